Background: an optimization exercise with open tools, aiming at small area. Do not read the settings as production practice.
At most, simulation tests tie the RTL to the original design; equivalence was not proved.
Order is by start time. A run may have started before the one above it ended, and the first run may already hold edits.
The series may have gaps, and a smaller design here may also do less where the tests do not look.
Only the layout flow was run in runs 5 to 7 and 12; the RTL was not checked for function there.
Power is estimated from default activity; no workload was simulated.

[design.v]
`default_nettype none
package cpu16_pkg;
	typedef logic [15:0] word_t;
	typedef logic [$clog2(16)-1:0] reg_idx_t;
	typedef logic [7:0] opcode_t;
	typedef logic [4:0] flags_t;
	typedef enum logic [1:0] {
		R_TYPE = 2'b00,
		I_TYPE = 2'b01,
		P_TYPE = 2'b10,
		J_TYPE = 2'b11
	} instr_type_t;
	typedef enum logic [3:0] {
		OP_ADD,
		OP_ADDC,
		OP_SUB,
		OP_AND,
		OP_OR,
		OP_XOR,
		OP_NOT,
		OP_LSH,
		OP_RSH,
		OP_ALSH,
		OP_ARSH,
		OP_PASS_B
	} alu_op_t;
endpackage
`default_nettype wire
`timescale 1ns/100ps
`default_nettype none
module decoder (
	input  cpu16_pkg::word_t       instr,
	input  logic                   instr_valid,
	input  cpu16_pkg::flags_t      flags,
	output cpu16_pkg::reg_idx_t    rd_a_idx,
	output cpu16_pkg::reg_idx_t    rd_b_idx,
	output cpu16_pkg::reg_idx_t    wr_idx,
	output cpu16_pkg::alu_op_t     alu_op,
	output logic                   use_imm,
	output cpu16_pkg::word_t       imm,
	output logic                   set_flags,
	output logic                   wb_en,
	output logic                   wb_sel_mem,
	output logic                   wb_sel_link,
	output logic                   mem_we,
	output logic                   jump_taken,
	output cpu16_pkg::instr_type_t itype
);
	cpu16_pkg::opcode_t opcode;
	logic    cond_met;
	logic    is_store;
	logic    arith_op;
	assign opcode = {instr[15:12], instr[7:4]};
	always_comb
	begin
		case (instr[11:8])
			4'b0000:  cond_met = flags[4];
			4'b0001:  cond_met = !flags[4];
			4'b0010:  cond_met = flags[3];
			4'b0011:  cond_met = !flags[3];
			4'b0100:  cond_met = flags[1];
			4'b0101:  cond_met = !flags[1];
			4'b0110:  cond_met = flags[0];
			4'b0111:  cond_met = !flags[0];
			4'b1000:  cond_met = flags[2];
			4'b1001:  cond_met = !flags[2];
			4'b1010:  cond_met = !flags[1] && !flags[4];
			4'b1011:  cond_met = flags[1] || flags[4];
			4'b1100:  cond_met = !flags[0] && !flags[4];
			4'b1101:  cond_met = flags[0] || flags[4];
			4'b1110: cond_met = 1'b1;
			default:   cond_met = 1'b0;
		endcase
	end
	always_comb
	begin
		rd_a_idx = instr[11:8];
		rd_b_idx = instr[3:0];
		wr_idx = instr[11:8];
		use_imm = 1'b0;
		imm = '0;
		itype = cpu16_pkg::R_TYPE;
		wb_en = 1'b0;
		wb_sel_mem = 1'b0;
		wb_sel_link = 1'b0;
		is_store = 1'b0;
		casez (opcode)
			8'b0101_????, 8'b0110_????, 8'b0111_????, 8'b1010_????, 8'b1001_????,
			8'b1011_0000, 8'b1100_0000, 8'b0001_????, 8'b0010_????, 8'b0011_????:
			begin
				use_imm = 1'b1;
				imm = {{8{instr[7]}}, instr[7:0]};
				itype = cpu16_pkg::I_TYPE;
				wb_en = !(opcode == 8'b1011_0000 || opcode == 8'b1100_0000);
			end
			8'b1000_000?, 8'b1000_001?, 8'b1000_100?, 8'b1000_101?:
			begin
				use_imm = 1'b1;
				imm = {11'd0, instr[4:0]};
				itype = cpu16_pkg::I_TYPE;
				wb_en = 1'b1;
			end
			8'b0000_0101, 8'b0000_0110, 8'b0000_0111, 8'b0000_0100, 8'b0000_1001, 8'b0000_1011, 8'b0000_1000,
			8'b0000_0001, 8'b0000_0010, 8'b0000_0011, 8'b0000_1111, 8'b1000_0100, 8'b1000_0101, 8'b1000_0110,
			8'b1000_0111, 8'b0000_0000:
			begin
				wb_en = !(opcode == 8'b0000_1011 || opcode == 8'b0000_1000 || opcode == 8'b0000_0000);
			end
			8'b0100_0000:
			begin
				itype = cpu16_pkg::P_TYPE;
				wb_en = 1'b1;
				wb_sel_mem = 1'b1;
			end
			8'b0100_0100:
			begin
				itype = cpu16_pkg::P_TYPE;
				is_store = 1'b1;
			end
			8'b0100_1000:
			begin
				itype = cpu16_pkg::J_TYPE;
				wb_en = 1'b1;
				wb_sel_link = 1'b1;
			end
			8'b0100_1100: itype = cond_met ? cpu16_pkg::J_TYPE : cpu16_pkg::R_TYPE;
			default: itype = cpu16_pkg::R_TYPE;
		endcase
	end
	always_comb
	begin
		casez (opcode)
			8'b0000_0101, 8'b0101_????, 8'b0000_0110, 8'b0110_????:      alu_op = cpu16_pkg::OP_ADD;
			8'b0000_0111, 8'b0111_????, 8'b0000_0100, 8'b1010_????:  alu_op = cpu16_pkg::OP_ADDC;
			8'b0000_1001, 8'b1001_????, 8'b0000_1011, 8'b1011_0000,
			8'b0000_1000, 8'b1100_0000:                           alu_op = cpu16_pkg::OP_SUB;
			8'b0000_0001, 8'b0001_????:                             alu_op = cpu16_pkg::OP_AND;
			8'b0000_0010, 8'b0010_????:                               alu_op = cpu16_pkg::OP_OR;
			8'b0000_0011, 8'b0011_????:                             alu_op = cpu16_pkg::OP_XOR;
			8'b0000_1111:                                        alu_op = cpu16_pkg::OP_NOT;
			8'b1000_0100, 8'b1000_000?:                             alu_op = cpu16_pkg::OP_LSH;
			8'b1000_0101, 8'b1000_001?:                             alu_op = cpu16_pkg::OP_RSH;
			8'b1000_0110, 8'b1000_100?:                           alu_op = cpu16_pkg::OP_ALSH;
			8'b1000_0111, 8'b1000_101?:                           alu_op = cpu16_pkg::OP_ARSH;
			default:                                         alu_op = cpu16_pkg::OP_PASS_B;
		endcase
	end
	assign arith_op = (alu_op == cpu16_pkg::OP_ADD) || (alu_op == cpu16_pkg::OP_ADDC) || (alu_op == cpu16_pkg::OP_SUB);
	assign set_flags = instr_valid && arith_op;
	assign mem_we = instr_valid && is_store;
	assign jump_taken = instr_valid && (itype == cpu16_pkg::J_TYPE);
endmodule
`default_nettype wire
`timescale 1ns/100ps
`default_nettype none
module regfile (
	input  logic                clk,
	input  logic                arst_n,
	input  logic                wr_en,
	input  cpu16_pkg::reg_idx_t wr_idx,
	input  cpu16_pkg::word_t    wr_data,
	input  cpu16_pkg::reg_idx_t rd_a_idx,
	input  cpu16_pkg::reg_idx_t rd_b_idx,
	output cpu16_pkg::word_t    rd_a_data,
	output cpu16_pkg::word_t    rd_b_data
);
	cpu16_pkg::word_t regs [16];
	always_ff @(posedge clk or negedge arst_n)
	begin
		if (!arst_n)
		begin
			for (int i = 0; i < 16; i++)
				regs[i] <= '0;
		end
		else if (wr_en)
		begin
			regs[wr_idx] <= wr_data;
		end
	end
	assign rd_a_data = regs[rd_a_idx];
	assign rd_b_data = regs[rd_b_idx];
endmodule
`default_nettype wire
`timescale 1ns/100ps
`default_nettype none
module alu (
	input  logic               clk,
	input  logic               arst_n,
	input  cpu16_pkg::word_t   a,
	input  cpu16_pkg::word_t   b,
	input  cpu16_pkg::word_t   imm,
	input  logic               use_imm,
	input  cpu16_pkg::alu_op_t alu_op,
	input  logic               set_flags,
	output cpu16_pkg::flags_t  flags,
	output cpu16_pkg::word_t   result
);
	cpu16_pkg::word_t        b_eff;
	logic [4:0]   shamt;
	logic         carry_in;
	logic [16:0]  add_full;
	logic [16:0]  sub_full;
	cpu16_pkg::flags_t       flags_next;
	assign b_eff = use_imm ? imm : b;
	assign shamt = b_eff[4:0];
	assign carry_in = (alu_op == cpu16_pkg::OP_ADDC) && flags[3];
	assign add_full = {1'b0, a} + {1'b0, b_eff} + {16'd0, carry_in};
	assign sub_full = {1'b0, a} - {1'b0, b_eff};
	always_comb
	begin
		case (alu_op)
			cpu16_pkg::OP_ADD, cpu16_pkg::OP_ADDC: result = add_full[15:0];
			cpu16_pkg::OP_SUB:          result = sub_full[15:0];
			cpu16_pkg::OP_AND:          result = a & b_eff;
			cpu16_pkg::OP_OR:           result = a | b_eff;
			cpu16_pkg::OP_XOR:          result = a ^ b_eff;
			cpu16_pkg::OP_NOT:          result = ~b_eff;
			cpu16_pkg::OP_LSH, cpu16_pkg::OP_ALSH: result = a << shamt;
			cpu16_pkg::OP_RSH:          result = a >> shamt;
			cpu16_pkg::OP_ARSH:         result = $signed(a) >>> shamt;
			default:         result = b_eff;
		endcase
	end
	always_comb
	begin
		flags_next[4] = (a == b_eff);
		flags_next[1] = (b_eff > a);
		flags_next[0] = ($signed(b_eff) > $signed(a));
		if (alu_op == cpu16_pkg::OP_SUB)
		begin
			flags_next[3] = sub_full[16];
			flags_next[2] = (a[15] != b_eff[15]) && (sub_full[15] != a[15]);
		end
		else
		begin
			flags_next[3] = add_full[16];
			flags_next[2] = (a[15] == b_eff[15]) && (add_full[15] != a[15]);
		end
	end
	always_ff @(posedge clk or negedge arst_n)
	begin
		if (!arst_n)
			flags <= '0;
		else if (set_flags)
			flags <= flags_next;
	end
endmodule
`default_nettype wire
`timescale 1ns/100ps
`default_nettype none
module exec_core (
	input  logic                clk,
	input  logic                arst_n,
	input  cpu16_pkg::word_t    instr,
	input  logic                instr_valid,
	input  cpu16_pkg::word_t    pc,
	input  cpu16_pkg::word_t    mem_rdata,
	output cpu16_pkg::word_t    mem_addr,
	output cpu16_pkg::word_t    mem_wdata,
	output logic                mem_we,
	output logic                jump_taken,
	output cpu16_pkg::word_t    jump_target,
	output logic                wb_en_o,
	output cpu16_pkg::reg_idx_t wb_idx,
	output cpu16_pkg::word_t    wb_data,
	output cpu16_pkg::flags_t   flags
);
	cpu16_pkg::reg_idx_t    rd_a_idx;
	cpu16_pkg::reg_idx_t    rd_b_idx;
	cpu16_pkg::word_t       rd_a_data;
	cpu16_pkg::word_t       rd_b_data;
	cpu16_pkg::alu_op_t     alu_op;
	logic        use_imm;
	cpu16_pkg::word_t       imm;
	logic        set_flags;
	logic        dec_wb_en;
	logic        wb_sel_mem;
	logic        wb_sel_link;
	cpu16_pkg::word_t       alu_result;
	decoder decoder_i (
		.instr       (instr),
		.instr_valid (instr_valid),
		.flags       (flags),
		.rd_a_idx    (rd_a_idx),
		.rd_b_idx    (rd_b_idx),
		.wr_idx      (wb_idx),
		.alu_op      (alu_op),
		.use_imm     (use_imm),
		.imm         (imm),
		.set_flags   (set_flags),
		.wb_en       (dec_wb_en),
		.wb_sel_mem  (wb_sel_mem),
		.wb_sel_link (wb_sel_link),
		.mem_we      (mem_we),
		.jump_taken  (jump_taken),
		.itype       ()
	);
	regfile regfile_i (
		.clk       (clk),
		.arst_n    (arst_n),
		.wr_en     (wb_en_o),
		.wr_idx    (wb_idx),
		.wr_data   (wb_data),
		.rd_a_idx  (rd_a_idx),
		.rd_b_idx  (rd_b_idx),
		.rd_a_data (rd_a_data),
		.rd_b_data (rd_b_data)
	);
	alu alu_i (
		.clk       (clk),
		.arst_n    (arst_n),
		.a         (rd_a_data),
		.b         (rd_b_data),
		.imm       (imm),
		.use_imm   (use_imm),
		.alu_op    (alu_op),
		.set_flags (set_flags),
		.flags     (flags),
		.result    (alu_result)
	);
	assign mem_addr = rd_b_data;
	assign mem_wdata = rd_a_data;
	assign jump_target = rd_b_data;
	assign wb_en_o = instr_valid && dec_wb_en;
	assign wb_data = wb_sel_link ? cpu16_pkg::word_t'(pc + 16'd1) :
	                 wb_sel_mem  ? mem_rdata :
	                 alu_result;
endmodule
`default_nettype wire
[run.sh]
#!/bin/bash
# synth_recipe.tcl (not shown) runs the flow's synth.tcl, then flattens the netlist and writes it again
# the make line also repeats each setting of config.mk as NAME=value (left out here)
make -C /OpenROAD-flow-scripts/flow DESIGN_CONFIG=/design/flow/config.mk WORK_HOME=/design/flow/orfs CLKGATE_MAP_FILE= SYNTH_SCRIPT=/design/flow/synth_recipe.tcl finish
[constraint.sdc]
create_clock -name core_clock -period 11.0 [get_ports {clk}]
set_input_delay 2.2000 -clock core_clock [delete_from_list [all_inputs] [get_ports {clk}]]
set_output_delay 2.2000 -clock core_clock [all_outputs]
set_load 0.01 [all_outputs]
[config.mk]
export PLATFORM = sky130hd
export DESIGN_NAME = exec_core
export DESIGN_NICKNAME = exec_core
export VERILOG_FILES = /design/flow/design.v
export SDC_FILE = /design/flow/constraint.sdc
export NUM_CORES = 4
export LEC_CHECK = 0
export CAP_MARGIN = 20
export CORE_MARGIN = 2
export CORE_UTILIZATION = 40
export SETUP_SLACK_MARGIN = 0.3
export SLEW_MARGIN = 20
==> flow_metrics.py, run 1 <==
metrics = {
    "outcome": {
        "status": "finished clean",
    },
    "clock_tree": {
        "clock_path_buffers": 3,
        "cts.sink_count": 261,
        "clkSlewWorstSetupHoldPaths_ns": 0.06,
        "cts_tree": "built",
        "clk_latency_ns": 0.60,
        "htree_levels": 1,
        "cts_root_buf": "clkbuf_16",
        "cts_made_buffers": 30,
    },
    "logic_synthesis": {
        "ys_seq_area_share_pct": 31.7,
        "yosys.area.top_type": "dfrtp_1",
        "syn_area_per_cell_sq_um": 8.01,
        "syn_area_sq_um": 20600,
        "synth.distinct_cells": 109,
        "synth-seq-cells": 261,
        "yosysTopAreaCellShare_pct": 31.7,
        "synth_nets": 2691,
        "synth_top_cells_by_area": "dfrtp_1 (32%), o21ai_0 (6.2%), nand2_1 (5.9%), a21oi_1 (4.8%), ha_1 (4.0%)",
        "yosysWarnings": 4,
        "synth-edff-count": 0,
        "async_reset_ff_share_pct": 100,
        "synthCells": 2571,
        "synth_ff_type": "dfrtp_1",
    },
    "floorplan": {
        "row_count": 83,
        "io_pins": 127,
        "start_util_pct": 40.3,
        "core_area_sq_um": 51100,
        "die_h_microns": 231,
        "die_w_microns": 231,
        "die-area_sq_um": 53300,
    },
    "power": {
        "ir_drop_mv": 0.125,
        "power_leakage_nw": 10.1,
        "power_density_nw_per_um2": 196,
    },
    "setup_path": {
        "cp.arrival_ns": 8.49,
        "required_ns": 8.80,
        "crit_type": "in2out",
        "slowest_delay_ns": 0.73,
        "path_max_fanout": 30,
        "crit_chain": "buf_2, nor2_1, nand2_1, buf_4, o2bb2ai_1, o21ai_0, buf_4, inv_1, ha_1, a21oi_1, nor3b_1, a32oi_1, nand2_1, o21ai_0, a221oi_1, xnor2_1, nand2_1, o211ai_1, o21ai_1, buf_4, inv_1, clkdlybuf4s50_1",
        "cp-start-kind": "input port",
        "crit_path_end_kind": "output port",
        "crit_slowest_cell": "o2bb2ai_1",
    },
    "timing": {
        "setup_tns_ns": 0,
        "setup_viol": 0,
        "min_period_ns": 10.69,
        "worst_slack_ns": 0.307,
        "hold_viol": 0,
        "rsz0062_at_grt": "no",
        "final_max_slew_viol_count": 0,
        "maxSlewHeadroom_pct": 20.4,
        "worstMarginPinSlew_ns": 1.19,
        "min_period_over_period_pct": 97.2,
        "clock_skew_ns": 0.0221,
        "fmax_ghz": 0.0935,
    },
    "final_layout": {
        "fin_nets": 2795,
        "final.fill_count": 5151,
        "regArea_sq_um": 6530,
        "layout-drive-gt1-share_pct": 12.2,
        "multi_input_area_sq_um": 12700,
        "syn_to_final_growth_pct": 16.8,
    },
    "placed_design": {
        "dp_hpwl_mm": 78.4,
        "gp_congestion": 1.06,
        "dpl_worst_slack_ns": 0.588,
        "portBuffers": 126,
    },
    "route": {
        "vias": 22600,
        "first_pass_iters": 8,
        "viasPerCell": 6.68,
        "routedWlPerCell_microns": 31.3,
        "ant_nets": 0,
        "wirelength_mm": 106,
        "drt_iter0_markers": 3616,
        "post-route-drc-count": 0,
    },
    "job": {
        "maxCapViolCount": 0,
    },
    "grt": {
        "overflow": 0,
        "grt_max_degree": 131,
        "antenna_found_initial": 1,
        "grt_pass1_vias": 21200,
        "grt_usage_pct": 38.9,
        "grt_first_pass_wirelength_mm": 152,
    },
    "worst_hold_path": {
        "hold_class": "reg2reg",
    },
}
## cells in the final DEF (no fill, tap or decap), types with 11 or more instances in the layout
cell               n
ha_1              66
nand2b_1          32
and2_1            20
a2111oi_0         11
dfrtp_1          261
buf_4            170
nor3_1            32
a221oi_1          30
o21ai_0          257
nor4_1            15
nor3b_1           13
o32ai_1           13
o2bb2ai_1         11
o221ai_1          18
nand3b_1          20
a22o_1            29
a21oi_1          197
mux2i_1           71
a22oi_1           36
xnor2_1           17
clkbuf_16         30
nor2b_1           43
mux2_2            24
nand2_1          320
a211oi_1          17
o22ai_1           31
o211ai_1          26
o21ai_1           21
o21bai_1          11
clkdlybuf4s50_1  117
a32oi_1           20
nand3_1           58
and3_1            37
a221o_1           14
inv_1             87
a31oi_1           33
nor2_1           218
## final cells by class
| cell class | count | share of cell area (%) |
|---|---|---|
| Sequential cell | 261 | 27.2 |
| Multi-Input combinational cell | 1994 | 52.7 |
| Antenna cell | 3 | 0.0312 |
| Clock inverter | 15 | 0.864 |
| Tap cell | 680 | 3.54 |
| Timing Repair Buffer | 298 | 10.8 |
| Inverter | 90 | 1.42 |
| Clock buffer | 40 | 3.49 |
## worst max-delay path, delay by kind of cell
family          cells  cell delay (ns)
fa+ha+maj           1             0.35
xor+xnor            1             0.18
compound gates      8             2.50
simple gates        5             1.54
buf+inv             7             1.70
## report_power, final
part           switching [W]  total (W)  internal [W]  leakage [nW]
combinational        0.00125    0.00204      0.000782          6.29
clock               0.000439    0.00107      0.000631         0.511
sequential          0.000334    0.00159       0.00126          3.29
total                0.00203    0.00470       0.00267          10.1
## metal layers
metal  up-vias  global-route usage [%]  part of all wire (%)
met2      1630                    54.7                    40
met5         -                       0                 0.012
met1     10900                    53.3                    41
li1       9633                       -                     -
met3       399                    9.75                    12
met4         2                    23.4                   7.3
## flip-flops by register name (all words and copies together), names as in the netlist
register        cells
regfile_i.regs    256
alu_i.flags         5
## worst paths after layout
kind | cells past startpoint | slack [ns] | startpoint | end
max in group asynchronous | 2 | 8.29 | arst_n | regfile_i.regs[3][13]
worst max register to register | 22 | 5.44 | regfile_i.regs[3][5] | regfile_i.regs[4][15]
min in group asynchronous | 1 | 1.47 | arst_n | regfile_i.regs[9][2]
worst min-delay path | 2 | 0.48 | regfile_i.regs[8][8] | regfile_i.regs[8][8]
worst min register to register | 2 | 0.48 | regfile_i.regs[8][8] | regfile_i.regs[8][8]
worst max-delay path | 22 | 0.31 | instr[1] | wb_data[15]
## Yosys cell counts, drive strengths merged (32+ instances only)
cell type and count:
nand2b 32, clkbuf 111, buf 115, nand3 60
nor3 36, inv 90, o21ai 283, a31oi 35
a21oi 200, ha 66, nand2 322, nor2 221
o22ai 32, a22oi 37, nor2b 44, mux2i 73
dfrtp 261, and3 37
## metrics by stage
stage / hold WS, ns / total power [W] / cell area (sq um) / util [%] / std cells
2_1_floorplan: 0.450 / 0.00264 / 20600 / - / 2571
3_3_place_gp: 0.470 / 0.00353 / 22900 / 44.8 / 3320
3_5_place_dp: 0.475 / 0.00354 / 22900 / 44.8 / 3320
4_1_cts: 0.489 / 0.00462 / 23900 / 46.8 / 3375
5_1_grt: 0.529 / 0.00491 / 24000 / 47.0 / 3378
6_report: 0.484 / 0.00470 / 24000 / 47.1 / 3381
## cell families (layout without fill, tap and decap cells)
kind of cell / count (synthesis) / after routing / synth area share, %
muxes: 108 / 108 / 6.01
DFF: 261 / 261 / 31.7
AOI/OAI and AO/OA: 919 / 919 / 29.8
and+or+nand+nor: 872 / 872 / 20.0
other: 0 / 3 / 0
xor gates and xnor gates: 26 / 26 / 1.11
buffers and inverters: 316 / 443 / 7.13
adders and majority gates: 69 / 69 / 4.30
## repair_timing
action | CTS | global route
hold buffers | 0 | 0
resized for setup | 0 | 3
setup endpoints to repair | 0 | 5
setup buffers | 0 | 0
==> run 2, diff against run 1 <==
==> design.v (replaced) <==
`default_nettype none
package cpu16_pkg;
	typedef logic [15:0] word_t;
	typedef logic [$clog2(16)-1:0] reg_idx_t;
	typedef logic [4:0] flags_t;
endpackage
`default_nettype wire
`timescale 1ns/100ps
`default_nettype none
module decoder (
	input  cpu16_pkg::word_t  instr,
	input  logic              instr_valid,
	input  cpu16_pkg::flags_t flags,
	output logic              use_imm,
	output logic              op_add,      
	output logic              op_addc,     
	output logic              op_sub,      
	output logic [3:0]        logic_tt,
	output logic              op_shl,
	output logic              op_shr,
	output logic              sh_arith,
	output logic              op_load,
	output logic              op_link,
	output logic              set_flags,
	output logic              wb_en,
	output logic              mem_we,
	output logic              jump_taken
);
	logic [3:0] hi;
	logic [3:0] ext;
	logic       cond_met;
	logic       r0, r4, r8;
	logic       cmp_nowr;
	logic       op_and, op_or, op_xor, op_not;
	assign hi  = instr[15:12];
	assign ext = instr[7:4];
	assign r0 = (hi == 4'h0);
	assign r4 = (hi == 4'h4);
	assign r8 = (hi == 4'h8);
	always_comb
	begin
		case (instr[11:8])
			4'b0000:  cond_met = flags[4];
			4'b0001:  cond_met = !flags[4];
			4'b0010:  cond_met = flags[3];
			4'b0011:  cond_met = !flags[3];
			4'b0100:  cond_met = flags[1];
			4'b0101:  cond_met = !flags[1];
			4'b0110:  cond_met = flags[0];
			4'b0111:  cond_met = !flags[0];
			4'b1000:  cond_met = flags[2];
			4'b1001:  cond_met = !flags[2];
			4'b1010:  cond_met = !flags[1] && !flags[4];
			4'b1011:  cond_met = flags[1] || flags[4];
			4'b1100:  cond_met = !flags[0] && !flags[4];
			4'b1101:  cond_met = flags[0] || flags[4];
			4'b1110: cond_met = 1'b1;
			default:   cond_met = 1'b0;
		endcase
	end
	assign use_imm = !(r0 || r4 || (r8 && ext[2]));
	assign op_addc = (r0 && (ext == 4'h4 || ext == 4'h7)) || hi == 4'h7 || hi == 4'hA;
	assign op_add  = op_addc || (r0 && (ext == 4'h5 || ext == 4'h6)) || hi == 4'h5 || hi == 4'h6;
	assign cmp_nowr = (r0 && (ext == 4'h8 || ext == 4'hB)) ||
	                  ((hi == 4'hB || hi == 4'hC) && ext == 4'h0);
	assign op_sub  = cmp_nowr || (r0 && ext == 4'h9) || hi == 4'h9;
	assign op_and  = (r0 && ext == 4'h1) || hi == 4'h1;
	assign op_or   = (r0 && ext == 4'h2) || hi == 4'h2;
	assign op_xor  = (r0 && ext == 4'h3) || hi == 4'h3;
	assign op_not  = r0 && ext == 4'hF;
	assign op_shr  = r8 && (ext[2] ? (!ext[3] && ext[0]) : ext[1]);
	assign op_shl  = r8 && (ext[2] ? (!ext[3] && !ext[0]) : !ext[1]);
	assign sh_arith = ext[2] ? ext[1] : ext[3];
	assign logic_tt = ({4{op_and}} & 4'b1000) | ({4{op_or}} & 4'b1110) |
	                  ({4{op_xor}} & 4'b0110) | ({4{op_not}} & 4'b0101);
	assign op_load = r4 && ext == 4'h0;
	assign op_link = r4 && ext == 4'h8;
	assign set_flags = instr_valid && (op_add || op_sub);
	assign wb_en = instr_valid && (op_add || (op_sub && !cmp_nowr) || op_and || op_or ||
	               op_xor || op_not || op_shl || op_shr || op_load || op_link);
	assign mem_we = instr_valid && r4 && ext == 4'h4;
	assign jump_taken = instr_valid && r4 && (ext == 4'h8 || (ext == 4'hC && cond_met));
endmodule
`default_nettype wire
`timescale 1ns/100ps
`default_nettype none
module regfile (
	input  logic                clk,
	input  logic                arst_n,
	input  logic                wr_en,
	input  cpu16_pkg::reg_idx_t wr_idx,
	input  cpu16_pkg::word_t    wr_data,
	input  cpu16_pkg::reg_idx_t rd_a_idx,
	input  cpu16_pkg::reg_idx_t rd_b_idx,
	output cpu16_pkg::word_t    rd_a_data,
	output cpu16_pkg::word_t    rd_b_data
);
	cpu16_pkg::word_t     regs [16];
	logic [16-1:0] valid;
	logic [16-1:0] sel_a;
	logic [16-1:0] sel_b;
	logic [16-1:0] sel_w;
	for (genvar i = 0; i < 16; i++)
	begin : g_reg
		assign sel_w[i] = wr_en && (wr_idx == i);
		assign sel_a[i] = valid[i] && (rd_a_idx == i);
		assign sel_b[i] = valid[i] && (rd_b_idx == i);
		always_ff @(posedge clk or negedge arst_n)
		begin
			if (!arst_n)
				valid[i] <= 1'b0;
			else if (sel_w[i])
				valid[i] <= 1'b1;
		end
		always_ff @(posedge clk)
		begin
			if (sel_w[i])
				regs[i] <= wr_data;
		end
	end
	for (genvar j = 0; j < 16; j++)
	begin : g_read
		logic [16-1:0] col;
		for (genvar i = 0; i < 16; i++)
		begin : g_col
			assign col[i] = regs[i][j];
		end
		assign rd_a_data[j] = |(col & sel_a);
		assign rd_b_data[j] = |(col & sel_b);
	end
endmodule
`default_nettype wire
`timescale 1ns/100ps
`default_nettype none
module alu (
	input  logic              clk,
	input  logic              arst_n,
	input  cpu16_pkg::word_t  a,
	input  cpu16_pkg::word_t  b,
	input  logic              op_add,
	input  logic              op_addc,
	input  logic              op_sub,
	input  logic [3:0]        logic_tt,    
	input  logic              op_shl,
	input  logic              op_shr,
	input  logic              sh_arith,
	input  logic              set_flags,
	output cpu16_pkg::flags_t flags,
	output cpu16_pkg::word_t  result
);
	cpu16_pkg::word_t  bx;
	cpu16_pkg::word_t  sum;
	logic [16:0]       c;
	cpu16_pkg::word_t  ap, ag;
	logic [16:0]       lt;
	cpu16_pkg::word_t  logic_res;
	cpu16_pkg::word_t  shift_res;
	cpu16_pkg::word_t  sh0, sh1, sh2, sh3, sh4, sh5;
	logic              sh_fill;
	cpu16_pkg::flags_t flags_next;
	assign bx = b ^ {16{op_sub}};
	assign c[0] = op_sub || (op_addc && flags[3]);
	assign lt[0] = 1'b0;
	assign ap = a ^ bx;
	assign ag = a & bx;
	for (genvar k = 0; k < 4; k++)
	begin : g_cla
		logic [3:0] p4, g4;
		logic       ci;
		assign p4 = ap[4*k +: 4];
		assign g4 = ag[4*k +: 4];
		assign ci = c[4*k];
		assign c[4*k+1] = g4[0] | (p4[0] & ci);
		assign c[4*k+2] = g4[1] | (p4[1] & g4[0]) | (p4[1] & p4[0] & ci);
		assign c[4*k+3] = g4[2] | (p4[2] & g4[1]) | (p4[2] & p4[1] & g4[0]) |
		                  (p4[2] & p4[1] & p4[0] & ci);
		assign c[4*k+4] = g4[3] | (p4[3] & g4[2]) | (p4[3] & p4[2] & g4[1]) |
		                  (p4[3] & p4[2] & p4[1] & g4[0]) | (p4[3] & p4[2] & p4[1] & p4[0] & ci);
	end
	for (genvar i = 0; i < 16; i++)
	begin : g_bit
		assign sum[i] = ap[i] ^ c[i];
		assign lt[i+1] = (a[i] ^ b[i]) ? b[i] : lt[i];
	end
	for (genvar i = 0; i < 16; i++)
	begin : g_logic
		assign logic_res[i] = logic_tt[{a[i], b[i]}];
	end
	assign sh_fill = sh_arith && op_shr && a[15];
	for (genvar i = 0; i < 16; i++)
	begin : g_shift
		assign sh0[i] = op_shl ? a[15-i] : a[i];
		assign sh1[i] = b[0] ? ((i + 1 < 16) ? sh0[(i+1)%16] : sh_fill) : sh0[i];
		assign sh2[i] = b[1] ? ((i + 2 < 16) ? sh1[(i+2)%16] : sh_fill) : sh1[i];
		assign sh3[i] = b[2] ? ((i + 4 < 16) ? sh2[(i+4)%16] : sh_fill) : sh2[i];
		assign sh4[i] = b[3] ? ((i + 8 < 16) ? sh3[(i+8)%16] : sh_fill) : sh3[i];
		assign sh5[i] = b[4] ? sh_fill : sh4[i];
	end
	for (genvar i = 0; i < 16; i++)
	begin : g_shout
		assign shift_res[i] = op_shl ? sh5[15-i] : (op_shr & sh5[i]);
	end
	assign result = ({16{op_add | op_sub}} & sum) | logic_res | shift_res;
	assign flags_next[4] = (a == b);
	assign flags_next[1] = lt[16];
	assign flags_next[0] = lt[16] ^ a[15] ^ b[15];
	assign flags_next[3] = c[16] ^ op_sub;
	assign flags_next[2] = c[16] ^ c[15];
	always_ff @(posedge clk or negedge arst_n)
	begin
		if (!arst_n)
			flags <= '0;
		else if (set_flags)
			flags <= flags_next;
	end
endmodule
`default_nettype wire
`timescale 1ns/100ps
`default_nettype none
module exec_core (
	input  logic                clk,
	input  logic                arst_n,
	input  cpu16_pkg::word_t    instr,
	input  logic                instr_valid,
	input  cpu16_pkg::word_t    pc,
	input  cpu16_pkg::word_t    mem_rdata,
	output cpu16_pkg::word_t    mem_addr,
	output cpu16_pkg::word_t    mem_wdata,
	output logic                mem_we,
	output logic                jump_taken,
	output cpu16_pkg::word_t    jump_target,
	output logic                wb_en_o,
	output cpu16_pkg::reg_idx_t wb_idx,
	output cpu16_pkg::word_t    wb_data,
	output cpu16_pkg::flags_t   flags
);
	cpu16_pkg::word_t rd_a_data;
	cpu16_pkg::word_t rd_b_data;
	cpu16_pkg::word_t b_eff;
	cpu16_pkg::word_t alu_result;
	logic use_imm;
	logic [3:0] logic_tt;
	logic op_add, op_addc, op_sub, op_shl, op_shr, sh_arith;
	logic op_load, op_link, set_flags;
	decoder decoder_i (
		.instr      (instr),
		.instr_valid(instr_valid),
		.flags      (flags),
		.use_imm    (use_imm),
		.op_add     (op_add),
		.op_addc    (op_addc),
		.op_sub     (op_sub),
		.logic_tt   (logic_tt),
		.op_shl     (op_shl),
		.op_shr     (op_shr),
		.sh_arith   (sh_arith),
		.op_load    (op_load),
		.op_link    (op_link),
		.set_flags  (set_flags),
		.wb_en      (wb_en_o),
		.mem_we     (mem_we),
		.jump_taken (jump_taken)
	);
	assign wb_idx = instr[11:8];
	regfile regfile_i (
		.clk       (clk),
		.arst_n    (arst_n),
		.wr_en     (wb_en_o),
		.wr_idx    (instr[11:8]),
		.wr_data   (wb_data),
		.rd_a_idx  (instr[11:8]),
		.rd_b_idx  (instr[3:0]),
		.rd_a_data (rd_a_data),
		.rd_b_data (rd_b_data)
	);
	assign b_eff = use_imm ? {{8{instr[7]}}, instr[7:0]} : rd_b_data;
	alu alu_i (
		.clk       (clk),
		.arst_n    (arst_n),
		.a         (rd_a_data),
		.b         (b_eff),
		.op_add    (op_add),
		.op_addc   (op_addc),
		.op_sub    (op_sub),
		.logic_tt  (logic_tt),
		.op_shl    (op_shl),
		.op_shr    (op_shr),
		.sh_arith  (sh_arith),
		.set_flags (set_flags),
		.flags     (flags),
		.result    (alu_result)
	);
	assign mem_addr = rd_b_data;
	assign mem_wdata = rd_a_data;
	assign jump_target = rd_b_data;
	assign wb_data = op_link ? cpu16_pkg::word_t'(pc + 16'd1) :
	                 op_load ? mem_rdata :
	                 alu_result;
endmodule
`default_nettype wire
==> flow/run.sh (new file) <==
#!/bin/bash
# The standard layout, with two changes: ABC maps the logic with an area-oriented script
# (flow/abc.script), and the port buffers are the smallest buffer cell.
set -euo pipefail
here=$(pwd)
rm -rf "$here/scripts_own"
cp -r "$FLOW_HOME/scripts" "$here/scripts_own"
cp "$here/flow/abc.script" "$here/scripts_own/abc_area.script"
cp "$here/flow/abc.script" "$here/scripts_own/abc_speed.script"
export SCRIPTS_DIR="$here/scripts_own"
export BUFFER_PORTS_ARGS="-buffer_cell sky130_fd_sc_hd__buf_1"
bash standard.sh > "$here/layout_make.log" 2>&1
==> flow/abc.script (new file) <==
strash
&get -n
&st
&dch
&nf -R 1000
&put
==> standard.sh (new file) <==
#!/bin/bash
# synth_recipe.tcl (not shown) runs the flow's synth.tcl, then flattens the netlist and writes it again
# the make line also repeats each setting of config.mk as NAME=value (left out here)
make -C /OpenROAD-flow-scripts/flow DESIGN_CONFIG=/design/flow/config.mk WORK_HOME=/design/flow/orfs CLKGATE_MAP_FILE= SYNTH_SCRIPT=/design/flow/synth_recipe.tcl "${@:-finish}"
--- a/config.mk
+++ b/config.mk
@@ -5,6 +5,7 @@
 export SDC_FILE = /design/flow/constraint.sdc
 export NUM_CORES = 4
 export LEC_CHECK = 0
+export ABC_AREA = 1
 export CAP_MARGIN = 20
 export CORE_MARGIN = 2
 export CORE_UTILIZATION = 40
removed: run.sh
==> flow_metrics.py, run 2 <==
metrics = {
    "setup_path": {
        "reg2reg_to": "alu_i.flags[1]",
        "path_max_fanout": 16,
        "cp-start-kind": "input port",
        "cp.arrival_ns": 8.04,
        "ff2ff_setup_slack_ns": 2.86,
        "required_ns": 8.80,
        "slowest_delay_ns": 0.39,
        "crit_path_end_kind": "output port",
        "r2r_start": "regfile_i.valid[10]",
        "crit_type": "in2out",
        "reg2regPathDepth": 24,
        "crit_slowest_cell": "a222oi_1",
    },
    "floorplan": {
        "row_count": 70,
        "core_area_sq_um": 36500,
        "die-area_sq_um": 38500,
        "start_util_pct": 40.5,
        "die_w_microns": 196,
        "die_h_microns": 196,
        "io_pins": 127,
    },
    "grt": {
        "grt_pass1_vias": 11900,
        "grt_max_degree": 31,
        "antenna_found_initial": 1,
        "grt_first_pass_wirelength_mm": 79.0,
        "grt_usage_pct": 27.4,
        "overflow": 0,
    },
    "timing": {
        "min_period_over_period_pct": 93.1,
        "clock_skew_ns": 0.0163,
        "setup_viol": 0,
        "maxSlewHeadroom_pct": 18.8,
        "hold_viol": 0,
        "timing.hold.ws_ns": 0.527,
        "setup_tns_ns": 0,
        "worstMarginPinSlew_ns": 1.21,
        "rsz0062_at_grt": "no",
        "final_max_slew_viol_count": 0,
        "min_period_ns": 10.24,
        "fmax_ghz": 0.0977,
    },
    "clock_tree": {
        "cts_root_buf": "clkbuf_16",
        "clock_path_buffers": 3,
        "htree_levels": 1,
        "cts.sink_count": 277,
        "cts_hold_buffers": 0,
        "clk_latency_ns": 0.55,
        "cts_tree": "built",
        "clkSlewWorstSetupHoldPaths_ns": 0.06,
        "cts_made_buffers": 27,
    },
    "logic_synthesis": {
        "async_reset_ff_share_pct": 7.58,
        "synth_top_cells_by_area": "edfxtp_1 (52%), a222oi_1 (5.9%), mux2i_1 (4.5%), dfrtp_1 (3.6%), nand2_1 (2.7%)",
        "yosysMostFrequentCell": "edfxtp_1",
        "yosysWarnings": 4,
        "synth_nets": 1304,
        "yosys.area.top_type": "edfxtp_1",
        "synth_ff_type": "edfxtp_1",
        "synth-edff-count": 256,
        "synth-seq-cells": 277,
        "ys_seq_area_share_pct": 55.5,
        "synthTopCellsByCount": "edfxtp_1 (256), nand2_1 (106), a222oi_1 (87)",
        "yosysTopAreaCellShare_pct": 52.0,
        "syn_area_sq_um": 14800,
        "synthCells": 1231,
        "syn_area_per_cell_sq_um": 12.0,
        "synth.distinct_cells": 47,
    },
    "final_layout": {
        "insertedDiodeCount": 0,
        "reg_top3": "regfile_i.regs (256), regfile_i.valid (16), alu_i.flags (5)",
        "finalInstanceArea_sq_um": 17400,
        "final_cell_count_no_fill": 1945,
        "largest_reg_flops": 256,
        "layout-drive-gt1-share_pct": 11.0,
        "fin_nets": 1532,
        "final_common_cell": "edfxtp_1",
        "final_util_pct": 47.6,
        "syn_to_final_growth_pct": 17.6,
        "regMostFlops": "regfile_i.regs",
        "final_cell_mix": "edfxtp_1 (256), buf_1 (124), nand2_1 (106), buf_4 (93), a222oi_1 (87)",
    },
    "placed_design": {
        "dp.cells": 1897,
        "place_area_sq_um": 16500,
        "dp_hpwl_mm": 38.9,
        "portBuffers": 126,
        "gp_congestion": 1.00,
    },
    "route": {
        "drt_iter0_markers": 2477,
        "routedWlPerCell_microns": 27.9,
        "viasPerCell": 6.61,
        "ant_nets": 0,
        "post-route-drc-count": 0,
        "wirelength_mm": 54.3,
        "vias": 12900,
        "first_pass_iters": 13,
    },
    "worst_hold_path": {
        "whs_endpoint": "regfile_i.valid[15]",
        "hold_class": "reg2reg",
        "hp-start": "regfile_i.valid[15]",
        "hold_depth": 1,
    },
    "power": {
        "power_density_nw_per_um2": 162,
        "power_leakage_nw": 5.89,
        "ir_drop_mv": 0.113,
    },
    "outcome": {
        "status": "finished clean",
    },
    "job": {
        "maxCapViolCount": 0,
    },
}
## run 2: final cells by class
class / count / area, sq um
clock buffers: 30 / 687
clock inverters: 17 / 169
fillers: 3317 / 19100
inverters: 22 / 82.6
multi-input cells: 912 / 6490
flip-flops and latches: 277 / 8210
well taps: 468 / 586
repair buffers: 219 / 1170
## run 2: timing repair
action | 4_1_cts | 5_1_grt
setup buffers | 0 | 1
resized for setup | 0 | 11
setup endpoints to repair | 0 | 4
hold endpoints to repair | 0 | 0
## run 2: cell families (layout without fill, tap and decap cells)
group / count (synthesis) / in the layout / synth area share [%]
mux: 72 / 72 / 4.91
buf+inv: 42 / 288 / 1.57
fa+ha+maj: 36 / 36 / 3.01
xor+xnor: 51 / 51 / 3.02
simple gates: 371 / 371 / 12.5
compound gates: 382 / 382 / 19.5
flops: 277 / 277 / 55.5
## run 2: worst max-delay path, delay by kind of cell
kind | cells | cell delay [ns]
buf+inv | 3 | 0.52
fa+ha+maj | 1 | 0.27
simple gates | 11 | 1.75
compound gates | 12 | 2.69
mux | 1 | 0.26
xor+xnor | 2 | 0.33
## run 2: worst max path at each step
stage	to	from	slack [ns]
after detailed placement	wb_data[12]	instr[2]	0.36
final	wb_data[15]	instr[1]	0.76
after CTS	wb_data[12]	instr[1]	0.35
after global placement	alu_i.flags[1]	instr[1]	0.48
after global routing	wb_data[15]	instr[1]	0.37
after floorplan	wb_data[12]	instr[2]	0.53
## run 2: metrics by stage
step / setup slack [ns] / total power, W
2_1_floorplan: 0.530 / 0.00164
3_3_place_gp: 0.480 / 0.00191
3_5_place_dp: 0.364 / 0.00191
4_1_cts: 0.349 / 0.00281
5_1_grt: 0.367 / 0.00291
6_report: 0.762 / 0.00281
## run 2: power breakdown
group | total [W] | internal [W] | switching (W) | leakage [nW]
sequential | 0.00127 | 0.00124 | 0.0000288 | 2.58
combinational | 0.000638 | 0.000210 | 0.000428 | 2.88
clock | 0.000908 | 0.000519 | 0.000389 | 0.428
total | 0.00281 | 0.00197 | 0.000846 | 5.89
## run 2: layer usage
layer	GRT usage [%]	routed length (microns)
met5	0	11
met4	8.64	1920
met3	3.92	5560
met2	43.0	24600
met1	39.4	22200
==> run 3, diff against run 2 <==
==> flow/abc.script (replaced) <==
strash
&get -n
&st
&dch
&nf -R 1000
&put
topo
stime -c
buffer -c
upsize -c
dnsize -c
==> flow_metrics.py, run 3 <==
metrics = {
    "outcome": {
        "status": "finished clean",
    },
    "grt": {
        "grt_max_degree": 31,
        "antenna_found_initial": 3,
        "grt_usage_pct": 26.7,
        "grt_pass1_vias": 12100,
        "overflow": 0,
        "grt_first_pass_wirelength_mm": 78.1,
    },
    "timing": {
        "min_period_ns": 10.22,
        "clock_skew_ns": 0.0231,
        "hold_viol": 0,
        "fmax_ghz": 0.0979,
        "setup_viol": 0,
        "worstMarginPinSlew_ns": 1.09,
        "maxSlewHeadroom_pct": 27.5,
        "final_max_slew_viol_count": 0,
        "min_period_over_period_pct": 92.9,
        "rsz0062_at_grt": "no",
        "setup_tns_ns": 0,
    },
    "final_layout": {
        "finalInstanceArea_sq_um": 17400,
        "final_common_cell": "edfxtp_1",
        "final_util_pct": 46.3,
        "reg_top3": "regfile_i.regs (256), regfile_i.valid (16), alu_i.flags (5)",
        "regMostFlops": "regfile_i.regs",
        "syn_to_final_growth_pct": 14.3,
        "layout-drive-gt1-share_pct": 13.0,
        "insertedDiodeCount": 0,
        "final_cell_mix": "edfxtp_1 (256), buf_1 (126), nand2_1 (106), buf_4 (89), a222oi_1 (87)",
        "largest_reg_flops": 256,
        "fin_nets": 1529,
    },
    "placed_design": {
        "dp_hpwl_mm": 38.2,
        "place_area_sq_um": 16500,
        "gp_congestion": 0.937,
        "portBuffers": 126,
    },
    "logic_synthesis": {
        "synth.distinct_cells": 55,
        "ys_seq_area_share_pct": 54.0,
        "syn_area_per_cell_sq_um": 11.5,
        "yosysTopAreaCellShare_pct": 50.6,
        "async_reset_ff_share_pct": 7.58,
        "synthCells": 1327,
        "synth_top_cells_by_area": "edfxtp_1 (51%), a222oi_1 (5.7%), mux2i_1 (4.3%), dfrtp_1 (3.5%), nand2_1 (2.6%)",
        "yosysWarnings": 4,
        "synth-seq-cells": 277,
        "synth_ff_type": "edfxtp_1",
        "synth_nets": 1400,
        "synth-edff-count": 256,
        "synthTopCellsByCount": "edfxtp_1 (256), nand2_1 (106), clkbuf_1 (88)",
        "yosys.area.top_type": "edfxtp_1",
        "syn_area_sq_um": 15200,
        "yosysMostFrequentCell": "edfxtp_1",
    },
    "floorplan": {
        "die_w_microns": 199,
        "core_area_sq_um": 37600,
        "row_count": 71,
        "start_util_pct": 40.4,
        "die_h_microns": 199,
        "die-area_sq_um": 39600,
        "io_pins": 127,
    },
    "route": {
        "vias": 12700,
        "ant_nets": 0,
        "wirelength_mm": 53.6,
        "routedWlPerCell_microns": 27.0,
        "viasPerCell": 6.40,
        "post-route-drc-count": 0,
        "drt_iter0_markers": 1985,
        "first_pass_iters": 9,
    },
    "clock_tree": {
        "clkSlewWorstSetupHoldPaths_ns": 0.07,
        "cts_made_buffers": 26,
        "htree_levels": 1,
        "clock_path_buffers": 3,
        "cts_hold_buffers": 0,
        "cts_root_buf": "clkbuf_16",
        "cts_tree": "built",
        "clk_latency_ns": 0.55,
        "cts.sink_count": 277,
    },
    "worst_hold_path": {
        "hold_class": "reg2reg",
    },
    "setup_path": {
        "crit_path_end_kind": "output port",
        "cp.arrival_ns": 8.02,
        "cp-start-kind": "input port",
        "required_ns": 8.80,
        "crit_type": "in2out",
        "path_max_fanout": 17,
    },
    "power": {
        "power.total_w": 0.00274,
        "power_density_nw_per_um2": 158,
        "power_leakage_nw": 5.98,
        "ir_drop_mv": 0.131,
    },
    "job": {
        "maxCapViolCount": 0,
    },
}
## run 3: cell count changes after synthesis, moves of 5 or more
| cell | delta |
|---|---|
| buf_1 | +6 |
| or2_0 | -17 |
| mux2_1 | -5 |
| and2_0 | -8 |
| mux2_2 | +5 |
| or2_2 | +16 |
| and2_1 | +8 |
| maj3_1 | -14 |
| maj3_2 | +14 |
| clkinv_1 | -22 |
| inv_1 | +22 |
| clkbuf_1 | +88 |
## run 3: final timing paths
check                                          from            endpoint  slack [ns]  cells past startpoint
min in group asynchronous                    arst_n  regfile_i.valid[2]        1.62                      2
worst min-delay path             regfile_i.valid[7]  regfile_i.valid[7]        0.49                      2
worst min register to register   regfile_i.valid[7]  regfile_i.valid[7]        0.49                      2
worst max-delay path                       instr[1]         wb_data[12]        0.78                     26
worst max register to register  regfile_i.valid[15]      alu_i.flags[0]        3.80                     24
max in group asynchronous                    arst_n      alu_i.flags[3]        9.14                      2
## run 3: power by group
| part | internal (W) | switching [W] | leakage [nW] |
|---|---|---|---|
| sequential | 0.00124 | 0.0000272 | 2.58 |
| clock | 0.000455 | 0.000373 | 0.386 |
| combinational | 0.000217 | 0.000433 | 3.02 |
## run 3: cells by family (layout without fill, tap and decap cells)
family	after synthesis	after routing	share of synthesized area, %
buffers and inverters	138	286	3.92
xor gates and xnor gates	51	51	2.94
DFF	277	277	54.0
adders and majority gates	36	36	3.05
and+or+nand+nor	371	371	12.2
AOI/OAI and AO/OA	382	382	19.0
muxes	72	72	4.86
## run 3: layout make-up
type	count	area, sq um
clock inverters	17	111
flip-flops and latches	277	8210
well taps	511	639
repair buffers	217	1170
fillers	3450	20200
multi-input cells	912	6500
clock buffers	30	666
inverters	22	82.6
## run 3: what timing repair did
item	4_1_cts	5_1_grt
endpoints found under the hold margin	0	0
setup buffers	0	1
pin swaps	0	4
setup endpoints to repair	2	3
resized for setup	2	7
## run 3: per-layer routing
layer / up-vias / routed length (microns) / GRT usage [%]
li1: 5562 / - / -
met1: 6254 / 21700 / 36.2
met2: 765 / 25200 / 44.2
met3: 123 / 4830 / 3.36
met4: 4 / 1810 / 9.43
met5: - / 25 / 0
## run 3: stage by stage
step	instances	hold slack, ns	worst slack, ns
2_1_floorplan	1327	0.444	0.560
3_3_place_gp	1936	0.474	0.376
3_5_place_dp	1936	0.477	0.113
4_1_cts	1983	0.493	0.571
5_1_grt	1986	0.514	0.303
6_report	1986	0.494	0.784
## run 3: critical path, stage by stage
cell and delay, ns:
buf_1 0.14, nor2b_1 0.22, and3_1 0.22, buf_4 0.21, a222oi_1 0.33, and3_1 0.31, nand4_1 0.28, mux2i_1 0.64
xnor2_1 0.14, ha_1 0.36, a21oi_1 0.15, nand2_1 0.09, and2_1 0.18, o21ai_1 0.18, nand2b_1 0.14, a31oi_2 0.24
nor2b_1 0.09, o21ai_1 0.17, nand2b_1 0.14, fa_1 0.49, a221oi_1 0.25, o21ai_0 0.14, o221ai_1 0.18, o21ai_1 0.13
buf_4 0.22, buf_1 0.14
==> run 4, diff against run 3 <==
--- a/config.mk
+++ b/config.mk
@@ -8,6 +8,7 @@
 export ABC_AREA = 1
 export CAP_MARGIN = 20
 export CORE_MARGIN = 2
-export CORE_UTILIZATION = 40
-export SETUP_SLACK_MARGIN = 0.3
+export CORE_UTILIZATION = 65
+export CTS_BUF_LIST = sky130_fd_sc_hd__clkbuf_4 sky130_fd_sc_hd__clkbuf_8
+export SETUP_SLACK_MARGIN = 0.1
 export SLEW_MARGIN = 20
==> flow_metrics.py, run 4 <==
metrics = {
    "final_layout": {
        "reg_top3": "regfile_i.regs (256), regfile_i.valid (16), alu_i.flags (5)",
        "final_cell_count_no_fill": 1808,
        "final_cell_mix": "edfxtp_1 (256), buf_1 (125), nand2_1 (106), a222oi_1 (87), buf_4 (78)",
        "fin_nets": 1533,
        "layout-drive-gt1-share_pct": 14.0,
        "largest_reg_flops": 256,
        "regMostFlops": "regfile_i.regs",
        "syn_to_final_growth_pct": 13.1,
        "final_common_cell": "edfxtp_1",
    },
    "logic_synthesis": {
        "async_reset_ff_share_pct": 7.58,
        "synthCells": 1327,
        "synth.distinct_cells": 55,
        "ys_seq_area_share_pct": 54.0,
        "yosys.area.top_type": "edfxtp_1",
        "yosysWarnings": 4,
        "synth_nets": 1400,
        "synth-seq-cells": 277,
        "synth-edff-count": 256,
        "synth_top_cells_by_area": "edfxtp_1 (51%), a222oi_1 (5.7%), mux2i_1 (4.3%), dfrtp_1 (3.5%), nand2_1 (2.6%)",
        "yosysMostFrequentCell": "edfxtp_1",
        "syn_area_sq_um": 15200,
        "synth_ff_type": "edfxtp_1",
        "synthTopCellsByCount": "edfxtp_1 (256), nand2_1 (106), clkbuf_1 (88)",
        "syn_area_per_cell_sq_um": 11.5,
        "yosysTopAreaCellShare_pct": 50.6,
    },
    "route": {
        "ant_nets": 0,
        "wirelength_mm": 51.5,
        "viasPerCell": 7.36,
        "vias": 13300,
        "drt_iter0_markers": 2662,
        "first_pass_iters": 12,
        "routedWlPerCell_microns": 28.5,
        "post-route-drc-count": 0,
    },
    "setup_path": {
        "reg2regPathDepth": 24,
        "cp.arrival_ns": 8.05,
        "slowest_delay_ns": 0.40,
        "cp-start-kind": "input port",
        "required_ns": 8.80,
        "crit_path_end_kind": "output port",
        "crit_type": "in2out",
        "crit_slowest_cell": "a222oi_1",
        "ff2ff_setup_slack_ns": 3.61,
        "path_max_fanout": 17,
    },
    "power": {
        "power_leakage_nw": 6.03,
        "ir_drop_mv": 0.137,
        "power_density_nw_per_um2": 165,
        "power.total_w": 0.00284,
    },
    "grt": {
        "grt_usage_pct": 41.9,
        "overflow": 0,
        "grt_first_pass_wirelength_mm": 75.7,
        "grt_pass1_vias": 12200,
        "grt_max_degree": 31,
        "antenna_found_initial": 1,
    },
    "clock_tree": {
        "htree_levels": 2,
        "postCtsSetupRepairBufs": 0,
        "cts_hold_buffers": 0,
        "cts_made_buffers": 42,
        "cts_resized": 0,
        "cts.sink_count": 277,
        "clock_path_buffers": 3,
        "clk_latency_ns": 0.58,
        "clkSlewWorstSetupHoldPaths_ns": 0.07,
        "cts_root_buf": "clkbuf_8",
        "cts_tree": "built",
    },
    "placed_design": {
        "portBuffers": 126,
        "gp_congestion": 0.988,
        "dpl_worst_slack_ns": 0.636,
        "dp_hpwl_mm": 36.1,
        "dp.cells": 1728,
    },
    "timing": {
        "setup_viol": 0,
        "clock_skew_ns": 0.0352,
        "maxSlewHeadroom_pct": 23.4,
        "final_max_slew_viol_count": 0,
        "worstMarginPinSlew_ns": 1.15,
        "fmax_ghz": 0.0976,
        "setup_tns_ns": 0,
        "rsz0062_at_grt": "no",
        "hold_viol": 0,
        "worst_slack_ns": 0.751,
        "min_period_ns": 10.25,
        "min_period_over_period_pct": 93.2,
    },
    "floorplan": {
        "io_pins": 127,
        "start_util_pct": 66.7,
        "die_w_microns": 157,
        "die_h_microns": 157,
        "row_count": 55,
        "die-area_sq_um": 24600,
        "core_area_sq_um": 22800,
    },
    "worst_hold_path": {
        "hold_depth": 1,
        "hold_class": "reg2reg",
    },
    "outcome": {
        "status": "finished clean",
    },
    "job": {
        "maxCapViolCount": 0,
    },
}
[run 4: cell counts after synthesis]
Identical to the previous run, type by type.
[run 4: layout make-up]
cell class / count / area [sq um]
flip-flops and latches: 277 / 8210
multi-input cells: 912 / 6480
fillers: 1596 / 5590
repair buffers: 205 / 1070
clock buffers: 57 / 722
well taps: 313 / 392
clock inverters: 21 / 221
inverters: 22 / 82.6
diodes: 1 / 2.50
[run 4: kinds of logic after synthesis]
kind of cell               synth area share, %
adders and majority gates                 3.05
DFF                                       54.0
xor gates and xnor gates                  2.94
AOI/OAI and AO/OA                         19.0
muxes                                     4.86
buffers and inverters                     3.92
and+or+nand+nor                           12.2
[run 4: metal layers]
layer  vias to the layer above  global-route usage, %  wire length [microns]
met5                         -                      0                    109
met4                         2                   20.7                   2720
met3                       201                   8.34                   7620
met2                      1265                   62.2                  22500
met1                      6256                   59.3                  18600
li1                       5579                      -                      -
[run 4: worst paths after layout]
check,start,to
min in group asynchronous,arst_n,regfile_i.valid[3]
hold reg to reg,regfile_i.valid[10],regfile_i.valid[10]
setup / recovery,instr[1],wb_data[15]
hold / removal,regfile_i.valid[10],regfile_i.valid[10]
setup reg to reg,regfile_i.valid[15],alu_i.flags[1]
max in group asynchronous,arst_n,alu_i.flags[3]
[run 4: power breakdown]
| group | leakage, nW | switching (W) | internal [W] |
|---|---|---|---|
| Sequential | 2.58 | 0.0000306 | 0.00124 |
| Clock | 0.493 | 0.000409 | 0.000528 |
| Combinational | 2.95 | 0.000420 | 0.000213 |
| Total | 6.03 | 0.000859 | 0.00198 |
[run 4: worst max-delay path, delay by kind of cell]
kind,cells,cell delay (ns)
AOI/OAI and AO/OA,10,2.11
adders and majority gates,1,0.35
buffers and inverters,4,0.77
xor gates and xnor gates,2,0.31
muxes,1,0.38
and+or+nand+nor,12,1.91
[run 4: stage by stage]
| stage | hold slack [ns] | instance area (sq um) | utilization [%] |
|---|---|---|---|
| 2_1_floorplan | 0.444 | 15200 | - |
| 3_3_place_gp | 0.473 | 16200 | 71.2 |
| 3_5_place_dp | 0.471 | 16200 | 71.2 |
| 4_1_cts | 0.482 | 17200 | 75.3 |
| 5_1_grt | 0.513 | 17200 | 75.4 |
| 6_report | 0.487 | 17200 | 75.4 |
==> run 5, diff against run 4 <==
--- a/design.v
+++ b/design.v
@@ -16,6 +16,7 @@
 	output logic              op_addc,     
 	output logic              op_sub,      
 	output logic [3:0]        logic_tt,
+	output logic              op_not,
 	output logic              op_shl,
 	output logic              op_shr,
 	output logic              sh_arith,
@@ -31,7 +32,7 @@
 	logic       cond_met;
 	logic       r0, r4, r8;
 	logic       cmp_nowr;
-	logic       op_and, op_or, op_xor, op_not;
+	logic       op_and, op_or, op_xor;
 	assign hi  = instr[15:12];
 	assign ext = instr[7:4];
 	assign r0 = (hi == 4'h0);
@@ -71,8 +72,7 @@
 	assign op_shr  = r8 && (ext[2] ? (!ext[3] && ext[0]) : ext[1]);
 	assign op_shl  = r8 && (ext[2] ? (!ext[3] && !ext[0]) : !ext[1]);
 	assign sh_arith = ext[2] ? ext[1] : ext[3];
-	assign logic_tt = ({4{op_and}} & 4'b1000) | ({4{op_or}} & 4'b1110) |
-	                  ({4{op_xor}} & 4'b0110) | ({4{op_not}} & 4'b0101);
+	assign logic_tt = ({4{op_and}} & 4'b0010) | ({4{op_or}} & 4'b0110) | ({4{op_xor}} & 4'b0100);
 	assign op_load = r4 && ext == 4'h0;
 	assign op_link = r4 && ext == 4'h8;
 	assign set_flags = instr_valid && (op_add || op_sub);
@@ -96,26 +96,20 @@
 	output cpu16_pkg::word_t    rd_b_data
 );
 	cpu16_pkg::word_t     regs [16];
-	logic [16-1:0] valid;
+	cpu16_pkg::word_t     wr_word;
 	logic [16-1:0] sel_a;
 	logic [16-1:0] sel_b;
 	logic [16-1:0] sel_w;
+	assign wr_word = wr_data & {16{arst_n}};
 	for (genvar i = 0; i < 16; i++)
 	begin : g_reg
-		assign sel_w[i] = wr_en && (wr_idx == i);
-		assign sel_a[i] = valid[i] && (rd_a_idx == i);
-		assign sel_b[i] = valid[i] && (rd_b_idx == i);
-		always_ff @(posedge clk or negedge arst_n)
-		begin
-			if (!arst_n)
-				valid[i] <= 1'b0;
-			else if (sel_w[i])
-				valid[i] <= 1'b1;
-		end
+		assign sel_w[i] = !arst_n || (wr_en && (wr_idx == i));
+		assign sel_a[i] = (rd_a_idx == i);
+		assign sel_b[i] = (rd_b_idx == i);
 		always_ff @(posedge clk)
 		begin
 			if (sel_w[i])
-				regs[i] <= wr_data;
+				regs[i] <= wr_word;
 		end
 	end
 	for (genvar j = 0; j < 16; j++)
@@ -141,6 +135,7 @@
 	input  logic              op_addc,
 	input  logic              op_sub,
 	input  logic [3:0]        logic_tt,    
+	input  logic              op_not,
 	input  logic              op_shl,
 	input  logic              op_shr,
 	input  logic              sh_arith,
@@ -180,11 +175,11 @@
 	for (genvar i = 0; i < 16; i++)
 	begin : g_bit
 		assign sum[i] = ap[i] ^ c[i];
-		assign lt[i+1] = (a[i] ^ b[i]) ? b[i] : lt[i];
+		assign lt[i+1] = ap[i] ? b[i] : lt[i];
 	end
 	for (genvar i = 0; i < 16; i++)
 	begin : g_logic
-		assign logic_res[i] = logic_tt[{a[i], b[i]}];
+		assign logic_res[i] = logic_tt[{ap[i], ag[i]}];
 	end
 	assign sh_fill = sh_arith && op_shr && a[15];
 	for (genvar i = 0; i < 16; i++)
@@ -200,10 +195,10 @@
 	begin : g_shout
 		assign shift_res[i] = op_shl ? sh5[15-i] : (op_shr & sh5[i]);
 	end
-	assign result = ({16{op_add | op_sub}} & sum) | logic_res | shift_res;
-	assign flags_next[4] = (a == b);
-	assign flags_next[1] = lt[16];
-	assign flags_next[0] = lt[16] ^ a[15] ^ b[15];
+	assign result = ({16{op_add | op_sub}} & sum) | logic_res | ({16{op_not}} & ~b) | shift_res;
+	assign flags_next[4] = op_sub ? (&ap) : !(|ap);
+	assign flags_next[1] = op_sub ? !c[16] : lt[16];
+	assign flags_next[0] = flags_next[1] ^ a[15] ^ b[15];
 	assign flags_next[3] = c[16] ^ op_sub;
 	assign flags_next[2] = c[16] ^ c[15];
 	always_ff @(posedge clk or negedge arst_n)
@@ -240,7 +235,7 @@
 	cpu16_pkg::word_t alu_result;
 	logic use_imm;
 	logic [3:0] logic_tt;
-	logic op_add, op_addc, op_sub, op_shl, op_shr, sh_arith;
+	logic op_add, op_addc, op_sub, op_not, op_shl, op_shr, sh_arith;
 	logic op_load, op_link, set_flags;
 	decoder decoder_i (
 		.instr      (instr),
@@ -251,6 +246,7 @@
 		.op_addc    (op_addc),
 		.op_sub     (op_sub),
 		.logic_tt   (logic_tt),
+		.op_not     (op_not),
 		.op_shl     (op_shl),
 		.op_shr     (op_shr),
 		.sh_arith   (sh_arith),
@@ -283,6 +279,7 @@
 		.op_addc   (op_addc),
 		.op_sub    (op_sub),
 		.logic_tt  (logic_tt),
+		.op_not    (op_not),
 		.op_shl    (op_shl),
 		.op_shr    (op_shr),
 		.sh_arith  (sh_arith),
--- a/config.mk
+++ b/config.mk
@@ -8,7 +8,6 @@
 export ABC_AREA = 1
 export CAP_MARGIN = 20
 export CORE_MARGIN = 2
-export CORE_UTILIZATION = 65
-export CTS_BUF_LIST = sky130_fd_sc_hd__clkbuf_4 sky130_fd_sc_hd__clkbuf_8
-export SETUP_SLACK_MARGIN = 0.1
+export CORE_UTILIZATION = 40
+export SETUP_SLACK_MARGIN = 0.3
 export SLEW_MARGIN = 20
==> flow_metrics.py, run 5 <==
metrics = {
    "placed_design": {
        "portBuffers": 126,
        "gp_congestion": 0.992,
        "dp.cells": 1880,
        "dp_hpwl_mm": 39.1,
    },
    "logic_synthesis": {
        "yosysMostFrequentCell": "edfxtp_1",
        "ys_seq_area_share_pct": 53.6,
        "syn_area_per_cell_sq_um": 10.8,
        "synth_nets": 1421,
        "synthCells": 1349,
        "synth.distinct_cells": 67,
        "syn_area_sq_um": 14600,
        "synth_top_cells_by_area": "edfxtp_1 (53%), a222oi_1 (6.1%), a22oi_1 (4.0%), nand2_1 (3.6%), nor2_1 (2.8%)",
        "synthTopCellsByCount": "edfxtp_1 (256), nand2_1 (140), nor2_1 (110)",
        "yosys.area.top_type": "edfxtp_1",
        "yosysWarnings": 4,
        "yosysTopAreaCellShare_pct": 52.7,
        "synth_ff_type": "edfxtp_1",
        "synth-seq-cells": 261,
        "async_reset_ff_share_pct": 1.92,
        "synth-edff-count": 256,
    },
    "timing": {
        "setup_tns_ns": 0,
        "worstMarginPinSlew_ns": 1.07,
        "final_max_slew_viol_count": 0,
        "clock_skew_ns": 0.0190,
        "maxSlewHeadroom_pct": 28.2,
        "min_period_over_period_pct": 94.7,
        "rsz0062_at_grt": "no",
        "min_period_ns": 10.42,
        "setup_viol": 0,
        "hold_viol": 0,
        "fmax_ghz": 0.0960,
    },
    "grt": {
        "grt_usage_pct": 28.4,
        "overflow": 0,
        "grt_first_pass_wirelength_mm": 80.4,
        "antenna_found_initial": 1,
        "grt_pass1_vias": 11800,
        "grt_max_degree": 38,
    },
    "final_layout": {
        "reg_top3": "regfile_i.regs (256), alu_i.flags (5)",
        "final_common_cell": "edfxtp_1",
        "final_cell_mix": "edfxtp_1 (256), nand2_1 (140), buf_1 (126), nor2_1 (110), a222oi_1 (89)",
        "syn_to_final_growth_pct": 12.8,
        "final_cell_count_no_fill": 1927,
        "insertedDiodeCount": 0,
        "largest_reg_flops": 256,
        "regMostFlops": "regfile_i.regs",
        "layout-drive-gt1-share_pct": 9.14,
        "final.fill_count": 3306,
        "fin_nets": 1520,
    },
    "worst_hold_path": {
        "hp-start": "alu_i.flags[0]",
        "hold_depth": 2,
        "whs_endpoint": "alu_i.flags[0]",
        "hold_class": "reg2reg",
    },
    "clock_tree": {
        "clock_path_buffers": 3,
        "cts.sink_count": 261,
        "postCtsSetupRepairBufs": 0,
        "cts_root_buf": "clkbuf_16",
        "clk_latency_ns": 0.55,
        "cts_tree": "built",
        "cts_hold_buffers": 0,
        "clkSlewWorstSetupHoldPaths_ns": 0.06,
        "cts_made_buffers": 26,
        "cts_resized": 0,
        "htree_levels": 1,
    },
    "route": {
        "post-route-drc-count": 0,
        "ant_nets": 0,
        "viasPerCell": 6.70,
        "routedWlPerCell_microns": 28.7,
        "vias": 12900,
        "drt_iter0_markers": 2436,
        "wirelength_mm": 55.3,
        "first_pass_iters": 9,
    },
    "setup_path": {
        "required_ns": 8.80,
        "ff2ff_setup_slack_ns": 5.11,
        "r2r_start": "regfile_i.regs[3][1]",
        "crit_path_end_kind": "output port",
        "cp-start-kind": "input port",
        "crit_start": "instr[0]",
        "cp.arrival_ns": 8.22,
        "reg2regPathDepth": 21,
        "path_max_fanout": 10,
        "reg2reg_to": "regfile_i.regs[4][12]",
        "crit_type": "in2out",
    },
    "power": {
        "ir_drop_mv": 0.111,
        "power_density_nw_per_um2": 180,
        "power_leakage_nw": 5.95,
    },
    "floorplan": {
        "io_pins": 127,
        "core_area_sq_um": 35700,
        "die_h_microns": 195,
        "die-area_sq_um": 38000,
        "die_w_microns": 195,
        "row_count": 69,
        "start_util_pct": 40.8,
    },
    "job": {
        "maxCapViolCount": 0,
    },
    "outcome": {
        "status": "finished clean",
    },
}
run 5: logic make-up after synthesis:
family          after synthesis  synth area share (%)
compound gates              438                  22.2
simple gates                426                  13.9
flops                       261                  53.6
buf+inv                     139                  4.18
xor+xnor                     36                  2.16
mux                          28                  1.98
fa+ha+maj                    21                  2.01
run 5: metrics by stage:
stage / utilization (%) / total power, W / worst slack (ns) / hold slack [ns] / cell area, sq um
after global placement: 43.5 / 0.00204 / 0.792 / 0.655 / 15600
final: 46.0 / 0.00296 / 0.583 / 0.661 / 16400
after global routing: 46.0 / 0.00307 / 0.316 / 0.687 / 16400
after detailed placement: 43.5 / 0.00205 / 0.721 / 0.645 / 15600
after floorplan: - / 0.00177 / 1.45 / 0.547 / 14600
after CTS: 46.0 / 0.00294 / 0.699 / 0.655 / 16400
run 5: worst max path at each step:
stage	to	slack [ns]	cells past startpoint
after floorplan	wb_data[12]	1.45	25
after global placement	wb_data[12]	0.79	24
after detailed placement	wb_data[12]	0.72	24
after CTS	wb_data[12]	0.70	24
after global routing	wb_data[12]	0.32	25
final	wb_data[12]	0.58	25
run 5: layout make-up:
class / instances / area (sq um) / share of cell area (%)
Sequential cell: 261 / 7810 / 47.5
Multi-Input combinational cell: 949 / 6220 / 37.8
Timing Repair Buffer: 173 / 833 / 5.07
Clock buffer: 31 / 669 / 4.07
Tap cell: 461 / 577 / 3.51
Clock inverter: 15 / 194 / 1.18
Inverter: 37 / 141 / 0.860
run 5: per-layer routing:
| layer | track usage [%] | routed length [microns] |
|---|---|---|
| met1 | 40.9 | 22200 |
| met3 | 4.13 | 5830 |
| met4 | 9.98 | 2130 |
| met2 | 43.8 | 25100 |
| met5 | 0 | 0 |
run 5: worst max-delay path: stages:
cell      delay [ns]
buf_1           0.40
nand2b_2        0.17
nor3_2          0.61
buf_4           0.34
a22oi_1         0.13
nand4_1         0.24
nor2_1          0.11
o21ai_2         0.17
xor2_1          0.17
ha_1            0.36
a21o_1          0.22
a21o_1          0.18
a21oi_1         0.13
o21ai_1         0.17
a221o_1         0.41
nand3_1         0.13
nor2_1          0.08
o31a_1          0.29
or2_1           0.25
fa_1            0.46
a221oi_1        0.28
o211ai_1        0.13
a21oi_1         0.16
o21ai_0         0.21
buf_1           0.18
run 5: power by group:
group          leakage (nW)  switching [W]  internal [W]  total, W
clock                 0.421       0.000379      0.000530  0.000909
combinational          2.81       0.000500      0.000205  0.000705
sequential             2.71      0.0000802       0.00126   0.00134
total                  5.95       0.000959       0.00200   0.00296
==> run 6, diff against run 5 <==
--- a/design.v
+++ b/design.v
@@ -233,6 +233,7 @@
 	cpu16_pkg::word_t rd_b_data;
 	cpu16_pkg::word_t b_eff;
 	cpu16_pkg::word_t alu_result;
+	cpu16_pkg::word_t pc_inc;
 	logic use_imm;
 	logic [3:0] logic_tt;
 	logic op_add, op_addc, op_sub, op_not, op_shl, op_shr, sh_arith;
@@ -290,8 +291,7 @@
 	assign mem_addr = rd_b_data;
 	assign mem_wdata = rd_a_data;
 	assign jump_target = rd_b_data;
-	assign wb_data = op_link ? cpu16_pkg::word_t'(pc + 16'd1) :
-	                 op_load ? mem_rdata :
-	                 alu_result;
-endmodule
-`default_nettype wire
+	assign pc_inc = pc + 16'd1;
+	assign wb_data = alu_result | ({16{op_load}} & mem_rdata) | ({16{op_link}} & pc_inc);
+endmodule
+`default_nettype wire
--- a/config.mk
+++ b/config.mk
@@ -9,5 +9,8 @@
 export CAP_MARGIN = 20
 export CORE_MARGIN = 2
 export CORE_UTILIZATION = 40
+export CTS_BUF_LIST = sky130_fd_sc_hd__clkbuf_8
+export CTS_CLUSTER_DIAMETER = 60
+export CTS_CLUSTER_SIZE = 16
 export SETUP_SLACK_MARGIN = 0.3
 export SLEW_MARGIN = 20
==> flow_metrics.py, run 6 <==
metrics = {
    "logic_synthesis": {
        "syn_area_per_cell_sq_um": 10.9,
        "ys_seq_area_share_pct": 53.7,
        "synth_nets": 1412,
        "synth-seq-cells": 261,
        "synthCells": 1340,
        "yosysWarnings": 4,
        "synthTopCellsByCount": "edfxtp_1 (256), nand2_1 (141), nor2_1 (113)",
        "syn_area_sq_um": 14600,
        "yosysMostFrequentCell": "edfxtp_1",
        "yosys.area.top_type": "edfxtp_1",
        "yosysTopAreaCellShare_pct": 52.8,
        "synth.distinct_cells": 68,
        "synth_ff_type": "edfxtp_1",
        "synth_top_cells_by_area": "edfxtp_1 (53%), a222oi_1 (5.9%), a22oi_1 (4.0%), nand2_1 (3.6%), nor2_1 (2.9%)",
        "async_reset_ff_share_pct": 1.92,
        "synth-edff-count": 256,
    },
    "grt": {
        "grt_max_degree": 38,
        "grt_first_pass_wirelength_mm": 77.4,
        "overflow": 0,
        "grt_pass1_vias": 11700,
        "grt_usage_pct": 27.4,
        "antenna_found_initial": 1,
    },
    "route": {
        "vias": 12500,
        "viasPerCell": 6.58,
        "drt_iter0_markers": 2094,
        "post-route-drc-count": 0,
        "wirelength_mm": 53.2,
        "routedWlPerCell_microns": 28.0,
        "ant_nets": 0,
        "first_pass_iters": 9,
    },
    "timing": {
        "maxSlewHeadroom_pct": 27.9,
        "worstMarginPinSlew_ns": 1.08,
        "min_period_ns": 10.25,
        "setup_viol": 0,
        "hold_viol": 0,
        "final_max_slew_viol_count": 0,
        "rsz0062_at_grt": "no",
        "fmax_ghz": 0.0975,
        "timing.hold.ws_ns": 0.645,
        "min_period_over_period_pct": 93.2,
        "clock_skew_ns": 0.0299,
        "setup_tns_ns": 0,
    },
    "final_layout": {
        "fin_nets": 1506,
        "syn_to_final_growth_pct": 9.44,
        "insertedDiodeCount": 0,
        "regArea_sq_um": 7810,
        "regMostFlops": "regfile_i.regs",
        "largest_reg_flops": 256,
        "final.fill_count": 3392,
        "final_util_pct": 44.6,
        "reg_top3": "regfile_i.regs (256), alu_i.flags (5)",
        "layout-drive-gt1-share_pct": 8.55,
        "final_cell_mix": "edfxtp_1 (256), nand2_1 (141), buf_1 (125), nor2_1 (112), a222oi_1 (86)",
        "final_common_cell": "edfxtp_1",
        "multi_input_area_sq_um": 6250,
    },
    "clock_tree": {
        "clk_latency_ns": 0.56,
        "clkSlewWorstSetupHoldPaths_ns": 0.10,
        "cts_made_buffers": 21,
        "cts_root_buf": "clkbuf_8",
        "cts_tree": "built",
        "cts_hold_buffers": 0,
        "htree_levels": 1,
        "clock_path_buffers": 3,
        "cts.sink_count": 261,
    },
    "power": {
        "power_density_nw_per_um2": 160,
        "power.total_w": 0.00255,
        "p_seq_share_pct": 52.7,
        "clkPwrFrac_pct": 19.5,
        "internal-power_w": 0.00165,
        "p_switching_w": 0.000898,
        "power_leakage_nw": 5.65,
        "switching_share_pct": 35.2,
        "combPwrFrac_pct": 27.9,
        "ir_drop_mv": 0.0708,
    },
    "setup_path": {
        "ff2ff_setup_slack_ns": 5.10,
        "cp-start-kind": "input port",
        "reg2reg_to": "regfile_i.regs[1][15]",
        "required_ns": 8.80,
        "crit_type": "in2out",
        "crit_start": "instr[1]",
        "crit_path_end_kind": "output port",
        "cp.arrival_ns": 8.05,
        "path_max_fanout": 13,
        "reg2regPathDepth": 21,
        "r2r_start": "regfile_i.regs[15][5]",
    },
    "floorplan": {
        "core_area_sq_um": 35700,
        "die_w_microns": 195,
        "die_h_microns": 195,
        "die-area_sq_um": 37900,
        "io_pins": 127,
        "row_count": 69,
        "start_util_pct": 40.7,
    },
    "worst_hold_path": {
        "hold_class": "reg2reg",
        "hp-start": "alu_i.flags[2]",
        "whs_endpoint": "alu_i.flags[2]",
        "hold_depth": 2,
    },
    "placed_design": {
        "dp_hpwl_mm": 38.3,
        "gp_congestion": 0.969,
        "portBuffers": 126,
    },
    "outcome": {
        "status": "finished clean",
    },
    "job": {
        "maxCapViolCount": 0,
    },
}
run 6: changes by cell type after synthesis, sizes merged, moves of 5 or more:
cell     previous run  this run
clkbuf             71        64
a211oi             10         5
buf                31        37
a21oi              79        73
a2111oi             3         9
o21ai              83        68
o31ai               9         1
run 6: critical path: stages:
cell and delay, ns:
buf_1 0.40, nand2b_2 0.27, nor2_1 0.11, buf_4 0.23, a222oi_1 0.37, and4_1 0.25, nand3_1 0.21, mux2i_1 0.36
xnor2_1 0.11, ha_1 0.42, a21o_1 0.21, a21o_1 0.18, a221o_1 0.34, nand3_1 0.12, nor2_1 0.06, o31a_1 0.29
or2_1 0.26, nand3_1 0.10, nand2_1 0.10, a21oi_2 0.25, xnor2_1 0.09, a211o_1 0.31, a2111oi_0 0.43, o31ai_1 0.18
buf_1 0.16
run 6: per-layer routing:
metal  up-vias  global-route usage [%]  share of wire, %
met1      6120                    38.3                41
met4         2                    9.30               3.6
met2       785                    43.6                46
li1       5478                       -                 -
met3       105                    3.99               9.7
met5         -                       0             0.023
run 6: kinds of logic after synthesis:
group / share of synthesized area (%)
flip-flops: 53.7
XOR/XNOR: 2.29
AO/OA/AOI/OAI: 20.8
multiplexers: 2.32
AND/OR/NAND/NOR: 14.8
adder cells (fa/ha/maj): 2.01
buffers and inverters: 4.14
run 6: worst max-delay path by stage:
stage | to
global placement | wb_data[15]
global route | wb_data[15]
detailed placement | wb_data[15]
CTS | wb_data[15]
floorplan | wb_data[15]
finish | wb_data[15]
run 6: final cells by class:
cell class / count / share of cell area, %
well taps: 461 / 3.62
clock inverters: 6 / 0.298
multi-input cells: 942 / 39.2
inverters: 36 / 0.848
clock buffers: 21 / 1.81
repair buffers: 172 / 5.14
flip-flops and latches: 261 / 49.0
run 6: per-stage QoR:
| step | std cells | worst slack, ns | cell area [sq um] |
|---|---|---|---|
| 2_1_floorplan | 1340 | 1.45 | 14600 |
| 3_3_place_gp | 1872 | 0.918 | 15600 |
| 3_5_place_dp | 1872 | 0.756 | 15600 |
| 4_1_cts | 1899 | 0.737 | 15900 |
| 5_1_grt | 1899 | 0.319 | 15900 |
| 6_report | 1899 | 0.747 | 15900 |
run 6: repair_timing:
| item | in CTS | in global routing |
|---|---|---|
| endpoints found under the setup margin | 0 | 1 |
| setup buffers | 0 | 0 |
| resized for setup | 0 | 1 |
| hold endpoints to repair | 0 | 0 |
run 6: power groups by stage:
stage | Clock, W | Combinational [W] | Sequential (W)
floorplan | 0 | 0.000438 | 0.00133
global placement | 0 | 0.000693 | 0.00136
detailed placement | 0 | 0.000696 | 0.00136
CTS | 0.000504 | 0.000698 | 0.00134
global route | 0.000540 | 0.000761 | 0.00136
finish | 0.000497 | 0.000711 | 0.00134
==> run 7, diff against run 6 <==
--- a/config.mk
+++ b/config.mk
@@ -9,8 +9,8 @@
 export CAP_MARGIN = 20
 export CORE_MARGIN = 2
 export CORE_UTILIZATION = 40
-export CTS_BUF_LIST = sky130_fd_sc_hd__clkbuf_8
-export CTS_CLUSTER_DIAMETER = 60
-export CTS_CLUSTER_SIZE = 16
+export CTS_BUF_LIST = sky130_fd_sc_hd__clkbuf_16
+export CTS_CLUSTER_DIAMETER = 80
+export CTS_CLUSTER_SIZE = 30
 export SETUP_SLACK_MARGIN = 0.3
 export SLEW_MARGIN = 20
==> flow_metrics.py, run 7 <==
metrics = {
    "outcome": {
        "status": "finished clean",
    },
    "route": {
        "route.met2.wl_mm": 24.4,
        "post-route-drc-count": 0,
        "wirelength_mm": 53.0,
        "drt_iter0_markers": 2183,
        "drt-met1-wl_mm": 21.3,
        "dr.max_layer_used": "met4",
        "first_pass_iters": 10,
        "routedWlPerCell_microns": 28.0,
        "wl_met3_mm": 5.21,
        "ant_nets": 0,
        "vias": 12400,
        "viasPerCell": 6.58,
    },
    "final_layout": {
        "syn_to_final_growth_pct": 9.69,
        "final_common_cell": "edfxtp_1",
        "final_util_pct": 44.7,
        "regMostFlops": "regfile_i.regs",
        "final_cell_mix": "edfxtp_1 (256), nand2_1 (141), buf_1 (125), nor2_1 (112), a222oi_1 (86)",
        "fin_nets": 1498,
        "largest_reg_flops": 256,
        "final.fill_count": 3383,
        "insertedDiodeCount": 0,
        "layout-drive-gt1-share_pct": 8.12,
        "reg_top3": "regfile_i.regs (256), alu_i.flags (5)",
    },
    "floorplan": {
        "die-area_sq_um": 37900,
        "io_pins": 127,
        "die_w_microns": 195,
        "row_count": 69,
        "start_util_pct": 40.7,
        "core_area_sq_um": 35700,
        "die_h_microns": 195,
    },
    "job": {
        "maxCapViolCount": 0,
    },
    "grt": {
        "grt_max_degree": 38,
        "grt_first_pass_wirelength_mm": 77.1,
        "grt_usage_pct": 27.3,
        "antenna_found_initial": 0,
        "grt_pass1_vias": 11600,
        "overflow": 0,
    },
    "clock_tree": {
        "cts_made_buffers": 13,
        "postCtsSetupRepairBufs": 0,
        "cts.sink_count": 261,
        "clk_latency_ns": 0.50,
        "clock_path_buffers": 3,
        "htree_levels": 1,
        "cts_root_buf": "clkbuf_16",
        "clkSlewWorstSetupHoldPaths_ns": 0.10,
        "cts_tree": "built",
    },
    "setup_path": {
        "crit_start": "instr[3]",
        "ff2ff_setup_slack_ns": 5.08,
        "path_max_fanout": 9,
        "r2r_start": "regfile_i.regs[15][5]",
        "required_ns": 8.80,
        "reg2regPathDepth": 21,
        "reg2reg_to": "regfile_i.regs[7][15]",
        "cp.arrival_ns": 8.04,
        "cp-start-kind": "input port",
        "crit_path_end_kind": "output port",
        "crit_end": "wb_data[15]",
        "crit_type": "in2out",
    },
    "timing": {
        "clock_skew_ns": 0.0161,
        "hold_viol": 0,
        "setup_viol": 0,
        "final_max_slew_viol_count": 0,
        "rsz0062_at_grt": "no",
        "maxSlewHeadroom_pct": 28.9,
        "worst_slack_ns": 0.756,
        "timing.hold.ws_ns": 0.649,
        "setup_tns_ns": 0,
        "worstMarginPinSlew_ns": 1.06,
        "fmax_ghz": 0.0976,
        "min_period_over_period_pct": 93.1,
        "min_period_ns": 10.24,
    },
    "logic_synthesis": {
        "synthCells": 1340,
        "syn_area_sq_um": 14600,
        "synth_nets": 1412,
        "synth.distinct_cells": 68,
        "synth_top_cells_by_area": "edfxtp_1 (53%), a222oi_1 (5.9%), a22oi_1 (4.0%), nand2_1 (3.6%), nor2_1 (2.9%)",
        "yosysTopAreaCellShare_pct": 52.8,
        "synth_ff_type": "edfxtp_1",
        "async_reset_ff_share_pct": 1.92,
        "syn_area_per_cell_sq_um": 10.9,
        "yosysWarnings": 4,
        "synth-edff-count": 256,
        "synthTopCellsByCount": "edfxtp_1 (256), nand2_1 (141), nor2_1 (113)",
        "yosysMostFrequentCell": "edfxtp_1",
        "yosys.area.top_type": "edfxtp_1",
        "synth-seq-cells": 261,
        "ys_seq_area_share_pct": 53.7,
    },
    "placed_design": {
        "portBuffers": 126,
        "dp_hpwl_mm": 38.3,
        "gp_congestion": 0.969,
        "dpl_worst_slack_ns": 0.756,
    },
    "power": {
        "ir_drop_mv": 0.0815,
        "power_leakage_nw": 5.67,
        "power_density_nw_per_um2": 163,
        "power.total_w": 0.00260,
    },
    "worst_hold_path": {
        "hold_class": "reg2reg",
    },
}
[run 7: routing by layer]
metal | GRT usage, % | vias to the layer above
met4 | 9.95 | 0
met3 | 3.73 | 108
met2 | 43.6 | 779
met5 | 0 | -
li1 | - | 5472
met1 | 38.0 | 6076
[run 7: critical path: stages]
cell and delay (ns):
buf_1 0.43, nand2b_2 0.19, nor2_2 0.45, buf_4 0.28, a22o_1 0.15, a221oi_1 0.06
nand4_1 0.12, nand4b_1 0.20, inv_1 0.12, o21ai_0 0.35, xor2_1 0.12, ha_1 0.40
and4_1 0.21, a221o_1 0.40, nand3_1 0.12, nor2_1 0.06, o31a_1 0.29, or2_1 0.26
nand3_1 0.10, nand2_1 0.10, a21oi_2 0.25, xnor2_1 0.09, a211o_1 0.31, a2111oi_0 0.41
o31ai_1 0.17, buf_1 0.16
[run 7: final cells by class]
class,instances,area (sq um),share of cell area (%)
Clock buffer,13,325,2.04
Clock inverter,5,46.3,0.290
Inverter,36,135,0.846
Multi-Input combinational cell,942,6250,39.2
Sequential cell,261,7810,48.9
Tap cell,461,577,3.61
Timing Repair Buffer,172,820,5.13
[run 7: cells by family after synthesis]
| kind of cell | synth area share (%) |
|---|---|
| and+or+nand+nor | 14.8 |
| AOI/OAI and AO/OA | 20.8 |
| DFF | 53.7 |
| buffers and inverters | 4.14 |
| xor gates and xnor gates | 2.29 |
| muxes | 2.32 |
| adders and majority gates | 2.01 |
[run 7: where the power goes]
group / internal, W / switching [W] / leakage (nW)
combinational: 0.000209 / 0.000501 / 2.77
sequential: 0.00126 / 0.0000803 / 2.71
clock: 0.000225 / 0.000316 / 0.184
total: 0.00170 / 0.000897 / 5.67
[run 7: worst min-delay path by stage]
stage	slack (ns)	depth (start not counted)	start	end
after floorplan	0.55	2	alu_i.flags[2]	alu_i.flags[2]
after global placement	0.62	2	alu_i.flags[2]	alu_i.flags[2]
after detailed placement	0.62	2	alu_i.flags[2]	alu_i.flags[2]
after CTS	0.64	2	alu_i.flags[2]	alu_i.flags[2]
after global routing	0.71	2	alu_i.flags[2]	alu_i.flags[2]
final	0.65	2	alu_i.flags[2]	alu_i.flags[2]
[run 7: metrics by stage]
step	cell area [sq um]	instances
final	16000	1890
after CTS	15900	1890
after detailed placement	15600	1872
after floorplan	14600	1340
after global placement	15600	1872
after global routing	16000	1890
[run 7: repair_timing]
item	CTS	global route
gates resized for setup	0	1
endpoints found under the setup margin	0	1
hold buffers	0	0
==> run 8, diff against run 7 <==
--- a/design.v
+++ b/design.v
@@ -96,20 +96,26 @@
 	output cpu16_pkg::word_t    rd_b_data
 );
 	cpu16_pkg::word_t     regs [16];
-	cpu16_pkg::word_t     wr_word;
+	logic [16-1:0] valid;
 	logic [16-1:0] sel_a;
 	logic [16-1:0] sel_b;
 	logic [16-1:0] sel_w;
-	assign wr_word = wr_data & {16{arst_n}};
 	for (genvar i = 0; i < 16; i++)
 	begin : g_reg
-		assign sel_w[i] = !arst_n || (wr_en && (wr_idx == i));
-		assign sel_a[i] = (rd_a_idx == i);
-		assign sel_b[i] = (rd_b_idx == i);
+		assign sel_w[i] = wr_en && (wr_idx == i);
+		assign sel_a[i] = valid[i] && (rd_a_idx == i);
+		assign sel_b[i] = valid[i] && (rd_b_idx == i);
+		always_ff @(posedge clk or negedge arst_n)
+		begin
+			if (!arst_n)
+				valid[i] <= 1'b0;
+			else if (sel_w[i])
+				valid[i] <= 1'b1;
+		end
 		always_ff @(posedge clk)
 		begin
 			if (sel_w[i])
-				regs[i] <= wr_word;
+				regs[i] <= wr_data;
 		end
 	end
 	for (genvar j = 0; j < 16; j++)
--- a/config.mk
+++ b/config.mk
@@ -9,8 +9,8 @@
 export CAP_MARGIN = 20
 export CORE_MARGIN = 2
 export CORE_UTILIZATION = 40
-export CTS_BUF_LIST = sky130_fd_sc_hd__clkbuf_16
-export CTS_CLUSTER_DIAMETER = 80
-export CTS_CLUSTER_SIZE = 30
+export CTS_BUF_LIST = sky130_fd_sc_hd__clkbuf_8
+export CTS_CLUSTER_DIAMETER = 60
+export CTS_CLUSTER_SIZE = 16
 export SETUP_SLACK_MARGIN = 0.3
 export SLEW_MARGIN = 20
==> flow_metrics.py, run 8 <==
metrics = {
    "route": {
        "routedWlPerCell_microns": 27.9,
        "wirelength_mm": 52.9,
        "post-route-drc-count": 0,
        "drt_iter0_markers": 1965,
        "ant_nets": 0,
        "first_pass_iters": 10,
        "vias": 12500,
        "viasPerCell": 6.60,
    },
    "timing": {
        "setup_tns_ns": 0,
        "rsz0062_at_grt": "no",
        "maxSlewHeadroom_pct": 25.2,
        "timing.hold.ws_ns": 0.504,
        "fmax_ghz": 0.0970,
        "worstMarginPinSlew_ns": 1.12,
        "min_period_over_period_pct": 93.7,
        "min_period_ns": 10.31,
        "clock_skew_ns": 0.0261,
        "setup_viol": 0,
        "hold_viol": 0,
        "final_max_slew_viol_count": 0,
    },
    "logic_synthesis": {
        "synthTopCellsByCount": "edfxtp_1 (256), nand2_1 (105), a222oi_1 (89)",
        "synth_xor_area_share_pct": 1.93,
        "syn_area_sq_um": 15000,
        "yosysTopAreaCellShare_pct": 51.4,
        "synth-edff-count": 256,
        "async_reset_ff_share_pct": 7.58,
        "synthCells": 1305,
        "synth-seq-cells": 277,
        "synthAdderAreaFrac_pct": 1.96,
        "yosysWarnings": 4,
        "synth_nets": 1377,
        "synth_top_cells_by_area": "edfxtp_1 (51%), a222oi_1 (6.0%), dfrtp_1 (3.5%), a221oi_1 (2.9%), nand2_1 (2.6%)",
        "yosysMostFrequentCell": "edfxtp_1",
        "synth_comb_area_leader": "compound AO/OA/AOI/OAI gates",
        "synth_ff_type": "edfxtp_1",
        "ys_seq_area_share_pct": 54.9,
        "synth_compound_area_share_pct": 19.8,
        "synth_mux_area_share_pct": 3.11,
        "synth.distinct_cells": 64,
        "synthSimpleGateAreaFrac_pct": 14.0,
        "syn_area_per_cell_sq_um": 11.5,
        "yosys.area.top_type": "edfxtp_1",
    },
    "setup_path": {
        "path_max_fanout": 12,
        "crit_path_end_kind": "output port",
        "crit_type": "in2out",
        "cp-start-kind": "input port",
        "required_ns": 8.80,
        "cp.arrival_ns": 8.11,
    },
    "final_layout": {
        "final_cell_mix": "edfxtp_1 (256), buf_1 (125), nand2_1 (105), a222oi_1 (89), buf_4 (79)",
        "fin_nets": 1488,
        "largest_reg_flops": 256,
        "reg_top3": "regfile_i.regs (256), regfile_i.valid (16), alu_i.flags (5)",
        "layout-drive-gt1-share_pct": 12.0,
        "insertedDiodeCount": 0,
        "syn_to_final_growth_pct": 11.2,
        "regMostFlops": "regfile_i.regs",
        "final_common_cell": "edfxtp_1",
    },
    "clock_tree": {
        "clock_path_buffers": 3,
        "cts_made_buffers": 24,
        "htree_levels": 1,
        "postCtsSetupRepairBufs": 0,
        "cts_root_buf": "clkbuf_8",
        "clk_latency_ns": 0.57,
        "cts.sink_count": 277,
        "cts_tree": "built",
        "clkSlewWorstSetupHoldPaths_ns": 0.09,
    },
    "placed_design": {
        "gp_congestion": 0.988,
        "portBuffers": 126,
        "dp_hpwl_mm": 39.1,
    },
    "floorplan": {
        "row_count": 70,
        "die_w_microns": 197,
        "start_util_pct": 40.7,
        "die_h_microns": 197,
        "io_pins": 127,
        "die-area_sq_um": 38900,
        "core_area_sq_um": 36700,
    },
    "job": {
        "maxCapViolCount": 0,
    },
    "grt": {
        "grt_first_pass_wirelength_mm": 77.0,
        "grt_usage_pct": 26.5,
        "antenna_found_initial": 1,
        "overflow": 0,
        "grt_max_degree": 24,
        "grt_pass1_vias": 11700,
    },
    "power": {
        "power_density_nw_per_um2": 155,
        "power_leakage_nw": 5.61,
        "ir_drop_mv": 0.0828,
    },
    "outcome": {
        "status": "finished clean",
    },
    "worst_hold_path": {
        "hold_class": "reg2reg",
    },
}
[run 8: cell types whose count changed after synthesis, sizes merged, moves of 12 or more]
cell | before | now
dfrtp | 5 | 21
inv | 36 | 19
nand3 | 44 | 30
nand2 | 141 | 105
or2 | 3 | 18
xor2 | 23 | 8
nor2 | 116 | 72
a221oi | 25 | 51
a22oi | 77 | 52
a22o | 19 | 31
mux2i | 21 | 39
clkbuf | 64 | 78
and3 | 12 | 54
o21ai | 68 | 46
[run 8: power breakdown]
part	switching, W	total [W]	internal, W
Combinational	0.000465	0.000679	0.000214
Sequential	0.0000351	0.00128	0.00124
Clock	0.000350	0.000615	0.000264
[run 8: path summary, 6_finish.rpt]
kind                                         start                endpoint  slack [ns]  cells after the start
worst max-delay path                      instr[8]             wb_data[12]        0.69                     26
worst min-delay path            regfile_i.valid[1]      regfile_i.valid[1]        0.50                      1
worst max register to register  regfile_i.valid[8]  regfile_i.regs[11][12]        4.76                     25
worst min register to register  regfile_i.valid[1]      regfile_i.valid[1]        0.50                      1
max in group asynchronous                   arst_n          alu_i.flags[2]        9.17                      2
min in group asynchronous                   arst_n      regfile_i.valid[8]        1.60                      2
[run 8: per-layer routing]
layer / routed length [microns] / share of wire (%) / GRT usage (%)
met5: 0 / 0 / 0
met4: 1550 / 2.9 / 8.88
met3: 5430 / 10 / 5.96
met2: 24400 / 46 / 42.2
met1: 21500 / 41 / 35.7
[run 8: what timing repair did]
action                                  in CTS  in global routing
resized for setup                            0                  4
endpoints found under the setup margin       0                  1
endpoints found under the hold margin        0                  0
hold buffers                                 0                  0
[run 8: kinds of logic (layout without fill, tap and decap cells)]
logic type      after synthesis  count (layout)
mux                          45              45
fa+ha+maj                    21              21
xor+xnor                     33              33
buf+inv                     140             263
simple gates                407             407
compound gates              382             382
flops                       277             277
[run 8: worst max-delay path: stages]
cell	delay, ns
buf_1	0.33
nand2b_2	0.33
nor2_1	0.09
and2_1	0.25
a222oi_1	0.40
and3_1	0.22
nand4_1	0.32
ha_1	0.55
and4_1	0.21
a221o_1	0.41
nand3_1	0.10
nand2_1	0.09
and2_1	0.19
o21ai_0	0.18
nand2b_1	0.13
nand3_1	0.10
nand2_1	0.08
and2_1	0.17
o21ai_0	0.20
nand2b_1	0.14
fa_1	0.46
a221oi_1	0.27
nand2_1	0.08
a21oi_1	0.12
o21ai_1	0.25
buf_1	0.23
[run 8: layout make-up]
class / count / area [sq um]
Fill cell: 3404 / 20100
Sequential cell: 277 / 8210
Multi-Input combinational cell: 888 / 6200
Timing Repair Buffer: 206 / 1080
Tap cell: 468 / 586
Clock buffer: 25 / 344
Clock inverter: 13 / 138
Inverter: 19 / 71.3
[run 8: stage by stage]
step / cells / util, % / area, sq um / power [W] / setup slack (ns)
detailed placement: 1858 / 44.0 / 16100 / 0.00197 / 0.705
floorplan: 1305 / - / 15000 / 0.00169 / 0.670
global placement: 1857 / 44.0 / 16100 / 0.00197 / 0.807
CTS: 1896 / 45.3 / 16600 / 0.00257 / 0.685
global route: 1896 / 45.3 / 16600 / 0.00268 / 0.308
finish: 1896 / 45.3 / 16600 / 0.00257 / 0.689
==> run 9, diff against run 8 <==
==> flow/abc.script (replaced) <==
strash
&get -n
&st
&dch
&nf -R 1000
&put
--- a/config.mk
+++ b/config.mk
@@ -6,11 +6,11 @@
 export NUM_CORES = 4
 export LEC_CHECK = 0
 export ABC_AREA = 1
-export CAP_MARGIN = 20
+export CAP_MARGIN = 0
 export CORE_MARGIN = 2
 export CORE_UTILIZATION = 40
 export CTS_BUF_LIST = sky130_fd_sc_hd__clkbuf_8
 export CTS_CLUSTER_DIAMETER = 60
 export CTS_CLUSTER_SIZE = 16
 export SETUP_SLACK_MARGIN = 0.3
-export SLEW_MARGIN = 20
+export SLEW_MARGIN = 0
==> flow_metrics.py, run 9 <==
metrics = {
    "power": {
        "power.total_w": 0.00251,
        "power_leakage_nw": 5.47,
        "ir_drop_mv": 0.0635,
        "power_density_nw_per_um2": 152,
    },
    "floorplan": {
        "die_w_microns": 194,
        "core_area_sq_um": 35700,
        "row_count": 69,
        "die-area_sq_um": 37800,
        "io_pins": 127,
        "start_util_pct": 40.7,
        "die_h_microns": 194,
    },
    "placed_design": {
        "place_area_sq_um": 16100,
        "gp_congestion": 0.942,
        "dp_hpwl_mm": 38.3,
        "dpl_worst_slack_ns": 0.519,
        "portBuffers": 126,
    },
    "setup_path": {
        "crit_end": "wb_data[12]",
        "path_max_fanout": 12,
        "required_ns": 8.80,
        "r2r_start": "regfile_i.valid[14]",
        "cp-start-kind": "input port",
        "ff2ff_setup_slack_ns": 4.82,
        "crit_path_end_kind": "output port",
        "crit_type": "in2out",
        "cp.arrival_ns": 8.07,
        "reg2regPathDepth": 27,
        "crit_slowest_cell": "ha_1",
        "slowest_delay_ns": 0.51,
        "critPathBufInv": 4,
        "path_delay_family": "simple AND/OR/NAND/NOR gates",
        "crit_start": "instr[9]",
        "reg2reg_to": "regfile_i.regs[15][12]",
        "path_depth": 28,
    },
    "logic_synthesis": {
        "synth_ff_type": "edfxtp_1",
        "yosysWarnings": 4,
        "syn_area_per_cell_sq_um": 12.0,
        "synth.distinct_cells": 52,
        "async_reset_ff_share_pct": 7.58,
        "syn_area_sq_um": 14500,
        "ys_seq_area_share_pct": 56.7,
        "synth_nets": 1276,
        "yosysTopAreaCellShare_pct": 53.0,
        "synth-seq-cells": 277,
        "synthCells": 1204,
        "synth_top_cells_by_area": "edfxtp_1 (53%), a222oi_1 (6.1%), dfrtp_1 (3.6%), a221oi_1 (3.1%), nand2_1 (2.7%)",
        "synth-edff-count": 256,
        "synthTopCellsByCount": "edfxtp_1 (256), nand2_1 (105), a222oi_1 (89)",
        "yosysMostFrequentCell": "edfxtp_1",
        "yosys.area.top_type": "edfxtp_1",
    },
    "final_layout": {
        "fin_nets": 1483,
        "final_cell_mix": "edfxtp_1 (256), buf_1 (123), nand2_1 (104), a222oi_1 (89), buf_4 (77)",
        "regMostFlops": "regfile_i.regs",
        "reg_top3": "regfile_i.regs (256), regfile_i.valid (16), alu_i.flags (5)",
        "layout-drive-gt1-share_pct": 9.78,
        "final_common_cell": "edfxtp_1",
        "final.fill_count": 3299,
        "insertedDiodeCount": 0,
        "syn_to_final_growth_pct": 14.0,
        "largest_reg_flops": 256,
        "finalInstanceArea_sq_um": 16500,
    },
    "clock_tree": {
        "cts_tree": "built",
        "clock_path_buffers": 3,
        "clk_latency_ns": 0.56,
        "htree_levels": 1,
        "cts_made_buffers": 22,
        "cts_root_buf": "clkbuf_8",
        "clkSlewWorstSetupHoldPaths_ns": 0.10,
        "cts.sink_count": 277,
    },
    "grt": {
        "antenna_found_initial": 0,
        "grt_usage_pct": 26.9,
        "overflow": 0,
        "grt_max_degree": 24,
        "grt_first_pass_wirelength_mm": 76.9,
        "grt_pass1_vias": 11800,
    },
    "timing": {
        "setup_viol": 0,
        "rsz0062_at_grt": "no",
        "timing.hold.ws_ns": 0.513,
        "maxSlewHeadroom_pct": 15.8,
        "clock_skew_ns": 0.0199,
        "min_period_ns": 10.27,
        "fmax_ghz": 0.0974,
        "setup_tns_ns": 0,
        "min_period_over_period_pct": 93.4,
        "final_max_slew_viol_count": 0,
        "worst_slack_ns": 0.730,
        "hold_viol": 0,
        "worstMarginPinSlew_ns": 1.26,
    },
    "route": {
        "vias": 12600,
        "wirelength_mm": 52.3,
        "drt_iter0_markers": 2198,
        "routedWlPerCell_microns": 27.8,
        "ant_nets": 0,
        "viasPerCell": 6.67,
        "first_pass_iters": 27,
        "post-route-drc-count": 0,
    },
    "job": {
        "maxCapViolCount": 0,
    },
    "worst_hold_path": {
        "hold_class": "reg2reg",
    },
    "outcome": {
        "status": "finished clean",
    },
}
==> run 9: kinds of logic (layout without fill, tap and decap cells) <==
kind of cell	count (synthesis)	count (layout)	synth area share, %
mux	45	45	3.16
compound gates	382	382	20.3
simple gates	407	407	14.3
fa+ha+maj	21	21	2.02
flops	277	277	56.7
buf+inv	39	256	1.53
xor+xnor	33	33	1.99
==> run 9: worst register-to-register path: cells and delay by family, from the launching register on <==
family	cells	cell delay, ns
XOR/XNOR	1	0.16
multiplexers	1	0.29
flip-flops	1	0.43
adder cells (fa/ha/maj)	2	0.83
AND/OR/NAND/NOR	12	1.89
buffers and inverters	2	0.48
AO/OA/AOI/OAI	9	1.85
==> run 9: worst min path at each step <==
stage,start,endpoint,slack [ns],cells after the start
2_1_floorplan,regfile_i.valid[0],regfile_i.valid[0],0.45,1
3_3_place_gp,regfile_i.valid[0],regfile_i.valid[0],0.48,1
3_5_place_dp,regfile_i.valid[1],regfile_i.valid[1],0.48,1
4_1_cts,regfile_i.valid[0],regfile_i.valid[0],0.51,1
5_1_grt,regfile_i.valid[12],regfile_i.valid[12],0.52,1
6_report,regfile_i.valid[2],regfile_i.valid[2],0.51,1
==> run 9: where the power goes <==
group / switching, W / internal, W / leakage [nW]
sequential: 0.0000338 / 0.00124 / 2.60
clock: 0.000330 / 0.000256 / 0.245
combinational: 0.000448 / 0.000206 / 2.63
==> run 9: routing by layer <==
layer  part of all wire (%)  track usage [%]  vias to the layer above
met5                      0                0                        -
met4                    3.1             8.43                        0
met3                    9.8             4.55                       86
met2                     46             42.5                      819
met1                     41             37.9                     6180
li1                       -                -                     5477
==> run 9: metrics by stage <==
stage / utilization (%) / instances
floorplan: - / 1204
global placement: 45.1 / 1848
detailed placement: 45.1 / 1848
CTS: 46.3 / 1882
global route: 46.4 / 1882
finish: 46.4 / 1882
==> run 9: layout make-up <==
class,instances,area [sq um],area share [%]
sequential,277,8210,49.7
multi-input combinational,888,6180,37.4
timing repair buffer,203,1050,6.38
tap,461,577,3.49
clock buffer,25,344,2.08
clock inverter,9,95.1,0.575
inverter,19,71.3,0.431
==> run 9: what timing repair did <==
| item | 4_1_cts | 5_1_grt |
|---|---|---|
| hold buffers | 0 | 0 |
| setup buffers | 0 | 0 |
| endpoints found under the setup margin | 0 | 4 |
| gates resized for setup | 0 | 13 |
==> run 10, diff against run 9 <==
==> flow/abc.script (replaced) <==
strash
&get -n
&st
&dch
&nf -R 1000
&put
topo
stime -c
buffer -c
upsize -c
dnsize -c
--- a/config.mk
+++ b/config.mk
@@ -6,11 +6,12 @@
 export NUM_CORES = 4
 export LEC_CHECK = 0
 export ABC_AREA = 1
-export CAP_MARGIN = 0
+export CAP_MARGIN = 20
 export CORE_MARGIN = 2
 export CORE_UTILIZATION = 40
 export CTS_BUF_LIST = sky130_fd_sc_hd__clkbuf_8
 export CTS_CLUSTER_DIAMETER = 60
 export CTS_CLUSTER_SIZE = 16
-export SETUP_SLACK_MARGIN = 0.3
-export SLEW_MARGIN = 0
+export GPL_TIMING_DRIVEN = 0
+export SETUP_SLACK_MARGIN = 0.0
+export SLEW_MARGIN = 20
==> flow_metrics.py, run 10 <==
metrics = {
    "outcome": {
        "status": "finished clean",
    },
    "floorplan": {
        "die_w_microns": 197,
        "die-area_sq_um": 38900,
        "die_h_microns": 197,
        "core_area_sq_um": 36700,
        "start_util_pct": 40.7,
        "row_count": 70,
        "io_pins": 127,
    },
    "grt": {
        "grt_pass1_vias": 12100,
        "grt_max_degree": 22,
        "overflow": 0,
        "grt_first_pass_wirelength_mm": 78.8,
        "grt_usage_pct": 27.1,
        "antenna_found_initial": 0,
    },
    "logic_synthesis": {
        "yosysTopAreaCellShare_pct": 51.4,
        "synth-edff-count": 256,
        "syn_area_sq_um": 15000,
        "synth-seq-cells": 277,
        "synthCells": 1305,
        "ys_seq_area_share_pct": 54.9,
        "yosysMostFrequentCell": "edfxtp_1",
        "yosys.area.top_type": "edfxtp_1",
        "syn_area_per_cell_sq_um": 11.5,
        "synth.distinct_cells": 64,
        "synth_top_cells_by_area": "edfxtp_1 (51%), a222oi_1 (6.0%), dfrtp_1 (3.5%), a221oi_1 (2.9%), nand2_1 (2.6%)",
        "async_reset_ff_share_pct": 7.58,
        "synth_nets": 1377,
        "synthTopCellsByCount": "edfxtp_1 (256), nand2_1 (105), a222oi_1 (89)",
        "yosysWarnings": 4,
        "synth_ff_type": "edfxtp_1",
    },
    "power": {
        "p_seq_share_pct": 50.8,
        "switching_share_pct": 33.7,
        "internal-power_w": 0.00166,
        "combPwrFrac_pct": 28.0,
        "power_density_nw_per_um2": 148,
        "power_leakage_nw": 5.76,
        "p_switching_w": 0.000842,
        "clkPwrFrac_pct": 21.2,
        "ir_drop_mv": 0.0903,
    },
    "setup_path": {
        "crit_slowest_cell": "a221o_1",
        "path_common_cell": "nand3_1",
        "ff2ff_setup_slack_ns": 4.61,
        "slowest_delay_ns": 0.41,
        "crit_path_end_kind": "output port",
        "cp.arrival_ns": 8.44,
        "required_ns": 8.80,
        "reg2regPathDepth": 30,
        "crit_start": "instr[8]",
        "path_max_fanout": 13,
        "crit_type": "in2out",
        "cp-start-kind": "input port",
        "reg2reg_to": "regfile_i.regs[15][13]",
        "r2r_start": "regfile_i.valid[14]",
        "crit_end": "wb_data[15]",
    },
    "final_layout": {
        "final_cell_mix": "edfxtp_1 (256), buf_1 (121), nand2_1 (104), a222oi_1 (89), nor2_1 (69)",
        "finalInstanceArea_sq_um": 16900,
        "final.fill_count": 3442,
        "multi_input_area_sq_um": 6310,
        "layout-drive-gt1-share_pct": 13.5,
        "insertedDiodeCount": 0,
        "regMostFlops": "regfile_i.regs",
        "largest_reg_flops": 256,
        "reg_top3": "regfile_i.regs (256), regfile_i.valid (16), alu_i.flags (5)",
        "final_util_pct": 46.0,
        "regArea_sq_um": 8210,
        "syn_to_final_growth_pct": 13.0,
        "fin_nets": 1556,
        "final_common_cell": "edfxtp_1",
    },
    "placed_design": {
        "gp_congestion": 0.993,
        "place_area_sq_um": 16300,
        "dp_hpwl_mm": 40.2,
        "portBuffers": 125,
    },
    "timing": {
        "fmax_ghz": 0.0940,
        "final_max_slew_viol_count": 0,
        "maxSlewHeadroom_pct": 21.2,
        "setup_viol": 0,
        "clock_skew_ns": 0.0359,
        "min_period_over_period_pct": 96.7,
        "hold_viol": 0,
        "min_period_ns": 10.64,
        "worstMarginPinSlew_ns": 1.18,
    },
    "route": {
        "drt_iter0_markers": 1902,
        "post-route-drc-count": 0,
        "wirelength_mm": 54.4,
        "vias": 12800,
        "viasPerCell": 6.51,
        "routedWlPerCell_microns": 27.7,
        "first_pass_iters": 9,
        "ant_nets": 0,
    },
    "clock_tree": {
        "clk_latency_ns": 0.57,
        "cts_tree": "built",
        "cts_root_buf": "clkbuf_8",
        "htree_levels": 1,
        "cts.sink_count": 277,
        "cts_made_buffers": 22,
        "clkSlewWorstSetupHoldPaths_ns": 0.11,
        "clock_path_buffers": 3,
    },
    "worst_hold_path": {
        "hold_class": "reg2reg",
    },
    "job": {
        "maxCapViolCount": 0,
    },
}
run 10: changes by cell type in the layout (fill, tap and decap cells not counted), sizes merged:
cell    delta
inv       +21
clkinv    -16
clkbuf    +68
bufinv     -2
buf        +2
run 10: critical path: cells and delay by family:
family | cells | cell delay [ns]
and+or+nand+nor | 16 | 2.44
AOI/OAI and AO/OA | 6 | 1.78
buffers and inverters | 8 | 1.61
adders and majority gates | 1 | 0.28
xor gates and xnor gates | 1 | 0.11
run 10: power groups by stage:
stage	Sequential (W)	Combinational [W]	Clock (W)
finish	0.00127	0.000701	0.000529
global route	0.00128	0.000755	0.000578
CTS	0.00127	0.000682	0.000539
detailed placement	0.00129	0.000669	0
global placement	0.00130	0.000648	0
floorplan	0.00129	0.000402	0
run 10: how the worst min path moves through the flow:
stage | from | end | slack [ns] | cells past startpoint
2_1_floorplan | regfile_i.valid[12] | regfile_i.valid[12] | 0.45 | 1
3_3_place_gp | regfile_i.valid[1] | regfile_i.valid[1] | 0.46 | 1
3_5_place_dp | regfile_i.valid[2] | regfile_i.valid[2] | 0.47 | 1
4_1_cts | regfile_i.valid[2] | regfile_i.valid[2] | 0.49 | 1
5_1_grt | regfile_i.valid[12] | regfile_i.valid[12] | 0.52 | 1
6_report | regfile_i.valid[2] | regfile_i.valid[2] | 0.49 | 1
run 10: routing by layer:
layer	wire, microns	track usage (%)
met3	4470	3.96
met5	0	0
met1	22400	36.1
met2	25700	45.6
met4	1810	9.22
run 10: repair_timing:
action	4_1_cts	5_1_grt
setup endpoints to repair	7	5
hold buffers	0	0
pin swaps	4	4
setup buffers	6	7
gates resized for setup	23	53
run 10: area by class of cell:
| class | count | share of cell area, % |
|---|---|---|
| Inverter | 19 | 0.422 |
| Tap cell | 468 | 3.47 |
| Clock buffer | 22 | 1.79 |
| Clock inverter | 12 | 0.378 |
| Multi-Input combinational cell | 888 | 37.4 |
| Buffer | 113 | 3.38 |
| Sequential cell | 277 | 48.6 |
| Timing Repair Buffer | 163 | 4.59 |
run 10: stage by stage:
| stage | power, W | instances | setup WS (ns) | setup TNS (ns) | hold slack [ns] |
|---|---|---|---|---|---|
| 2_1_floorplan | 0.00169 | 1305 | 0.670 | 0 | 0.445 |
| 3_3_place_gp | 0.00194 | 1898 | -1.93 | -10.29 | 0.463 |
| 3_5_place_dp | 0.00196 | 1923 | -1.08 | -5.21 | 0.470 |
| 4_1_cts | 0.00249 | 1958 | 0.0172 | 0 | 0.494 |
| 5_1_grt | 0.00261 | 1962 | -0.0279 | -0.0315 | 0.518 |
| 6_report | 0.00250 | 1962 | 0.364 | 0 | 0.494 |
run 10: cells by family after synthesis:
group           synth area share, %
compound gates                 19.8
xor+xnor                       1.93
fa+ha+maj                      1.96
buf+inv                        4.23
flops                          54.9
mux                            3.11
simple gates                   14.0
==> run 11, diff against run 10 <==
--- a/design.v
+++ b/design.v
@@ -121,12 +121,23 @@
 	for (genvar j = 0; j < 16; j++)
 	begin : g_read
 		logic [16-1:0] col;
+		logic [16-1:0] term_a, term_b;
+		logic [5:0]           grp_a, grp_b;
 		for (genvar i = 0; i < 16; i++)
 		begin : g_col
 			assign col[i] = regs[i][j];
 		end
-		assign rd_a_data[j] = |(col & sel_a);
-		assign rd_b_data[j] = |(col & sel_b);
+		assign term_a = col & sel_a;
+		assign term_b = col & sel_b;
+		for (genvar k = 0; k < 5; k++)
+		begin : g_grp
+			assign grp_a[k] = |term_a[3*k +: 3];
+			assign grp_b[k] = |term_b[3*k +: 3];
+		end
+		assign grp_a[5] = term_a[15];
+		assign grp_b[5] = term_b[15];
+		assign rd_a_data[j] = (grp_a[0] | grp_a[1] | grp_a[2]) | (grp_a[3] | grp_a[4] | grp_a[5]);
+		assign rd_b_data[j] = (grp_b[0] | grp_b[1] | grp_b[2]) | (grp_b[3] | grp_b[4] | grp_b[5]);
 	end
 endmodule
 `default_nettype wire
--- a/config.mk
+++ b/config.mk
@@ -12,6 +12,5 @@
 export CTS_BUF_LIST = sky130_fd_sc_hd__clkbuf_8
 export CTS_CLUSTER_DIAMETER = 60
 export CTS_CLUSTER_SIZE = 16
-export GPL_TIMING_DRIVEN = 0
-export SETUP_SLACK_MARGIN = 0.0
+export SETUP_SLACK_MARGIN = 0.3
 export SLEW_MARGIN = 20
==> flow_metrics.py, run 11 <==
metrics = {
    "final_layout": {
        "final_util_pct": 44.1,
        "largest_reg_flops": 256,
        "regArea_sq_um": 8210,
        "final_cell_count_no_fill": 1819,
        "layout-drive-gt1-share_pct": 9.70,
        "syn_to_final_growth_pct": 8.92,
        "final_cell_mix": "edfxtp_1 (256), a222oi_1 (150), buf_1 (126), nand2_1 (104), a21oi_1 (71)",
        "insertedDiodeCount": 0,
        "multi_input_area_sq_um": 6060,
        "final.fill_count": 3407,
        "final_common_cell": "edfxtp_1",
        "regMostFlops": "regfile_i.regs",
        "reg_top3": "regfile_i.regs (256), regfile_i.valid (16), alu_i.flags (5)",
        "fin_nets": 1416,
    },
    "timing": {
        "timing.hold.ws_ns": 0.494,
        "fmax_ghz": 0.0962,
        "hold_viol": 0,
        "clock_skew_ns": 0.0207,
        "final_max_slew_viol_count": 0,
        "min_period_ns": 10.39,
        "rsz0062_at_grt": "no",
        "setup_viol": 0,
        "maxSlewHeadroom_pct": 22.4,
        "setup_tns_ns": 0,
        "worstMarginPinSlew_ns": 1.16,
        "min_period_over_period_pct": 94.5,
    },
    "logic_synthesis": {
        "ys_seq_area_share_pct": 55.6,
        "syn_area_per_cell_sq_um": 11.6,
        "syn_area_sq_um": 14800,
        "yosysWarnings": 4,
        "synth-seq-cells": 277,
        "async_reset_ff_share_pct": 7.58,
        "synth_compound_area_share_pct": 20.5,
        "yosysMostFrequentCell": "edfxtp_1",
        "synthAdderAreaFrac_pct": 1.98,
        "synth_xor_area_share_pct": 1.78,
        "synth_comb_area_leader": "compound AO/OA/AOI/OAI gates",
        "synth_nets": 1347,
        "synth_ff_type": "edfxtp_1",
        "synth-edff-count": 256,
        "synth.distinct_cells": 57,
        "synth_top_cells_by_area": "edfxtp_1 (52%), a222oi_1 (10%), dfrtp_1 (3.6%), mux2i_1 (2.7%), nand2_1 (2.6%)",
        "yosysTopAreaCellShare_pct": 52.1,
        "synth_mux_area_share_pct": 3.26,
        "synthSimpleGateAreaFrac_pct": 12.7,
        "yosys.area.top_type": "edfxtp_1",
        "synthCells": 1275,
        "synthTopCellsByCount": "edfxtp_1 (256), a222oi_1 (150), nand2_1 (104)",
    },
    "route": {
        "post-route-drc-count": 0,
        "first_pass_iters": 14,
        "wirelength_mm": 51.9,
        "drt_iter0_markers": 2750,
        "routedWlPerCell_microns": 28.5,
        "vias": 12500,
        "viasPerCell": 6.85,
        "ant_nets": 0,
    },
    "grt": {
        "grt_max_degree": 31,
        "overflow": 0,
        "grt_pass1_vias": 11500,
        "grt_usage_pct": 26.3,
        "grt_first_pass_wirelength_mm": 75.6,
        "antenna_found_initial": 0,
    },
    "setup_path": {
        "crit_path_end_kind": "output port",
        "required_ns": 8.80,
        "path_max_fanout": 16,
        "reg2regPathDepth": 25,
        "cp-start-kind": "input port",
        "cp.arrival_ns": 8.19,
        "crit_type": "in2out",
    },
    "clock_tree": {
        "cts_tree": "built",
        "cts.sink_count": 277,
        "clkSlewWorstSetupHoldPaths_ns": 0.09,
        "htree_levels": 1,
        "clock_path_buffers": 3,
        "cts_made_buffers": 21,
        "clk_latency_ns": 0.57,
        "cts_root_buf": "clkbuf_8",
    },
    "floorplan": {
        "die_w_microns": 196,
        "start_util_pct": 40.5,
        "io_pins": 127,
        "die-area_sq_um": 38500,
        "core_area_sq_um": 36400,
        "die_h_microns": 196,
        "row_count": 70,
    },
    "placed_design": {
        "gp_congestion": 0.971,
        "dp.cells": 1789,
        "portBuffers": 126,
        "dp_hpwl_mm": 37.1,
    },
    "power": {
        "ir_drop_mv": 0.0616,
        "p_seq_share_pct": 52.7,
        "combPwrFrac_pct": 26.5,
        "power_leakage_nw": 5.50,
        "p_switching_w": 0.000796,
        "power_density_nw_per_um2": 150,
        "clkPwrFrac_pct": 20.8,
        "internal-power_w": 0.00161,
        "switching_share_pct": 33.0,
    },
    "worst_hold_path": {
        "hold_class": "reg2reg",
        "hold_depth": 1,
    },
    "job": {
        "maxCapViolCount": 0,
    },
    "outcome": {
        "status": "finished clean",
    },
}
==> run 11: layout make-up <==
type	count	area share (%)
Clock buffer	21	1.80
Clock inverter	9	0.288
Inverter	19	0.444
Multi-Input combinational cell	854	37.7
Sequential cell	277	51.1
Tap cell	468	3.64
Timing Repair Buffer	171	5.04
==> run 11: final timing paths <==
| path | slack [ns] | to | from |
|---|---|---|---|
| max | 0.61 | wb_data[13] | instr[9] |
| min | 0.49 | regfile_i.valid[9] | regfile_i.valid[9] |
| max reg2reg | 4.68 | regfile_i.regs[6][13] | regfile_i.valid[4] |
| min reg2reg | 0.49 | regfile_i.valid[9] | regfile_i.valid[9] |
| max in group asynchronous | 9.16 | regfile_i.valid[13] | arst_n |
| min in group asynchronous | 1.60 | regfile_i.valid[2] | arst_n |
==> run 11: worst max-delay path, stage by stage <==
cell,delay [ns]
buf_1,0.34
nor2_1,0.20
and3_1,0.46
a222oi_1,0.47
nand3_1,0.22
a211o_1,0.35
ha_1,0.47
a21o_1,0.25
a21o_1,0.19
a221o_1,0.34
nand3_1,0.12
a21oi_1,0.11
o21ai_0,0.23
nand2b_1,0.13
nand3_1,0.10
nand2_1,0.07
and2_1,0.19
o21ai_0,0.20
nand2b_1,0.15
fa_1,0.39
xor2_1,0.17
a22oi_1,0.16
nand3_1,0.10
a21oi_1,0.14
o21ai_1,0.23
buf_1,0.20
==> run 11: per-stage QoR <==
| step | instance area [sq um] | worst slack (ns) | total power, W |
|---|---|---|---|
| 2_1_floorplan | 14800 | 1.14 | 0.00167 |
| 3_3_place_gp | 15700 | 0.742 | 0.00192 |
| 3_5_place_dp | 15700 | 0.622 | 0.00192 |
| 4_1_cts | 16100 | 0.603 | 0.00240 |
| 5_1_grt | 16100 | 0.332 | 0.00251 |
| 6_report | 16100 | 0.608 | 0.00241 |
==> run 11: power groups by stage <==
stage	Clock, W	Sequential, W	Combinational (W)
2_1_floorplan	0	0.00128	0.000388
3_3_place_gp	0	0.00129	0.000626
3_5_place_dp	0	0.00129	0.000628
4_1_cts	0.000506	0.00127	0.000630
5_1_grt	0.000547	0.00127	0.000687
6_report	0.000501	0.00127	0.000638
==> run 11: layer usage <==
metal	share of wire [%]	GRT usage, %	up-vias
met5	0	0	-
met4	3.7	8.59	0
met3	11	3.76	122
li1	-	-	5332
met1	41	38.2	6106
met2	44	40.5	905
==> run 11: repair_timing <==
item / in CTS / in global routing
hold buffers: 0 / 0
setup endpoints to repair: 0 / 3
setup buffers: 0 / 0
resized for setup: 0 / 14
==> run 11: logic make-up after synthesis <==
| logic type | count (synthesis) |
|---|---|
| compound gates | 386 |
| xor+xnor | 30 |
| simple gates | 370 |
| flops | 277 |
| buf+inv | 144 |
| fa+ha+maj | 21 |
| mux | 47 |
==> run 12, diff against run 11 <==
--- a/design.v
+++ b/design.v
@@ -158,6 +158,7 @@
 	input  logic              sh_arith,
 	input  logic              set_flags,
 	output cpu16_pkg::flags_t flags,
+	input  cpu16_pkg::word_t  ext_res,     
 	output cpu16_pkg::word_t  result
 );
 	cpu16_pkg::word_t  bx;
@@ -210,9 +211,9 @@
 	end
 	for (genvar i = 0; i < 16; i++)
 	begin : g_shout
-		assign shift_res[i] = op_shl ? sh5[15-i] : (op_shr & sh5[i]);
+		assign shift_res[i] = (op_shl & sh5[15-i]) | (op_shr & sh5[i]) | (op_not & !b[i]);
 	end
-	assign result = ({16{op_add | op_sub}} & sum) | logic_res | ({16{op_not}} & ~b) | shift_res;
+	assign result = (({16{op_add | op_sub}} & sum) | ext_res) | shift_res | logic_res;
 	assign flags_next[4] = op_sub ? (&ap) : !(|ap);
 	assign flags_next[1] = op_sub ? !c[16] : lt[16];
 	assign flags_next[0] = flags_next[1] ^ a[15] ^ b[15];
@@ -303,12 +304,13 @@
 		.sh_arith  (sh_arith),
 		.set_flags (set_flags),
 		.flags     (flags),
+		.ext_res   (({16{op_load}} & mem_rdata) | ({16{op_link}} & pc_inc)),
 		.result    (alu_result)
 	);
 	assign mem_addr = rd_b_data;
 	assign mem_wdata = rd_a_data;
 	assign jump_target = rd_b_data;
 	assign pc_inc = pc + 16'd1;
-	assign wb_data = alu_result | ({16{op_load}} & mem_rdata) | ({16{op_link}} & pc_inc);
+	assign wb_data = alu_result;
 endmodule
 `default_nettype wire
--- a/config.mk
+++ b/config.mk
@@ -8,7 +8,7 @@
 export ABC_AREA = 1
 export CAP_MARGIN = 20
 export CORE_MARGIN = 2
-export CORE_UTILIZATION = 40
+export CORE_UTILIZATION = 60
 export CTS_BUF_LIST = sky130_fd_sc_hd__clkbuf_8
 export CTS_CLUSTER_DIAMETER = 60
 export CTS_CLUSTER_SIZE = 16
==> flow_metrics.py, run 12 <==
metrics = {
    "setup_path": {
        "crit_slowest_cell": "a211oi_2",
        "path_max_fanout": 13,
        "cp.arrival_ns": 8.22,
        "slowest_delay_ns": 0.39,
        "r2r_start": "regfile_i.valid[3]",
        "reg2reg_to": "regfile_i.regs[15][12]",
        "required_ns": 8.80,
        "path_common_cell": "o21ai_2",
        "crit_path_end_kind": "output port",
        "crit_type": "in2out",
        "cp-start-kind": "input port",
        "reg2regPathDepth": 26,
        "ff2ff_setup_slack_ns": 4.83,
    },
    "clock_tree": {
        "cts_resized": 0,
        "cts_root_buf": "clkbuf_8",
        "clk_latency_ns": 0.56,
        "htree_levels": 1,
        "cts_hold_buffers": 0,
        "cts_made_buffers": 22,
        "clkSlewWorstSetupHoldPaths_ns": 0.09,
        "cts.sink_count": 277,
        "cts_tree": "built",
        "postCtsSetupRepairBufs": 0,
        "clock_path_buffers": 3,
    },
    "logic_synthesis": {
        "synth_top_cells_by_area": "edfxtp_1 (52%), a222oi_1 (11%), dfrtp_1 (3.6%), mux2i_1 (2.7%), nand2_1 (2.6%)",
        "yosysWarnings": 4,
        "synth.distinct_cells": 63,
        "async_reset_ff_share_pct": 7.58,
        "ys_seq_area_share_pct": 55.6,
        "synth_nets": 1339,
        "syn_area_sq_um": 14800,
        "syn_area_per_cell_sq_um": 11.7,
        "synth_mux_area_share_pct": 3.40,
        "yosys.area.top_type": "edfxtp_1",
        "synth_compound_area_share_pct": 20.4,
        "synthTopCellsByCount": "edfxtp_1 (256), a222oi_1 (160), nand2_1 (102)",
        "synthCells": 1267,
        "synth_ff_type": "edfxtp_1",
        "synthSimpleGateAreaFrac_pct": 12.4,
        "synth-seq-cells": 277,
        "synthAdderAreaFrac_pct": 1.98,
        "synth_xor_area_share_pct": 1.96,
        "yosysTopAreaCellShare_pct": 52.0,
        "yosysMostFrequentCell": "edfxtp_1",
        "synth-edff-count": 256,
        "synth_comb_area_leader": "compound AO/OA/AOI/OAI gates",
    },
    "final_layout": {
        "insertedDiodeCount": 0,
        "final.fill_count": 1918,
        "final_common_cell": "edfxtp_1",
        "fin_nets": 1440,
        "reg_top3": "regfile_i.regs (256), regfile_i.valid (16), alu_i.flags (5)",
        "regMostFlops": "regfile_i.regs",
        "syn_to_final_growth_pct": 9.27,
        "largest_reg_flops": 256,
        "final_cell_mix": "edfxtp_1 (256), a222oi_1 (160), buf_1 (124), nand2_1 (102), buf_4 (75)",
        "layout-drive-gt1-share_pct": 12.0,
        "final_util_pct": 66.6,
    },
    "route": {
        "post-route-drc-count": 0,
        "vias": 12700,
        "ant_nets": 0,
        "drt_iter0_markers": 3033,
        "viasPerCell": 7.48,
        "first_pass_iters": 10,
        "wirelength_mm": 49.5,
        "routedWlPerCell_microns": 29.1,
    },
    "timing": {
        "fmax_ghz": 0.0960,
        "rsz0062_at_grt": "no",
        "timing.hold.ws_ns": 0.497,
        "setup_tns_ns": 0,
        "clock_skew_ns": 0.0254,
        "min_period_ns": 10.42,
        "worstMarginPinSlew_ns": 1.13,
        "hold_viol": 0,
        "final_max_slew_viol_count": 0,
        "maxSlewHeadroom_pct": 24.9,
        "setup_viol": 0,
        "min_period_over_period_pct": 94.7,
    },
    "grt": {
        "overflow": 0,
        "grt_max_degree": 24,
        "grt_pass1_vias": 11700,
        "busiest_layer": "met1",
        "use_met1_pct": 56.0,
        "grt_first_pass_wirelength_mm": 73.2,
        "grt_usage_pct": 37.7,
        "gr-usage-met2_pct": 55.5,
        "antenna_found_initial": 0,
        "use_met3_pct": 7.57,
    },
    "worst_hold_path": {
        "hp-start": "regfile_i.valid[14]",
        "hold_class": "reg2reg",
        "hold_depth": 1,
        "whs_endpoint": "regfile_i.valid[14]",
    },
    "placed_design": {
        "portBuffers": 126,
        "gp_congestion": 0.985,
        "dp_hpwl_mm": 35.6,
    },
    "floorplan": {
        "start_util_pct": 60.9,
        "io_pins": 127,
        "core_area_sq_um": 24200,
        "row_count": 57,
        "die_h_microns": 161,
        "die-area_sq_um": 25900,
        "die_w_microns": 161,
    },
    "power": {
        "power_leakage_nw": 5.62,
        "ir_drop_mv": 0.115,
        "power_density_nw_per_um2": 150,
    },
    "job": {
        "maxCapViolCount": 0,
    },
    "outcome": {
        "status": "finished clean",
    },
}
[run 12: changes by cell type in the layout (fill, tap and decap cells not counted), moves of 7 or more]
cell      delta
and3_2      -11
nor2_1      +11
and3_1      +14
nand2b_1     -8
a222oi_1    +10
a21oi_1      -8
nand4_1      +7
nand3_1     -17
a211o_1      -7
o21ai_0     +10
buf_4       +30
[run 12: final cells by class]
class / instances / area (sq um) / share of cell area (%)
multi-input cells: 846 / 6040 / 37.4
clock buffers: 22 / 303 / 1.88
repair buffers: 201 / 1040 / 6.43
inverters: 20 / 75.1 / 0.465
clock inverters: 11 / 65.1 / 0.403
flip-flops and latches: 277 / 8210 / 50.9
well taps: 324 / 405 / 2.51
[run 12: per-stage QoR]
stage                     std cells  setup WS, ns  instance area [sq um]  power (W)
after floorplan                1267         0.822                  14800    0.00167
after global placement         1667         0.627                  15800    0.00190
after detailed placement       1667         0.483                  15800    0.00190
after CTS                      1700         0.479                  16100    0.00240
after global routing           1701         0.303                  16100    0.00250
final                          1701         0.584                  16100    0.00242
[run 12: logic make-up (layout without fill, tap and decap cells)]
group,count (synthesis),after routing
muxes,48,48
adders and majority gates,21,21
buffers and inverters,144,254
AOI/OAI and AO/OA,378,378
and+or+nand+nor,366,366
DFF,277,277
xor gates and xnor gates,33,33
[run 12: how the worst max path moves through the flow]
stage                   start  cells after the start           to
global route         instr[1]                     29  wb_data[13]
global placement     instr[8]                     28  wb_data[13]
detailed placement   instr[8]                     28  wb_data[13]
floorplan           instr[13]                     27  wb_data[15]
finish               instr[3]                     29  wb_data[13]
CTS                  instr[8]                     28  wb_data[13]
[run 12: worst max-delay path: cells and delay by family]
family | cells | cell delay [ns]
simple gates | 10 | 1.95
mux | 1 | 0.29
xor+xnor | 2 | 0.28
buf+inv | 4 | 0.86
fa+ha+maj | 2 | 0.55
compound gates | 10 | 2.09
[run 12: layer usage]
layer | vias to the layer above | wire length (microns)
met5 | - | 0
met4 | 0 | 1910
met3 | 119 | 6760
met2 | 1098 | 21600
met1 | 6111 | 19300
li1 | 5395 | -
[run 12: where the power goes]
group          leakage, nW  switching (W)  total, W  internal [W]
logic                 2.83       0.000432  0.000638      0.000205
registers             2.59      0.0000304   0.00126       0.00123
clock network        0.208       0.000324  0.000515      0.000191
total                 5.62       0.000787   0.00242       0.00163
==> run 13, diff against run 12 <==
--- a/design.v
+++ b/design.v
@@ -15,7 +15,8 @@
 	output logic              op_add,      
 	output logic              op_addc,     
 	output logic              op_sub,      
-	output logic [3:0]        logic_tt,
+	output logic              lg_p,
+	output logic              lg_g,
 	output logic              op_not,
 	output logic              op_shl,
 	output logic              op_shr,
@@ -72,7 +73,8 @@
 	assign op_shr  = r8 && (ext[2] ? (!ext[3] && ext[0]) : ext[1]);
 	assign op_shl  = r8 && (ext[2] ? (!ext[3] && !ext[0]) : !ext[1]);
 	assign sh_arith = ext[2] ? ext[1] : ext[3];
-	assign logic_tt = ({4{op_and}} & 4'b0010) | ({4{op_or}} & 4'b0110) | ({4{op_xor}} & 4'b0100);
+	assign lg_p = op_xor || op_or;
+	assign lg_g = op_and || op_or;
 	assign op_load = r4 && ext == 4'h0;
 	assign op_link = r4 && ext == 4'h8;
 	assign set_flags = instr_valid && (op_add || op_sub);
@@ -151,7 +153,8 @@
 	input  logic              op_add,
 	input  logic              op_addc,
 	input  logic              op_sub,
-	input  logic [3:0]        logic_tt,    
+	input  logic              lg_p,        
+	input  logic              lg_g,        
 	input  logic              op_not,
 	input  logic              op_shl,
 	input  logic              op_shr,
@@ -197,7 +200,7 @@
 	end
 	for (genvar i = 0; i < 16; i++)
 	begin : g_logic
-		assign logic_res[i] = logic_tt[{ap[i], ag[i]}];
+		assign logic_res[i] = (lg_p & ap[i]) | (lg_g & ag[i]);
 	end
 	assign sh_fill = sh_arith && op_shr && a[15];
 	for (genvar i = 0; i < 16; i++)
@@ -252,8 +255,9 @@
 	cpu16_pkg::word_t b_eff;
 	cpu16_pkg::word_t alu_result;
 	cpu16_pkg::word_t pc_inc;
+	logic [16:0]      pc_cy;
 	logic use_imm;
-	logic [3:0] logic_tt;
+	logic lg_p, lg_g;
 	logic op_add, op_addc, op_sub, op_not, op_shl, op_shr, sh_arith;
 	logic op_load, op_link, set_flags;
 	decoder decoder_i (
@@ -264,7 +268,8 @@
 		.op_add     (op_add),
 		.op_addc    (op_addc),
 		.op_sub     (op_sub),
-		.logic_tt   (logic_tt),
+		.lg_p       (lg_p),
+		.lg_g       (lg_g),
 		.op_not     (op_not),
 		.op_shl     (op_shl),
 		.op_shr     (op_shr),
@@ -297,7 +302,8 @@
 		.op_add    (op_add),
 		.op_addc   (op_addc),
 		.op_sub    (op_sub),
-		.logic_tt  (logic_tt),
+		.lg_p      (lg_p),
+		.lg_g      (lg_g),
 		.op_not    (op_not),
 		.op_shl    (op_shl),
 		.op_shr    (op_shr),
@@ -310,7 +316,12 @@
 	assign mem_addr = rd_b_data;
 	assign mem_wdata = rd_a_data;
 	assign jump_target = rd_b_data;
-	assign pc_inc = pc + 16'd1;
+	assign pc_cy[0] = 1'b1;
+	for (genvar i = 0; i < 16; i++)
+	begin : g_inc
+		assign pc_inc[i] = pc[i] ^ pc_cy[i];
+		assign pc_cy[i+1] = pc_cy[i] & pc[i];
+	end
 	assign wb_data = alu_result;
 endmodule
 `default_nettype wire
==> flow/run.sh (replaced) <==
#!/bin/bash
# The standard layout, with these changes: ABC maps the logic with an area-oriented script
# (flow/abc.script); the port buffers are the smallest buffer cell; clock tree synthesis adds
# no dummy loads; and after global routing the non-critical gates are downsized.
set -euo pipefail
here=$(pwd)
rm -rf "$here/scripts_own"
cp -r "$FLOW_HOME/scripts" "$here/scripts_own"
cp "$here/flow/abc.script" "$here/scripts_own/abc_area.script"
cp "$here/flow/abc.script" "$here/scripts_own/abc_speed.script"
export SCRIPTS_DIR="$here/scripts_own"
export BUFFER_PORTS_ARGS="-buffer_cell sky130_fd_sc_hd__buf_1"
export CTS_ARGS="-sink_clustering_enable -repair_clock_nets -buf_list sky130_fd_sc_hd__clkbuf_8 -sink_clustering_size 16 -sink_clustering_max_diameter 60 -dont_use_dummy_load"
export RECOVER_POWER=100
bash standard.sh > "$here/layout_make.log" 2>&1
--- a/config.mk
+++ b/config.mk
@@ -8,7 +8,7 @@
 export ABC_AREA = 1
 export CAP_MARGIN = 20
 export CORE_MARGIN = 2
-export CORE_UTILIZATION = 60
+export CORE_UTILIZATION = 40
 export CTS_BUF_LIST = sky130_fd_sc_hd__clkbuf_8
 export CTS_CLUSTER_DIAMETER = 60
 export CTS_CLUSTER_SIZE = 16
==> flow_metrics.py, run 13 <==
metrics = {
    "route": {
        "routedWlPerCell_microns": 28.9,
        "vias": 12100,
        "drt_iter0_markers": 2523,
        "viasPerCell": 6.83,
        "first_pass_iters": 12,
        "post-route-drc-count": 0,
        "ant_nets": 0,
        "wirelength_mm": 51.2,
    },
    "final_layout": {
        "insertedDiodeCount": 0,
        "reg_top3": "regfile_i.regs (256), regfile_i.valid (16), alu_i.flags (5)",
        "regMostFlops": "regfile_i.regs",
        "final_common_cell": "edfxtp_1",
        "final_cell_mix": "edfxtp_1 (256), a222oi_1 (174), buf_1 (119), nand2_1 (115), a21oi_1 (52)",
        "fin_nets": 1389,
        "syn_to_final_growth_pct": 7.93,
        "layout-drive-gt1-share_pct": 7.91,
        "largest_reg_flops": 256,
        "final.fill_count": 3372,
    },
    "clock_tree": {
        "cts_made_buffers": 22,
        "htree_levels": 1,
        "cts_hold_buffers": 0,
        "postCtsSetupRepairBufs": 0,
        "cts_tree": "built",
        "clock_path_buffers": 3,
        "cts_resized": 1,
        "clkSlewWorstSetupHoldPaths_ns": 0.10,
        "cts.sink_count": 277,
        "cts_root_buf": "clkbuf_8",
        "clk_latency_ns": 0.57,
    },
    "setup_path": {
        "critPathBufInv": 3,
        "r2r_start": "regfile_i.valid[14]",
        "crit_start": "instr[2]",
        "cp.arrival_ns": 8.25,
        "path_max_fanout": 9,
        "slowest_delay_ns": 0.49,
        "crit_slowest_cell": "fa_1",
        "crit_path_end_kind": "output port",
        "path_depth": 27,
        "path_delay_family": "simple AND/OR/NAND/NOR gates",
        "reg2regPathDepth": 26,
        "cp-start-kind": "input port",
        "crit_type": "in2out",
        "required_ns": 8.80,
    },
    "timing": {
        "worst_slack_ns": 0.548,
        "rsz0062_at_grt": "yes",
        "worstMarginPinSlew_ns": 2.00,
        "min_period_over_period_pct": 95.0,
        "final_max_slew_viol_count": 71,
        "maxSlewHeadroom_pct": -34.2,
        "setup_viol": 0,
        "min_period_ns": 10.45,
        "clock_skew_ns": 0.0629,
        "hold_viol": 0,
        "setup_tns_ns": 0,
        "fmax_ghz": 0.0957,
    },
    "outcome": {
        "so_faults": "max-capacitance violations, max-slew violations",
        "status": "failed layout checks",
    },
    "floorplan": {
        "io_pins": 127,
        "die-area_sq_um": 38200,
        "die_w_microns": 195,
        "start_util_pct": 40.3,
        "core_area_sq_um": 36300,
        "row_count": 70,
        "die_h_microns": 195,
    },
    "logic_synthesis": {
        "syn_area_sq_um": 14700,
        "synth-edff-count": 256,
        "yosys.area.top_type": "edfxtp_1",
        "synth.distinct_cells": 62,
        "synth-seq-cells": 277,
        "syn_area_per_cell_sq_um": 12.0,
        "yosysTopAreaCellShare_pct": 52.5,
        "synth_top_cells_by_area": "edfxtp_1 (52%), a222oi_1 (12%), dfrtp_1 (3.6%), nand2_1 (2.9%), mux2i_1 (2.7%)",
        "yosysMostFrequentCell": "edfxtp_1",
        "synth_ff_type": "edfxtp_1",
        "synthCells": 1218,
        "synthTopCellsByCount": "edfxtp_1 (256), a222oi_1 (174), nand2_1 (115)",
        "yosysWarnings": 4,
        "synth_nets": 1303,
        "ys_seq_area_share_pct": 56.1,
        "async_reset_ff_share_pct": 7.58,
    },
    "job": {
        "maxCapViolCount": 4,
    },
    "grt": {
        "grt_max_degree": 25,
        "grt_first_pass_wirelength_mm": 74.5,
        "overflow": 0,
        "antenna_found_initial": 0,
        "grt_usage_pct": 26.1,
        "grt_pass1_vias": 11500,
    },
    "worst_hold_path": {
        "hold_class": "reg2reg",
        "hold_depth": 1,
        "hp-start": "regfile_i.valid[6]",
    },
    "power": {
        "ir_drop_mv": 0.0581,
        "power.total_w": 0.00242,
        "power_leakage_nw": 5.36,
        "power_density_nw_per_um2": 153,
    },
    "placed_design": {
        "gp_congestion": 0.975,
        "dpl_worst_slack_ns": 0.349,
        "portBuffers": 126,
        "dp_hpwl_mm": 37.2,
    },
}
[run 13: cell count changes in the layout (fill, tap and decap cells not counted), moves of 6 or more]
cell / previous run / this run
a22oi_1: 11 / 5
and4_1: 6 / 0
o21ai_0: 54 / 34
a222oi_1: 160 / 174
nand2_1: 102 / 115
buf_4: 75 / 31
o21ai_1: 11 / 5
and3_1: 54 / 42
clkbuf_1: 0 / 33
ha_1: 17 / 30
nor2_1: 62 / 45
a21oi_1: 63 / 52
o211ai_1: 4 / 12
[run 13: where the power goes]
group	switching [W]	internal, W
Sequential	0.0000322	0.00125
Combinational	0.000452	0.000199
Clock	0.000314	0.000180
[run 13: per-layer routing]
layer  track usage, %  up-vias  routed length, microns
li1                 -     5152                       -
met1             36.4     6028                   20500
met2             42.0      799                   23700
met3             3.89      105                    5140
met4             8.14        0                    1810
met5                0        -                       0
[run 13: per-stage QoR]
step	hold slack [ns]	std cells	util, %	area (sq um)
2_1_floorplan	0.444	1218	-	14700
5_1_grt	0.511	1770	43.5	15800
6_report	0.486	1770	43.5	15800
3_5_place_dp	0.467	1748	43.1	15600
4_1_cts	0.488	1770	43.9	16000
3_3_place_gp	0.459	1748	43.1	15600
[run 13: layout make-up]
type                       count  area (sq um)  area share (%)
clock buffer                  22           303            1.91
timing repair buffer         183           803            5.08
inverter                      23          86.3           0.546
sequential                   277          8210            51.9
multi-input combinational    797          5820            36.8
tap                          468           586            3.70
[run 13: worst paths after layout]
path | to | slack (ns)
worst max-delay path | wb_data[12] | 0.55
worst min-delay path | regfile_i.valid[6] | 0.49
worst max register to register | regfile_i.regs[9][13] | 4.35
worst min register to register | regfile_i.valid[6] | 0.49
max in group asynchronous | alu_i.flags[2] | 8.27
min in group asynchronous | regfile_i.valid[14] | 1.99
[run 13: cell families (layout without fill, tap and decap cells)]
kind of cell	after synthesis	in the layout	synth area share, %
buf+inv	144	228	4.36
flops	277	277	56.1
compound gates	336	336	19.0
mux	51	51	3.70
xor+xnor	30	30	1.79
simple gates	346	346	12.0
fa+ha+maj	34	34	3.11
[run 13: worst register-to-register path, cell delays in order, from the launching register on]
cell,delay (ns)
dfrtp_1,0.42
and3_1,0.33
buf_4,0.26
a222oi_1,0.29
nand2_1,0.13
a211o_1,0.37
mux2i_1,0.34
xnor2_1,0.14
ha_1,0.48
nand4_1,0.29
o21ai_2,0.30
nand3_1,0.12
nand2_1,0.12
and2_1,0.16
o21ai_1,0.07
and2b_1,0.20
nor2_1,0.13
a211oi_2,0.07
nor2b_1,0.16
o21ai_1,0.09
and2b_1,0.20
fa_1,0.38
xor2_1,0.15
o211ai_1,0.16
a221oi_1,0.06
o21ai_1,0.27
clkbuf_1,0.63
==> run 14, diff against run 13 <==
==> flow/run.sh (replaced) <==
#!/bin/bash
# The standard layout, with these changes: ABC maps the logic with an area-oriented script
# (flow/abc.script); the port buffers are the smallest buffer cell; clock tree synthesis adds
# no dummy loads.
set -euo pipefail
here=$(pwd)
rm -rf "$here/scripts_own"
cp -r "$FLOW_HOME/scripts" "$here/scripts_own"
cp "$here/flow/abc.script" "$here/scripts_own/abc_area.script"
cp "$here/flow/abc.script" "$here/scripts_own/abc_speed.script"
export SCRIPTS_DIR="$here/scripts_own"
export BUFFER_PORTS_ARGS="-buffer_cell sky130_fd_sc_hd__buf_1"
export CTS_ARGS="-sink_clustering_enable -repair_clock_nets -buf_list sky130_fd_sc_hd__clkbuf_8 -sink_clustering_size 16 -sink_clustering_max_diameter 60 -dont_use_dummy_load"

bash standard.sh > "$here/layout_make.log" 2>&1
==> flow_metrics.py, run 14 <==
metrics = {
    "outcome": {
        "status": "finished clean",
    },
    "setup_path": {
        "crit_end": "wb_data[12]",
        "cp-start-kind": "input port",
        "crit_type": "in2out",
        "ff2ff_setup_slack_ns": 4.81,
        "path_max_fanout": 16,
        "r2r_start": "regfile_i.valid[8]",
        "reg2reg_to": "regfile_i.regs[9][13]",
        "crit_path_end_kind": "output port",
        "required_ns": 8.80,
        "crit_start": "instr[2]",
        "cp.arrival_ns": 8.17,
        "reg2regPathDepth": 26,
    },
    "timing": {
        "min_period_ns": 10.37,
        "min_period_over_period_pct": 94.3,
        "fmax_ghz": 0.0964,
        "timing.hold.ws_ns": 0.486,
        "worst_slack_ns": 0.625,
        "setup_tns_ns": 0,
        "maxSlewHeadroom_pct": 25.2,
        "worstMarginPinSlew_ns": 1.12,
        "rsz0062_at_grt": "yes",
        "clock_skew_ns": 0.0588,
        "final_max_slew_viol_count": 0,
        "hold_viol": 0,
        "setup_viol": 0,
    },
    "route": {
        "wirelength_mm": 51.4,
        "drt_iter0_markers": 2464,
        "routedWlPerCell_microns": 29.0,
        "first_pass_iters": 10,
        "viasPerCell": 6.86,
        "ant_nets": 0,
        "vias": 12100,
        "post-route-drc-count": 0,
    },
    "final_layout": {
        "final_common_cell": "edfxtp_1",
        "final_cell_mix": "edfxtp_1 (256), a222oi_1 (174), buf_1 (126), nand2_1 (115), buf_4 (57)",
        "layout-drive-gt1-share_pct": 11.0,
        "multi_input_area_sq_um": 5890,
        "reg_top3": "regfile_i.regs (256), regfile_i.valid (16), alu_i.flags (5)",
        "syn_to_final_growth_pct": 9.08,
        "regMostFlops": "regfile_i.regs",
        "fin_nets": 1389,
        "regArea_sq_um": 8210,
        "finalInstanceArea_sq_um": 16000,
        "largest_reg_flops": 256,
        "final_cell_count_no_fill": 1770,
        "final.fill_count": 3333,
        "insertedDiodeCount": 0,
    },
    "logic_synthesis": {
        "yosys.area.top_type": "edfxtp_1",
        "yosysMostFrequentCell": "edfxtp_1",
        "yosysTopAreaCellShare_pct": 52.5,
        "syn_area_sq_um": 14700,
        "synth_nets": 1303,
        "yosysWarnings": 4,
        "synth.distinct_cells": 62,
        "async_reset_ff_share_pct": 7.58,
        "synth_top_cells_by_area": "edfxtp_1 (52%), a222oi_1 (12%), dfrtp_1 (3.6%), nand2_1 (2.9%), mux2i_1 (2.7%)",
        "synthTopCellsByCount": "edfxtp_1 (256), a222oi_1 (174), nand2_1 (115)",
        "synth-edff-count": 256,
        "synth_ff_type": "edfxtp_1",
        "ys_seq_area_share_pct": 56.1,
        "syn_area_per_cell_sq_um": 12.0,
        "synthCells": 1218,
        "synth-seq-cells": 277,
    },
    "floorplan": {
        "die-area_sq_um": 38200,
        "die_w_microns": 195,
        "start_util_pct": 40.3,
        "die_h_microns": 195,
        "core_area_sq_um": 36300,
        "row_count": 70,
        "io_pins": 127,
    },
    "placed_design": {
        "dpl_worst_slack_ns": 0.349,
        "dp.cells": 1748,
        "gp_congestion": 0.975,
        "dp_hpwl_mm": 37.2,
        "place_area_sq_um": 15600,
        "portBuffers": 126,
    },
    "grt": {
        "grt_first_pass_wirelength_mm": 74.5,
        "grt_usage_pct": 26.1,
        "grt_max_degree": 25,
        "antenna_found_initial": 0,
        "overflow": 0,
        "grt_pass1_vias": 11500,
    },
    "power": {
        "p_switching_w": 0.000802,
        "combPwrFrac_pct": 27.4,
        "power_leakage_nw": 5.47,
        "internal-power_w": 0.00164,
        "power_density_nw_per_um2": 153,
        "clkPwrFrac_pct": 20.2,
        "ir_drop_mv": 0.0585,
        "p_seq_share_pct": 52.4,
        "switching_share_pct": 32.9,
    },
    "clock_tree": {
        "clkSlewWorstSetupHoldPaths_ns": 0.10,
        "clock_path_buffers": 3,
        "clk_latency_ns": 0.56,
        "cts_hold_buffers": 0,
        "cts.sink_count": 277,
        "cts_root_buf": "clkbuf_8",
        "htree_levels": 1,
        "cts_made_buffers": 22,
        "cts_tree": "built",
    },
    "job": {
        "maxCapViolCount": 0,
    },
    "worst_hold_path": {
        "hp-start": "regfile_i.valid[6]",
        "hold_class": "reg2reg",
    },
}
[run 14: changes by cell type in the layout (fill, tap and decap cells not counted), moves of 4 or more]
cell	previous run	this run
o21ai_0	34	27
buf_4	31	57
clkbuf_1	33	0
nor3_1	14	10
nor2_1	45	41
o21ai_1	5	12
buf_1	119	126
nor3_2	4	8
[run 14: worst max-delay path, stage by stage]
cell and delay (ns):
buf_1 0.25, nor2b_1 0.16, and3_1 0.46, a222oi_1 0.46, nand3_1 0.16, a211o_1 0.32, mux2i_1 0.18, buf_4 0.20
xnor2_1 0.08, ha_1 0.46, nand4_1 0.28, o21ai_2 0.29, nand3_1 0.11, nand2_1 0.12, and2_1 0.16, o21ai_1 0.07
and2b_1 0.20, nor2_1 0.13, a211oi_2 0.07, nor2b_1 0.16, o21ai_1 0.09, and2b_1 0.20, fa_1 0.49, o211ai_1 0.10
a221oi_1 0.27, o21ai_2 0.25, buf_1 0.21
[run 14: power by group through the flow]
stage | combinational [W] | clock (W) | sequential (W)
CTS | 0.000658 | 0.000498 | 0.00128
floorplan | 0.000404 | 0 | 0.00129
finish | 0.000668 | 0.000493 | 0.00128
global placement | 0.000650 | 0 | 0.00130
detailed placement | 0.000655 | 0 | 0.00130
global route | 0.000716 | 0.000538 | 0.00128
[run 14: cells by family after synthesis]
kind of cell | synth area share, %
AND/OR/NAND/NOR | 12.0
buffers and inverters | 4.36
AO/OA/AOI/OAI | 19.0
adder cells (fa/ha/maj) | 3.11
flip-flops | 56.1
XOR/XNOR | 1.79
multiplexers | 3.70
[run 14: metal layers]
layer	global-route usage, %	wire length (microns)	vias up
li1	-	-	5165
met1	36.4	20700	6041
met2	42.0	23600	850
met3	3.89	5280	90
met4	8.14	1710	0
met5	0	0	-
[run 14: stage by stage]
step,util (%),total power (W)
final,44.0,0.00244
after global placement,43.1,0.00195
after global routing,44.0,0.00253
after detailed placement,43.1,0.00195
after floorplan,-,0.00169
after CTS,43.9,0.00243
[run 14: timing repair]
action,4_1_cts,5_1_grt
setup endpoints to repair,1,3
setup buffers,0,0
gates resized for setup,1,8
gates cloned,0,0
endpoints found under the hold margin,0,0
pin swaps,0,0
[run 14: worst min-delay path by stage]
| stage | endpoint | slack [ns] | depth (start not counted) |
|---|---|---|---|
| floorplan | regfile_i.valid[7] | 0.44 | 2 |
| global placement | regfile_i.valid[6] | 0.46 | 1 |
| detailed placement | regfile_i.valid[6] | 0.47 | 1 |
| CTS | regfile_i.valid[6] | 0.49 | 1 |
| global route | regfile_i.valid[6] | 0.51 | 1 |
| finish | regfile_i.valid[6] | 0.49 | 1 |
[run 14: cell type report]
type / count / share of cell area, %
Clock buffer: 22 / 1.89
Inverter: 23 / 0.540
Multi-Input combinational cell: 797 / 36.9
Sequential cell: 277 / 51.4
Tap cell: 468 / 3.66
Timing Repair Buffer: 183 / 5.64
==> run 15, diff against run 14 <==
--- a/flow/run.sh
+++ b/flow/run.sh
@@ -1,7 +1,8 @@
 #!/bin/bash
 # The standard layout, with these changes: ABC maps the logic with an area-oriented script
 # (flow/abc.script); the port buffers are the smallest buffer cell; clock tree synthesis adds
-# no dummy loads.
+# no dummy loads; and after global routing the non-critical gates are downsized
+# and slew and capacitance repaired again (flow/post_grt.tcl).
 set -euo pipefail
 here=$(pwd)
 rm -rf "$here/scripts_own"
@@ -11,5 +12,6 @@
 export SCRIPTS_DIR="$here/scripts_own"
 export BUFFER_PORTS_ARGS="-buffer_cell sky130_fd_sc_hd__buf_1"
 export CTS_ARGS="-sink_clustering_enable -repair_clock_nets -buf_list sky130_fd_sc_hd__clkbuf_8 -sink_clustering_size 16 -sink_clustering_max_diameter 60 -dont_use_dummy_load"
-
+export RECOVER_POWER=100
+export POST_GLOBAL_ROUTE_TCL="$here/flow/post_grt.tcl"
 bash standard.sh > "$here/layout_make.log" 2>&1
==> flow/post_grt.tcl (new file) <==
# After power recovery has downsized gates, repair the slew and capacitance it broke
global_route -start_incremental
repair_design_helper
detailed_placement
global_route -end_incremental
estimate_parasitics -global_routing
report_worst_slack
==> flow_metrics.py, run 15 <==
metrics = {
    "outcome": {
        "status": "finished clean",
    },
    "grt": {
        "grt_first_pass_wirelength_mm": 74.5,
        "grt_max_degree": 25,
        "grt_pass1_vias": 11500,
        "antenna_found_initial": 0,
        "grt_usage_pct": 26.1,
        "overflow": 0,
    },
    "placed_design": {
        "portBuffers": 126,
        "gp_congestion": 0.975,
        "dp_hpwl_mm": 37.2,
        "dp.cells": 1748,
    },
    "final_layout": {
        "regMostFlops": "regfile_i.regs",
        "regArea_sq_um": 8210,
        "final.fill_count": 3362,
        "reg_top3": "regfile_i.regs (256), regfile_i.valid (16), alu_i.flags (5)",
        "final_cell_count_no_fill": 1772,
        "largest_reg_flops": 256,
        "fin_nets": 1391,
        "syn_to_final_growth_pct": 8.33,
        "final_common_cell": "edfxtp_1",
        "final_cell_mix": "edfxtp_1 (256), a222oi_1 (174), buf_1 (119), nand2_1 (115), a21oi_1 (52)",
        "multi_input_area_sq_um": 5840,
        "insertedDiodeCount": 0,
        "layout-drive-gt1-share_pct": 9.13,
    },
    "timing": {
        "hold_viol": 0,
        "worstMarginPinSlew_ns": 1.07,
        "final_max_slew_viol_count": 0,
        "setup_tns_ns": 0,
        "timing.hold.ws_ns": 0.488,
        "setup_viol": 0,
        "maxSlewHeadroom_pct": 28.4,
        "min_period_ns": 10.42,
        "min_period_over_period_pct": 94.7,
        "fmax_ghz": 0.0960,
        "clock_skew_ns": 0.0629,
    },
    "logic_synthesis": {
        "ys_seq_area_share_pct": 56.1,
        "syn_area_per_cell_sq_um": 12.0,
        "yosys.area.top_type": "edfxtp_1",
        "synth-edff-count": 256,
        "synthTopCellsByCount": "edfxtp_1 (256), a222oi_1 (174), nand2_1 (115)",
        "yosysMostFrequentCell": "edfxtp_1",
        "synth_ff_type": "edfxtp_1",
        "yosysTopAreaCellShare_pct": 52.5,
        "synth.distinct_cells": 62,
        "syn_area_sq_um": 14700,
        "synth_top_cells_by_area": "edfxtp_1 (52%), a222oi_1 (12%), dfrtp_1 (3.6%), nand2_1 (2.9%), mux2i_1 (2.7%)",
        "synthCells": 1218,
        "synth_nets": 1303,
        "async_reset_ff_share_pct": 7.58,
        "synth-seq-cells": 277,
        "yosysWarnings": 4,
    },
    "route": {
        "viasPerCell": 6.81,
        "wl_met3_mm": 5.20,
        "routedWlPerCell_microns": 28.8,
        "wirelength_mm": 51.1,
        "drt_iter0_markers": 2452,
        "route.met2.wl_mm": 23.8,
        "first_pass_iters": 13,
        "ant_nets": 0,
        "dr.max_layer_used": "met4",
        "drt-met1-wl_mm": 20.4,
        "vias": 12100,
        "post-route-drc-count": 0,
    },
    "setup_path": {
        "critPathBufInv": 3,
        "required_ns": 8.80,
        "crit_path_end_kind": "output port",
        "crit_type": "in2out",
        "crit_slowest_cell": "fa_1",
        "cp.arrival_ns": 8.22,
        "path_delay_family": "simple AND/OR/NAND/NOR gates",
        "slowest_delay_ns": 0.49,
        "cp-start-kind": "input port",
        "path_max_fanout": 9,
    },
    "job": {
        "maxCapViolCount": 0,
    },
    "power": {
        "combPwrFrac_pct": 26.9,
        "power_density_nw_per_um2": 153,
        "p_seq_share_pct": 52.8,
        "internal-power_w": 0.00163,
        "clkPwrFrac_pct": 20.3,
        "switching_share_pct": 32.8,
        "power_leakage_nw": 5.40,
        "ir_drop_mv": 0.0580,
        "p_switching_w": 0.000795,
    },
    "floorplan": {
        "core_area_sq_um": 36300,
        "die_h_microns": 195,
        "io_pins": 127,
        "die-area_sq_um": 38200,
        "row_count": 70,
        "die_w_microns": 195,
        "start_util_pct": 40.3,
    },
    "clock_tree": {
        "cts.sink_count": 277,
        "cts_made_buffers": 22,
        "htree_levels": 1,
        "cts_root_buf": "clkbuf_8",
        "clock_path_buffers": 3,
        "cts_tree": "built",
        "cts_hold_buffers": 0,
        "cts_resized": 1,
        "clk_latency_ns": 0.56,
        "clkSlewWorstSetupHoldPaths_ns": 0.09,
        "postCtsSetupRepairBufs": 0,
    },
    "worst_hold_path": {
        "hold_class": "reg2reg",
    },
}
==> run 15: logic make-up after synthesis <==
group / Yosys count / synth area share, %
muxes: 51 / 3.70
xor gates and xnor gates: 30 / 1.79
DFF: 277 / 56.1
adders and majority gates: 34 / 3.11
AOI/OAI and AO/OA: 336 / 19.0
buffers and inverters: 144 / 4.36
and+or+nand+nor: 346 / 12.0
==> run 15: power by group through the flow <==
stage                     logic, W  registers (W)  clock network, W
after floorplan           0.000404        0.00129                 0
after global placement    0.000650        0.00130                 0
after detailed placement  0.000655        0.00130                 0
after CTS                 0.000658        0.00128          0.000498
final                     0.000651        0.00128          0.000491
==> run 15: path summary, 6_finish.rpt <==
check | cells after the start | from | endpoint | slack [ns]
hold reg to reg | 1 | regfile_i.valid[6] | regfile_i.valid[6] | 0.49
min in group asynchronous | 2 | arst_n | regfile_i.valid[14] | 1.74
max in group asynchronous | 2 | arst_n | regfile_i.valid[2] | 8.87
setup reg to reg | 26 | regfile_i.valid[14] | regfile_i.regs[9][13] | 4.42
hold / removal | 1 | regfile_i.valid[6] | regfile_i.valid[6] | 0.49
setup / recovery | 27 | instr[2] | wb_data[12] | 0.58
==> run 15: layout make-up <==
type	count	share of cell area (%)
Timing Repair Buffer	185	5.31
Clock buffer	22	1.91
Sequential cell	277	51.7
Multi-Input combinational cell	797	36.8
Tap cell	468	3.69
Inverter	23	0.544
==> run 15: per-layer routing <==
layer	up-vias	GRT usage [%]
met3	89	3.89
met1	6016	36.4
li1	5160	-
met2	809	42.0
met5	-	0
met4	0	8.14
==> run 15: per-stage QoR <==
step / instance area, sq um / util (%) / setup slack (ns) / power, W
floorplan: 14700 / - / 1.10 / 0.00169
global placement: 15600 / 43.1 / 0.442 / 0.00195
detailed placement: 15600 / 43.1 / 0.349 / 0.00195
CTS: 16000 / 43.9 / 0.525 / 0.00243
finish: 15900 / 43.7 / 0.584 / 0.00242
==> run 15: worst register-to-register path, delay by kind of cell (launching register included) <==
family | cells | cell delay, ns
simple gates | 10 | 1.82
compound gates | 9 | 1.65
buf+inv | 2 | 0.88
fa+ha+maj | 2 | 0.86
flops | 1 | 0.42
mux | 1 | 0.34
xor+xnor | 2 | 0.29
==> run 16, diff against run 15 <==
==> flow/abc.script (replaced) <==
strash
&get -n
&st
&dch
&nf -R 1000
&put
==> flow_metrics.py, run 16 <==
metrics = {
    "timing": {
        "min_period_over_period_pct": 95.9,
        "min_period_ns": 10.54,
        "maxSlewHeadroom_pct": 21.0,
        "setup_tns_ns": 0,
        "worst_slack_ns": 0.456,
        "fmax_ghz": 0.0948,
        "worstMarginPinSlew_ns": 1.18,
        "hold_viol": 0,
        "setup_viol": 0,
        "clock_skew_ns": 0.0343,
        "timing.hold.ws_ns": 0.506,
        "final_max_slew_viol_count": 0,
    },
    "clock_tree": {
        "cts_resized": 0,
        "htree_levels": 1,
        "cts.sink_count": 277,
        "cts_tree": "built",
        "clkSlewWorstSetupHoldPaths_ns": 0.08,
        "cts_root_buf": "clkbuf_8",
        "cts_hold_buffers": 0,
        "clk_latency_ns": 0.56,
        "cts_made_buffers": 22,
        "postCtsSetupRepairBufs": 0,
        "clock_path_buffers": 3,
    },
    "final_layout": {
        "multi_input_area_sq_um": 5780,
        "regArea_sq_um": 8210,
        "final.fill_count": 3226,
        "reg_top3": "regfile_i.regs (256), regfile_i.valid (16), alu_i.flags (5)",
        "regMostFlops": "regfile_i.regs",
        "syn_to_final_growth_pct": 12.3,
        "insertedDiodeCount": 0,
        "fin_nets": 1409,
        "largest_reg_flops": 256,
        "final_cell_mix": "edfxtp_1 (256), a222oi_1 (174), buf_1 (121), nand2_1 (116), a21oi_1 (54)",
        "final_common_cell": "edfxtp_1",
        "layout-drive-gt1-share_pct": 6.88,
    },
    "setup_path": {
        "reg2reg_to": "regfile_i.regs[13][13]",
        "path_delay_family": "simple AND/OR/NAND/NOR gates",
        "reg2regPathDepth": 26,
        "crit_path_end_kind": "output port",
        "cp-start-kind": "input port",
        "crit_slowest_cell": "clkbuf_1",
        "critPathBufInv": 4,
        "path_max_fanout": 17,
        "required_ns": 8.80,
        "slowest_delay_ns": 0.73,
        "crit_type": "in2out",
        "r2r_start": "regfile_i.valid[8]",
        "cp.arrival_ns": 8.34,
        "ff2ff_setup_slack_ns": 4.45,
    },
    "power": {
        "power_density_nw_per_um2": 152,
        "power_leakage_nw": 5.36,
        "ir_drop_mv": 0.0922,
    },
    "logic_synthesis": {
        "syn_area_sq_um": 14200,
        "synthTopCellsByCount": "edfxtp_1 (256), a222oi_1 (174), nand2_1 (116)",
        "yosysMostFrequentCell": "edfxtp_1",
        "synth_top_cells_by_area": "edfxtp_1 (54%), a222oi_1 (12%), dfrtp_1 (3.7%), nand2_1 (3.1%), mux2i_1 (3.0%)",
        "synth.distinct_cells": 43,
        "synth-seq-cells": 277,
        "synth_ff_type": "edfxtp_1",
        "synth_nets": 1202,
        "ys_seq_area_share_pct": 58.0,
        "synth-edff-count": 256,
        "syn_area_per_cell_sq_um": 12.7,
        "yosys.area.top_type": "edfxtp_1",
        "async_reset_ff_share_pct": 7.58,
        "yosysTopAreaCellShare_pct": 54.3,
        "synthCells": 1117,
        "yosysWarnings": 4,
    },
    "floorplan": {
        "row_count": 68,
        "die_w_microns": 192,
        "die_h_microns": 192,
        "die-area_sq_um": 36900,
        "core_area_sq_um": 34700,
        "io_pins": 127,
        "start_util_pct": 40.8,
    },
    "worst_hold_path": {
        "whs_endpoint": "regfile_i.valid[3]",
        "hp-start": "regfile_i.valid[3]",
        "hold_class": "reg2reg",
        "hold_depth": 1,
    },
    "grt": {
        "antenna_found_initial": 1,
        "grt_max_degree": 25,
        "grt_first_pass_wirelength_mm": 74.4,
        "grt_pass1_vias": 11500,
        "grt_usage_pct": 27.3,
        "overflow": 0,
    },
    "route": {
        "ant_nets": 0,
        "post-route-drc-count": 0,
        "viasPerCell": 6.84,
        "drt_iter0_markers": 2689,
        "routedWlPerCell_microns": 28.8,
        "wirelength_mm": 51.2,
        "first_pass_iters": 9,
        "vias": 12200,
    },
    "job": {
        "maxCapViolCount": 0,
    },
    "placed_design": {
        "portBuffers": 126,
        "dpl_worst_slack_ns": 0.607,
        "gp_congestion": 0.975,
        "dp_hpwl_mm": 37.3,
    },
    "outcome": {
        "status": "finished clean",
    },
}
run 16: metal layers:
| layer | track usage [%] | wire [microns] | part of all wire (%) | vias up |
|---|---|---|---|---|
| li1 | - | - | - | 5211 |
| met1 | 38.2 | 20500 | 40 | 5937 |
| met2 | 44.1 | 23600 | 46 | 884 |
| met3 | 3.51 | 5470 | 11 | 120 |
| met4 | 8.49 | 1630 | 3.2 | 4 |
| met5 | 0 | 23 | 0.045 | - |
run 16: cell type report:
type,count,share of cell area (%)
Tap cell,455,3.58
Clock buffer,22,1.90
Multi-Input combinational cell,797,36.3
Sequential cell,277,51.6
Timing Repair Buffer,203,6.01
Inverter,23,0.543
run 16: worst register-to-register path, delay by kind of cell, from the launching register on:
family | cells | cell delay, ns
AOI/OAI and AO/OA | 9 | 1.86
adders and majority gates | 2 | 0.83
buffers and inverters | 2 | 0.87
xor gates and xnor gates | 2 | 0.25
muxes | 1 | 0.23
DFF | 1 | 0.44
and+or+nand+nor | 10 | 1.74
run 16: worst max-delay path by stage:
stage	startpoint	endpoint	depth (start not counted)
2_1_floorplan	instr[0]	wb_data[15]	27
3_3_place_gp	instr[0]	wb_data[15]	31
3_5_place_dp	instr[0]	wb_data[15]	31
4_1_cts	instr[0]	wb_data[15]	31
6_report	instr[1]	wb_data[12]	26
run 16: report_power, final:
part | switching [W] | leakage, nW | internal [W]
logic | 0.000454 | 2.61 | 0.000196
registers | 0.0000354 | 2.59 | 0.00125
clock network | 0.000312 | 0.158 | 0.000180
run 16: cell families after synthesis:
logic type | share of synthesized area [%]
xor+xnor | 1.86
simple gates | 12.2
fa+ha+maj | 3.22
flops | 58.0
mux | 3.68
buf+inv | 1.67
compound gates | 19.4
run 16: stage by stage:
step	area [sq um]	utilization, %	instances	total power (W)
2_1_floorplan	14200	-	1117	0.00167
3_3_place_gp	15700	45.2	1754	0.00194
3_5_place_dp	15700	45.3	1754	0.00195
4_1_cts	16000	46.1	1776	0.00242
6_report	15900	45.8	1777	0.00242
==> run 17, diff against run 16 <==
--- a/flow/run.sh
+++ b/flow/run.sh
@@ -11,7 +11,7 @@
 cp "$here/flow/abc.script" "$here/scripts_own/abc_speed.script"
 export SCRIPTS_DIR="$here/scripts_own"
 export BUFFER_PORTS_ARGS="-buffer_cell sky130_fd_sc_hd__buf_1"
-export CTS_ARGS="-sink_clustering_enable -repair_clock_nets -buf_list sky130_fd_sc_hd__clkbuf_8 -sink_clustering_size 16 -sink_clustering_max_diameter 60 -dont_use_dummy_load"
+export CTS_ARGS="-sink_clustering_enable -repair_clock_nets -buf_list sky130_fd_sc_hd__clkbuf_8 -sink_clustering_size 19 -sink_clustering_max_diameter 70 -dont_use_dummy_load"
 export RECOVER_POWER=100
 export POST_GLOBAL_ROUTE_TCL="$here/flow/post_grt.tcl"
 bash standard.sh > "$here/layout_make.log" 2>&1
==> flow/abc.script (replaced) <==
strash
&get -n
&st
&dch
&nf -R 1000
&put
topo
stime -c
buffer -c
upsize -c
dnsize -c
==> flow_metrics.py, run 17 <==
metrics = {
    "final_layout": {
        "layout-drive-gt1-share_pct": 8.92,
        "largest_reg_flops": 256,
        "final_common_cell": "edfxtp_1",
        "regMostFlops": "regfile_i.regs",
        "reg_top3": "regfile_i.regs (256), regfile_i.valid (16), alu_i.flags (5)",
        "syn_to_final_growth_pct": 7.98,
        "final_cell_mix": "edfxtp_1 (256), a222oi_1 (174), buf_1 (119), nand2_1 (115), a21oi_1 (52)",
        "fin_nets": 1387,
        "final_cell_count_no_fill": 1768,
        "finalInstanceArea_sq_um": 15800,
        "insertedDiodeCount": 0,
    },
    "route": {
        "routedWlPerCell_microns": 28.9,
        "ant_nets": 0,
        "viasPerCell": 6.83,
        "drt_iter0_markers": 2533,
        "vias": 12100,
        "post-route-drc-count": 0,
        "first_pass_iters": 12,
        "wirelength_mm": 51.1,
    },
    "placed_design": {
        "dp_hpwl_mm": 37.2,
        "place_area_sq_um": 15600,
        "gp_congestion": 0.975,
        "portBuffers": 126,
        "dpl_worst_slack_ns": 0.349,
        "dp.cells": 1748,
    },
    "power": {
        "power.total_w": 0.00238,
        "power_density_nw_per_um2": 151,
        "power_leakage_nw": 5.38,
        "ir_drop_mv": 0.0588,
    },
    "logic_synthesis": {
        "yosys.area.top_type": "edfxtp_1",
        "synth-edff-count": 256,
        "yosysTopAreaCellShare_pct": 52.5,
        "yosysMostFrequentCell": "edfxtp_1",
        "synth.distinct_cells": 62,
        "synth_nets": 1303,
        "ys_seq_area_share_pct": 56.1,
        "synthCells": 1218,
        "synth_top_cells_by_area": "edfxtp_1 (52%), a222oi_1 (12%), dfrtp_1 (3.6%), nand2_1 (2.9%), mux2i_1 (2.7%)",
        "synth-seq-cells": 277,
        "syn_area_per_cell_sq_um": 12.0,
        "yosysWarnings": 4,
        "synth_ff_type": "edfxtp_1",
        "synthTopCellsByCount": "edfxtp_1 (256), a222oi_1 (174), nand2_1 (115)",
        "syn_area_sq_um": 14700,
        "async_reset_ff_share_pct": 7.58,
    },
    "timing": {
        "clock_skew_ns": 0.0712,
        "worst_slack_ns": 0.531,
        "final_max_slew_viol_count": 0,
        "min_period_over_period_pct": 95.2,
        "worstMarginPinSlew_ns": 1.11,
        "setup_tns_ns": 0,
        "min_period_ns": 10.47,
        "hold_viol": 0,
        "setup_viol": 0,
        "maxSlewHeadroom_pct": 26.2,
        "fmax_ghz": 0.0955,
    },
    "worst_hold_path": {
        "hp-start": "regfile_i.valid[6]",
        "hold_class": "reg2reg",
        "hold_depth": 1,
        "whs_endpoint": "regfile_i.valid[6]",
    },
    "grt": {
        "antenna_found_initial": 0,
        "grt_max_degree": 25,
        "grt_first_pass_wirelength_mm": 74.3,
        "overflow": 0,
        "grt_pass1_vias": 11500,
        "grt_usage_pct": 26.0,
    },
    "floorplan": {
        "core_area_sq_um": 36300,
        "start_util_pct": 40.3,
        "die-area_sq_um": 38200,
        "die_w_microns": 195,
        "row_count": 70,
        "io_pins": 127,
        "die_h_microns": 195,
    },
    "setup_path": {
        "ff2ff_setup_slack_ns": 4.34,
        "reg2reg_to": "regfile_i.regs[12][13]",
        "required_ns": 8.80,
        "path_max_fanout": 9,
        "cp.arrival_ns": 8.27,
        "crit_type": "in2out",
        "r2r_start": "regfile_i.valid[14]",
        "cp-start-kind": "input port",
        "crit_path_end_kind": "output port",
        "reg2regPathDepth": 26,
    },
    "clock_tree": {
        "cts_resized": 1,
        "postCtsSetupRepairBufs": 0,
        "htree_levels": 1,
        "cts_hold_buffers": 0,
        "cts_tree": "built",
        "cts.sink_count": 277,
        "cts_root_buf": "clkbuf_8",
        "clock_path_buffers": 3,
        "cts_made_buffers": 18,
        "clkSlewWorstSetupHoldPaths_ns": 0.11,
        "clk_latency_ns": 0.56,
    },
    "job": {
        "maxCapViolCount": 0,
    },
    "outcome": {
        "status": "finished clean",
    },
}
run 17: cells by family (layout without fill, tap and decap cells):
logic type	Yosys count	in the layout	share of synthesized area [%]
multiplexers	51	51	3.70
adder cells (fa/ha/maj)	34	34	3.11
XOR/XNOR	30	30	1.79
buffers and inverters	144	226	4.36
flip-flops	277	277	56.1
AO/OA/AOI/OAI	336	336	19.0
AND/OR/NAND/NOR	346	346	12.0
run 17: area by class of cell:
type / count / area (sq um)
well taps: 468 / 586
fillers: 3374 / 20500
repair buffers: 185 / 846
flip-flops and latches: 277 / 8210
multi-input cells: 797 / 5840
inverters: 23 / 86.3
clock buffers: 18 / 248
run 17: through the flow:
| step | util [%] | hold WS (ns) |
|---|---|---|
| after detailed placement | 43.1 | 0.467 |
| final | 43.5 | 0.490 |
| after global placement | 43.1 | 0.459 |
| after floorplan | - | 0.444 |
| after CTS | 43.7 | 0.493 |
run 17: worst max-delay path: stages:
cell and delay [ns]:
clkbuf_1 0.15, and2_0 0.25, and3_1 0.34, buf_4 0.24, a222oi_1 0.35, nand2_1 0.13
a211o_1 0.37, mux2i_1 0.38, xnor2_1 0.14, ha_1 0.48, nand4_1 0.29, o21ai_2 0.30
nand3_1 0.12, nand2_1 0.12, and2_1 0.16, o21ai_1 0.07, and2b_1 0.20, nor2_1 0.13
a211oi_2 0.07, nor2b_1 0.16, o21ai_1 0.09, and2b_1 0.20, fa_1 0.49, o211ai_1 0.09
a221oi_1 0.27, o21ai_2 0.25, buf_1 0.21
run 17: layer usage:
metal,vias up,GRT usage (%),part of all wire (%)
li1,5153,-,-
met1,6072,36.2,41
met2,750,42.1,46
met3,97,3.89,9.1
met4,0,7.86,3.6
met5,-,0,0
run 17: worst max-delay path by stage:
| stage | cells after the start | startpoint | to |
|---|---|---|---|
| floorplan | 30 | instr[2] | wb_data[15] |
| global placement | 27 | instr[9] | wb_data[12] |
| detailed placement | 27 | instr[8] | wb_data[12] |
| finish | 27 | instr[2] | wb_data[12] |
| CTS | 29 | instr[1] | wb_data[12] |
run 17: power breakdown:
group          leakage [nW]  total (W)  internal [W]  switching [W]
registers              2.59    0.00128       0.00125      0.0000325
logic                  2.66   0.000653      0.000200       0.000452
clock network         0.129   0.000452      0.000149       0.000303
==> run 18, diff against run 17 <==
--- a/flow/run.sh
+++ b/flow/run.sh
@@ -11,7 +11,7 @@
 cp "$here/flow/abc.script" "$here/scripts_own/abc_speed.script"
 export SCRIPTS_DIR="$here/scripts_own"
 export BUFFER_PORTS_ARGS="-buffer_cell sky130_fd_sc_hd__buf_1"
-export CTS_ARGS="-sink_clustering_enable -repair_clock_nets -buf_list sky130_fd_sc_hd__clkbuf_8 -sink_clustering_size 19 -sink_clustering_max_diameter 70 -dont_use_dummy_load"
+export CTS_ARGS='-sink_clustering_enable -repair_clock_nets -buf_list {sky130_fd_sc_hd__clkbuf_4 sky130_fd_sc_hd__clkbuf_8} -sink_clustering_size 10 -sink_clustering_max_diameter 50 -dont_use_dummy_load'
 export RECOVER_POWER=100
 export POST_GLOBAL_ROUTE_TCL="$here/flow/post_grt.tcl"
 bash standard.sh > "$here/layout_make.log" 2>&1
==> flow_metrics.py, run 18 <==
metrics = {
    "outcome": {
        "status": "finished clean",
    },
    "grt": {
        "grt_pass1_vias": 11600,
        "overflow": 0,
        "antenna_found_initial": 0,
        "grt_max_degree": 25,
        "grt_usage_pct": 26.2,
        "grt_first_pass_wirelength_mm": 75.0,
    },
    "logic_synthesis": {
        "syn_area_sq_um": 14700,
        "synthTopCellsByCount": "edfxtp_1 (256), a222oi_1 (174), nand2_1 (115)",
        "yosysMostFrequentCell": "edfxtp_1",
        "async_reset_ff_share_pct": 7.58,
        "yosysWarnings": 4,
        "yosysTopAreaCellShare_pct": 52.5,
        "ys_seq_area_share_pct": 56.1,
        "synth-seq-cells": 277,
        "synth_nets": 1303,
        "synthCells": 1218,
        "synth-edff-count": 256,
        "synth.distinct_cells": 62,
        "syn_area_per_cell_sq_um": 12.0,
        "synth_top_cells_by_area": "edfxtp_1 (52%), a222oi_1 (12%), dfrtp_1 (3.6%), nand2_1 (2.9%), mux2i_1 (2.7%)",
        "synth_ff_type": "edfxtp_1",
        "yosys.area.top_type": "edfxtp_1",
    },
    "floorplan": {
        "start_util_pct": 40.3,
        "die_w_microns": 195,
        "core_area_sq_um": 36300,
        "row_count": 70,
        "die_h_microns": 195,
        "io_pins": 127,
        "die-area_sq_um": 38200,
    },
    "setup_path": {
        "required_ns": 8.80,
        "reg2reg_to": "regfile_i.regs[12][13]",
        "path_max_fanout": 9,
        "cp.arrival_ns": 8.25,
        "ff2ff_setup_slack_ns": 4.34,
        "crit_type": "in2out",
        "crit_path_end_kind": "output port",
        "r2r_start": "regfile_i.valid[14]",
        "reg2regPathDepth": 26,
        "cp-start-kind": "input port",
    },
    "worst_hold_path": {
        "hold_depth": 1,
        "hp-start": "regfile_i.valid[6]",
        "whs_endpoint": "regfile_i.valid[6]",
        "hold_class": "reg2reg",
    },
    "timing": {
        "worst_slack_ns": 0.549,
        "worstMarginPinSlew_ns": 1.05,
        "min_period_over_period_pct": 95.0,
        "maxSlewHeadroom_pct": 29.7,
        "hold_viol": 0,
        "setup_tns_ns": 0,
        "min_period_ns": 10.45,
        "fmax_ghz": 0.0957,
        "setup_viol": 0,
        "clock_skew_ns": 0.0639,
        "final_max_slew_viol_count": 0,
    },
    "route": {
        "drt_iter0_markers": 2615,
        "post-route-drc-count": 0,
        "ant_nets": 0,
        "wirelength_mm": 51.3,
        "viasPerCell": 6.82,
        "routedWlPerCell_microns": 28.8,
        "first_pass_iters": 14,
        "vias": 12100,
    },
    "final_layout": {
        "final_common_cell": "edfxtp_1",
        "layout-drive-gt1-share_pct": 9.82,
        "largest_reg_flops": 256,
        "final_cell_count_no_fill": 1781,
        "regMostFlops": "regfile_i.regs",
        "final_cell_mix": "edfxtp_1 (256), a222oi_1 (174), buf_1 (119), nand2_1 (115), a21oi_1 (52)",
        "fin_nets": 1400,
        "syn_to_final_growth_pct": 9.20,
        "insertedDiodeCount": 0,
        "reg_top3": "regfile_i.regs (256), regfile_i.valid (16), alu_i.flags (5)",
        "finalInstanceArea_sq_um": 16000,
        "final_util_pct": 44.0,
    },
    "clock_tree": {
        "htree_levels": 1,
        "cts_tree": "built",
        "cts_hold_buffers": 0,
        "postCtsSetupRepairBufs": 0,
        "clk_latency_ns": 0.60,
        "cts_root_buf": "clkbuf_8",
        "clock_path_buffers": 3,
        "cts.sink_count": 277,
        "clkSlewWorstSetupHoldPaths_ns": 0.08,
        "cts_resized": 1,
        "cts_made_buffers": 31,
    },
    "placed_design": {
        "dp.cells": 1748,
        "gp_congestion": 0.975,
        "place_area_sq_um": 15600,
        "portBuffers": 126,
        "dpl_worst_slack_ns": 0.349,
        "dp_hpwl_mm": 37.2,
    },
    "job": {
        "maxCapViolCount": 0,
    },
    "power": {
        "power_leakage_nw": 5.47,
        "ir_drop_mv": 0.0797,
        "power_density_nw_per_um2": 157,
    },
}
[run 18: cell types whose count changed in the layout (fill, tap and decap cells not counted), sizes merged]
cell,delta
clkbuf,+13
[run 18: worst max-delay path by stage]
stage / start / endpoint / slack (ns) / cells after the start
after floorplan: instr[2] / wb_data[15] / 1.10 / 30
after global placement: instr[9] / wb_data[12] / 0.44 / 27
after detailed placement: instr[8] / wb_data[12] / 0.35 / 27
after CTS: instr[1] / wb_data[12] / 0.53 / 29
final: instr[2] / wb_data[12] / 0.55 / 27
[run 18: final cells by class]
class                           count  area (sq um)
Timing Repair Buffer              185           846
Sequential cell                   277          8210
Tap cell                          468           586
Multi-Input combinational cell    797          5840
Clock buffer                       31           427
Inverter                           23          86.3
Fill cell                        3349         20300
[run 18: metrics by stage]
step           hold slack [ns]  total power, W
2_1_floorplan            0.444         0.00169
3_3_place_gp             0.459         0.00195
3_5_place_dp             0.467         0.00195
4_1_cts                  0.483         0.00252
6_report                 0.483         0.00251
[run 18: critical path, cell delays in order]
cell,delay [ns]
clkbuf_1,0.16
and2_0,0.26
and3_1,0.33
buf_4,0.24
a222oi_1,0.35
nand2_1,0.13
a211o_1,0.37
mux2i_1,0.38
xnor2_1,0.14
ha_1,0.47
nand4_1,0.28
o21ai_2,0.29
nand3_1,0.12
nand2_1,0.12
and2_1,0.16
o21ai_1,0.07
and2b_1,0.20
nor2_1,0.13
a211oi_2,0.07
nor2b_1,0.16
o21ai_1,0.09
and2b_1,0.20
fa_1,0.49
o211ai_1,0.10
a221oi_1,0.27
o21ai_2,0.24
buf_1,0.21
[run 18: kinds of logic after synthesis]
kind of cell             count (synthesis)  share of synthesized area, %
AND/OR/NAND/NOR                        346                          12.0
AO/OA/AOI/OAI                          336                          19.0
flip-flops                             277                          56.1
buffers and inverters                  144                          4.36
multiplexers                            51                          3.70
adder cells (fa/ha/maj)                 34                          3.11
XOR/XNOR                                30                          1.79
[run 18: routing by layer]
metal	vias to the layer above	wire (microns)	track usage (%)
met2	783	23700	42.2
met5	-	0	0
met1	6082	20900	36.3
li1	5178	-	-
met3	100	4940	4.02
met4	0	1850	8.59
[run 18: power by group]
| part | switching [W] | internal [W] | leakage, nW |
|---|---|---|---|
| Clock | 0.000330 | 0.000249 | 0.223 |
| Sequential | 0.0000328 | 0.00125 | 2.59 |
| Combinational | 0.000453 | 0.000200 | 2.66 |
| Total | 0.000815 | 0.00170 | 5.47 |
==> run 19, diff against run 18 <==
--- a/flow/run.sh
+++ b/flow/run.sh
@@ -11,7 +11,7 @@
 cp "$here/flow/abc.script" "$here/scripts_own/abc_speed.script"
 export SCRIPTS_DIR="$here/scripts_own"
 export BUFFER_PORTS_ARGS="-buffer_cell sky130_fd_sc_hd__buf_1"
-export CTS_ARGS='-sink_clustering_enable -repair_clock_nets -buf_list {sky130_fd_sc_hd__clkbuf_4 sky130_fd_sc_hd__clkbuf_8} -sink_clustering_size 10 -sink_clustering_max_diameter 50 -dont_use_dummy_load'
+export CTS_ARGS="-sink_clustering_enable -repair_clock_nets -buf_list sky130_fd_sc_hd__clkbuf_8 -sink_clustering_size 16 -sink_clustering_max_diameter 60 -dont_use_dummy_load"
 export RECOVER_POWER=100
 export POST_GLOBAL_ROUTE_TCL="$here/flow/post_grt.tcl"
 bash standard.sh > "$here/layout_make.log" 2>&1
--- a/config.mk
+++ b/config.mk
@@ -12,5 +12,5 @@
 export CTS_BUF_LIST = sky130_fd_sc_hd__clkbuf_8
 export CTS_CLUSTER_DIAMETER = 60
 export CTS_CLUSTER_SIZE = 16
-export SETUP_SLACK_MARGIN = 0.3
+export SETUP_SLACK_MARGIN = 0.05
 export SLEW_MARGIN = 20
==> flow_metrics.py, run 19 <==
metrics = {
    "outcome": {
        "status": "finished clean",
    },
    "setup_path": {
        "cp.arrival_ns": 8.34,
        "required_ns": 8.80,
        "slowest_delay_ns": 0.66,
        "critPathBufInv": 2,
        "crit_type": "in2out",
        "path_max_fanout": 16,
        "path_delay_family": "simple AND/OR/NAND/NOR gates",
        "ff2ff_setup_slack_ns": 4.25,
        "crit_chain": "clkbuf_1, nor2_1, and3_1, a222oi_1, and3_1, nand4_1, ha_1, nand4_1, o21ai_1, nand3_1, nand2_1, and2_0, o21ai_1, and2b_1, nor2_1, a211oi_2, nor2b_1, o21ai_1, and2b_1, fa_1, o211ai_1, a221oi_1, o21ai_2, buf_1",
        "path_common_cell": "o21ai_1",
        "crit_path_end_kind": "output port",
        "cp-start-kind": "input port",
        "crit_slowest_cell": "ha_1",
    },
    "final_layout": {
        "final_cell_mix": "edfxtp_1 (256), a222oi_1 (174), buf_1 (119), nand2_1 (115), a21oi_1 (52)",
        "layout-drive-gt1-share_pct": 8.67,
        "final_cell_count_no_fill": 1772,
        "regMostFlops": "regfile_i.regs",
        "fin_nets": 1391,
        "syn_to_final_growth_pct": 8.24,
        "reg_top3": "regfile_i.regs (256), regfile_i.valid (16), alu_i.flags (5)",
        "final_common_cell": "edfxtp_1",
        "insertedDiodeCount": 0,
        "largest_reg_flops": 256,
        "finalInstanceArea_sq_um": 15900,
    },
    "logic_synthesis": {
        "ys_seq_area_share_pct": 56.1,
        "synth_compound_area_share_pct": 19.0,
        "syn_area_sq_um": 14700,
        "synth_top_cells_by_area": "edfxtp_1 (52%), a222oi_1 (12%), dfrtp_1 (3.6%), nand2_1 (2.9%), mux2i_1 (2.7%)",
        "synthCells": 1218,
        "synthAdderAreaFrac_pct": 3.11,
        "synth_ff_type": "edfxtp_1",
        "synth.distinct_cells": 62,
        "synth_mux_area_share_pct": 3.70,
        "synth-seq-cells": 277,
        "async_reset_ff_share_pct": 7.58,
        "synthSimpleGateAreaFrac_pct": 12.0,
        "yosysWarnings": 4,
        "synth-edff-count": 256,
        "syn_area_per_cell_sq_um": 12.0,
        "synth_nets": 1303,
        "yosys.area.top_type": "edfxtp_1",
        "yosysTopAreaCellShare_pct": 52.5,
        "synth_comb_area_leader": "compound AO/OA/AOI/OAI gates",
        "synthTopCellsByCount": "edfxtp_1 (256), a222oi_1 (174), nand2_1 (115)",
        "yosysMostFrequentCell": "edfxtp_1",
        "synth_xor_area_share_pct": 1.79,
    },
    "clock_tree": {
        "postCtsSetupRepairBufs": 0,
        "clkSlewWorstSetupHoldPaths_ns": 0.09,
        "cts_root_buf": "clkbuf_8",
        "cts_hold_buffers": 0,
        "clock_path_buffers": 3,
        "cts.sink_count": 277,
        "htree_levels": 1,
        "cts_resized": 0,
        "cts_tree": "built",
        "cts_made_buffers": 22,
        "clk_latency_ns": 0.57,
    },
    "floorplan": {
        "core_area_sq_um": 36300,
        "row_count": 70,
        "die-area_sq_um": 38200,
        "die_h_microns": 195,
        "io_pins": 127,
        "die_w_microns": 195,
        "start_util_pct": 40.3,
    },
    "grt": {
        "grt_max_degree": 25,
        "overflow": 0,
        "grt_first_pass_wirelength_mm": 74.5,
        "antenna_found_initial": 0,
        "grt_usage_pct": 26.1,
        "grt_pass1_vias": 11500,
    },
    "power": {
        "ir_drop_mv": 0.0578,
        "power_leakage_nw": 5.40,
        "power_density_nw_per_um2": 153,
    },
    "timing": {
        "worstMarginPinSlew_ns": 1.06,
        "maxSlewHeadroom_pct": 29.6,
        "hold_viol": 0,
        "final_max_slew_viol_count": 0,
        "min_period_over_period_pct": 95.8,
        "setup_tns_ns": 0,
        "clock_skew_ns": 0.0632,
        "fmax_ghz": 0.0949,
        "setup_viol": 0,
        "min_period_ns": 10.54,
        "worst_slack_ns": 0.459,
    },
    "route": {
        "vias": 12100,
        "viasPerCell": 6.85,
        "drt_iter0_markers": 2569,
        "post-route-drc-count": 0,
        "wirelength_mm": 51.3,
        "first_pass_iters": 14,
        "routedWlPerCell_microns": 28.9,
        "ant_nets": 0,
    },
    "placed_design": {
        "portBuffers": 126,
        "place_area_sq_um": 15600,
        "dpl_worst_slack_ns": 0.349,
        "gp_congestion": 0.975,
        "dp_hpwl_mm": 37.2,
        "dp.cells": 1748,
    },
    "job": {
        "maxCapViolCount": 0,
    },
    "worst_hold_path": {
        "hold_class": "reg2reg",
    },
}
run 19: cell counts after synthesis:
Identical to the previous run, type by type.
run 19: area by class of cell:
class                      instances  area [sq um]
fill                            3362         20500
sequential                       277          8210
multi-input combinational        797          5830
timing repair buffer             185           842
tap                              468           586
clock buffer                      22           303
inverter                          23          86.3
run 19: report_power, final:
group          internal [W]  switching (W)
Sequential          0.00125      0.0000324
Combinational      0.000199       0.000452
Clock              0.000180       0.000313
run 19: layer usage:
metal	GRT usage, %	routed length (microns)
met4	8.14	1790
met3	3.89	5130
met2	42.0	23700
met5	0	0
met1	36.4	20700
run 19: worst paths after layout:
kind	from	to	depth (start not counted)
hold reg to reg	regfile_i.valid[6]	regfile_i.valid[6]	1
hold / removal	regfile_i.valid[6]	regfile_i.valid[6]	1
max in group asynchronous	arst_n	alu_i.flags[2]	2
setup reg to reg	regfile_i.valid[2]	regfile_i.regs[8][15]	26
min in group asynchronous	arst_n	regfile_i.valid[12]	2
setup / recovery	instr[10]	wb_data[12]	24
run 19: cells by family (layout without fill, tap and decap cells):
family	count (synthesis)	count (layout)
AO/OA/AOI/OAI	336	336
XOR/XNOR	30	30
adder cells (fa/ha/maj)	34	34
buffers and inverters	144	230
flip-flops	277	277
multiplexers	51	51
AND/OR/NAND/NOR	346	346
run 19: through the flow:
stage | hold slack (ns) | total power [W] | utilization (%)
final | 0.488 | 0.00242 | 43.6
after CTS | 0.488 | 0.00243 | 43.9
after detailed placement | 0.467 | 0.00195 | 43.1
after global placement | 0.459 | 0.00195 | 43.1
after floorplan | 0.444 | 0.00169 | -
==> run 20, diff against run 19 <==
--- a/config.mk
+++ b/config.mk
@@ -8,9 +8,9 @@
 export ABC_AREA = 1
 export CAP_MARGIN = 20
 export CORE_MARGIN = 2
-export CORE_UTILIZATION = 40
+export CORE_UTILIZATION = 30
 export CTS_BUF_LIST = sky130_fd_sc_hd__clkbuf_8
 export CTS_CLUSTER_DIAMETER = 60
 export CTS_CLUSTER_SIZE = 16
-export SETUP_SLACK_MARGIN = 0.05
+export SETUP_SLACK_MARGIN = 0.3
 export SLEW_MARGIN = 20
==> flow_metrics.py, run 20 <==
metrics = {
    "floorplan": {
        "die-area_sq_um": 50600,
        "row_count": 80,
        "die_h_microns": 225,
        "core_area_sq_um": 47900,
        "io_pins": 127,
        "die_w_microns": 225,
        "start_util_pct": 30.6,
    },
    "setup_path": {
        "path_max_fanout": 16,
        "crit_slowest_cell": "and3_1",
        "required_ns": 8.80,
        "crit_type": "in2out",
        "cp.arrival_ns": 8.30,
        "crit_path_end_kind": "output port",
        "path_common_cell": "o21ai_1",
        "cp-start-kind": "input port",
        "slowest_delay_ns": 0.68,
        "reg2regPathDepth": 26,
    },
    "timing": {
        "min_period_over_period_pct": 95.5,
        "worstMarginPinSlew_ns": 1.11,
        "hold_viol": 0,
        "maxSlewHeadroom_pct": 26.3,
        "setup_tns_ns": 0,
        "fmax_ghz": 0.0952,
        "min_period_ns": 10.50,
        "clock_skew_ns": 0.0336,
        "final_max_slew_viol_count": 0,
        "setup_viol": 0,
    },
    "logic_synthesis": {
        "syn_area_sq_um": 14700,
        "synthTopCellsByCount": "edfxtp_1 (256), a222oi_1 (174), nand2_1 (115)",
        "synth.distinct_cells": 62,
        "synthCells": 1218,
        "synth-seq-cells": 277,
        "ys_seq_area_share_pct": 56.1,
        "yosysTopAreaCellShare_pct": 52.5,
        "synth_nets": 1303,
        "yosysWarnings": 4,
        "yosys.area.top_type": "edfxtp_1",
        "async_reset_ff_share_pct": 7.58,
        "syn_area_per_cell_sq_um": 12.0,
        "synth_top_cells_by_area": "edfxtp_1 (52%), a222oi_1 (12%), dfrtp_1 (3.6%), nand2_1 (2.9%), mux2i_1 (2.7%)",
        "synth_ff_type": "edfxtp_1",
        "synth-edff-count": 256,
        "yosysMostFrequentCell": "edfxtp_1",
    },
    "placed_design": {
        "portBuffers": 126,
        "dp_hpwl_mm": 38.4,
        "gp_congestion": 0.964,
    },
    "grt": {
        "grt_usage_pct": 19.9,
        "gr-usage-met2_pct": 34.0,
        "antenna_found_initial": 0,
        "grt_pass1_vias": 11300,
        "use_met1_pct": 25.6,
        "grt_max_degree": 25,
        "busiest_layer": "met2",
        "grt_first_pass_wirelength_mm": 75.3,
        "overflow": 0,
        "use_met3_pct": 3.13,
    },
    "power": {
        "combPwrFrac_pct": 27.2,
        "switching_share_pct": 33.1,
        "power_leakage_nw": 5.38,
        "internal-power_w": 0.00163,
        "ir_drop_mv": 0.0837,
        "p_seq_share_pct": 52.4,
        "power_density_nw_per_um2": 152,
        "clkPwrFrac_pct": 20.3,
        "p_switching_w": 0.000806,
    },
    "clock_tree": {
        "cts_tree": "built",
        "cts_root_buf": "clkbuf_8",
        "postCtsSetupRepairBufs": 0,
        "cts_resized": 0,
        "cts.sink_count": 277,
        "clk_latency_ns": 0.56,
        "clock_path_buffers": 3,
        "clkSlewWorstSetupHoldPaths_ns": 0.07,
        "cts_made_buffers": 23,
        "cts_hold_buffers": 0,
        "htree_levels": 1,
    },
    "final_layout": {
        "reg_top3": "regfile_i.regs (256), regfile_i.valid (16), alu_i.flags (5)",
        "final_common_cell": "edfxtp_1",
        "fin_nets": 1386,
        "layout-drive-gt1-share_pct": 9.24,
        "largest_reg_flops": 256,
        "final_util_pct": 33.4,
        "final_cell_mix": "edfxtp_1 (256), a222oi_1 (174), nand2_1 (115), buf_1 (110), a21oi_1 (52)",
        "insertedDiodeCount": 0,
        "regMostFlops": "regfile_i.regs",
        "syn_to_final_growth_pct": 9.33,
    },
    "route": {
        "drt_iter0_markers": 2409,
        "first_pass_iters": 13,
        "post-route-drc-count": 0,
        "vias": 12100,
        "routedWlPerCell_microns": 27.6,
        "viasPerCell": 6.30,
        "wirelength_mm": 52.8,
        "ant_nets": 0,
    },
    "job": {
        "maxCapViolCount": 0,
    },
    "worst_hold_path": {
        "hold_class": "reg2reg",
        "hold_depth": 1,
    },
    "outcome": {
        "status": "finished clean",
    },
}
run 20: cell counts after synthesis:
Identical to the previous run, type by type.
run 20: layer usage:
| layer | part of all wire (%) | vias to the layer above |
|---|---|---|
| met5 | 0 | - |
| met4 | 4.0 | 0 |
| met3 | 9.2 | 97 |
| met2 | 48 | 782 |
| met1 | 39 | 6021 |
| li1 | - | 5153 |
run 20: power groups by stage:
| stage | Combinational [W] | Sequential, W | Clock [W] |
|---|---|---|---|
| floorplan | 0.000404 | 0.00129 | 0 |
| finish | 0.000665 | 0.00128 | 0.000496 |
| CTS | 0.000673 | 0.00128 | 0.000503 |
| global placement | 0.000666 | 0.00130 | 0 |
| detailed placement | 0.000670 | 0.00130 | 0 |
run 20: cell type report:
type                            instances  area [sq um]
Multi-Input combinational cell        797          5830
Tap cell                              615           769
Timing Repair Buffer                  179           805
Fill cell                            4731         31900
Inverter                               23          86.3
Clock buffer                           23           317
Sequential cell                       277          8210
run 20: worst max-delay path, delay by kind of cell:
family          cells  cell delay [ns]
mux                 1             0.18
buf+inv             2             0.45
simple gates       12             2.46
xor+xnor            1             0.18
fa+ha+maj           2             0.83
compound gates     10             1.98
run 20: cell families after synthesis:
| group | count (synthesis) | synth area share (%) |
|---|---|---|
| buffers and inverters | 144 | 4.36 |
| adder cells (fa/ha/maj) | 34 | 3.11 |
| AND/OR/NAND/NOR | 346 | 12.0 |
| flip-flops | 277 | 56.1 |
| AO/OA/AOI/OAI | 336 | 19.0 |
| XOR/XNOR | 30 | 1.79 |
| multiplexers | 51 | 3.70 |
run 20: per-stage QoR:
stage	power, W	worst slack [ns]	instances	area, sq um	hold slack [ns]
2_1_floorplan	0.00169	1.10	1218	14700	0.444
3_3_place_gp	0.00197	0.672	1889	15800	0.475
3_5_place_dp	0.00197	0.645	1889	15800	0.468
4_1_cts	0.00245	0.614	1912	16100	0.488
6_report	0.00244	0.500	1914	16000	0.489
run 20: worst paths after layout:
check	startpoint	end	slack (ns)
min reg2reg	regfile_i.valid[6]	regfile_i.valid[6]	0.49
max reg2reg	regfile_i.valid[5]	regfile_i.regs[7][12]	4.11
max in group asynchronous	arst_n	regfile_i.valid[4]	8.95
min	regfile_i.valid[6]	regfile_i.valid[6]	0.49
max	instr[1]	wb_data[12]	0.50
min in group asynchronous	arst_n	regfile_i.valid[11]	1.67
==> run 21, diff against run 20 <==
--- a/config.mk
+++ b/config.mk
@@ -8,7 +8,7 @@
 export ABC_AREA = 1
 export CAP_MARGIN = 20
 export CORE_MARGIN = 2
-export CORE_UTILIZATION = 30
+export CORE_UTILIZATION = 55
 export CTS_BUF_LIST = sky130_fd_sc_hd__clkbuf_8
 export CTS_CLUSTER_DIAMETER = 60
 export CTS_CLUSTER_SIZE = 16
==> flow_metrics.py, run 21 <==
metrics = {
    "outcome": {
        "status": "finished clean",
    },
    "job": {
        "maxCapViolCount": 0,
    },
    "logic_synthesis": {
        "synthTopCellsByCount": "edfxtp_1 (256), a222oi_1 (174), nand2_1 (115)",
        "yosysTopAreaCellShare_pct": 52.5,
        "async_reset_ff_share_pct": 7.58,
        "synth.distinct_cells": 62,
        "yosysMostFrequentCell": "edfxtp_1",
        "yosysWarnings": 4,
        "synth-edff-count": 256,
        "synth_ff_type": "edfxtp_1",
        "yosys.area.top_type": "edfxtp_1",
        "synth_top_cells_by_area": "edfxtp_1 (52%), a222oi_1 (12%), dfrtp_1 (3.6%), nand2_1 (2.9%), mux2i_1 (2.7%)",
        "syn_area_per_cell_sq_um": 12.0,
        "syn_area_sq_um": 14700,
        "synthCells": 1218,
        "synth-seq-cells": 277,
        "ys_seq_area_share_pct": 56.1,
        "synth_nets": 1303,
    },
    "grt": {
        "grt_pass1_vias": 11200,
        "grt_max_degree": 25,
        "grt_usage_pct": 35.1,
        "grt_first_pass_wirelength_mm": 72.8,
        "antenna_found_initial": 0,
        "overflow": 0,
    },
    "clock_tree": {
        "clkSlewWorstSetupHoldPaths_ns": 0.07,
        "cts_hold_buffers": 0,
        "cts.sink_count": 277,
        "cts_resized": 0,
        "postCtsSetupRepairBufs": 0,
        "cts_root_buf": "clkbuf_8",
        "cts_tree": "built",
        "cts_made_buffers": 21,
        "clock_path_buffers": 3,
        "htree_levels": 1,
        "clk_latency_ns": 0.55,
    },
    "route": {
        "vias": 12200,
        "wirelength_mm": 50.5,
        "first_pass_iters": 21,
        "drt_iter0_markers": 3075,
        "ant_nets": 0,
        "post-route-drc-count": 0,
        "routedWlPerCell_microns": 30.8,
        "viasPerCell": 7.46,
    },
    "setup_path": {
        "crit_slowest_cell": "a222oi_1",
        "required_ns": 8.80,
        "ff2ff_setup_slack_ns": 4.33,
        "cp.arrival_ns": 8.41,
        "crit_type": "in2out",
        "cp-start-kind": "input port",
        "critPathBufInv": 4,
        "path_max_fanout": 17,
        "path_delay_family": "compound AO/OA/AOI/OAI gates",
        "reg2reg_to": "regfile_i.regs[7][14]",
        "r2r_start": "regfile_i.valid[7]",
        "path_common_cell": "o21ai_1",
        "crit_path_end_kind": "output port",
        "slowest_delay_ns": 0.48,
        "reg2regPathDepth": 28,
    },
    "worst_hold_path": {
        "hold_depth": 1,
        "whs_endpoint": "regfile_i.valid[8]",
        "hold_class": "reg2reg",
        "hp-start": "regfile_i.valid[8]",
    },
    "final_layout": {
        "final_common_cell": "edfxtp_1",
        "final_cell_mix": "edfxtp_1 (256), a222oi_1 (174), buf_1 (118), nand2_1 (115), a21oi_1 (52)",
        "layout-drive-gt1-share_pct": 9.27,
        "syn_to_final_growth_pct": 7.28,
        "regMostFlops": "regfile_i.regs",
        "reg_top3": "regfile_i.regs (256), regfile_i.valid (16), alu_i.flags (5)",
        "fin_nets": 1392,
        "largest_reg_flops": 256,
        "insertedDiodeCount": 0,
        "finalInstanceArea_sq_um": 15700,
    },
    "timing": {
        "timing.hold.ws_ns": 0.500,
        "fmax_ghz": 0.0942,
        "hold_viol": 0,
        "worstMarginPinSlew_ns": 1.11,
        "min_period_over_period_pct": 96.5,
        "min_period_ns": 10.61,
        "final_max_slew_viol_count": 0,
        "setup_tns_ns": 0,
        "setup_viol": 0,
        "clock_skew_ns": 0.0446,
        "maxSlewHeadroom_pct": 26.2,
        "worst_slack_ns": 0.386,
    },
    "floorplan": {
        "die-area_sq_um": 28000,
        "die_h_microns": 167,
        "start_util_pct": 56.1,
        "die_w_microns": 167,
        "core_area_sq_um": 26100,
        "row_count": 59,
        "io_pins": 127,
    },
    "power": {
        "ir_drop_mv": 0.109,
        "power.total_w": 0.00241,
        "power_density_nw_per_um2": 154,
        "power_leakage_nw": 5.41,
    },
    "placed_design": {
        "portBuffers": 126,
        "gp_congestion": 0.991,
        "dpl_worst_slack_ns": 0.515,
        "dp_hpwl_mm": 36.3,
        "place_area_sq_um": 15500,
    },
}
run 21: worst max path at each step:
stage	to	slack, ns	cells past startpoint	start
2_1_floorplan	wb_data[15]	1.10	30	instr[2]
3_3_place_gp	wb_data[15]	0.73	28	instr[8]
3_5_place_dp	wb_data[15]	0.52	30	instr[1]
4_1_cts	wb_data[15]	0.48	30	instr[1]
6_report	wb_data[15]	0.39	31	instr[1]
run 21: per-stage QoR:
stage	utilization [%]	cells
final	60.2	1640
after CTS	60.3	1634
after detailed placement	59.2	1613
after global placement	59.2	1613
after floorplan	-	1218
run 21: worst register-to-register path: cells and delay by family (launching register included):
family	cells	cell delay (ns)
buffers and inverters	3	0.92
multiplexers	1	0.29
XOR/XNOR	2	0.16
flip-flops	1	0.40
adder cells (fa/ha/maj)	1	0.41
AND/OR/NAND/NOR	12	1.86
AO/OA/AOI/OAI	9	2.36
run 21: logic make-up (layout without fill, tap and decap cells):
group / after synthesis / in the layout / synth area share [%]
buffers and inverters: 144 / 231 / 4.36
XOR/XNOR: 30 / 30 / 1.79
multiplexers: 51 / 51 / 3.70
AO/OA/AOI/OAI: 336 / 336 / 19.0
AND/OR/NAND/NOR: 346 / 346 / 12.0
flip-flops: 277 / 277 / 56.1
adder cells (fa/ha/maj): 34 / 34 / 3.11
run 21: report_power, final:
part / total (W) / switching (W) / internal (W)
Sequential: 0.00128 / 0.0000339 / 0.00125
Clock: 0.000473 / 0.000302 / 0.000172
Combinational: 0.000660 / 0.000457 / 0.000203
run 21: layout make-up:
| cell class | instances | area [sq um] |
|---|---|---|
| timing repair buffer | 187 | 876 |
| clock buffer | 21 | 289 |
| inverter | 23 | 86.3 |
| multi-input combinational | 797 | 5840 |
| fill | 2224 | 10400 |
| tap | 335 | 419 |
| sequential | 277 | 8210 |
run 21: routing by layer:
layer | track usage [%] | vias to the layer above | wire length (microns) | share of wire (%)
met2 | 54.6 | 962 | 23200 | 46
met4 | 9.83 | 0 | 1460 | 2.9
li1 | - | 5176 | - | -
met3 | 5.67 | 98 | 6250 | 12
met5 | 0 | - | 0 | 0
met1 | 51.4 | 5994 | 19600 | 39

## separate check: timing with driven ports
Ports are ideal in the flow. The routed layouts listed here were re-timed in OpenROAD. Step 1 assumes that a clkbuf_16 drives the clock port and a buf_2 every other input. Step 2 times the ports against the registers' clock, not the clock port: input delays grow and output delays shrink by t, the midpoint of the rising clock arrivals with the driver on. Slacks: ideal / step 1 / step 2; pairs: ideal / step 1.
run | t (ns) | slack for setup (ns) | worst setup path at the end | latest minus earliest clock arrival (ns)
run 1 | 0.646 | 0.307 / 0.276 / 0.276 | input to output | 0.022 / 0.022
run 2 | 0.586 | 0.762 / 0.725 / 0.609 | input to register | 0.016 / 0.016
run 3 | 0.587 | 0.784 / 0.742 / 0.742 | input to output | 0.023 / 0.023
run 4 | 0.611 | 0.751 / 0.712 / 0.712 | input to output | 0.036 / 0.035
run 5 | 0.593 | 0.583 / 0.554 / 0.554 | input to output | 0.019 / 0.019
run 6 | 0.585 | 0.747 / 0.719 / 0.719 | input to output | 0.030 / 0.030
run 7 | 0.536 | 0.756 / 0.730 / 0.730 | input to output | 0.016 / 0.016
run 8 | 0.602 | 0.689 / 0.667 / 0.667 | input to output | 0.026 / 0.026
run 9 | 0.590 | 0.730 / 0.710 / 0.710 | input to output | 0.020 / 0.020
run 10 | 0.600 | 0.364 / 0.337 / 0.337 | input to output | 0.036 / 0.036
run 11 | 0.605 | 0.608 / 0.562 / 0.562 | input to output | 0.021 / 0.021
run 12 | 0.591 | 0.584 / 0.546 / 0.546 | input to output | 0.025 / 0.025
run 13 | 0.582 | 0.548 / 0.517 / 0.517 | input to output | 0.063 / 0.063
run 14 | 0.582 | 0.625 / 0.587 / 0.587 | input to output | 0.058 / 0.059
run 15 | 0.582 | 0.584 / 0.553 / 0.553 | input to output | 0.062 / 0.063
run 16 | 0.583 | 0.456 / 0.408 / 0.408 | input to output | 0.034 / 0.034
run 17 | 0.579 | 0.531 / 0.500 / 0.500 | input to output | 0.071 / 0.071
run 18 | 0.617 | 0.549 / 0.518 / 0.518 | input to output | 0.064 / 0.064
run 19 | 0.583 | 0.459 / 0.436 / 0.436 | input to output | 0.063 / 0.064
run 20 | 0.599 | 0.500 / 0.459 / 0.459 | input to output | 0.034 / 0.033
run 21 | 0.575 | 0.386 / 0.355 / 0.355 | input to output | 0.045 / 0.045
The setup slack of run 2, which loses most, moves by -0.037 ns with the drivers and by -0.153 ns with both steps.
